This is an optimization exercise on Yosys and OpenROAD, whose aim is small area, a short achievable clock period and few clock cycles per item, not a production implementation. RTL that was checked went through simulation tests only; none was proved equivalent to the original. Order is by start time. A run may have started before the one above it ended, and the first run may already hold edits. Not every run is shown, and edits may drop behaviour that the tests do not exercise. No functional check of the RTL was part of runs 3, 4, 9 and 11. Power is estimated from default activity; no workload was simulated.

$ cat flow/config.mk
export PLATFORM = sky130hd
export DESIGN_NAME = rename_top
export DESIGN_NICKNAME = rename_top
export VERILOG_FILES = /design/flow/design.v
export SDC_FILE = /design/flow/constraint.sdc
export NUM_CORES = 4
export LEC_CHECK = 0
export CAP_MARGIN = 20
export CORE_MARGIN = 2
export CORE_UTILIZATION = 40
export SLEW_MARGIN = 20
$ cat flow/constraint.sdc
create_clock -name core_clock -period 5.5 [get_ports {clk}]
set_input_delay 1.1000 -clock core_clock [delete_from_list [all_inputs] [get_ports {clk}]]
set_output_delay 1.1000 -clock core_clock [all_outputs]
set_load 0.01 [all_outputs]
$ cat flow/design.v
`timescale 1ns/10ps
package rename_pkg;
    localparam int arch_regs = 32;
    localparam int phys_regs = 64;
    localparam int rob_depth = 16;
    localparam int xlen      = 32;
    typedef logic [4:0]      arch_reg_t;
    typedef logic [5:0]      phys_reg_t;
    typedef logic [3:0]      rob_id_t;
    typedef logic [xlen-1:0] pc_t;
    typedef enum logic {
        st_run     = 1'b0,
        st_recover = 1'b1
    } rec_state_t;
endpackage
`timescale 1ns/10ps
module recovery_ctrl (
    input  logic clk,
    input  logic rst_n,
    input  logic flush,
    input  logic last_index,
    output logic walk_en,
    output logic renaming
);
    rename_pkg::rec_state_t state;
    always_ff @(posedge clk or negedge rst_n) begin
        if (!rst_n) begin
            state <= rename_pkg::st_run;
        end else begin
            case (state)
                rename_pkg::st_run:     if (flush) state <= rename_pkg::st_recover;
                rename_pkg::st_recover: if (last_index) state <= rename_pkg::st_run;
                default:    state <= rename_pkg::st_run;
            endcase
        end
    end
    assign walk_en  = (state == rename_pkg::st_recover) && !flush;
    assign renaming = (state == rename_pkg::st_run) && !flush;
endmodule
`timescale 1ns/10ps
module walk_counter (
    input  logic                  clk,
    input  logic                  rst_n,
    input  logic                  walk_en,
    output rename_pkg::arch_reg_t walk_index,
    output logic                  last_index
);
    always_ff @(posedge clk or negedge rst_n) begin
        if (!rst_n) begin
            walk_index <= '0;
        end else if (walk_en) begin
            walk_index <= walk_index + rename_pkg::arch_reg_t'(1);
        end else begin
            walk_index <= '0;
        end
    end
    assign last_index = walk_en && (walk_index == rename_pkg::arch_reg_t'(rename_pkg::arch_regs - 1));
endmodule
`timescale 1ns/10ps
module alias_table (
    input  logic                  clk,
    input  logic                  rst_n,
    input  rename_pkg::arch_reg_t lookup_rs1,
    input  rename_pkg::arch_reg_t lookup_rs2,
    output rename_pkg::phys_reg_t map_rs1,
    output rename_pkg::phys_reg_t map_rs2,
    input  logic                  rat_write,
    input  rename_pkg::arch_reg_t write_rd,
    input  rename_pkg::phys_reg_t write_phys,
    input  logic                  commit_valid,
    input  rename_pkg::arch_reg_t commit_rd,
    input  rename_pkg::phys_reg_t commit_phys,
    output logic                  release_valid,
    output rename_pkg::phys_reg_t release_phys,
    input  logic                  walk_en,
    input  rename_pkg::arch_reg_t walk_index,
    output rename_pkg::phys_reg_t walk_phys
);
    rename_pkg::phys_reg_t spec_map [rename_pkg::arch_regs];
    rename_pkg::phys_reg_t arch_map [rename_pkg::arch_regs];
    logic commit_real;
    assign commit_real = commit_valid && (commit_rd != '0);
    always_ff @(posedge clk or negedge rst_n) begin
        if (!rst_n) begin
            for (int i = 0; i < rename_pkg::arch_regs; i++) begin
                spec_map[i] <= rename_pkg::phys_reg_t'(i);
                arch_map[i] <= rename_pkg::phys_reg_t'(i);
            end
        end else begin
            if (walk_en) begin
                spec_map[walk_index] <= arch_map[walk_index];
            end else if (rat_write) begin
                spec_map[write_rd] <= write_phys;
            end
            if (commit_real) begin
                arch_map[commit_rd] <= commit_phys;
            end
        end
    end
    assign map_rs1 = spec_map[lookup_rs1];
    assign map_rs2 = spec_map[lookup_rs2];
    assign release_valid = commit_real;
    assign release_phys  = arch_map[commit_rd];
    assign walk_phys = arch_map[walk_index];
endmodule
`timescale 1ns/10ps
module free_list (
    input  logic                  clk,
    input  logic                  rst_n,
    input  logic                  flush,
    input  logic                  alloc,
    output rename_pkg::phys_reg_t free_phys,
    output logic                  any_free,
    input  logic                  release_valid,
    input  rename_pkg::phys_reg_t release_phys,
    input  logic                  walk_en,
    input  rename_pkg::phys_reg_t walk_phys
);
    logic [rename_pkg::phys_regs-1:0] busy;
    always_ff @(posedge clk or negedge rst_n) begin
        if (!rst_n) begin
            busy <= {{(rename_pkg::phys_regs - rename_pkg::arch_regs){1'b0}}, {rename_pkg::arch_regs{1'b1}}};
        end else if (flush) begin
            busy <= '0;
        end else begin
            if (alloc) begin
                busy[free_phys] <= 1'b1;
            end
            if (release_valid) begin
                busy[release_phys] <= 1'b0;
            end
            if (walk_en) begin
                busy[walk_phys] <= 1'b1;
            end
        end
    end
    always_comb begin
        free_phys = '0;
        for (int i = rename_pkg::phys_regs - 1; i >= 0; i--) begin
            if (!busy[i]) free_phys = rename_pkg::phys_reg_t'(i);
        end
    end
    assign any_free = ~&busy;
endmodule
`timescale 1ns/10ps
module rob_id_alloc (
    input  logic                clk,
    input  logic                rst_n,
    input  logic                flush,
    input  logic                alloc,
    input  logic                commit_valid,
    output rename_pkg::rob_id_t next_id,
    output logic                id_free
);
    rename_pkg::rob_id_t    head;
    rename_pkg::rob_id_t    tail;
    logic [4:0] count;
    always_ff @(posedge clk or negedge rst_n) begin
        if (!rst_n) begin
            head  <= '0;
            tail  <= '0;
            count <= '0;
        end else begin
            if (commit_valid) head <= head + rename_pkg::rob_id_t'(1);
            if (flush) begin
                tail  <= commit_valid ? head + rename_pkg::rob_id_t'(1) : head;
                count <= '0;
            end else begin
                if (alloc) tail <= tail + rename_pkg::rob_id_t'(1);
                if (alloc && !commit_valid) count <= count + 5'd1;
                else if (commit_valid && !alloc) count <= count - 5'd1;
            end
        end
    end
    assign next_id = tail;
    assign id_free = (count != 5'(rename_pkg::rob_depth));
endmodule
`timescale 1ns/10ps
module rename_stage (
    input  logic                  clk,
    input  logic                  rst_n,
    input  logic                  flush,
    input  logic                  in_valid,
    input  rename_pkg::pc_t       in_pc,
    input  rename_pkg::arch_reg_t in_rs1,
    input  rename_pkg::arch_reg_t in_rs2,
    input  rename_pkg::arch_reg_t in_rd,
    output logic                  in_ready,
    output logic                  out_valid,
    input  logic                  out_ready,
    output rename_pkg::pc_t       out_pc,
    output rename_pkg::phys_reg_t out_phys_rs1,
    output rename_pkg::phys_reg_t out_phys_rs2,
    output rename_pkg::phys_reg_t out_phys_rd,
    output rename_pkg::rob_id_t   out_rob_id,
    input  logic                  renaming,
    input  rename_pkg::phys_reg_t map_rs1,
    input  rename_pkg::phys_reg_t map_rs2,
    input  rename_pkg::phys_reg_t free_phys,
    input  logic                  any_free,
    input  rename_pkg::rob_id_t   next_id,
    input  logic                  id_free,
    output rename_pkg::arch_reg_t lookup_rs1,
    output rename_pkg::arch_reg_t lookup_rs2,
    output logic                  alloc,
    output logic                  rat_write,
    output rename_pkg::arch_reg_t write_rd,
    output rename_pkg::phys_reg_t write_phys
);
    logic started;
    logic need_rd;
    logic slot_open;
    logic transfer;
    assign need_rd   = (in_rd != '0);
    assign slot_open = !out_valid || out_ready;
    assign in_ready  = started && renaming && slot_open && id_free && (!need_rd || any_free);
    assign transfer  = in_valid && in_ready;
    assign lookup_rs1 = in_rs1;
    assign lookup_rs2 = in_rs2;
    assign alloc      = transfer;
    assign rat_write  = transfer && need_rd;
    assign write_rd   = in_rd;
    assign write_phys = free_phys;
    always_ff @(posedge clk or negedge rst_n) begin
        if (!rst_n) started <= 1'b0;
        else        started <= 1'b1;
    end
    always_ff @(posedge clk or negedge rst_n) begin
        if (!rst_n) begin
            out_valid <= 1'b0;
        end else if (flush) begin
            out_valid <= 1'b0;
        end else if (transfer) begin
            out_valid <= 1'b1;
        end else if (out_ready) begin
            out_valid <= 1'b0;
        end
    end
    always_ff @(posedge clk) begin
        if (transfer) begin
            out_pc       <= in_pc;
            out_phys_rs1 <= map_rs1;
            out_phys_rs2 <= map_rs2;
            out_phys_rd  <= need_rd ? free_phys : '0;
            out_rob_id   <= next_id;
        end
    end
endmodule
`timescale 1ns/10ps
module rename_top (
    input  logic                  clk,
    input  logic                  rst_n,
    input  logic                  in_valid,
    input  rename_pkg::pc_t       in_pc,
    input  rename_pkg::arch_reg_t in_rs1,
    input  rename_pkg::arch_reg_t in_rs2,
    input  rename_pkg::arch_reg_t in_rd,
    output logic                  in_ready,
    output logic                  out_valid,
    input  logic                  out_ready,
    output rename_pkg::pc_t       out_pc,
    output rename_pkg::phys_reg_t out_phys_rs1,
    output rename_pkg::phys_reg_t out_phys_rs2,
    output rename_pkg::phys_reg_t out_phys_rd,
    output rename_pkg::rob_id_t   out_rob_id,
    input  logic                  commit_valid,
    input  rename_pkg::arch_reg_t commit_rd,
    input  rename_pkg::phys_reg_t commit_phys,
    input  logic                  flush
);
    logic      renaming;
    logic      walk_en;
    logic      last_index;
    rename_pkg::arch_reg_t walk_index;
    rename_pkg::phys_reg_t walk_phys;
    rename_pkg::arch_reg_t lookup_rs1;
    rename_pkg::arch_reg_t lookup_rs2;
    rename_pkg::phys_reg_t map_rs1;
    rename_pkg::phys_reg_t map_rs2;
    logic      alloc;
    logic      rat_write;
    rename_pkg::arch_reg_t write_rd;
    rename_pkg::phys_reg_t write_phys;
    logic      release_valid;
    rename_pkg::phys_reg_t release_phys;
    rename_pkg::phys_reg_t free_phys;
    logic      any_free;
    rename_pkg::rob_id_t   next_id;
    logic      id_free;
    recovery_ctrl u_recovery_ctrl (.*);
    walk_counter u_walk_counter (.*);
    alias_table u_alias_table (.*);
    free_list u_free_list (
        .clk           (clk),
        .rst_n         (rst_n),
        .flush         (flush),
        .alloc         (rat_write),
        .free_phys     (free_phys),
        .any_free      (any_free),
        .release_valid (release_valid),
        .release_phys  (release_phys),
        .walk_en       (walk_en),
        .walk_phys     (walk_phys)
    );
    rob_id_alloc u_rob_id_alloc (.*);
    rename_stage u_rename_stage (.*);
endmodule
$ cat flow/run.sh
#!/bin/bash
# synth_recipe.tcl (not shown) runs the flow's synth.tcl, then flattens the netlist and writes it again
# the make line also repeats each setting of config.mk as NAME=value (left out here)
make -C /OpenROAD-flow-scripts/flow DESIGN_CONFIG=/design/flow/config.mk WORK_HOME=/design/flow/orfs CLKGATE_MAP_FILE= SYNTH_SCRIPT=/design/flow/synth_recipe.tcl finish
==> results of run 1 <==
[layout by cell type, fill, tap and decap left out, types with 11 or more instances in the layout]
cell,synthesis,final
sky130_fd_sc_hd__inv_1,42,42
sky130_fd_sc_hd__a2bb2oi_1,17,17
sky130_fd_sc_hd__nand2_1,152,152
sky130_fd_sc_hd__o21ai_0,68,63
sky130_fd_sc_hd__a22o_1,43,43
sky130_fd_sc_hd__a32o_1,12,12
sky130_fd_sc_hd__nor3_2,8,11
sky130_fd_sc_hd__clkdlybuf4s50_1,0,109
sky130_fd_sc_hd__edfxtp_1,54,54
sky130_fd_sc_hd__nand3b_1,22,22
sky130_fd_sc_hd__ha_1,19,19
sky130_fd_sc_hd__and3b_1,13,13
sky130_fd_sc_hd__mux2_2,412,412
sky130_fd_sc_hd__nor2_1,163,162
sky130_fd_sc_hd__a31oi_1,30,30
sky130_fd_sc_hd__a221oi_1,23,23
sky130_fd_sc_hd__dfrtp_1,277,274
sky130_fd_sc_hd__o22ai_1,67,67
sky130_fd_sc_hd__nor2b_1,85,85
sky130_fd_sc_hd__clkbuf_1,126,18
sky130_fd_sc_hd__mux2i_1,40,40
sky130_fd_sc_hd__a21oi_1,140,139
sky130_fd_sc_hd__a32oi_1,27,27
sky130_fd_sc_hd__nand4_1,47,47
sky130_fd_sc_hd__o211ai_1,17,17
sky130_fd_sc_hd__nor3_1,60,57
sky130_fd_sc_hd__clkbuf_16,0,67
sky130_fd_sc_hd__nand2b_1,33,33
sky130_fd_sc_hd__and3_1,36,36
sky130_fd_sc_hd__dfstp_2,192,192
sky130_fd_sc_hd__a222oi_1,14,14
sky130_fd_sc_hd__nor3b_1,36,31
sky130_fd_sc_hd__a22oi_1,93,93
sky130_fd_sc_hd__and2_1,26,25
sky130_fd_sc_hd__buf_4,17,170
sky130_fd_sc_hd__nand3_1,120,120
[state kept, by name, summed over array words and instances, names as in the netlist]
signal / cells
u_alias_table.arch_map: 192
u_alias_table.spec_map: 192
u_free_list.busy: 64
u_rename_stage.out_pc: 32
u_rename_stage.out_phys_rd: 6
u_rename_stage.out_phys_rs1: 6
u_rename_stage.out_phys_rs2: 6
u_rob_id_alloc.count: 5
u_walk_counter.walk_index: 5
u_rename_stage.out_rob_id: 4
u_rob_id_alloc.head: 4
u_rob_id_alloc.tail: 4
u_recovery_ctrl.state: 1
u_rename_stage.out_valid: 1
u_rename_stage.started: 1
[how the worst min path moves through the flow]
stage / from / to / slack, ns / cells past startpoint
after global routing: u_alias_table.arch_map[0][3] / u_alias_table.arch_map[0][3] / 0.49 / 0
after CTS: u_rob_id_alloc.head[3] / u_rob_id_alloc.head[3] / 0.48 / 1
after detailed placement: u_rob_id_alloc.head[3] / u_rob_id_alloc.head[3] / 0.47 / 1
final: u_rob_id_alloc.head[3] / u_rob_id_alloc.head[3] / 0.47 / 1
after floorplan: u_rob_id_alloc.head[3] / u_rob_id_alloc.head[3] / 0.44 / 1
after global placement: u_rob_id_alloc.tail[3] / u_rename_stage.out_rob_id[3] / 0.46 / 0
[per-layer routing]
layer,track usage,wire [um],vias up
met5,0,58,-
met2,0.510,59300,1867
li1,-,-,11200
met4,0.142,6940,8
met1,0.503,60800,14000
met3,0.114,16100,408
[critical path: cells and delay by family (launching register included)]
family,cells,cell delay [ns]
AOI/OAI and AO/OA,5,1.60
and+or+nand+nor,2,0.38
buffers and inverters,3,0.80
adders and majority gates,2,1.26
DFF,1,0.43
muxes,1,0.16
[power by group through the flow]
stage | Clock, mW | Sequential (mW) | Combinational (mW)
4_1_cts | 4.59 | 4.92 | 2.15
5_1_grt | 4.74 | 4.96 | 2.31
6_report | 4.51 | 4.96 | 2.20
2_1_floorplan | 0 | 4.66 | 1.40
3_5_place_dp | 0 | 4.98 | 2.14
3_3_place_gp | 0 | 4.98 | 2.10
[final cells by class]
class / instances / area, sq um / share of cell area
clock inverter: 26 / 345 / 0.00969
inverter: 45 / 169 / 0.00474
antenna: 1 / 2.50 / 0.0000702
clock buffer: 95 / 1880 / 0.0528
sequential: 523 / 13600 / 0.382
multi-input combinational: 2089 / 15900 / 0.445
tap: 978 / 1220 / 0.0343
timing repair buffer: 296 / 2570 / 0.0720
[through the flow]
stage                     utilization  cells  cell area, sq um  hold slack (ns)  worst slack (ns)
after floorplan                     -   2872             30600            0.439             0.404
after global placement          0.441   3931             33400            0.459             0.346
after detailed placement        0.441   3931             33400            0.468             0.220
after CTS                       0.470   4052             35700            0.479             0.815
after global routing            0.470   4052             35700            0.490             0.569
final                           0.470   4053             35700            0.473             0.672
[cells by family (layout without fill, tap and decap cells)]
group | after synthesis | count (layout) | synth area share
flops | 523 | 523 | 0.444
other cells | 1 | 2 | 0.000123
mux | 465 | 465 | 0.172
xor+xnor | 19 | 19 | 0.00568
compound gates | 713 | 713 | 0.175
fa+ha+maj | 20 | 20 | 0.00842
buf+inv | 260 | 462 | 0.0399
simple gates | 871 | 871 | 0.155
==> run summary, run 1 <==
For this run, asynchronously set or reset flops after synthesis account for 0.897. Of the available clock period, the critical path in the final layout requires 0.878. From synthesis to final layout, the design area changed by 16.5%.

IR analysis of the VDD net gives a maximum drop of about 0.00025 V. The netlist area before placement is 0.0306 sq mm. The count of instances resized after the clock tree is built came out at 0. The cell internal power dissipation is 7.92 mW. The gate count of the mapped netlist came out at 2872.

The H-tree was split into 3 levels. For the worst flop-to-flop path, the logic depth is 13. The fmax is ~0.21 GHz.

The post-synthesis sequential element count came out at 523. Wires add up to 143000 um. At the end of routability-driven placement, the weighted congestion stood at 1.06.

The launching instance or port of the critical path is u_walk_counter.walk_index[0]. The total power draw came out at 11.7 mW. The initialized floorplan defines 101 standard-cell rows.

The final critical-path required period is 4.83 ns. The clock tree from TritonCTS is done. The critical path launch point type is a flip-flop. The ratio of routed vias to standard cells came out at 6.79.

The total overflow reported by the global router came out at 0. The maximum clock skew at final layout is roughly 0.021 ns. The maximum number of pins on one net before global-route repair is 110.

Max-cap violations in this run came to 0. The number of nets handed over by synthesis was 2956. After synthesis, the cell types taking the most area are sky130_fd_sc_hd__dfrtp_1, sky130_fd_sc_hd__dfstp_2, sky130_fd_sc_hd__mux2_2. The root buffer cell chosen for the clock tree is sky130_fd_sc_hd__clkbuf_16. Setup slack on the worst reg-to-reg path comes out at 0.67 ns.

The initial antenna violation count came out at 5. The peak fanout along the critical path is 16. The number of flops mapped to enable cells by yosys came out at 54. The endpoint identified for the worst register-to-register timing path is u_free_list.busy[47].

On the critical path, the stage with the largest delay is an instance of sky130_fd_sc_hd__ha_1. The run finished with no timing, DRC or antenna violations. The core region is between 0.07 and 0.08 sq mm. sky130_fd_sc_hd__mux2_2 is the most common cell in the netlist. The number of buffers created by CTS is 66. The starting DRC count in detailed routing came out at 4050. The setup TNS came out at 0 ns. The number of nets at the end of the flow is between 3000 and 4000. For this run, the slowest stage of the critical path takes 0.92 ns.

In this run the critical register-to-register path is launched from u_walk_counter.walk_index[0]. In this run the remaining antenna-violating nets after routing total 0. The count of hold-fix buffers inserted at cts is 0.

The sequential-to-total area share from yosys stat is 0.444. The count of cell types in the netlist came out at 115. Walking the worst path, the cells encountered are inv_1, ha_1, inv_1, a211oi_1, buf_4, a2111oi_2, nand4_1, mux2i_4, ha_1, nand2_1, o22ai_1, o21ai_2, o22ai_2.

The cell type with the highest aggregate area in the netlist is sky130_fd_sc_hd__dfrtp_1. The share of total power dissipated in combinational logic is 0.188. Setup repair after global routing left no endpoint under its margin.

The clock transition at the register clock pins on the worst setup and hold paths after CTS came out at 0.05 ns. The total setup buffers inserted after CTS came out at 0. The combined global-route utilization of all metal layers is 0.359.

The initial utilization of the core area, before any placement, comes to 0.404. The DRC violation count after routing came out at 0. STA classifies the critical path endpoint as a flip-flop. The net switching power came out at 3.76 mW.

The floorplan die height came out at 281 um. The per-instance average area after synthesis came out at 10.7 sq um. The share of total power dissipated in the clock network is 0.386.

The total of endpoints with negative setup slack in the final report is 0. The setup path with the least slack is of type reg2reg. The clock sink count came out at 523. Of the total power, registers draw 0.425.

The maximum root-to-sink buffer count is 3. The half-perimeter wire length after placement is 104000 um. The power density normalized to cell area came out at 327 mW/mm^2. Summed over all cells, the static leakage comes to 13.9 nW. The layout has 7034 filler cells. In the final layout, the share of cells above drive strength 1 is 0.328.

In the synthesized netlist, the cells that appear most often are sky130_fd_sc_hd__mux2_2, sky130_fd_sc_hd__dfrtp_1, sky130_fd_sc_hd__dfstp_2, sky130_fd_sc_hd__nor2_1, sky130_fd_sc_hd__nand2_1. The net switching fraction of the power is 0.322. The share of Yosys cell area claimed by the top area cell type is 0.227. The wire length of the first global-routing pass is 202000 um. The clock latency at the later pin of the worst-skew pair is 0.62 ns. For this run, the number of Yosys warnings is 8. The min-delay analysis places its worst path in the category reg2reg. In the synthesized netlist the dominant register cell turns out to be sky130_fd_sc_hd__dfrtp_1. The detailed-route wire length per cell is 35.3 um. The width of the chip is 281 um. The count of TritonRoute iterations in the first routing pass is 9. The floorplan step defined a die boundary enclosing 0.0787 sq mm. The number of global-route vias before repair came out at ~27000. The endpoint required time on the critical path is between 5 and 6 ns.

The worst endpoint data arrival time is 5.27 ns. The number of max-slew violations in the final report came out at 0. The worst-case headroom to the max-slew limit came out at 0.195.

The final hold violation count came out at 0. The routed layout has approximately 28000 vias. The slew at the pin closest to its max-slew limit came out at 1.21 ns.

The I/O pin total came out at 120. Following the worst setup path forward leads to its endpoint at u_free_list.busy[47]. The number of port buffers is 119.
Testbench counts, summed over its fixed seeds: cycles 10,452, items 4,096.
==> inputs of run 2 (changes only) <==
==> flow/design.v (replaced) <==
`timescale 1ns/10ps
package rename_pkg;
    localparam int arch_regs = 32;
    localparam int phys_regs = 64;
    localparam int rob_depth = 16;
    localparam int xlen      = 32;
    typedef logic [4:0]      arch_reg_t;
    typedef logic [5:0]      phys_reg_t;
    typedef logic [3:0]      rob_id_t;
    typedef logic [xlen-1:0] pc_t;
    typedef enum logic {
        st_run     = 1'b0,
        st_recover = 1'b1
    } rec_state_t;
endpackage
`timescale 1ns/10ps
module recovery_ctrl (
    input  logic started,
    input  logic flush,
    output logic recover
);
    assign recover = flush || !started;
endmodule
`timescale 1ns/10ps
module walk_counter (
    input  logic clk,
    input  logic rst_n,
    output logic started
);
    always_ff @(posedge clk or negedge rst_n) begin
        if (!rst_n) started <= 1'b0;
        else        started <= 1'b1;
    end
endmodule
`timescale 1ns/10ps
module alias_table (
    input  logic                  clk,
    input  logic                  rst_n,
    input  logic                  recover,
    input  rename_pkg::arch_reg_t lookup_rs1,
    input  rename_pkg::arch_reg_t lookup_rs2,
    output rename_pkg::phys_reg_t map_rs1,
    output rename_pkg::phys_reg_t map_rs2,
    input  logic                  rat_write,
    input  rename_pkg::arch_reg_t write_rd,
    input  rename_pkg::phys_reg_t write_phys,
    input  logic                  commit_valid,
    input  rename_pkg::arch_reg_t commit_rd,
    input  rename_pkg::phys_reg_t commit_phys,
    output rename_pkg::phys_reg_t release_phys
);
    rename_pkg::phys_reg_t spec_map [1:rename_pkg::arch_regs-1];
    rename_pkg::phys_reg_t arch_map [1:rename_pkg::arch_regs-1];
    always_ff @(posedge clk or negedge rst_n) begin
        if (!rst_n) begin
            for (int i = 1; i < rename_pkg::arch_regs; i++)
                arch_map[i] <= rename_pkg::phys_reg_t'(i);
        end else begin
            for (int i = 1; i < rename_pkg::arch_regs; i++)
                if (commit_valid && commit_rd == rename_pkg::arch_reg_t'(i))
                    arch_map[i] <= commit_phys;
        end
    end
    always_ff @(posedge clk) begin
        for (int i = 1; i < rename_pkg::arch_regs; i++) begin
            if (recover) begin
                if (commit_valid && commit_rd == rename_pkg::arch_reg_t'(i))
                    spec_map[i] <= commit_phys;
                else
                    spec_map[i] <= arch_map[i];
            end else if (rat_write && write_rd == rename_pkg::arch_reg_t'(i)) begin
                spec_map[i] <= write_phys;
            end
        end
    end
    always_comb begin
        map_rs1      = '0;
        map_rs2      = '0;
        release_phys = '0;
        for (int i = 1; i < rename_pkg::arch_regs; i++) begin
            if (lookup_rs1 == rename_pkg::arch_reg_t'(i)) map_rs1 = spec_map[i];
            if (lookup_rs2 == rename_pkg::arch_reg_t'(i)) map_rs2 = spec_map[i];
            if (commit_rd  == rename_pkg::arch_reg_t'(i)) release_phys = arch_map[i];
        end
    end
endmodule
`timescale 1ns/10ps
module free_list (
    input  logic                  clk,
    input  logic                  rst_n,
    input  logic                  recover,
    input  logic                  alloc,
    output rename_pkg::phys_reg_t free_phys,
    output logic [rename_pkg::phys_regs-1:0] free_onehot,
    input  logic                  commit_valid,
    input  rename_pkg::arch_reg_t commit_rd,
    input  rename_pkg::phys_reg_t commit_phys,
    input  rename_pkg::phys_reg_t release_phys
);
    logic [rename_pkg::phys_regs-1:1] arch_busy;
    logic [rename_pkg::phys_regs-1:1] infl;
    logic                             rel_valid;
    rename_pkg::phys_reg_t            rel_phys;
    logic                             commit_real;
    logic [rename_pkg::phys_regs-1:1] free_vec;
    assign commit_real = commit_valid && (commit_rd != '0);
    always_ff @(posedge clk or negedge rst_n) begin
        if (!rst_n) begin
            rel_valid <= 1'b0;
            arch_busy <= {{(rename_pkg::phys_regs - rename_pkg::arch_regs){1'b0}},
                          {(rename_pkg::arch_regs - 1){1'b1}}};
        end else begin
            rel_valid <= commit_real;
            for (int i = 1; i < rename_pkg::phys_regs; i++) begin
                if (commit_real && commit_phys == rename_pkg::phys_reg_t'(i))
                    arch_busy[i] <= 1'b1;
                else if (rel_valid && rel_phys == rename_pkg::phys_reg_t'(i))
                    arch_busy[i] <= 1'b0;
            end
        end
    end
    always_ff @(posedge clk) begin
        rel_phys <= release_phys;
        for (int i = 1; i < rename_pkg::phys_regs; i++) begin
            if (recover)
                infl[i] <= 1'b0;
            else if (alloc && free_onehot[i])
                infl[i] <= 1'b1;
            else if (commit_valid && commit_phys == rename_pkg::phys_reg_t'(i))
                infl[i] <= 1'b0;
        end
    end
    assign free_vec = ~(arch_busy | infl);
    always_comb begin
        free_onehot = '0;
        free_phys   = '0;
        for (int i = rename_pkg::phys_regs - 1; i >= 1; i--) begin
            if (free_vec[i]) begin
                free_onehot    = '0;
                free_onehot[i] = 1'b1;
                free_phys      = rename_pkg::phys_reg_t'(i);
            end
        end
    end
endmodule
`timescale 1ns/10ps
module rob_id_alloc (
    input  logic                clk,
    input  logic                rst_n,
    input  logic                flush,
    input  logic                alloc,
    input  logic                commit_valid,
    output rename_pkg::rob_id_t next_id,
    output logic                id_free
);
    rename_pkg::rob_id_t    head;
    rename_pkg::rob_id_t    tail;
    logic [4:0] count;
    always_ff @(posedge clk or negedge rst_n) begin
        if (!rst_n) begin
            head  <= '0;
            tail  <= '0;
            count <= '0;
        end else begin
            if (commit_valid) head <= head + rename_pkg::rob_id_t'(1);
            if (flush) begin
                tail  <= commit_valid ? head + rename_pkg::rob_id_t'(1) : head;
                count <= '0;
            end else begin
                if (alloc) tail <= tail + rename_pkg::rob_id_t'(1);
                if (alloc && !commit_valid) count <= count + 5'd1;
                else if (commit_valid && !alloc) count <= count - 5'd1;
            end
        end
    end
    assign next_id = tail;
    assign id_free = (count != 5'(rename_pkg::rob_depth));
endmodule
`timescale 1ns/10ps
module rename_stage (
    input  logic                  clk,
    input  logic                  rst_n,
    input  logic                  flush,
    input  logic                  started,
    input  logic                  in_valid,
    input  rename_pkg::pc_t       in_pc,
    input  rename_pkg::arch_reg_t in_rd,
    output logic                  in_ready,
    output logic                  out_valid,
    input  logic                  out_ready,
    output rename_pkg::pc_t       out_pc,
    output rename_pkg::phys_reg_t out_phys_rs1,
    output rename_pkg::phys_reg_t out_phys_rs2,
    output rename_pkg::phys_reg_t out_phys_rd,
    output rename_pkg::rob_id_t   out_rob_id,
    input  rename_pkg::phys_reg_t map_rs1,
    input  rename_pkg::phys_reg_t map_rs2,
    input  rename_pkg::phys_reg_t free_phys,
    input  rename_pkg::rob_id_t   next_id,
    input  logic                  id_free,
    output logic                  alloc,
    output logic                  rat_write
);
    logic need_rd;
    logic slot_open;
    assign need_rd   = (in_rd != '0);
    assign slot_open = !out_valid || out_ready;
    assign in_ready  = started && id_free && slot_open;
    assign alloc     = in_valid && in_ready && !flush;
    assign rat_write = alloc && need_rd;
    always_ff @(posedge clk or negedge rst_n) begin
        if (!rst_n) begin
            out_valid <= 1'b0;
        end else if (flush) begin
            out_valid <= 1'b0;
        end else if (alloc) begin
            out_valid <= 1'b1;
        end else if (out_ready) begin
            out_valid <= 1'b0;
        end
    end
    always_ff @(posedge clk) begin
        if (slot_open) begin
            out_pc       <= in_pc;
            out_phys_rs1 <= map_rs1;
            out_phys_rs2 <= map_rs2;
            out_phys_rd  <= need_rd ? free_phys : '0;
            out_rob_id   <= next_id;
        end
    end
endmodule
`timescale 1ns/10ps
module rename_top (
    input  logic                  clk,
    input  logic                  rst_n,
    input  logic                  in_valid,
    input  rename_pkg::pc_t       in_pc,
    input  rename_pkg::arch_reg_t in_rs1,
    input  rename_pkg::arch_reg_t in_rs2,
    input  rename_pkg::arch_reg_t in_rd,
    output logic                  in_ready,
    output logic                  out_valid,
    input  logic                  out_ready,
    output rename_pkg::pc_t       out_pc,
    output rename_pkg::phys_reg_t out_phys_rs1,
    output rename_pkg::phys_reg_t out_phys_rs2,
    output rename_pkg::phys_reg_t out_phys_rd,
    output rename_pkg::rob_id_t   out_rob_id,
    input  logic                  commit_valid,
    input  rename_pkg::arch_reg_t commit_rd,
    input  rename_pkg::phys_reg_t commit_phys,
    input  logic                  flush
);
    logic      started;
    logic      recover;
    rename_pkg::phys_reg_t map_rs1;
    rename_pkg::phys_reg_t map_rs2;
    logic      alloc;
    logic      rat_write;
    rename_pkg::phys_reg_t free_phys;
    logic [rename_pkg::phys_regs-1:0] free_onehot;
    rename_pkg::phys_reg_t release_phys;
    rename_pkg::rob_id_t   next_id;
    logic      id_free;
    walk_counter u_walk_counter (
        .clk     (clk),
        .rst_n   (rst_n),
        .started (started)
    );
    recovery_ctrl u_recovery_ctrl (
        .started (started),
        .flush   (flush),
        .recover (recover)
    );
    alias_table u_alias_table (
        .clk          (clk),
        .rst_n        (rst_n),
        .recover      (recover),
        .lookup_rs1   (in_rs1),
        .lookup_rs2   (in_rs2),
        .map_rs1      (map_rs1),
        .map_rs2      (map_rs2),
        .rat_write    (rat_write),
        .write_rd     (in_rd),
        .write_phys   (free_phys),
        .commit_valid (commit_valid),
        .commit_rd    (commit_rd),
        .commit_phys  (commit_phys),
        .release_phys (release_phys)
    );
    free_list u_free_list (
        .clk          (clk),
        .rst_n        (rst_n),
        .recover      (recover),
        .alloc        (rat_write),
        .free_phys    (free_phys),
        .free_onehot  (free_onehot),
        .commit_valid (commit_valid),
        .commit_rd    (commit_rd),
        .commit_phys  (commit_phys),
        .release_phys (release_phys)
    );
    rob_id_alloc u_rob_id_alloc (.*);
    rename_stage u_rename_stage (.*);
endmodule
==> run summary, run 2 <==
The portion of total power attributed to the clock network came out at 0.317. The worst setup path is launched from a primary input. The wire length of the first global-routing pass is approximately 180000 um.

The synthesized design contains 240 enable-type register cells. The clock sink count came out at 574. The share of the cycle needed by the critical path after routing came out at 0.830.

The layout-stage area growth over the synthesis result came out at 14.7%. The per-instance average area after synthesis is 9.96 sq um. The endpoint required time on the critical path came out at about 6.1 ns. The number of antenna-violating nets in the routed design is 0. The startpoint identified for the worst register-to-register timing path is u_free_list.arch_busy[56]. The I/O pin total is 120. The library cell used most frequently in the layout, excluding fill and tap cells, is sky130_fd_sc_hd__o21ai_0.

The worst-path cell with the longest stage delay is sky130_fd_sc_hd__clkdlybuf4s50_1. The starting DRC count in detailed routing came out at 3426. The setup slack of the worst register-to-register path came out at 1.95 ns. The power density normalized to cell area is 397 mW/mm^2. The core region is 0.0762 sq mm.

The worst pin sits at a relative slew slack of 0.229. The maximum clock skew at final layout came out at about 0.023 ns. Based on the critical path, the design can be clocked at up to 0.219 GHz. The detailed-route wire length per cell is 29.4 um. In the routed layout, each cell is associated on average with a via count of 6.45. The layout has 7101 filler cells. Setup repair after global routing left no endpoint under its margin. The critical path starts at commit_rd[2]. STA classifies the critical path endpoint as a flip-flop. Total power for the finished layout comes to 14.1 mW.

The clock latency at the later pin of the worst-skew pair is 0.65 ns. For this configuration, the core starts out at a cell density of 0.406. The share of synthesized area in the top cell type comes to 0.233. In the synthesized netlist the dominant register cell turns out to be sky130_fd_sc_hd__edfxtp_1. The number of max-slew violations in the final report came out at 0. Setup violations remaining at the end of the flow were counted as 0. For this run, the number of Yosys warnings is 7. The peak fanout along the critical path came out at 25. The endpoint identified for the worst register-to-register timing path is u_alias_table.spec_map[12][1]. The longest individual stage delay on the worst path is 1.17 ns. Summed over all cells, the static leakage comes to 13.0 nW. The number of cells on the worst reg-to-reg path came out at 7. By instance count, the leading cell after synthesis is sky130_fd_sc_hd__o21ai_0.

Summing over every cut layer, the via total after detailed routing is 27300. The mapped netlist covers 0.0309 sq mm. The number of nets at the end of the flow is 3226. The post-synthesis sequential element count came out at 574. The count of instances resized after the clock tree is built came out at 0. The global placement routability congestion came out at around 1. The clock transition at the register clock pins on the worst setup and hold paths after CTS came out at 0.06 ns. The die is about 280 um wide. In the synthesized netlist, the number of instances is 3108. The net switching power is about 4.6 mW. The part of the total power dissipated in sequential elements is 0.447. The number of global-route vias before repair is between 20000 and 30000. Entering global routing, the biggest net connects ~110 pins. The library cells used most frequently in the layout, excluding fill and tap cells, are sky130_fd_sc_hd__o21ai_0, sky130_fd_sc_hd__nor2_1, sky130_fd_sc_hd__edfxtp_1. The critical path is of the in2reg type. The total setup buffers inserted after CTS came out at 0. The slew at the pin closest to its max-slew limit is 1.15 ns. Traced cell by cell, the critical path runs through clkdlybuf4s50_1, inv_2, or3_1, o32ai_1, nand2_1, a2111oi_1, o21ai_1, nand3_1. The tool flagged a number of max-cap violations equal to 0. The endpoint of the most critical setup path is u_free_list.rel_phys[1]. The cell internal power dissipation is 9.46 mW. The H-tree depth is 2. Of the total power, the share spent switching nets is 0.329. The final hold violation count came out at 0. The row count came out at between 100 and 150.

After synthesis, the netlist uses 99 different library cells. The combined global-route utilization of all metal layers is 0.309. The clock period could shrink to 4.56 ns.

The die covers 0.0796 sq mm. The proportion of layout cells with a drive suffix above 1 came out at 0.200. In the routed design, unresolved DRC markers number 0. The count of TritonRoute iterations in the first routing pass came out at 6.

The sequential-to-total area share from yosys stat came out at 0.496. The share of total power dissipated in combinational logic is 0.236. The total overflow reported by the global router is 0. By count the netlist is led by sky130_fd_sc_hd__o21ai_0, sky130_fd_sc_hd__nor2_1, sky130_fd_sc_hd__edfxtp_1, sky130_fd_sc_hd__a21oi_1, sky130_fd_sc_hd__nand2_1.

The biggest area contributor in the post-synthesis netlist is sky130_fd_sc_hd__edfxtp_1. The longest clock path from root to sink contains 3 buffers. The tightest min-delay check is of the in2async type. The worst voltage drop across the vdd grid is approximately 0.00023 V. By area the synthesized netlist is led by sky130_fd_sc_hd__edfxtp_1, sky130_fd_sc_hd__dfrtp_1, sky130_fd_sc_hd__dfstp_2. The floorplan die height is ~280 um.

The HPWL after detailed placement is 91100 um. The number of buffers created by CTS is a little over 60. In the final timing run, aggregate negative setup slack is 0 ns. The largest registers in the layout are u_alias_table.arch_map: 186 flops, u_alias_table.spec_map: 186 flops.

After clock tree synthesis, the flow added hold-fix buffers numbering 0. The wire length reported by the detailed router came out at 125000 um. In this run the clock root is driven by a sky130_fd_sc_hd__clkbuf_16. The total nets after synthesis is approximately 3200. The clock tree from TritonCTS is done.

The number of port buffers came out at 119. The async set-or-reset flop fraction in the synthesized netlist is 0.462. The initial antenna violation count came to 4. The flow ran to the end and the layout has no timing, DRC or antenna violations. Data on the critical path arrives at its endpoint at slightly above 5 ns.
[run 2: cell families (layout without fill, tap and decap cells)]
kind of cell               Yosys count  after routing  synth area share
adders and majority gates            6              6           0.00267
buffers and inverters              258            359            0.0328
other                                1              3          0.000121
AOI/OAI and AO/OA                 1077           1077             0.220
xor gates and xnor gates            11             11           0.00311
DFF                                574            574             0.496
muxes                              280            280             0.102
and+or+nand+nor                    901            901             0.143
[run 2: worst min path at each step]
stage                                       from                             to  slack [ns]  depth (start not counted)
after global placement    u_rob_id_alloc.tail[3]   u_rename_stage.out_rob_id[3]        0.46                          0
after CTS                 u_rob_id_alloc.tail[3]   u_rename_stage.out_rob_id[3]        0.48                          0
after detailed placement  u_rob_id_alloc.tail[3]   u_rename_stage.out_rob_id[3]        0.46                          0
after global routing      u_rob_id_alloc.tail[3]   u_rename_stage.out_rob_id[3]        0.49                          0
after floorplan           u_rob_id_alloc.head[3]         u_rob_id_alloc.head[3]        0.44                          1
final                                      rst_n  u_alias_table.arch_map[26][5]        0.47                          1
[run 2: per-layer routing]
metal,routed length (um),vias up,global-route usage
li1,-,11800,-
met1,51800,13500,0.427
met2,54100,1706,0.465
met3,11900,320,0.0596
met4,6760,6,0.149
met5,39,-,0
[run 2: critical path, delay by kind of cell]
family / cells / cell delay (ns)
buffers and inverters: 2 / 1.50
AO/OA/AOI/OAI: 3 / 1.57
AND/OR/NAND/NOR: 3 / 0.94
[run 2: layout make-up]
class                           instances  area (sq um)  share of cell area
Clock buffer                           84          1760              0.0495
Multi-Input combinational cell       2276         14600               0.412
Antenna cell                            2          5.00            0.000141
Inverter                               32           120             0.00339
Sequential cell                       574         15400               0.433
Clock inverter                         32           425              0.0120
Tap cell                             1030          1290              0.0363
Timing Repair Buffer                  211          1900              0.0535
[run 2: metrics by stage]
step / cell area, sq um / cells / hold WS [ns] / setup WS [ns] / util
floorplan: 30900 / 3108 / 0.439 / 0.580 / -
global placement: 33300 / 4122 / 0.457 / 0.490 / 0.437
detailed placement: 33300 / 4123 / 0.460 / 0.476 / 0.437
CTS: 35500 / 4239 / 0.476 / 1.13 / 0.466
global route: 35500 / 4240 / 0.491 / 1.16 / 0.466
finish: 35500 / 4241 / 0.469 / 0.936 / 0.466
[run 2: power groups by stage]
| stage | logic (mW) | registers, mW | clock network [mW] |
|---|---|---|---|
| after CTS | 3.25 | 6.25 | 4.53 |
| final | 3.33 | 6.31 | 4.47 |
| after detailed placement | 3.22 | 6.33 | 0 |
| after global routing | 3.56 | 6.36 | 4.70 |
| after global placement | 3.19 | 6.32 | 0 |
| after floorplan | 2.01 | 5.98 | 0 |
Testbench counts for the RTL of run 2, summed over its fixed seeds: cycles 5,204, items 4,096.
==> inputs of run 3 (changes only) <==
==> flow/design.v (replaced) <==
`timescale 1ns/10ps
package rename_pkg;
    localparam int arch_regs = 32;
    localparam int phys_regs = 64;
    localparam int rob_depth = 16;
    localparam int xlen      = 32;
    typedef logic [4:0]      arch_reg_t;
    typedef logic [5:0]      phys_reg_t;
    typedef logic [3:0]      rob_id_t;
    typedef logic [xlen-1:0] pc_t;
endpackage
`timescale 1ns/10ps
module recovery_ctrl (
    input  logic flush,
    output logic recover
);
    assign recover = flush;
endmodule
`timescale 1ns/10ps
module walk_counter (
    input  logic                clk,
    input  logic                rst_n,
    input  rename_pkg::rob_id_t reset_value,
    input  logic                step,
    input  logic                load,
    input  rename_pkg::rob_id_t load_value,
    output rename_pkg::rob_id_t value
);
    always_ff @(posedge clk or negedge rst_n) begin
        if (!rst_n)     value <= reset_value;
        else if (load)  value <= load_value;
        else if (step)  value <= value + rename_pkg::rob_id_t'(1);
    end
endmodule
`timescale 1ns/10ps
module alias_table (
    input  logic [rename_pkg::arch_regs-1:1] gen,
    input  logic [rename_pkg::arch_regs-1:1] pend,
    input  rename_pkg::arch_reg_t lookup_rs1,
    input  rename_pkg::arch_reg_t lookup_rs2,
    input  rename_pkg::arch_reg_t write_rd,
    input  logic                  commit_valid,
    input  rename_pkg::arch_reg_t commit_rd,
    output rename_pkg::phys_reg_t map_rs1,
    output rename_pkg::phys_reg_t map_rs2,
    output rename_pkg::phys_reg_t free_phys,
    output logic                  rd_busy
);
    logic [rename_pkg::arch_regs-1:0] spec_gen;
    logic [rename_pkg::arch_regs-1:0] free_gen;
    logic [rename_pkg::arch_regs-1:0] busy;
    logic                             rd_commit;
    assign spec_gen = {gen ^ pend, 1'b0};
    assign free_gen = {~gen, 1'b0};
    assign busy     = {pend, 1'b0};
    assign map_rs1   = {spec_gen[lookup_rs1], lookup_rs1};
    assign map_rs2   = {spec_gen[lookup_rs2], lookup_rs2};
    assign rd_commit = commit_valid && (commit_rd == write_rd);
    assign free_phys = {free_gen[write_rd] ^ rd_commit, write_rd};
    assign rd_busy   = busy[write_rd] && !rd_commit;
endmodule
`timescale 1ns/10ps
module free_list (
    input  logic                  clk,
    input  logic                  rst_n,
    input  logic                  recover,
    input  logic                  rat_write,
    input  rename_pkg::arch_reg_t write_rd,
    input  logic                  commit_valid,
    input  rename_pkg::arch_reg_t commit_rd,
    input  rename_pkg::phys_reg_t commit_phys,
    output logic [rename_pkg::arch_regs-1:1] gen,
    output logic [rename_pkg::arch_regs-1:1] pend
);
    always_ff @(posedge clk or negedge rst_n) begin
        if (!rst_n) begin
            gen  <= '0;
            pend <= '0;
        end else begin
            for (int i = 1; i < rename_pkg::arch_regs; i++) begin
                if (commit_valid && commit_rd == rename_pkg::arch_reg_t'(i))
                    gen[i] <= commit_phys[5];
                if (recover)
                    pend[i] <= 1'b0;
                else if (rat_write && write_rd == rename_pkg::arch_reg_t'(i))
                    pend[i] <= 1'b1;
                else if (commit_valid && commit_rd == rename_pkg::arch_reg_t'(i))
                    pend[i] <= 1'b0;
            end
        end
    end
endmodule
`timescale 1ns/10ps
module rob_id_alloc (
    input  logic                clk,
    input  logic                rst_n,
    input  logic                flush,
    input  logic                alloc,
    input  logic                commit_valid,
    output rename_pkg::rob_id_t last_id,
    output logic                id_free
);
    rename_pkg::rob_id_t head;
    walk_counter u_head (
        .clk         (clk),
        .rst_n       (rst_n),
        .reset_value (4'd0),
        .step        (commit_valid),
        .load        (1'b0),
        .load_value  (4'd0),
        .value       (head)
    );
    walk_counter u_last (
        .clk         (clk),
        .rst_n       (rst_n),
        .reset_value (4'd15),
        .step        (alloc),
        .load        (flush),
        .load_value  (commit_valid ? head : head - rename_pkg::rob_id_t'(1)),
        .value       (last_id)
    );
    assign id_free = (last_id - head) != rename_pkg::rob_id_t'(rename_pkg::rob_depth - 2);
endmodule
`timescale 1ns/10ps
module rename_stage (
    input  logic                  clk,
    input  logic                  rst_n,
    input  logic                  flush,
    input  logic                  in_valid,
    input  rename_pkg::pc_t       in_pc,
    input  rename_pkg::arch_reg_t in_rd,
    output logic                  in_ready,
    output logic                  out_valid,
    input  logic                  out_ready,
    output rename_pkg::pc_t       out_pc,
    output rename_pkg::phys_reg_t out_phys_rs1,
    output rename_pkg::phys_reg_t out_phys_rs2,
    output rename_pkg::phys_reg_t out_phys_rd,
    input  rename_pkg::phys_reg_t map_rs1,
    input  rename_pkg::phys_reg_t map_rs2,
    input  rename_pkg::phys_reg_t free_phys,
    input  logic                  rd_busy,
    input  logic                  id_free,
    output logic                  alloc,
    output logic                  rat_write
);
    logic need_rd;
    logic slot_open;
    assign need_rd   = (in_rd != '0);
    assign slot_open = !out_valid || out_ready;
    assign in_ready  = id_free && slot_open && !rd_busy;
    assign alloc     = in_valid && in_ready && !flush;
    assign rat_write = alloc && need_rd;
    always_ff @(posedge clk or negedge rst_n) begin
        if (!rst_n) begin
            out_valid <= 1'b0;
        end else if (flush) begin
            out_valid <= 1'b0;
        end else if (alloc) begin
            out_valid <= 1'b1;
        end else if (out_ready) begin
            out_valid <= 1'b0;
        end
    end
    always_ff @(posedge clk) begin
        if (slot_open) begin
            out_pc       <= in_pc;
            out_phys_rs1 <= map_rs1;
            out_phys_rs2 <= map_rs2;
            out_phys_rd  <= need_rd ? free_phys : '0;
        end
    end
endmodule
`timescale 1ns/10ps
module rename_top (
    input  logic                  clk,
    input  logic                  rst_n,
    input  logic                  in_valid,
    input  rename_pkg::pc_t       in_pc,
    input  rename_pkg::arch_reg_t in_rs1,
    input  rename_pkg::arch_reg_t in_rs2,
    input  rename_pkg::arch_reg_t in_rd,
    output logic                  in_ready,
    output logic                  out_valid,
    input  logic                  out_ready,
    output rename_pkg::pc_t       out_pc,
    output rename_pkg::phys_reg_t out_phys_rs1,
    output rename_pkg::phys_reg_t out_phys_rs2,
    output rename_pkg::phys_reg_t out_phys_rd,
    output rename_pkg::rob_id_t   out_rob_id,
    input  logic                  commit_valid,
    input  rename_pkg::arch_reg_t commit_rd,
    input  rename_pkg::phys_reg_t commit_phys,
    input  logic                  flush
);
    logic                  recover;
    rename_pkg::phys_reg_t map_rs1;
    rename_pkg::phys_reg_t map_rs2;
    rename_pkg::phys_reg_t free_phys;
    logic                  rd_busy;
    logic                  alloc;
    logic                  rat_write;
    logic                  id_free;
    logic [rename_pkg::arch_regs-1:1] gen;
    logic [rename_pkg::arch_regs-1:1] pend;
    recovery_ctrl u_recovery_ctrl (
        .flush   (flush),
        .recover (recover)
    );
    free_list u_free_list (
        .clk          (clk),
        .rst_n        (rst_n),
        .recover      (recover),
        .rat_write    (rat_write),
        .write_rd     (in_rd),
        .commit_valid (commit_valid),
        .commit_rd    (commit_rd),
        .commit_phys  (commit_phys),
        .gen          (gen),
        .pend         (pend)
    );
    alias_table u_alias_table (
        .gen        (gen),
        .pend       (pend),
        .lookup_rs1 (in_rs1),
        .lookup_rs2 (in_rs2),
        .write_rd   (in_rd),
        .commit_valid (commit_valid),
        .commit_rd  (commit_rd),
        .map_rs1    (map_rs1),
        .map_rs2    (map_rs2),
        .free_phys  (free_phys),
        .rd_busy    (rd_busy)
    );
    rob_id_alloc u_rob_id_alloc (
        .clk          (clk),
        .rst_n        (rst_n),
        .flush        (flush),
        .alloc        (alloc),
        .commit_valid (commit_valid),
        .last_id      (out_rob_id),
        .id_free      (id_free)
    );
    rename_stage u_rename_stage (.*);
endmodule
==> run summary, run 3 <==
The run finished with no timing, DRC or antenna violations. Setup total negative slack on the finished layout was measured at 0 ns. The setup path with the least slack is of type in2out. Setup violations remaining at the end of the flow were counted as 0. The area occupied by registers is approximately 0.0033 sq mm. The area after detailed placement is 0.00767 sq mm. After clock tree synthesis, the clock-pin slew on the worst setup and hold paths is 0.06 ns. The H-tree depth is 4. The classification of the worst-slack hold path is reg2reg. Clock tree synthesis selected as its root buffer the cell sky130_fd_sc_hd__clkbuf_16.

Dividing the detail-routed wire length by the instance count gives 20.6 um. After synthesis, the netlist uses 51 different library cells. The clock sink count came out at 121. The cell type with the highest aggregate area in the netlist is sky130_fd_sc_hd__dfrtp_1. At the end of routability-driven placement, the weighted congestion stood at 0.899. The largest registers in the layout are u_rename_stage.out_pc: 32 flops, u_free_list.gen: 31 flops, u_free_list.pend: 31 flops. The core footprint came out at 0.0153 sq mm. The critical path launch point type is a primary input. The multi-input combinational cells in the finished layout cover a total of around 0.0028 sq mm. The worst endpoint data arrival time came out at 3.95 ns. The commonest cells after synthesis are sky130_fd_sc_hd__dfrtp_1, sky130_fd_sc_hd__edfxtp_1, sky130_fd_sc_hd__nand2_1, sky130_fd_sc_hd__mux2_2, sky130_fd_sc_hd__nor2_1.

The most instantiated library cell after synthesis is sky130_fd_sc_hd__dfrtp_1. The width of the chip is ~130 um. Setup repair after global routing left no endpoint under its margin. The wire length reported by the detailed router came out at 17500 um. The share of the cycle needed by the critical path after routing came out at 0.919. The endpoint required time on the critical path is between 4 and 5 ns. The total overflow reported by the global router is 0.

The share of synthesized area in the top cell type comes to 0.265. The fmax came out at between 0.15 and 0.2 GHz. The combined global-route utilization of all metal layers is 0.215.

The post-synthesis sequential element count came out at 121. For met1 alone, demand over resource in global routing was 0.295. The ratio of routed vias to standard cells came out at 5.61. The final hold violation count was 0. In this run the most used layer during global routing was met2. After the first detailed-routing iteration, the DRC count stood at 401.

The count of TritonRoute iterations in the first routing pass came out at 5. The half-perimeter wire length after placement came out at ~13000 um. The library cell used most frequently in the layout, excluding fill and tap cells, is sky130_fd_sc_hd__clkdlybuf4s50_1. The area enclosed by the die boundary is about 0.017 sq mm. For this run, design rule violations remaining after detail routing come to 0. For met2 alone, demand over resource in global routing was 0.334.

Buffers placed on the I/O ports in this run total 114. The register with the most flip-flops in the final layout is u_rename_stage.out_pc. The power density normalized to cell area is roughly 370 mW/mm^2. The static power due to leakage came out at 3.23 nW. After synthesis, the cell types taking the most area are sky130_fd_sc_hd__dfrtp_1, sky130_fd_sc_hd__edfxtp_1, sky130_fd_sc_hd__mux4_2. The clock tree from TritonCTS is done. The count of warnings emitted by yosys came out at 4.

The initial antenna violation count is 0. The row count came out at 45. The number of buffers created by CTS came out at 17. The routed layout has 4777 vias.

After clock tree synthesis, the setup repair step added 0 buffers. The total nets after synthesis is 589. The proportion of layout cells with a drive suffix above 1 is 0.181. The total power draw is 3.10 mW. The maximum clock skew at final layout came out at 0.00786 ns. The slew at the pin closest to its max-slew limit came out at approximately 0.94 ns. Compared with the post-synthesis result, the final layout area differs by 30.9%. The final critical-path required period is 5.05 ns.

The number of flops mapped to enable cells by yosys came out at 50. The number of diodes added for antenna fixing came out at 0. The most common flop cell mapped by yosys is sky130_fd_sc_hd__dfrtp_1. The gate count of the mapped netlist came out at about 520. The number of antenna-violating nets in the routed design is 0. The I/O pin total came out at 120. The met3 track demand over resource is 0.0557. The kind of end point of the critical path is an output pin. The die is approximately 130 um tall. Entering global routing, the biggest net connects 72 pins. The async set-or-reset flop fraction in the synthesized netlist came out at 0.587.

The max-cap check violation count came out at 0. The clock latency at the later pin of the worst-skew pair is 0.42 ns. In the layout the commonest cells are sky130_fd_sc_hd__clkdlybuf4s50_1, sky130_fd_sc_hd__dfrtp_1, sky130_fd_sc_hd__nand2_1, sky130_fd_sc_hd__edfxtp_1. The initial standard-cell utilization of the core came out at 0.413. The number of flip-flops in the largest register came out at 32.

The peak fanout along the critical path came out at 9. The count of instances resized after the clock tree is built is 0. The count of hold-fix buffers inserted at cts came out at 0. The number of nets at the end of the flow is 698. The layout has 1346 filler cells. Headroom to the max-slew limit came out at 0.373. The number of global-route vias before repair came out at 4733. For this run, the register share of the synthesized area comes to 0.520. Counting along the longest clock path gives a buffer depth of 2.

The per-instance average area after synthesis came out at 12.2 sq um. The post-route standard cell area excluding fillers is about 0.0083 sq mm. Across the VDD grid, the largest voltage drop is about 0.00029 V. The netlist area before placement is 0.00632 sq mm. The number of max-slew violations in the final report is 0. The first global-routing pass estimated 27000 um of wire.
[run 3: cell types whose count changed in the layout (fill, tap and decap cells not counted), sizes merged, moves of 80 or more]
cell,delta
nor2,-273
o22ai,-80
edfxtp,-190
dfrtp,-87
o21ai,-373
nand2,-179
mux2,-182
dfstp,-107
buf,-82
a21oi,-225
[run 3: logic make-up (layout without fill, tap and decap cells)]
logic type	Yosys count	count (layout)	synth area share
AOI/OAI and AO/OA	65	65	0.0745
xor gates and xnor gates	46	46	0.0638
adders and majority gates	6	6	0.0119
buffers and inverters	50	172	0.0331
DFF	121	121	0.520
muxes	69	69	0.173
and+or+nand+nor	162	162	0.124
[run 3: worst paths after layout]
path	start	endpoint	slack (ns)	depth (start not counted)
worst max register to register	u_free_list.pend[1]	u_free_list.pend[19]	3.05	7
worst min-delay path	u_rob_id_alloc.u_head.value[2]	u_rob_id_alloc.u_head.value[2]	0.53	1
min in group asynchronous	rst_n	u_rob_id_alloc.u_head.value[3]	0.88	2
max in group asynchronous	rst_n	u_free_list.gen[17]	3.97	2
worst min register to register	u_rob_id_alloc.u_head.value[2]	u_rob_id_alloc.u_head.value[2]	0.53	1
worst max-delay path	in_rd[0]	in_ready	0.45	9
[run 3: metrics by stage]
| step | worst slack (ns) | cells | hold WS [ns] | utilization |
|---|---|---|---|---|
| floorplan | 1.11 | 519 | 0.487 | - |
| global placement | 0.494 | 820 | 0.514 | 0.501 |
| detailed placement | 0.469 | 820 | 0.514 | 0.501 |
| CTS | 0.460 | 852 | 0.527 | 0.540 |
| global route | 0.291 | 852 | 0.538 | 0.540 |
| finish | 0.446 | 852 | 0.526 | 0.540 |
[run 3: report_power, final]
part	switching, mW	internal, mW	total (mW)
registers	0.103	1.09	1.19
clock network	0.408	0.753	1.16
logic	0.367	0.383	0.750
total	0.878	2.22	3.10
[run 3: critical path, stage by stage]
cell	delay (ns)
sky130_fd_sc_hd__clkdlybuf4s50_1	0.91
sky130_fd_sc_hd__buf_4	0.31
sky130_fd_sc_hd__nor2b_1	0.09
sky130_fd_sc_hd__a221oi_1	0.37
sky130_fd_sc_hd__nor3_1	0.16
sky130_fd_sc_hd__o311ai_4	0.29
sky130_fd_sc_hd__nand2_2	0.11
sky130_fd_sc_hd__inv_1	0.07
sky130_fd_sc_hd__clkdlybuf4s50_1	0.53
[run 3: final cells by class]
type / count / share of cell area
flip-flops and latches: 121 / 0.397
well taps: 211 / 0.0319
clock buffers: 19 / 0.0523
inverters: 11 / 0.00499
multi-input cells: 348 / 0.342
repair buffers: 129 / 0.150
clock inverters: 13 / 0.0215
[run 3: per-layer routing]
layer	vias to the layer above	part of all wire
met5	-	0
met4	0	0.016
met3	26	0.081
met2	271	0.46
met1	2340	0.44
li1	2140	-
==> inputs of run 4 (changes only) <==
--- a/flow/design.v
+++ b/flow/design.v
@@ -50,12 +50,17 @@
     logic [rename_pkg::arch_regs-1:0] free_gen;
-    logic [rename_pkg::arch_regs-1:0] busy;
-    logic                             rd_commit;
+    logic [rename_pkg::arch_regs-1:0] blocked;
+    logic [rename_pkg::arch_regs-1:0] rd_sel;
     assign spec_gen = {gen ^ pend, 1'b0};
-    assign free_gen = {~gen, 1'b0};
-    assign busy     = {pend, 1'b0};
+    assign free_gen = {~(gen ^ pend), 1'b0};
+    always_comb begin
+        for (int i = 0; i < rename_pkg::arch_regs; i++) begin
+            blocked[i] = (i != 0) && pend[i] &&
+                         !(commit_valid && commit_rd == rename_pkg::arch_reg_t'(i));
+            rd_sel[i]  = (write_rd == rename_pkg::arch_reg_t'(i));
+        end
+    end
     assign map_rs1   = {spec_gen[lookup_rs1], lookup_rs1};
     assign map_rs2   = {spec_gen[lookup_rs2], lookup_rs2};
-    assign rd_commit = commit_valid && (commit_rd == write_rd);
-    assign free_phys = {free_gen[write_rd] ^ rd_commit, write_rd};
-    assign rd_busy   = busy[write_rd] && !rd_commit;
+    assign free_phys = {free_gen[write_rd], write_rd};
+    assign rd_busy   = |(blocked & rd_sel);
 endmodule
@@ -169,3 +174,3 @@
             out_phys_rs2 <= map_rs2;
-            out_phys_rd  <= need_rd ? free_phys : '0;
+            out_phys_rd  <= free_phys;
         end
--- a/flow/config.mk
+++ b/flow/config.mk
@@ -7,2 +7,3 @@
 export LEC_CHECK = 0
+export ABC_CLOCK_PERIOD_IN_PS = 3000
 export CAP_MARGIN = 20
@@ -10,2 +11,3 @@
 export CORE_UTILIZATION = 40
+export SETUP_SLACK_MARGIN = 2.5
 export SLEW_MARGIN = 20
==> run summary, run 4 <==
The per-instance average area after synthesis came out at 11.9 sq um. The endpoint required time on the critical path came out at roughly 4.4 ns. The highest routing layer actually used is met4. The share of total power in combinational logic is 0.302. The final-layout fill cell count is 1265. For this run, design rule violations remaining after detail routing come to 0.

The register with the most flip-flops in the layout has 32 of them. The part of the total power dissipated in sequential elements came out at 0.363. The net switching fraction of the power came out at 0.288. The worst setup path is captured at an output pin.

The least setup slack across all paths after layout is between 1.5 and 2 ns. The count of TritonRoute iterations in the first routing pass came out at 5. The clock latency at the later pin of the worst-skew pair is roughly 0.42 ns. On the final layout, the worst clock skew is 0.0127 ns.

The count of hold-fix buffers inserted at cts is 0. The synthesized netlist occupies a cell area of 0.00646 sq mm. The sequential-to-total area share from yosys stat is 0.508.

The run finished with no timing, DRC or antenna violations. The number of global-route vias before repair is 5279. The number of flops mapped to enable cells by yosys is 50.

Setup repair after global routing could not meet its margin everywhere. The maximum root-to-sink buffer count is 2. The total overflow reported by the global router is 0.

The critical path is of the in2out type. Across all hold checks on the routed design, the worst slack comes to 0.523 ns. The initial standard-cell utilization of the core came out at 0.408. The area enclosed by the die boundary came out at between 0.015 and 0.02 sq mm.

After detailed routing, the wire length on met1 is 8520 um. The most common flop cell mapped by yosys is sky130_fd_sc_hd__dfrtp_1. The power density normalized to cell area came out at about 360 mW/mm^2.

The net switching power came out at 0.942 mW. The worst-case headroom to the max-slew limit is 0.313. The worst slack at placement is approximately 0.23 ns. The routed length on met3 came out at 1820 um. After technology mapping, the gate count stands at 544. The final hold violation count is 0. The count of nets left with antenna violations once routing finished came out at 0. The library cell used most frequently in the layout, excluding fill and tap cells, is sky130_fd_sc_hd__clkdlybuf4s50_1. The half-perimeter wire length after placement is 13400 um.

Row generation in the floorplan step produced 46 rows. The number of buffers created by CTS is 17. The I/O pin total is 120.

The clock transition at the register clock pins on the worst setup and hold paths after CTS is approximately 0.05 ns. sky130_fd_sc_hd__dfrtp_1 is the most common cell in the netlist. The share of Yosys cell area claimed by the top area cell type came out at 0.260. Counting flops and latches in the post-synthesis netlist gives about 120. The width of the chip is 131 um. The starting DRC count in detailed routing came out at around 480. The initial antenna violation count came to 0. The final cell count without fillers came out at 921.

The clock sink count is 121. The number of nets in the synthesized netlist is 614. The number of nets at the end of the flow came out at ~760. The H-tree depth came out at 4. The master cell of the clock root buffer is sky130_fd_sc_hd__clkbuf_16. Of the available clock period, the critical path in the final layout requires 0.723. The number of max-slew violations in the final report is 0. The total instance count after detailed placement came out at 857. The count of cell types in the netlist is 63.

For this run, the share of the core covered by cells in the final layout is 0.580. The wire length of the first global-routing pass came out at roughly 30000 um. The routed length on met2 came out at around 8800 um.

Summed over all layers, the routed wires come to 19900 um. In this run the tool buffered the top-level ports with about 110 buffer cells. Yosys attributes the largest share of cell area to sky130_fd_sc_hd__dfrtp_1, sky130_fd_sc_hd__edfxtp_1, sky130_fd_sc_hd__mux4_2.

Entering global routing, the biggest net connects 72 pins. Static timing analysis puts the maximum clock frequency at 0.251 GHz. The core footprint is 0.0158 sq mm.

The top cell types in the final layout, fill and taps aside, are sky130_fd_sc_hd__clkdlybuf4s50_1, sky130_fd_sc_hd__dfrtp_1, sky130_fd_sc_hd__nand2_1. The slew at the pin closest to its max-slew limit came out at 1.03 ns. The clock tree from TritonCTS is done. The worst endpoint data arrival time came out at between 2 and 3 ns.

In this run the worst hold path is classified as reg2reg. Summing all multi-input logic gate instances after layout gives 0.00330 sq mm. The worst setup path is launched from a primary input.

After synthesis, the share of flip-flops with an asynchronous set or reset is 0.587. The combined global-route utilization of all metal layers came out at 0.237. The ratio of routed vias to standard cells came out at 5.74. The cell type with the highest aggregate area in the netlist is sky130_fd_sc_hd__dfrtp_1. The layout-stage area growth over the synthesis result came out at 42.1%. By count the netlist is led by sky130_fd_sc_hd__dfrtp_1, sky130_fd_sc_hd__nand2_1, sky130_fd_sc_hd__edfxtp_1, sky130_fd_sc_hd__nor2_1, sky130_fd_sc_hd__mux2_2. The worst voltage drop across the vdd grid came out at 0.000213 V.

Summed over all cells, the static leakage comes to 3.46 nW. In the final layout, the registers with the most flip-flops are u_rename_stage.out_pc: 32 flops, u_free_list.gen: 31 flops, u_free_list.pend: 31 flops. Yosys printed 6 warnings.

The max-cap check violation count is 0. The routed design could run at a clock period as short as 3.98 ns. The total via count after detailed routing came out at 5285. Summing all flip-flop and latch instances after layout gives 0.00328 sq mm. The total of endpoints with negative setup slack in the final report is 0. The floorplan die height came out at 131 um.

The congestion estimate from routability-driven global placement came to 0.901. The cell internal power dissipation is 2.33 mW. After detailed routing, the average wire length per cell comes to 21.6 um. The register with the most flip-flops in the final layout is u_rename_stage.out_pc.

The number of diodes added for antenna fixing came out at 0. The setup TNS came out at 0 ns. Of all nets on the critical path, the largest fanout is 8. Of the cells placed in the final design, the portion with a size suffix greater than 1 is 0.296.

The share of total power dissipated in the clock network is 0.336.
-- run 4: layout make-up --
type,instances,area share
repair buffers,166,0.182
well taps,216,0.0294
inverters,22,0.00899
flip-flops and latches,121,0.358
multi-input cells,364,0.359
clock buffers,22,0.0484
clock inverters,10,0.0138
-- run 4: timing repair --
item                                    CTS  global route
endpoints found under the setup margin   38            37
setup buffers                            23             5
resized for setup                       136            40
endpoints found under the hold margin     0             0
gates cloned                              4             0
pin swaps                                31            26
-- run 4: layer usage --
layer / vias to the layer above / GRT usage
li1: 2341 / -
met1: 2577 / 0.311
met2: 304 / 0.376
met3: 63 / 0.0601
met4: 0 / 0.0982
met5: - / 0
-- run 4: worst paths after layout --
| kind | cells past startpoint | end | start | slack [ns] |
|---|---|---|---|---|
| worst max-delay path | 8 | in_ready | commit_rd[3] | 1.52 |
| worst min-delay path | 1 | u_free_list.gen[15] | u_free_list.gen[15] | 0.52 |
| worst min register to register | 1 | u_free_list.gen[15] | u_free_list.gen[15] | 0.52 |
| min in group asynchronous | 2 | u_free_list.pend[30] | rst_n | 0.90 |
| max in group asynchronous | 2 | u_free_list.pend[10] | rst_n | 3.99 |
| worst max register to register | 17 | u_rob_id_alloc.u_last.value[1] | u_free_list.pend[1] | 2.30 |
-- run 4: kinds of logic (layout without fill, tap and decap cells) --
kind of cell    after synthesis  in the layout  synth area share
xor+xnor                     40             40            0.0542
fa+ha+maj                     6              6            0.0116
buf+inv                      59            220            0.0414
flops                       121            121             0.508
simple gates                165            165             0.132
mux                          60             60             0.139
compound gates               93             93             0.113
-- run 4: critical path: stages --
cell and delay (ns):
sky130_fd_sc_hd__buf_4 0.14, sky130_fd_sc_hd__nor2_2 0.36, sky130_fd_sc_hd__a2111oi_4 0.16, sky130_fd_sc_hd__nor4_2 0.38
sky130_fd_sc_hd__nand4_1 0.22, sky130_fd_sc_hd__nor2_1 0.17, sky130_fd_sc_hd__o2111a_1 0.21, sky130_fd_sc_hd__buf_2 0.14
-- run 4: through the flow --
stage	area (sq um)	total power, mW
4_1_cts	8930	3.26
6_report	9180	3.28
3_3_place_gp	7900	1.99
3_5_place_dp	7900	2.01
2_1_floorplan	6540	1.68
5_1_grt	9180	3.43
-- run 4: power by group through the flow --
stage          logic (mW)  registers, mW  clock network [mW]
2_1_floorplan       0.462           1.22                   0
3_3_place_gp        0.793           1.20                   0
3_5_place_dp        0.807           1.20                   0
4_1_cts             0.958           1.19                1.12
5_1_grt              1.06           1.21                1.16
6_report            0.988           1.19                1.10
==> inputs of run 5 (changes only) <==
--- a/flow/design.v
+++ b/flow/design.v
@@ -50,13 +50,7 @@
     logic [rename_pkg::arch_regs-1:0] free_gen;
-    logic [rename_pkg::arch_regs-1:0] blocked;
-    logic [rename_pkg::arch_regs-1:0] rd_sel;
+    logic [rename_pkg::arch_regs-1:0] busy;
+    logic                             rd_commit;
     assign spec_gen = {gen ^ pend, 1'b0};
     assign free_gen = {~(gen ^ pend), 1'b0};
-    always_comb begin
-        for (int i = 0; i < rename_pkg::arch_regs; i++) begin
-            blocked[i] = (i != 0) && pend[i] &&
-                         !(commit_valid && commit_rd == rename_pkg::arch_reg_t'(i));
-            rd_sel[i]  = (write_rd == rename_pkg::arch_reg_t'(i));
-        end
-    end
+    assign busy     = {pend, 1'b0};
     assign map_rs1   = {spec_gen[lookup_rs1], lookup_rs1};
@@ -64,3 +58,4 @@
     assign free_phys = {free_gen[write_rd], write_rd};
-    assign rd_busy   = |(blocked & rd_sel);
+    assign rd_commit = commit_valid && (commit_rd == write_rd);
+    assign rd_busy   = busy[write_rd] && !rd_commit;
 endmodule
--- a/flow/config.mk
+++ b/flow/config.mk
@@ -7,6 +7,5 @@
 export LEC_CHECK = 0
-export ABC_CLOCK_PERIOD_IN_PS = 3000
 export CAP_MARGIN = 20
 export CORE_MARGIN = 2
-export CORE_UTILIZATION = 40
+export CORE_UTILIZATION = 50
 export SETUP_SLACK_MARGIN = 2.5
==> run summary, run 5 <==
Of the synthesized area, sequential elements account for 0.525. The layout-stage area growth over the synthesis result came out at 30.3%. The share of synthesized cell area in full adder, half adder and majority cells is 0.0120.

Summed over all nets, the switching power comes to about 0.83 mW. The synthesized-area fraction occupied by ao, oa, aoi and oai cells came out at 0.0839. The netlist area before placement came out at 0.00625 sq mm.

The met2 usage is 0.374. The clock transition at the register clock pins on the worst setup and hold paths after CTS came out at ~0.050 ns. Setup violations remaining at the end of the flow were counted as 0. The parity-gate share of the synthesized area counting xor and xnor cells came out at 0.0638. The initial standard-cell utilization of the core is 0.516.

The ratio of routed vias to standard cells is ~5.7. The I/O pin total is 120. The least setup slack across all paths after layout came out at 1.75 ns. Static timing analysis puts the maximum clock frequency at 0.267 GHz. The met1 usage came out at 0.368. CTS saw about 120 sinks. STA classifies the critical path endpoint as an output pin. The wire length reported by the detailed router is 16100 um. The total overflow reported by the global router came out at 0. The static power due to leakage is 3.24 nW.

The count of warnings emitted by yosys came out at 4. The area used by multi-input combinational logic came out at 0.00274 sq mm. The maximum root-to-sink buffer count came out at 2. The setup TNS came out at 0 ns.

Entering global routing, the biggest net connects between 70 and 80 pins. The most frequent standard cell in the layout excluding fill and tap cells is sky130_fd_sc_hd__clkdlybuf4s50_1. The proportion of layout cells with a drive suffix above 1 is 0.180.

The most flop-heavy register is u_rename_stage.out_pc. Measured along the y axis, the die boundary spans 116 um. After detailed routing, the average wire length per cell comes to 19.7 um. In this run the worst setup path terminates at in_ready.

After filler insertion, the fill cell instance count of the layout stands at approximately 960. The power density normalized to cell area came out at 368 mW/mm^2. The netlist uses 50 different library cells.

The share of Yosys cell area claimed by the top area cell type is 0.268. In this run the worst hold path is classified as reg2reg. The number of buffers created by CTS came out at 17. The final hold violation count is 0.

The total via count after detailed routing is 4649. The flow ran to the end and the layout has no timing, DRC or antenna violations. Setup repair after global routing could not meet its margin everywhere. For this run, global-route usage on met3 was measured as 0.0492. The register with the most flip-flops in the layout has 32 of them.

From left edge to right edge, the die measures roughly 120 um. The critical path class is in2out. The worst register-to-register path has a depth of 9.

The most instantiated library cell after synthesis is sky130_fd_sc_hd__dfrtp_1. The number of max-slew violations in the final report is 0. After synthesis, the cell types taking the most area are sky130_fd_sc_hd__dfrtp_1, sky130_fd_sc_hd__edfxtp_1, sky130_fd_sc_hd__mux4_2. The row count is 40. The master cell of the clock root buffer is sky130_fd_sc_hd__clkbuf_16. The simple-gate share of the synthesized area came out at 0.111.

The max-cap check violation count is 0. The maximum clock skew at final layout came out at 0.00659 ns. The combined global-route utilization of all metal layers came out at 0.252. The per-instance average area after synthesis is between 10 and 15 sq um.

STA puts the critical path data required time at 4.40 ns. The number of antenna-violating nets in the routed design is 0. The clock latency at the later pin of the worst-skew pair came out at roughly 0.42 ns.

The part of the total power dissipated in sequential elements is 0.390. The cell internal power dissipation is between 2 and 2.5 mW. The core footprint is 0.0121 sq mm. The final critical-path required period came out at 3.75 ns. The DRC violation count after routing came out at 0. The initial antenna violation count came out at 0.

The count of TritonRoute iterations in the first routing pass is 5. In this run the register-to-register setup slack is about 2.8 ns. The worst slack at placement came out at 0.556 ns. The startpoint identified for the worst register-to-register timing path is u_rob_id_alloc.u_head.value[2]. The most critical setup path has its startpoint at in_rd[0]. Counting every instance in the synthesized netlist gives 519. The largest registers in the layout are u_rename_stage.out_pc: 32 flops, u_free_list.gen: 31 flops, u_free_list.pend: 31 flops.

The number of global-route vias before repair came out at 4571. The starting DRC count in detailed routing came out at 613. The peak fanout along the critical path came out at 6. The worst-case headroom to the max-slew limit came out at 0.313. Routability-driven placement finished with a final weighted congestion of approximately 0.92. The first global-routing pass estimated 25100 um of wire. The endpoint identified for the worst register-to-register timing path is u_free_list.pend[15]. The busiest layer in global routing is met2. The most common flop cell mapped by yosys is sky130_fd_sc_hd__dfrtp_1. The number of diodes added for antenna fixing came out at 0. sky130_fd_sc_hd__dfrtp_1 takes more of the synthesized area than any other cell. The worst voltage drop across the vdd grid is 0.000235 V. The area occupied by registers came out at approximately 0.0033 sq mm. The die covers 0.0134 sq mm. The post-synthesis sequential element count is 121. The wire-length estimate of the detail-placed layout is 11400 um.

Dividing the final minimum period by the clock period gives 0.682. The worst hold slack came out at 0.525 ns. The H-tree depth is 4.

The net switching fraction of the power came out at 0.277. Of all flip-flops after synthesis, the portion carrying an async set or reset was 0.587. Leaving out fill and tap cells, the most frequent cells in the layout are sky130_fd_sc_hd__clkdlybuf4s50_1, sky130_fd_sc_hd__dfrtp_1, sky130_fd_sc_hd__edfxtp_1. The utilization after layout is 0.673.

The number of nets at the end of the flow is around 700. Ranked by instance count, the synthesized netlist is headed by sky130_fd_sc_hd__dfrtp_1, sky130_fd_sc_hd__edfxtp_1, sky130_fd_sc_hd__nor2_1, sky130_fd_sc_hd__mux2_2, sky130_fd_sc_hd__nand2_1. The portion of synthesized area spent on multiplexers is 0.165.

The slew at the pin closest to its max-slew limit is 1.03 ns. The share of total power dissipated in combinational logic is 0.247. The clock tree from TritonCTS is done. The number of flops mapped to enable cells by yosys is 50.

Port buffering added 114 buffers. Counting every net in the synthesized netlist gives 589. The critical path launch point type is a primary input.

The portion of total power attributed to the clock network is 0.363. The worst endpoint data arrival time came out at 2.65 ns. The largest family of logic cells by synthesized area is multiplexers.
==> run 5: changes by cell type after synthesis, sizes merged, moves of 11 or more <==
cell     change
nand3       +13
nand2       -26
xor2        +16
a2111oi     -19
a21oi       +12
o32ai       +19
o21ai       +11
xnor2       -13
a32oi       -23
==> run 5: area by class of cell <==
class,count,share of cell area
clock inverters,11,0.0158
repair buffers,128,0.152
clock buffers,21,0.0540
well taps,168,0.0258
multi-input cells,338,0.337
inverters,27,0.0124
flip-flops and latches,121,0.403
==> run 5: through the flow <==
step                      cells  area [sq um]  total power [mW]
after detailed placement    778          7540              1.91
after global routing        814          8150              3.14
after global placement      778          7540              1.89
after CTS                   814          8150              3.02
after floorplan             519          6270              1.62
final                       814          8150              3.00
==> run 5: repair_timing <==
item                                    in CTS  in global routing
cloned                                       1                  0
setup buffers                                3                  0
endpoints found under the setup margin      40                  9
pin swaps                                    2                  2
resized for setup                           30                  3
hold buffers                                 0                  0
==> run 5: cell families after synthesis <==
| group | Yosys count |
|---|---|
| compound gates | 78 |
| xor+xnor | 44 |
| fa+ha+maj | 6 |
| buf+inv | 60 |
| flops | 121 |
| mux | 70 |
| simple gates | 140 |
==> run 5: power by group through the flow <==
stage	registers (mW)	clock network [mW]	logic, mW
floorplan	1.20	0	0.421
detailed placement	1.19	0	0.727
global placement	1.18	0	0.710
CTS	1.17	1.10	0.746
finish	1.17	1.09	0.741
global route	1.19	1.15	0.805
==> run 5: worst min path at each step <==
stage               slack, ns                           start                              to  depth (start not counted)
global route             0.54             u_free_list.gen[15]             u_free_list.gen[15]                          1
detailed placement       0.52              u_free_list.gen[5]              u_free_list.gen[5]                          1
finish                   0.52             u_free_list.gen[15]             u_free_list.gen[15]                          1
global placement         0.51             u_free_list.gen[16]             u_free_list.gen[16]                          1
CTS                      0.53              u_free_list.gen[5]              u_free_list.gen[5]                          1
floorplan                0.49  u_rob_id_alloc.u_head.value[3]  u_rob_id_alloc.u_head.value[3]                          1
==> run 5: routing by layer <==
metal | wire length, um | part of all wire
met3 | 1300 | 0.081
met1 | 7160 | 0.45
met5 | 0 | 0
met4 | 326 | 0.020
met2 | 7260 | 0.45
==> run 5: worst max-delay path: stages <==
cell	delay [ns]
sky130_fd_sc_hd__buf_12	0.10
sky130_fd_sc_hd__mux4_2	0.50
sky130_fd_sc_hd__mux4_2	0.53
sky130_fd_sc_hd__nand3b_4	0.18
sky130_fd_sc_hd__o211ai_4	0.10
sky130_fd_sc_hd__buf_6	0.13
Testbench counts for the RTL of run 5, summed over its fixed seeds: cycles 6,716, items 4,096.
==> inputs of run 6 (changes only) <==
--- a/flow/design.v
+++ b/flow/design.v
@@ -152,3 +152,3 @@
     assign alloc     = in_valid && in_ready && !flush;
-    assign rat_write = alloc && need_rd;
+    assign rat_write = in_valid && id_free && slot_open && need_rd;
     always_ff @(posedge clk or negedge rst_n) begin
==> run summary, run 6 <==
The gate count of the mapped netlist came out at between 500 and 600. The final-layout fill cell count came out at 921. The H-tree depth came out at 4. Summed over all instances, the cell type with the most area after synthesis is sky130_fd_sc_hd__dfrtp_1.

Summed over all layers, the routed wires come to 15800 um. The worst-case headroom to the max-slew limit came out at 0.392. The critical path goes through buf_12, buf_12, mux2i_1, mux4_2, a22oi_4, nand4_1, and3_1, buf_2. Of the synthesized area, sequential elements account for 0.531.

The kind of cell with the highest combined delay along the critical path is multiplexers. The count of cell types in the netlist is 45. The slew at the pin closest to its max-slew limit came out at approximately 0.9 ns.

In the final layout, the share of cells above drive strength 1 is 0.192. The total via count after detailed routing came out at 4536. The commonest cells after synthesis are sky130_fd_sc_hd__dfrtp_1, sky130_fd_sc_hd__nand2_1, sky130_fd_sc_hd__edfxtp_1, sky130_fd_sc_hd__nor2_1, sky130_fd_sc_hd__mux2_2. The maximum root-to-sink buffer count is 2.

The path with the worst hold slack has its endpoint at u_rob_id_alloc.u_head.value[3]. The final hold violation count came to 0. The fmax came out at roughly 0.27 GHz. 120 I/O pins were placed. The number of antenna-violating nets in the routed design came out at 0. The number of cells on the worst reg-to-reg path came out at 8.

Across all register-to-register paths, the minimum setup slack is 3.10 ns. Across every metal layer, demand over resource in global routing totals 0.252. The total instance count after detailed placement is 763.

The first global-routing pass estimated 24700 um of wire. For this run, the share of the core covered by cells in the final layout is 0.679. The repair_antennas step left the layout with diodes totalling 0.

The DRC violation count after routing came out at 0. The number of global-route vias before repair is ~4600. The most instantiated library cell after synthesis is sky130_fd_sc_hd__dfrtp_1. For this run, the number of Yosys warnings is 4. The half-perimeter wire length after placement is around 11000 um. Setup repair after global routing could not meet its margin everywhere. Ranked by total cell area, the synthesized netlist is headed by sky130_fd_sc_hd__dfrtp_1, sky130_fd_sc_hd__edfxtp_1, sky130_fd_sc_hd__mux4_2.

For this run, the leading register cell type out of synthesis is sky130_fd_sc_hd__dfrtp_1. The layout-stage area growth over the synthesis result is 32.4%. The part of the total power dissipated in sequential elements is 0.390. The longest individual stage delay on the worst path came out at about 0.50 ns. The path class of the tightest hold or removal check is reg2reg. The reg-to-reg critical path startpoint is u_rob_id_alloc.u_head.value[2]. Leaving out fill and tap cells, the most frequent cell in the layout is sky130_fd_sc_hd__clkdlybuf4s50_1.

The share of Yosys cell area claimed by the top area cell type came out at 0.271. The total overflow left after global routing is 0. The setup TNS came out at 0 ns. The hold path depth came out at 1.

The initial standard-cell utilization of the core came out at 0.513. The max-cap check violation count came out at 0. The run finished with no timing, DRC or antenna violations. The width of the chip came out at 115 um. The count of TritonRoute iterations in the first routing pass came out at 5. The worst endpoint data arrival time came out at 2.66 ns. Setup violations remaining at the end of the flow were counted as 0.

TritonCTS built the clock tree. For this design the total switching power over the nets is 0.811 mW. After the flow finishes, the layout carries non-filler instances totaling 804.

Setup slack closes at about 1.7 ns. The worst voltage drop across the vdd grid came out at 0.000277 V. The async set-or-reset flop fraction in the synthesized netlist is 0.587. The final critical-path required period is approximately 3.8 ns. The clock sink count is 121.

On the final layout, the worst clock skew is 0.00701 ns. The area enclosed by the die boundary came out at 0.0133 sq mm. After the first detailed-routing iteration, the DRC count stood at 415. The number of nets at the end of the flow came out at 693. The static power due to leakage is 3.36 nW. The clock latency at the later pin of the worst-skew pair came out at 0.42 ns. The floorplan die height came out at 115 um. The worst setup path is launched from a primary input. The net switching fraction of the power is 0.268. The cell that appears most often on the critical path is sky130_fd_sc_hd__buf_12. The worst flop-to-flop path endpoint is u_free_list.pend[23]. The number of max-slew violations in the final report is 0. The detailed-route wire length per cell is 19.6 um. The power density normalized to cell area is 369 mW/mm^2. The hold path startpoint is u_rob_id_alloc.u_head.value[3]. Along the worst path, the maximum fanout reaches 5. Counting flops with a built-in enable in the synthesized netlist gives 50. The number of nets in the synthesized netlist is 574.

The cell internal power dissipation came out at 2.21 mW. Counting buffers and inverters, the worst setup path is 8 cells deep. In the layout the commonest cells are sky130_fd_sc_hd__clkdlybuf4s50_1, sky130_fd_sc_hd__dfrtp_1, sky130_fd_sc_hd__nand2_1.

The worst setup path is of the in2out kind. The post-synthesis sequential element count is 121. Ranked by flip-flop count, first place goes to u_rename_stage.out_pc. The master cell of the clock root buffer is sky130_fd_sc_hd__clkbuf_16. The endpoint required time on the critical path is roughly 4.4 ns. The worst slack at placement came out at 0.757 ns. The largest registers in the layout are u_rename_stage.out_pc: 32 flops, u_free_list.gen: 31 flops, u_free_list.pend: 31 flops. The core footprint came out at 0.0121 sq mm. The initial antenna violation count came out at 0. The worst setup path is captured at an output pin. The area used by multi-input combinational logic came out at 0.00277 sq mm. The critical path contains buffers and inverters numbering 3 combined.

Of the total power, the clock network draws 0.365. The clock transition at the register clock pins on the worst setup and hold paths after CTS is about 0.05 ns. The per-instance average area after synthesis came out at 12.3 sq um. For this design, the slowest cell found on the critical path is sky130_fd_sc_hd__mux4_2. Of the total power, combinational logic draws 0.244. Across the whole layout, storage elements account for between 0.003 and 0.004 sq mm. The share of the cycle needed by the critical path after routing is 0.684. The row count came out at 40. The global placement routability congestion came out at about 0.95. In the routed layout, each cell is associated on average with a via count of 5.64.

Entering global routing, the biggest net connects 72 pins. The number of port buffers came out at roughly 110. The number of flip-flops in the largest register came out at 32.

The number of buffers created by CTS is 17. The netlist area before placement is slightly above 0.006 sq mm. The number of hold buffers added after CTS was 0.
==> run 6: changes by cell type after synthesis, sizes merged, moves of 10 or more <==
| cell | previous run | this run |
|---|---|---|
| inv | 26 | 11 |
| o32ai | 19 | 0 |
| a22oi | 1 | 32 |
| o21ai | 22 | 12 |
| nand2 | 31 | 60 |
| nand3 | 21 | 5 |
==> run 6: power groups by stage <==
stage	combinational, mW	sequential (mW)	clock (mW)
3_5_place_dp	0.720	1.19	0
6_report	0.738	1.18	1.10
2_1_floorplan	0.414	1.21	0
3_3_place_gp	0.701	1.19	0
4_1_cts	0.739	1.18	1.12
5_1_grt	0.811	1.19	1.17
==> run 6: how the worst max path moves through the flow <==
stage / startpoint / slack [ns] / end
2_1_floorplan: in_rd[1] / 2.02 / in_ready
3_3_place_gp: in_rd[1] / 0.80 / in_ready
3_5_place_dp: in_rd[1] / 0.76 / in_ready
4_1_cts: in_rd[1] / 1.71 / in_ready
5_1_grt: in_rd[1] / 1.68 / in_ready
6_report: in_rd[1] / 1.74 / in_ready
==> run 6: cell type report <==
type | instances | area share
Multi-Input combinational cell | 342 | 0.338
Timing Repair Buffer | 129 | 0.158
Inverter | 12 | 0.00580
Clock inverter | 10 | 0.0153
Clock buffer | 22 | 0.0567
Tap cell | 168 | 0.0257
Sequential cell | 121 | 0.401
==> run 6: routing by layer <==
| layer | GRT usage | vias to the layer above | wire length [um] |
|---|---|---|---|
| li1 | - | 2071 | - |
| met1 | 0.331 | 2233 | 6640 |
| met2 | 0.398 | 195 | 7320 |
| met3 | 0.0606 | 37 | 1290 |
| met4 | 0.119 | 0 | 501 |
| met5 | 0 | - | 0 |
==> run 6: kinds of logic (layout without fill, tap and decap cells) <==
kind of cell	Yosys count	in the layout	share of synthesized area
AND/OR/NAND/NOR	148	148	0.107
flip-flops	121	121	0.531
multiplexers	77	77	0.176
AO/OA/AOI/OAI	67	67	0.0791
XOR/XNOR	44	44	0.0645
buffers and inverters	41	173	0.0303
adder cells (fa/ha/maj)	6	6	0.0121
==> run 6: metrics by stage <==
step                      instance area (sq um)  power, mW  hold WS (ns)
final                                      8190       3.02         0.520
after detailed placement                   7430       1.91         0.509
after floorplan                            6190       1.62         0.487
after global placement                     7440       1.89         0.509
after global routing                       8190       3.17         0.544
after CTS                                  8180       3.04         0.521
==> run 6: repair_timing <==
action,in CTS,in global routing
gates cloned,2,0
hold endpoints to repair,0,0
pin swaps,4,4
gates resized for setup,34,11
endpoints found under the setup margin,40,18
setup buffers,7,0
Testbench counts for the RTL of run 6, summed over its fixed seeds: cycles 6,716, items 4,096.
==> inputs of run 7 (changes only) <==
==> flow/flow/run.sh (new file) <==
#!/bin/bash
# The standard layout, with the resizer free to change a cell's footprint
# and the port buffers made of buf_4 cells instead of delay buffers.
set -euo pipefail
bash standard.sh MATCH_CELL_FOOTPRINT=0 \
    "BUFFER_PORTS_ARGS=-buffer_cell sky130_fd_sc_hd__buf_4" \
    finish > standard_flow.log 2>&1
==> flow/standard.sh (new file) <==
#!/bin/bash
# synth_recipe.tcl (not shown) runs the flow's synth.tcl, then flattens the netlist and writes it again
# the make line also repeats each setting of config.mk as NAME=value (left out here)
make -C /OpenROAD-flow-scripts/flow DESIGN_CONFIG=/design/flow/config.mk WORK_HOME=/design/flow/orfs CLKGATE_MAP_FILE= SYNTH_SCRIPT=/design/flow/synth_recipe.tcl "${@:-finish}"
removed: flow/run.sh
==> run summary, run 7 <==
The run finished with no timing, DRC or antenna violations. The number of buffers created by CTS came out at 17. The proportion of layout cells with a drive suffix above 1 came out at 0.360. The row count came out at 40. Among all cell types in the netlist, the one instantiated most often is sky130_fd_sc_hd__dfrtp_1. The total of endpoints with negative setup slack in the final report came out at 0. The initial antenna violation count is 0. The area enclosed by the die boundary is 0.0133 sq mm.

The number of global-route vias before repair came out at 4430. The part of the total power dissipated in sequential elements came out at 0.404. The worst register-to-register path begins at u_rob_id_alloc.u_last.value[2]. The width of the chip is 115 um.

The per-instance average area after synthesis came out at 12.3 sq um. Routability-driven placement finished with a final weighted congestion of 0.867. The sequential-to-total area share from yosys stat is 0.531. By count the netlist is led by sky130_fd_sc_hd__dfrtp_1, sky130_fd_sc_hd__nand2_1, sky130_fd_sc_hd__edfxtp_1, sky130_fd_sc_hd__nor2_1, sky130_fd_sc_hd__mux2_2. The highest routing layer actually used is met4.

The cell type with the highest aggregate area in the netlist is sky130_fd_sc_hd__dfrtp_1. The core footprint came out at around 0.012 sq mm. The most flop-heavy register is u_rename_stage.out_pc. After detailed routing, the number of remaining DRC violations is 0. The total power draw came out at 2.91 mW. The total nets after synthesis came out at 574.

The clock tree from TritonCTS is done. The endpoint required time on the critical path is approximately 4.4 ns. The number of nets at the end of the flow came out at about 690. Buffers inserted to repair hold after CTS numbered 0. The post-route standard cell area excluding fillers came out at a little under 0.008 sq mm. Of all flip-flops after synthesis, the portion carrying an async set or reset was 0.587. In the synthesized netlist the dominant register cell turns out to be sky130_fd_sc_hd__dfrtp_1. Headroom to the max-slew limit came out at 0.315. By area the synthesized netlist is led by sky130_fd_sc_hd__dfrtp_1, sky130_fd_sc_hd__edfxtp_1, sky130_fd_sc_hd__mux4_2. The netlist area before placement is 0.00618 sq mm. The area after detailed placement is 0.00712 sq mm. Across the run, the number of max-cap violations was 0.

The initial standard-cell utilization of the core came out at 0.513. The half-perimeter wire length after placement is 10300 um. The wire length of the first global-routing pass is about 24000 um.

Setup repair after global routing could not meet its margin everywhere. The launching instance or port of the critical path is in_rd[1]. The final critical-path required period is 3.63 ns. The layout-stage area growth over the synthesis result came out at 27.0%. In the final routing, the length of wire on met1 measures between 6000 and 7000 um. The clock latency at the later pin of the worst-skew pair came out at 0.42 ns. The hold path startpoint is u_free_list.gen[8]. The worst setup path is launched from a primary input. Counting flops with a built-in enable in the synthesized netlist gives 50. Of the total power, combinational logic draws 0.241.

The share of the cycle needed by the critical path after routing is 0.661. The number of antenna diodes in the final layout is 0. The routed length on met2 is a little over 7000 um.

The gate count of the mapped netlist is 504. The routed design has ~16000 um of wire. The worst setup path is of the in2out kind. In the final layout, the registers with the most flip-flops are u_rename_stage.out_pc: 32 flops, u_free_list.gen: 31 flops, u_free_list.pend: 31 flops. The register with the most flip-flops in the layout has 32 of them.

Summed over all cells, the static leakage comes to roughly 3.4 nW. The I/O pin total came out at 120. The power density normalized to cell area came out at approximately 370 mW/mm^2. The worst hold path belongs to the class reg2reg. The cell internal power dissipation is 2.07 mW. The total via count after detailed routing is ~4500. The routed length on met3 is 1130 um. Summed over all failing endpoints, the final setup total negative slack is 0 ns.

The worst endpoint data arrival time is 2.53 ns. The slew at the pin closest to its max-slew limit is slightly above 1 ns. The total instance count after detailed placement came out at 757.

The net switching power came out at 0.844 mW. Of the total power, the share spent switching nets is 0.290. For this run, the top clock speed supported by timing is 0.275 GHz.

The clock sink count came out at 121. The utilization after layout is 0.651. The combined global-route utilization of all metal layers is 0.250. The count of cell types in the netlist is 45. The number of max-slew violations in the final report is 0. The library cells used most frequently in the layout, excluding fill and tap cells, are sky130_fd_sc_hd__buf_4, sky130_fd_sc_hd__dfrtp_1, sky130_fd_sc_hd__nand2_1. The peak fanout along the critical path came out at 5. Leaving out fill and tap cells, the most frequent cell in the layout is sky130_fd_sc_hd__buf_4. The total overflow reported by the global router is 0.

The number of antenna-violating nets in the routed design came out at 0. The starting DRC count in detailed routing came out at 370. Across the VDD grid, the largest voltage drop is roughly 0.00026 V.

The share of Yosys cell area claimed by the top area cell type is 0.271. After clock tree synthesis, the clock-pin slew on the worst setup and hold paths is 0.06 ns. Entering global routing, the biggest net connects 72 pins. The count of TritonRoute iterations in the first routing pass is 5. The portion of total power attributed to the clock network came out at 0.355. The tree is rooted in a sky130_fd_sc_hd__clkbuf_16.

The maximum root-to-sink buffer count came out at 2. The post-synthesis sequential element count is 121. The final hold violation count was 0. The kind of end point of the critical path is an output pin. The count of warnings emitted by yosys is 4. On the final layout, the worst clock skew is 0.00906 ns. The floorplan die height came out at 115 um. After detailed routing, the average wire length per cell comes to 19.5 um. The finished layout holds 799 standard cells, fillers aside. The number of port buffers came out at between 100 and 150. The H-tree depth is 4. The ratio of routed vias to standard cells is roughly 5.6.
==> run 7: cell counts after synthesis <==
No cell type changed its count.
==> run 7: cell families (layout without fill, tap and decap cells) <==
kind of cell,after synthesis,after routing,synth area share
mux,77,77,0.176
xor+xnor,44,44,0.0645
compound gates,67,67,0.0791
fa+ha+maj,6,6,0.0121
flops,121,121,0.531
buf+inv,41,168,0.0303
simple gates,148,148,0.107
==> run 7: final timing paths <==
| path | endpoint | cells past startpoint | slack, ns |
|---|---|---|---|
| worst max-delay path | in_ready | 8 | 1.87 |
| worst max register to register | u_rob_id_alloc.u_last.value[3] | 7 | 2.90 |
| max in group asynchronous | u_free_list.pend[16] | 1 | 4.09 |
| worst min register to register | u_free_list.gen[8] | 1 | 0.52 |
| worst min-delay path | u_free_list.gen[8] | 1 | 0.52 |
| min in group asynchronous | u_rob_id_alloc.u_head.value[1] | 1 | 0.82 |
==> run 7: layout make-up <==
| type | count | area (sq um) |
|---|---|---|
| multi-input combinational | 342 | 2750 |
| inverter | 12 | 56.3 |
| fill | 946 | 4210 |
| clock inverter | 15 | 130 |
| clock buffer | 17 | 425 |
| tap | 168 | 210 |
| timing repair buffer | 124 | 997 |
| sequential | 121 | 3280 |
==> run 7: what timing repair did <==
item,4_1_cts,5_1_grt
gates resized for setup,10,6
endpoints found under the hold margin,0,0
gates cloned,2,0
setup endpoints to repair,1,26
setup buffers,6,2
pin swaps,2,1
==> run 7: critical path: stages <==
cell and delay, ns:
sky130_fd_sc_hd__buf_16 0.12, sky130_fd_sc_hd__buf_6 0.13, sky130_fd_sc_hd__mux2i_2 0.15, sky130_fd_sc_hd__mux4_2 0.49
sky130_fd_sc_hd__nand3b_1 0.14, sky130_fd_sc_hd__nand4_1 0.11, sky130_fd_sc_hd__and3_1 0.17, sky130_fd_sc_hd__buf_6 0.12
==> run 7: power groups by stage <==
stage,clock network [mW],logic [mW],registers [mW]
2_1_floorplan,0,0.414,1.21
3_3_place_gp,0,0.663,1.19
3_5_place_dp,0,0.681,1.19
4_1_cts,1.05,0.696,1.18
5_1_grt,1.09,0.771,1.19
6_report,1.03,0.700,1.18
==> run 7: metal layers <==
layer / vias up / global-route usage
li1: 2065 / -
met1: 2206 / 0.351
met2: 200 / 0.373
met3: 30 / 0.0590
met4: 0 / 0.112
met5: - / 0
==> run 7: through the flow <==
| step | hold slack [ns] | worst slack [ns] |
|---|---|---|
| finish | 0.525 | 1.87 |
| global route | 0.541 | 1.81 |
| CTS | 0.527 | 1.80 |
| detailed placement | 0.512 | 1.53 |
| global placement | 0.510 | 1.57 |
| floorplan | 0.487 | 2.02 |
==> inputs of run 8 (changes only) <==
==> flow/flow/run.sh (replaced) <==
#!/bin/bash
# The standard layout, with the resizer free to change a cell's footprint
# and the port buffers made of buf_2 cells instead of delay buffers.
set -euo pipefail
bash standard.sh MATCH_CELL_FOOTPRINT=0 \
    "BUFFER_PORTS_ARGS=-buffer_cell sky130_fd_sc_hd__buf_2" \
    finish > standard_flow.log 2>&1
--- a/flow/config.mk
+++ b/flow/config.mk
@@ -10,2 +10,5 @@
 export CORE_UTILIZATION = 50
+export CTS_BUF_LIST = sky130_fd_sc_hd__clkbuf_8
+export CTS_CLUSTER_DIAMETER = 60
+export CTS_CLUSTER_SIZE = 30
 export SETUP_SLACK_MARGIN = 2.5
==> run summary, run 8 <==
The part of the total power dissipated in sequential elements is 0.439. The share of total power in combinational logic came out at 0.243. The share of Yosys cell area claimed by the top area cell type is 0.271. The static power due to leakage is 3.24 nW. The setup TNS is 0 ns.

The library cell used most frequently in the layout, excluding fill and tap cells, is sky130_fd_sc_hd__buf_2. The kind of end point of the critical path is an output pin. The core footprint came out at 0.0121 sq mm. The count of cell types in the netlist came out at 45.

The run finished with no timing, DRC or antenna violations. The largest registers in the layout are u_rename_stage.out_pc: 32 flops, u_free_list.gen: 31 flops, u_free_list.pend: 31 flops. The layout-stage area growth over the synthesis result is 19.9%.

The clock latency at the later pin of the worst-skew pair came out at 0.45 ns. The final-layout fill cell count is 978. Routability-driven placement finished with a final weighted congestion of 0.839. The clock passes through at most 2 buffers. After clock tree synthesis, the clock-pin slew on the worst setup and hold paths is 0.07 ns. In this run the tightest slew margin relative to its limit is 0.300. Averaged over all synthesized cells, the footprint is 12.3 sq um.

In the layout the commonest cells are sky130_fd_sc_hd__buf_2, sky130_fd_sc_hd__dfrtp_1, sky130_fd_sc_hd__nand2_1. The worst hold slack is 0.525 ns. The detailed-route wire length per cell came out at 18.9 um. The setup path with the least slack is of type in2out. Once routing completed, OpenROAD measured the worst setup slack at between 1.5 and 2 ns. Setup repair after global routing could not meet its margin everywhere. u_rename_stage.out_pc holds more flip-flops than any other register. The I/O pin total is 120. The maximum clock skew at final layout is between 0.01 and 0.015 ns.

Buffers inserted to repair hold after CTS numbered 0. Buffers inserted during clock tree synthesis total 17. Measured along the x axis, the die boundary spans 115 um. The utilization after layout is 0.615. The final critical-path required period is 3.62 ns. The most used flip-flop cell after synthesis is sky130_fd_sc_hd__dfrtp_1. The endpoint required time on the critical path came out at 4.40 ns. The worst slack at placement came out at 1.30 ns. The proportion of layout cells with a drive suffix above 1 is 0.353. The area enclosed by the die boundary is 0.0133 sq mm. Wires add up to around 15000 um. The count of TritonRoute iterations in the first routing pass is 5. CTS built an H-tree with a depth of 4. The register with the most flip-flops in the layout has 32 of them. The post-synthesis sequential element count came out at 121. The ratio of routed vias to standard cells is ~5.6.

After synthesis, the share of flip-flops with an asynchronous set or reset is 0.587. The gate count of the mapped netlist is 504. For this design the total switching power over the nets is 0.783 mW.

The number of diodes added for antenna fixing came out at 0. The number of antenna-violating nets in the routed design is 0. TritonCTS built the clock tree.

Timing would allow up to 0.276 GHz. For this run, the register share of the synthesized area comes to 0.531. The number of flops mapped to enable cells by yosys is 50.

After synthesis, the cell types taking the most area are sky130_fd_sc_hd__dfrtp_1, sky130_fd_sc_hd__edfxtp_1, sky130_fd_sc_hd__mux4_2. The total instance count after detailed placement is between 700 and 800. Power spread over the standard cell area amounts to 360 mW/mm^2. The net switching fraction of the power came out at 0.293. The cell type with the highest aggregate area in the netlist is sky130_fd_sc_hd__dfrtp_1.

The count of warnings emitted by yosys is 4. IR analysis of the VDD net gives a maximum drop of 0.000277 V. The first global-routing pass estimated ~24000 um of wire. The total of endpoints with negative setup slack in the final report is 0. The number of nets at the end of the flow came out at 686. Summed over all layers, the global routing overflow is 0. For the pin with the worst max-slew slack, the measured transition is approximately 1.0 ns. The worst endpoint data arrival time is 2.52 ns.

For this run, the number of standard cells in the final layout without fillers is 797. The initial antenna violation count is 0. The worst hold path belongs to the class reg2reg. The maximum number of pins on one net before global-route repair came out at slightly above 70. The half-perimeter wire length after placement is 10200 um. The max-cap check violation count came out at 0. The initial standard-cell utilization of the core came out at 0.513. Port buffering added about 110 buffers. The total via count after detailed routing came out at around 4500.

Ranked by instance count, the synthesized netlist is headed by sky130_fd_sc_hd__dfrtp_1, sky130_fd_sc_hd__nand2_1, sky130_fd_sc_hd__edfxtp_1, sky130_fd_sc_hd__nor2_1, sky130_fd_sc_hd__mux2_2. After floorplanning, the core was divided into 40 placement rows. When the netlist entered floorplanning its net count stood at 574. The root buffer cell chosen for the clock tree is sky130_fd_sc_hd__clkbuf_8. The clock sink count is 121. The number of global-route vias before repair came to 4374. The DRC violation count after routing is 0. The starting DRC count in detailed routing is 363. The worst setup path is launched from a primary input. In the finished design, the share of the clock period the worst path needs comes to 0.658. In the post-synthesis netlist, the cell with the most instances is sky130_fd_sc_hd__dfrtp_1. The final hold violation count came out at 0. The cell internal power dissipation came out at between 1.5 and 2 mW. The netlist area before placement came out at 0.00618 sq mm. Along the worst path, the maximum fanout reaches 7. The combined global-route utilization of all metal layers is 0.241. The number of max-slew violations in the final report is 0. The portion of total power attributed to the clock network is 0.317.

The floorplan die height is 115 um.
## run 8: cell counts after synthesis
Identical to the previous run, type by type.
## run 8: metal layers
metal,share of wire,GRT usage,vias up
li1,-,-,2057
met1,0.44,0.324,2220
met2,0.46,0.372,181
met3,0.069,0.0685,33
met4,0.025,0.0980,0
met5,0,0,-
## run 8: final timing paths
kind / start / end / slack [ns] / cells after the start
min: u_rob_id_alloc.u_head.value[3] / u_rob_id_alloc.u_head.value[3] / 0.53 / 1
min in group asynchronous: rst_n / u_rob_id_alloc.u_head.value[1] / 0.86 / 2
min reg2reg: u_rob_id_alloc.u_head.value[3] / u_rob_id_alloc.u_head.value[3] / 0.53 / 1
max in group asynchronous: rst_n / u_free_list.gen[16] / 4.05 / 2
max reg2reg: u_rob_id_alloc.u_head.value[2] / u_free_list.pend[12] / 2.82 / 8
max: in_rd[1] / in_ready / 1.88 / 7
## run 8: cell type report
type / count / area [sq um] / share of cell area
Sequential cell: 121 / 3280 / 0.443
Timing Repair Buffer: 122 / 699 / 0.0943
Inverter: 12 / 56.3 / 0.00759
Tap cell: 168 / 210 / 0.0283
Multi-Input combinational cell: 342 / 2740 / 0.370
Clock inverter: 15 / 188 / 0.0253
Clock buffer: 17 / 234 / 0.0316
## run 8: metrics by stage
step | area, sq um | power [mW]
floorplan | 6190 | 1.62
global placement | 6840 | 1.80
detailed placement | 6840 | 1.83
CTS | 7390 | 2.69
global route | 7410 | 2.81
finish | 7410 | 2.67
## run 8: cells by family (layout without fill, tap and decap cells)
| kind of cell | after synthesis | count (layout) | synth area share |
|---|---|---|---|
| buffers and inverters | 41 | 166 | 0.0303 |
| flip-flops | 121 | 121 | 0.531 |
| multiplexers | 77 | 77 | 0.176 |
| AO/OA/AOI/OAI | 67 | 67 | 0.0791 |
| adder cells (fa/ha/maj) | 6 | 6 | 0.0121 |
| AND/OR/NAND/NOR | 148 | 148 | 0.107 |
| XOR/XNOR | 44 | 44 | 0.0645 |
## run 8: worst max-delay path, cell delays in order
cell and delay, ns:
sky130_fd_sc_hd__buf_16 0.13, sky130_fd_sc_hd__mux2i_2 0.15, sky130_fd_sc_hd__mux4_2 0.50, sky130_fd_sc_hd__a22oi_4 0.23, sky130_fd_sc_hd__nand4_1 0.12, sky130_fd_sc_hd__and3_1 0.16, sky130_fd_sc_hd__buf_2 0.13
## run 8: repair_timing
item                                    in CTS  in global routing
resized for setup                           15                  4
gates cloned                                 2                  0
setup buffers                                5                  0
endpoints found under the setup margin       1                 19
pin swaps                                    1                  1
## run 8: power groups by stage
stage               sequential [mW]  combinational [mW]  clock (mW)
global placement               1.18               0.619           0
floorplan                      1.21               0.414           0
detailed placement             1.19               0.635           0
global route                   1.19               0.718       0.905
finish                         1.17               0.649       0.847
CTS                            1.17               0.647       0.866
==> inputs of run 9 (changes only) <==
--- a/flow/design.v
+++ b/flow/design.v
@@ -13,6 +13,13 @@
 module recovery_ctrl (
+    input  logic clk,
+    input  logic rst_n,
     input  logic flush,
+    output logic started,
     output logic recover
 );
-    assign recover = flush;
+    always_ff @(posedge clk or negedge rst_n) begin
+        if (!rst_n) started <= 1'b0;
+        else        started <= 1'b1;
+    end
+    assign recover = flush || !started;
 endmodule
@@ -77,7 +84,10 @@
             gen  <= '0;
-            pend <= '0;
         end else begin
-            for (int i = 1; i < rename_pkg::arch_regs; i++) begin
+            for (int i = 1; i < rename_pkg::arch_regs; i++)
                 if (commit_valid && commit_rd == rename_pkg::arch_reg_t'(i))
                     gen[i] <= commit_phys[5];
+        end
+    end
+    always_ff @(posedge clk) begin
+            for (int i = 1; i < rename_pkg::arch_regs; i++) begin
                 if (recover)
@@ -89,3 +99,2 @@
             end
-        end
     end
@@ -205,4 +214,9 @@
     logic [rename_pkg::arch_regs-1:1] pend;
+    logic                  started;
+    logic                  id_ok;
     recovery_ctrl u_recovery_ctrl (
+        .clk     (clk),
+        .rst_n   (rst_n),
         .flush   (flush),
+        .started (started),
         .recover (recover)
@@ -243,3 +257,25 @@
     );
-    rename_stage u_rename_stage (.*);
-endmodule
+    assign id_ok = id_free && started;
+    rename_stage u_rename_stage (
+        .clk          (clk),
+        .rst_n        (rst_n),
+        .flush        (flush),
+        .in_valid     (in_valid),
+        .in_pc        (in_pc),
+        .in_rd        (in_rd),
+        .in_ready     (in_ready),
+        .out_valid    (out_valid),
+        .out_ready    (out_ready),
+        .out_pc       (out_pc),
+        .out_phys_rs1 (out_phys_rs1),
+        .out_phys_rs2 (out_phys_rs2),
+        .out_phys_rd  (out_phys_rd),
+        .map_rs1      (map_rs1),
+        .map_rs2      (map_rs2),
+        .free_phys    (free_phys),
+        .rd_busy      (rd_busy),
+        .id_free      (id_ok),
+        .alloc        (alloc),
+        .rat_write    (rat_write)
+    );
+endmodule
==> flow/flow/run.sh (replaced) <==
#!/bin/bash
# The standard layout, with the resizer free to change a cell's footprint,
# port buffers made of buf_1 cells (the resizer upsizes those that need it)
# and a clock tree of small clock buffers with no dummy loads.
set -euo pipefail
bash standard.sh MATCH_CELL_FOOTPRINT=0 \
    "BUFFER_PORTS_ARGS=-buffer_cell sky130_fd_sc_hd__buf_1" \
    "CTS_ARGS=-sink_clustering_enable -repair_clock_nets -sink_clustering_size 20 -sink_clustering_max_diameter 80 -buf_list {sky130_fd_sc_hd__clkbuf_4 sky130_fd_sc_hd__clkbuf_8} -dont_use_dummy_load" \
    finish > standard_flow.log 2>&1
--- a/flow/config.mk
+++ b/flow/config.mk
@@ -10,5 +10,2 @@
 export CORE_UTILIZATION = 50
-export CTS_BUF_LIST = sky130_fd_sc_hd__clkbuf_8
-export CTS_CLUSTER_DIAMETER = 60
-export CTS_CLUSTER_SIZE = 30
 export SETUP_SLACK_MARGIN = 2.5
==> run summary, run 9 <==
The worst voltage drop across the vdd grid is 0.000194 V. The worst slack at placement is 1.06 ns. The post-route standard cell area excluding fillers came out at 0.00713 sq mm.

The final cell count without fillers came out at 781. In the synthesized netlist, the number of instances is a little over 500. The master cell of the clock root buffer is sky130_fd_sc_hd__clkbuf_8. The number of antenna-violating nets in the routed design came out at 0. The net switching fraction of the power is 0.301. The initial standard-cell utilization of the core came out at 0.511. Yosys mapped a number of flops with a built-in enable equal to 50.

The area occupied by registers is 0.00315 sq mm. The area after detailed placement is 0.00669 sq mm. The most frequent standard cell in the layout excluding fill and tap cells is sky130_fd_sc_hd__buf_1. The peak fanout along the critical path is 5. The number of max-slew violations in the final report is 0. Yosys instantiated no cell more often than sky130_fd_sc_hd__nand2_1. The maximum number of pins on one net before global-route repair is 53.

For this run, asynchronously set or reset flops after synthesis account for 0.336. The pre-antenna-repair detailed-routing pass consisted of 5 iterations. The clock latency at the later pin of the worst-skew pair came out at about 0.45 ns. In the layout the commonest cells are sky130_fd_sc_hd__buf_1, sky130_fd_sc_hd__nand2_1, sky130_fd_sc_hd__edfxtp_1. The I/O pin total is 120. The post-synthesis sequential element count is 122. The longest clock path from root to sink contains 2 buffers.

The parity-gate share of the synthesized area counting xor and xnor cells is 0.0639. The initialized floorplan defines 40 standard-cell rows. Clock tree synthesis found a total of roughly 120 sinks. The power density normalized to cell area is 329 mW/mm^2.

The count of warnings emitted by yosys came out at 5. The area used by multi-input combinational logic is 0.00285 sq mm. The routed layout has 4704 vias.

The net switching power is 0.708 mW. A synthesized cell averages 11.9 sq um. The proportion of layout cells with a drive suffix above 1 is 0.186. Setup repair after global routing could not meet its margin everywhere. TritonCTS built the clock tree. The final critical-path required period is 3.75 ns.

More flip-flops sit in one register than any other, and that register is u_rename_stage.out_pc. The detailed router finished its first iteration with between 400 and 500 violations. In the synthesized netlist, the cells that appear most often are sky130_fd_sc_hd__nand2_1, sky130_fd_sc_hd__edfxtp_1, sky130_fd_sc_hd__nor2_1, sky130_fd_sc_hd__dfrtp_1, sky130_fd_sc_hd__xnor2_1. The total nets after synthesis is 586.

For the worst setup path, the data required time is 4.40 ns. For this run, the register share of the synthesized area comes to 0.514. In the synthesized netlist the dominant register cell turns out to be sky130_fd_sc_hd__edfxtp_1. The share of Yosys cell area claimed by the top area cell type is 0.245.

Of the total synthesized cell area, the portion taken by AND, OR, NAND and NOR gates is 0.120. The slew at the pin closest to its max-slew limit is ~0.90 ns. The count of cell types in the netlist came out at 53. The layout-stage area growth over the synthesis result came out at 16.3%. The portion of netlist area occupied by mux cells came out at 0.171. The least setup slack across all paths after layout is about 1.8 ns. The fmax came out at 0.267 GHz.

The routed length on met3 is 1540 um. The detailed-route wire length per cell came out at 20.7 um. The highest routing layer actually used is met4. The part of the total power dissipated in sequential elements came out at 0.495. The worst setup path is launched from a primary input. The half-perimeter wire length after placement is between 10000 and 15000 um.

The synthesized-area fraction occupied by ao, oa, aoi and oai cells is 0.0853. The final hold violation count came out at 0. The share of total power in combinational logic came out at 0.263.

The cell type with the highest aggregate area in the netlist is sky130_fd_sc_hd__edfxtp_1. The netlist area before placement is 0.00613 sq mm. The ratio of routed vias to standard cells is 6.02. Data on the critical path arrives at its endpoint at 2.65 ns. The initial antenna violation count is 0.

The width of the chip is 115 um. The length of routed wiring on met1 came out at 7040 um. The register with the most flip-flops in the layout has 32 of them.

The cell internal power dissipation came out at 1.64 mW. The largest registers in the layout are u_rename_stage.out_pc: 32 flops, u_free_list.gen: 31 flops, u_free_list.pend: 31 flops. TritonCTS created 17 clock buffers.

Max-cap violations in this run came to 0. Routability-driven placement finished with a final weighted congestion of approximately 0.88. The flow ran to the end and the layout has no timing, DRC or antenna violations. The maximum clock skew at final layout is 0.0161 ns. The total instance count after detailed placement is 751. The wire length of the first global-routing pass is 24400 um. Setup violations remaining at the end of the flow were counted as 0.

The core footprint is about 0.012 sq mm. The worst hold path belongs to the class reg2reg. By area, the combinational part of the netlist is dominated by multiplexers. The H-tree depth is 4. The portion of total power attributed to the clock network came out at 0.242. For this run, design rule violations remaining after detail routing come to 0. The area enclosed by the die boundary came out at 0.0132 sq mm. The total overflow reported by the global router came out at 0.

The routed length on met2 came out at 7200 um. The combined global-route utilization of all metal layers is 0.250. The setup TNS came out at 0 ns.

The share of the cycle needed by the critical path after routing came out at 0.681. The worst setup path is captured at an output pin. The number of port buffers came out at 114. The number of nets at the end of the flow came out at 706.

The final-layout fill cell count came out at 1030. The worst-case headroom to the max-slew limit came out at 0.398. The number of diodes added for antenna fixing is 0. The wire length reported by the detailed router came out at 16200 um.

The critical path class is in2out. In the post-synthesis netlist, the biggest area contributors are sky130_fd_sc_hd__edfxtp_1, sky130_fd_sc_hd__dfrtp_1, sky130_fd_sc_hd__dfxtp_1. The share of synthesized cell area in full adder, half adder and majority cells came out at 0.0122. The clock transition at the register clock pins on the worst setup and hold paths after CTS is 0.06 ns. The number of global-route vias before repair is 4469.

The floorplan die height is 115 um. In this run the static leakage power is 2.56 nW. The utilization after layout is 0.594.
[run 9: changes by cell type after synthesis, sizes merged, moves of 8 or more]
cell,delta
xnor2,+14
nor2,-8
dfxtp,+31
dfrtp,-30
xor2,-15
mux2i,-9
a32oi,+19
a21oi,+13
a22oi,-30
nand4,+9
[run 9: worst paths after layout]
kind                                           startpoint                             end  slack, ns  cells after the start
setup / recovery                                 in_rd[1]                        in_ready       1.75                      8
max in group asynchronous                           rst_n             u_free_list.gen[28]       4.35                      2
hold / removal                       u_free_list.pend[11]            u_free_list.pend[11]       0.48                      2
hold reg to reg                      u_free_list.pend[11]            u_free_list.pend[11]       0.48                      2
setup reg to reg           u_rob_id_alloc.u_last.value[2]            u_free_list.pend[13]       2.78                      7
min in group asynchronous                           rst_n  u_rob_id_alloc.u_head.value[1]       0.74                      2
[run 9: critical path, cell delays in order]
cell and delay [ns]:
sky130_fd_sc_hd__buf_6 0.12, sky130_fd_sc_hd__buf_12 0.14, sky130_fd_sc_hd__mux2_4 0.31, sky130_fd_sc_hd__a221oi_4 0.24
sky130_fd_sc_hd__a311oi_2 0.10, sky130_fd_sc_hd__o31a_2 0.40, sky130_fd_sc_hd__a21oi_4 0.13, sky130_fd_sc_hd__buf_6 0.11
[run 9: layout make-up]
type                            count  share of cell area
Sequential cell                   122               0.442
Multi-Input combinational cell    351               0.400
Timing Repair Buffer              135              0.0951
Clock buffer                       17              0.0328
Tap cell                          147              0.0258
Inverter                            9             0.00474
[run 9: timing repair]
item,4_1_cts,5_1_grt
hold buffers,0,0
pin swaps,3,4
gates cloned,2,1
setup endpoints to repair,19,27
resized for setup,23,6
setup buffers,7,3
[run 9: metrics by stage]
step	total power, mW	hold WS (ns)
final	2.35	0.483
after global routing	2.46	0.501
after CTS	2.36	0.481
after detailed placement	1.77	0.473
after global placement	1.75	0.466
after floorplan	1.59	0.454
[run 9: power groups by stage]
stage / logic (mW) / registers [mW] / clock network [mW]
finish: 0.618 / 1.16 / 0.569
global placement: 0.578 / 1.17 / 0
global route: 0.674 / 1.18 / 0.614
detailed placement: 0.590 / 1.18 / 0
CTS: 0.609 / 1.16 / 0.586
floorplan: 0.405 / 1.19 / 0
[run 9: metal layers]
| metal | vias to the layer above | GRT usage |
|---|---|---|
| met1 | 2271 | 0.350 |
| met4 | 0 | 0.108 |
| met5 | - | 0 |
| met3 | 35 | 0.0675 |
| li1 | 2133 | - |
| met2 | 265 | 0.371 |
[run 9: logic make-up (layout without fill, tap and decap cells)]
group | count (synthesis) | in the layout
AND/OR/NAND/NOR | 156 | 157
flip-flops | 122 | 122
AO/OA/AOI/OAI | 75 | 75
multiplexers | 69 | 69
buffers and inverters | 44 | 161
XOR/XNOR | 43 | 43
adder cells (fa/ha/maj) | 6 | 6
other | 1 | 1
==> inputs of run 10 (changes only) <==
--- a/flow/design.v
+++ b/flow/design.v
@@ -65,4 +65,14 @@
     assign free_phys = {free_gen[write_rd], write_rd};
+    logic [3:0] rd_lo;
+    logic [7:0] rd_hi;
+    logic [7:0] group_busy;
+    always_comb begin
+        for (int j = 0; j < 4; j++) rd_lo[j] = (write_rd[1:0] == 2'(j));
+        for (int g = 0; g < 8; g++) begin
+            rd_hi[g]      = (write_rd[4:2] == 3'(g));
+            group_busy[g] = |(busy[4*g +: 4] & rd_lo);
+        end
+    end
     assign rd_commit = commit_valid && (commit_rd == write_rd);
-    assign rd_busy   = busy[write_rd] && !rd_commit;
+    assign rd_busy   = |(group_busy & rd_hi) && !rd_commit;
 endmodule
==> run summary, run 10 <==
The setup path with the least slack is of type in2out. Summing over every cut layer, the via total after detailed routing is 4607. The simple-gate share of the synthesized area is 0.118.

The worst setup path is launched from a primary input. The most critical setup path has its startpoint at in_rd[0]. The number of nets handed over by synthesis was 594. The maximum root-to-sink buffer count is 2.

The clock latency at the later pin of the worst-skew pair came out at ~0.45 ns. The area enclosed by the die boundary came out at around 0.013 sq mm. The I/O pin total is 120. The worst voltage drop across the vdd grid came out at 0.000225 V. Data on the critical path arrives at its endpoint at roughly 2.7 ns.

The die is 114 um wide. The reg-to-reg critical path startpoint is u_rob_id_alloc.u_last.value[0]. The count of hold-fix buffers inserted at cts came out at 0. The number of nets at the end of the flow is 709. The run finished with no timing, DRC or antenna violations.

In this run the tightest slew margin relative to its limit is 0.341. The most instantiated library cell after synthesis is sky130_fd_sc_hd__nand2_1. After routing, the total negative slack on setup checks comes to 0 ns.

The count of warnings emitted by yosys came out at 6. The total power draw came out at 2.30 mW. The initial utilization of the core area, before any placement, comes to 0.507. In the post-synthesis netlist, the biggest area contributors are sky130_fd_sc_hd__edfxtp_1, sky130_fd_sc_hd__dfrtp_1, sky130_fd_sc_hd__dfxtp_1. The clock tree from TritonCTS is done. The library cells used most frequently in the layout, excluding fill and tap cells, are sky130_fd_sc_hd__buf_1, sky130_fd_sc_hd__nand2_1, sky130_fd_sc_hd__nor2_1. The clock transition at the register clock pins on the worst setup and hold paths after CTS came out at approximately 0.070 ns.

The congestion estimate from routability-driven global placement came to 0.895. The peak fanout along the critical path came out at 4. The hold path depth came out at 2.

The cell type with the highest aggregate area in the netlist is sky130_fd_sc_hd__edfxtp_1. After synthesis, the largest family of logic cells by area is multiplexers. The number of flip-flops in the largest register came out at 32.

Counting flops and latches in the post-synthesis netlist gives ~120. The gate count of the mapped netlist is 524. The number of diodes added for antenna fixing is 0.

The first global-routing pass estimated 24700 um of wire. The row count came out at 40. The floorplan die height is 114 um.

Across every metal layer, demand over resource in global routing totals 0.255. From synthesis to final layout, the design area changed by 16.5%. For this design the static power due to leakage is approximately 2.7 nW. The post-route standard cell area excluding fillers came out at 0.00704 sq mm. The starting DRC count in detailed routing is 480. Of the synthesized area, sequential elements account for 0.522. The largest registers in the layout are u_rename_stage.out_pc: 32 flops, u_free_list.gen: 31 flops, u_free_list.pend: 31 flops. The count of cell types in the netlist is 50. The register with the most flip-flops in the final layout is u_rename_stage.out_pc. The total overflow reported by the global router came out at 0.

In this run the standard cell core region covers approximately 0.012 sq mm. Of the available clock period, the critical path in the final layout requires 0.689. The max-cap check violation count came out at 0. The first TritonRoute pass finished after 5 iterations. The slew at the pin closest to its max-slew limit is 0.987 ns.

The initial antenna violation count came to 0. The number of max-slew violations in the final report came out at 0. The number of port buffers came out at 114. The number of antenna-violating nets in the routed design came out at 0. The maximum number of pins on one net before global-route repair came out at 53. The endpoint required time on the critical path is around 4.4 ns. The share of synthesized area in the top cell type comes to 0.248.

The fmax is around 0.26 GHz. The most used flip-flop cell after synthesis is sky130_fd_sc_hd__edfxtp_1. The synthesized-area fraction occupied by ao, oa, aoi and oai cells came to 0.0934. Once placement finished, the instance area stood at 0.00658 sq mm. The number of cells on the worst reg-to-reg path is 8.

Of the cells placed in the final design, the portion with a size suffix greater than 1 is 0.181. The detailed-route wire length per cell came out at 20.5 um. Sorting the synthesized cells by how often they occur yields sky130_fd_sc_hd__nand2_1, sky130_fd_sc_hd__nor2_1, sky130_fd_sc_hd__edfxtp_1, sky130_fd_sc_hd__dfrtp_1, sky130_fd_sc_hd__mux2_2. The power density normalized to cell area came out at 327 mW/mm^2. The clock tree synthesis step divided the H-tree into 4 levels. The parity-gate share of the synthesized area counting xor and xnor cells is 0.0648. The share of synthesized cell area in full adder, half adder and majority cells came out at 0.0124.

The final hold violation count was 0. The classification of the worst-slack hold path is reg2reg. The master cell of the clock root buffer is sky130_fd_sc_hd__clkbuf_8. The wire length reported by the detailed router is 16100 um. The netlist area before placement is 0.00604 sq mm. The worst setup path is captured at an output pin. The async set-or-reset flop fraction in the synthesized netlist came out at 0.336. Counting flops with a built-in enable in the synthesized netlist gives 50.

Setup repair after global routing could not meet its margin everywhere. The worst hold path begins at u_free_list.pend[11]. The ratio of routed vias to standard cells came out at 5.88.

The final critical-path required period came out at 3.79 ns. The per-instance average area after synthesis is 11.5 sq um. The number of global-route vias before repair is 4407. Clock skew on the completed layout was measured at about 0.027 ns.

The portion of netlist area occupied by mux cells came out at 0.158. The clock sink count came out at 122. The number of buffers created by CTS is 17. The HPWL after detailed placement is 11100 um. Setup violations remaining at the end of the flow were counted as 0.

Leaving out fill and tap cells, the most frequent cell in the layout is sky130_fd_sc_hd__buf_1. For this run, design rule violations remaining after detail routing come to 0.
## run 10: layer usage
layer	wire [um]	GRT usage	share of wire
met1	7130	0.351	0.44
met4	463	0.0846	0.029
met2	7150	0.390	0.44
met5	0	0	0
met3	1350	0.0723	0.084
## run 10: final cells by class
cell class              instances  area (sq um)
multi-input cells             356          2820
repair buffers                128           602
clock buffers                  17           234
inverters                      14          52.6
well taps                     147           184
flip-flops and latches        122          3150
fillers                      1031          4870
## run 10: final timing paths
| kind | to | slack (ns) |
|---|---|---|
| setup / recovery | in_ready | 1.71 |
| hold / removal | u_free_list.pend[11] | 0.49 |
| setup reg to reg | u_free_list.pend[19] | 2.86 |
| hold reg to reg | u_free_list.pend[11] | 0.49 |
| max in group asynchronous | u_rob_id_alloc.u_head.value[3] | 4.35 |
| min in group asynchronous | u_free_list.gen[10] | 0.74 |
## run 10: power by group
part	switching, mW	internal [mW]
registers	0.0842	1.07
logic	0.306	0.271
clock network	0.297	0.270
total	0.687	1.61
## run 10: critical path, stage by stage
cell and delay, ns:
sky130_fd_sc_hd__buf_4 0.13, sky130_fd_sc_hd__buf_12 0.12, sky130_fd_sc_hd__mux4_2 0.55, sky130_fd_sc_hd__a32oi_1 0.19, sky130_fd_sc_hd__a21o_1 0.18, sky130_fd_sc_hd__a31oi_4 0.10, sky130_fd_sc_hd__and2b_1 0.20, sky130_fd_sc_hd__buf_2 0.12
## run 10: logic make-up (layout without fill, tap and decap cells)
family / count (synthesis) / count (layout)
buf+inv: 47 / 159
simple gates: 161 / 162
compound gates: 81 / 81
other cells: 1 / 1
flops: 122 / 122
fa+ha+maj: 6 / 6
mux: 63 / 63
xor+xnor: 43 / 43
## run 10: repair_timing
item,CTS,global route
gates resized for setup,30,11
gates cloned,1,1
setup endpoints to repair,23,28
setup buffers,6,0
pin swaps,3,5
## run 10: stage by stage
step / util / hold slack [ns] / worst slack [ns] / cells
after global placement: 0.553 / 0.471 / 1.05 / 759
final: 0.591 / 0.494 / 1.71 / 784
after global routing: 0.591 / 0.513 / 1.67 / 784
after floorplan: - / 0.458 / 1.81 / 524
after CTS: 0.587 / 0.489 / 1.64 / 783
after detailed placement: 0.553 / 0.478 / 1.05 / 759
Testbench counts for the RTL of run 10, summed over its fixed seeds: cycles 6,724, items 4,096.
==> inputs of run 11 (changes only) <==
--- a/flow/design.v
+++ b/flow/design.v
@@ -97,3 +97,3 @@
                 if (commit_valid && commit_rd == rename_pkg::arch_reg_t'(i))
-                    gen[i] <= commit_phys[5];
+                    gen[i] <= !gen[i];
         end
==> run summary, run 11 <==
The run finished with no timing, DRC or antenna violations. The number of buffers created by CTS came out at 17. The floorplan die height is between 100 and 150 um. The family with the most delay on the worst path is multiplexers. In the synthesized netlist, the number of instances is 543. For this design the ratio of total power to cell area is 391 mW/mm^2.

The number of max-slew violations in the final report came out at 0. The H-tree depth came out at 4. The detailed-route wire length per cell is roughly 20 um. The longest individual stage delay on the worst path came out at about 0.48 ns. The most flop-heavy register is u_rename_stage.out_pc. In the finished design, the share of the clock period the worst path needs comes to 0.681.

The core region is 0.0120 sq mm. Counting instances in the post-synthesis netlist gives the leading cell types as sky130_fd_sc_hd__nor2_1, sky130_fd_sc_hd__edfxtp_1, sky130_fd_sc_hd__nand2_1, sky130_fd_sc_hd__xnor2_1, sky130_fd_sc_hd__dfrtp_1. Yosys attributes the largest share of cell area to sky130_fd_sc_hd__edfxtp_1, sky130_fd_sc_hd__dfrtp_1, sky130_fd_sc_hd__dfxtp_1. For this design, the sink count on the clock tree is 122. The critical path launch point type is a primary input.

In the final layout, the share of cells above drive strength 1 is 0.124. The worst setup path is of the in2out kind. For the final database, setup skew stands at 0.0228 ns. At the later pin of the worst-skew pair, clock insertion delay measures about 0.45 ns. The setup slack of the worst register-to-register path is 2.76 ns. The worst setup path is captured at an output pin.

After global routing the overflow that remains totals 0. The starting DRC count in detailed routing is 337. The largest individual stage delay along the critical path comes from the cell sky130_fd_sc_hd__mux4_2. The number of cells on the worst reg-to-reg path came out at 8.

Following the worst setup path forward leads to its endpoint at in_ready. The slew at the pin closest to its max-slew limit came out at between 0.9 and 1 ns. The worst-case IR drop observed on VDD is 0.000225 V. The combined global-route utilization of all metal layers came out at 0.258. The number of port buffers is 113. The final hold violation count came to 0. The total of endpoints with negative setup slack in the final report is 0.

In this run the remaining antenna-violating nets after routing total 0. The tool flagged a number of max-cap violations equal to 0. The count of warnings emitted by yosys came out at 6.

After layout, the minimum clock period comes to about 3.7 ns. The largest registers in the layout are u_rename_stage.out_pc: 32 flops, u_free_list.gen: 31 flops, u_free_list.pend: 31 flops. The wire length of the first global-routing pass is 25200 um. The library cell used most frequently in the layout, excluding fill and tap cells, is sky130_fd_sc_hd__buf_1. The count of cell types in the netlist is 59. The sequential-to-total area share from yosys stat came out at 0.516.

The count of hold-fix buffers inserted at cts is 0. The total via count after detailed routing is 4689. The share of Yosys cell area claimed by the top area cell type came out at 0.246. Using the TritonRoute via totals, the vias-per-cell ratio works out to approximately 5.8.

The worst register-to-register path begins at u_rob_id_alloc.u_last.value[2]. For this configuration, the core starts out at a cell density of 0.510. For this run, design rule violations remaining after detail routing come to 0. The most common flop cell mapped by yosys is sky130_fd_sc_hd__edfxtp_1.

The row count is 40. The half-perimeter wire length after placement is ~11000 um. The endpoint required time on the critical path is 4.40 ns.

The critical path goes through buf_16, mux2i_4, mux4_2, or3b_4, nand4_4, a21oi_4, buf_6. The wire length reported by the detailed router is ~16000 um. The global placement routability congestion came out at 0.903. The clock transition at the register clock pins on the worst setup and hold paths after CTS came out at 0.05 ns. The per-instance average area after synthesis came out at 11.2 sq um. The worst pin sits at a relative slew slack of 0.382.

Entering global routing, the biggest net connects 53 pins. The die covers 0.0131 sq mm. The number of flip-flops in the largest register is 32.

The async set-or-reset flop fraction in the synthesized netlist came out at 0.336. The layout-stage area growth over the synthesis result came out at 16.3%. Yosys instantiated no cell more often than sky130_fd_sc_hd__nor2_1.

The endpoint identified for the worst register-to-register timing path is u_free_list.pend[5]. The synthesized design contains 50 enable-type register cells. TritonCTS built the clock tree.

Measured along the x axis, the die boundary spans roughly 110 um. The repair_antennas step left the layout with diodes totalling 0. Along the worst path, the maximum fanout reaches 5. Setup repair after global routing could not meet its margin everywhere.

The min-delay analysis places its worst path in the category reg2reg. The static power due to leakage is 2.63 nW. Adding up every negative setup slack in the final design gives 0 ns. The initial antenna violation count is 0. sky130_fd_sc_hd__edfxtp_1 takes more of the synthesized area than any other cell. The longest clock path from root to sink contains 2 buffers. The netlist area before placement is 0.00611 sq mm. The number of logic stages on the critical path including buffering came out at 7. The count of TritonRoute iterations in the first routing pass is 5. The launching instance or port of the critical path is in_rd[1].

The total nets after synthesis came out at roughly 610. At the end of the flow, the number of nets in the layout was around 730. The worst endpoint data arrival time came out at 2.65 ns. In this run the clock root is driven by a sky130_fd_sc_hd__clkbuf_8. The I/O pin total came out at 120. The fmax is about 0.27 GHz.

The top cell types in the final layout, fill and taps aside, are sky130_fd_sc_hd__buf_1, sky130_fd_sc_hd__nor2_1, sky130_fd_sc_hd__xnor2_1, sky130_fd_sc_hd__edfxtp_1, sky130_fd_sc_hd__nand2_1. The critical path contains buffers and inverters numbering 2 combined. The post-synthesis sequential element count came out at 122. On the final layout, the worst hold slack is between 0.4 and 0.5 ns. After filler insertion, the fill cell instance count of the layout stands at between 1000 and 1500.

The number of global-route vias before repair was 4518.
[run 11: power by group]
part	switching [mW]	leakage [nW]	total [mW]	internal, mW
clock network	0.297	0.122	0.568	0.271
registers	0.158	1.27	1.31	1.15
logic	0.484	1.24	0.898	0.414
total	0.940	2.63	2.77	1.83
[run 11: cells by family (layout without fill, tap and decap cells)]
logic type / after synthesis / in the layout / share of synthesized area
AND/OR/NAND/NOR: 169 / 170 / 0.129
flip-flops: 122 / 122 / 0.516
AO/OA/AOI/OAI: 87 / 87 / 0.106
XOR/XNOR: 76 / 76 / 0.111
buffers and inverters: 43 / 160 / 0.0309
multiplexers: 39 / 39 / 0.0932
adder cells (fa/ha/maj): 6 / 6 / 0.0123
other: 1 / 1 / 0.000614
[run 11: worst register-to-register path, cell delays in order, from the launching register on]
cell	delay, ns
sky130_fd_sc_hd__dfstp_2	0.58
sky130_fd_sc_hd__ha_1	0.18
sky130_fd_sc_hd__xor3_1	0.30
sky130_fd_sc_hd__o311ai_1	0.47
sky130_fd_sc_hd__or2_1	0.52
sky130_fd_sc_hd__a211oi_4	0.11
sky130_fd_sc_hd__buf_12	0.20
sky130_fd_sc_hd__a32oi_1	0.19
sky130_fd_sc_hd__nor2_1	0.06
[run 11: layer usage]
layer	part of all wire	wire length (um)	vias to the layer above	GRT usage
li1	-	-	2192	-
met1	0.45	7280	2273	0.352
met2	0.45	7320	194	0.397
met3	0.079	1280	30	0.0783
met4	0.017	279	0	0.0805
met5	0	0	-	0
[run 11: cell type report]
cell class | count | area [sq um] | area share
clock buffers | 17 | 234 | 0.0330
inverters | 11 | 43.8 | 0.00617
multi-input cells | 379 | 2850 | 0.401
flip-flops and latches | 122 | 3150 | 0.444
well taps | 147 | 184 | 0.0259
repair buffers | 132 | 641 | 0.0902
[run 11: worst min-delay path by stage]
| stage | cells after the start | endpoint | slack [ns] | startpoint |
|---|---|---|---|---|
| 2_1_floorplan | 1 | u_free_list.gen[1] | 0.46 | u_free_list.gen[1] |
| 3_3_place_gp | 1 | u_free_list.gen[17] | 0.48 | u_free_list.gen[17] |
| 3_5_place_dp | 1 | u_free_list.gen[19] | 0.48 | u_free_list.gen[19] |
| 4_1_cts | 1 | u_free_list.gen[4] | 0.49 | u_free_list.gen[4] |
| 5_1_grt | 1 | u_free_list.gen[31] | 0.51 | u_free_list.gen[31] |
| 6_report | 1 | u_free_list.gen[12] | 0.49 | u_free_list.gen[12] |
[run 11: what timing repair did]
action	4_1_cts	5_1_grt
setup endpoints to repair	32	28
pin swaps	4	1
setup buffers	8	2
gates cloned	2	1
hold endpoints to repair	0	0
gates resized for setup	21	5
[run 11: stage by stage]
stage	total power, mW	cell area, sq um	instances	worst slack (ns)	util
after global routing	2.93	7100	808	1.73	0.594
after detailed placement	2.19	6650	778	1.26	0.556
after CTS	2.78	7060	805	1.74	0.590
after global placement	2.17	6650	778	1.31	0.556
final	2.77	7100	808	1.75	0.594
after floorplan	1.92	6150	543	1.99	-
==> inputs of run 12 (changes only) <==
--- a/flow/design.v
+++ b/flow/design.v
@@ -97,3 +97,3 @@
                 if (commit_valid && commit_rd == rename_pkg::arch_reg_t'(i))
-                    gen[i] <= !gen[i];
+                    gen[i] <= commit_phys[5];
         end
==> flow/flow/run.sh (replaced) <==
#!/bin/bash
set -euo pipefail
bash standard.sh MATCH_CELL_FOOTPRINT=0 \
    "BUFFER_PORTS_ARGS=-buffer_cell sky130_fd_sc_hd__buf_1" \
    "CTS_ARGS=-repair_clock_nets -buf_list {sky130_fd_sc_hd__clkbuf_4 sky130_fd_sc_hd__clkbuf_8} -dont_use_dummy_load" \
    finish > standard_flow.log 2>&1
==> run summary, run 12 <==
The run finished with no timing, DRC or antenna violations. A synthesized cell averages approximately 12 sq um. The synthesized-area fraction occupied by ao, oa, aoi and oai cells is 0.0934. The final-layout fill cell count came out at between 1000 and 1500. The number of cells on the worst reg-to-reg path is 8. The register with the most flip-flops in the final layout is u_rename_stage.out_pc. The clock sink count came out at between 100 and 150. The number of diodes added for antenna fixing is 0. In the final layout, the registers with the most flip-flops are u_rename_stage.out_pc: 32 flops, u_free_list.gen: 31 flops, u_free_list.pend: 31 flops. Counting the buffers created by CTS gives 17. The library cells used most frequently in the layout, excluding fill and tap cells, are sky130_fd_sc_hd__buf_1, sky130_fd_sc_hd__nand2_1, sky130_fd_sc_hd__nor2_1. The congestion estimate from routability-driven global placement came to 0.895.

The number of max-slew violations in the final report is 0. The initial standard-cell utilization of the core is 0.507. The worst hold slack is 0.494 ns. The number of flops mapped to enable cells by yosys is 50. For this design, the slowest cell found on the critical path is sky130_fd_sc_hd__mux4_2. The endpoint required time on the critical path came out at 4.40 ns. The count of warnings emitted by yosys came out at 6. The area used by multi-input combinational logic came out at between 0.002 and 0.003 sq mm. The endpoint of the most critical setup path is in_ready. Of the total power, the share spent switching nets is 0.299.

The total instance count after detailed placement came out at 759. Leaving out fill and tap cells, the most frequent cell in the layout is sky130_fd_sc_hd__buf_1. The number of global-route vias before repair came out at 4407. The ratio of routed vias to standard cells came out at between 5 and 6. The placed instances occupy a cell area of 0.00658 sq mm. For the pin with the worst max-slew slack, the measured transition is slightly below 1 ns. The total via count after detailed routing is ~4600. The routed length on met2 is between 7000 and 8000 um. The max-cap check violation count is 0.

After detailed routing, the total wire length is 16100 um. In the synthesized netlist the async set-or-reset flop fraction comes to 0.336. The combined global-route utilization of all metal layers is 0.255. For this run, the top clock speed supported by timing is between 0.2 and 0.3 GHz. After routing the design area is slightly above 0.007 sq mm. At the worst endpoint, the arrival time is 2.69 ns. The H-tree depth is 4. TritonCTS built the clock tree.

The share of total power in combinational logic is 0.251. Of the total power, the clock network draws 0.247. The total of endpoints with negative setup slack in the final report is 0. In the final layout, flip-flops and latches occupy 0.00315 sq mm. The worst hold path belongs to the class reg2reg. Ranked by total cell area, the synthesized netlist is headed by sky130_fd_sc_hd__edfxtp_1, sky130_fd_sc_hd__dfrtp_1, sky130_fd_sc_hd__dfxtp_1. The power density normalized to cell area came out at between 300 and 400 mW/mm^2. The part of the total power dissipated in sequential elements came out at 0.503. The row count came out at 40. sky130_fd_sc_hd__nand2_1 is the most common cell in the netlist.

After detailed routing, the number of remaining DRC violations is 0. The core footprint came out at 0.0119 sq mm. The number of different library cells used by synthesis comes to 50. Dividing the final minimum period by the clock period gives 0.689.

Entering global routing, the biggest net connects 53 pins. For the worst-skew pair, the clock arrives at the later sink with an insertion delay of ~0.45 ns. The endpoint identified for the worst register-to-register timing path is u_free_list.pend[19].

The first routing iteration left 480 violations. The post-synthesis sequential element count is approximately 120. The layout-stage area growth over the synthesis result came out at 16.5%. The final critical-path required period came out at about 3.8 ns. The initial antenna violation count is 0. The sequential-to-total area share from yosys stat came out at 0.522. Traced cell by cell, the critical path runs through buf_4, buf_12, mux4_2, a32oi_1, a21o_1, a31oi_4, and2b_1, buf_2. Once layout is complete, the cells apart from fillers number 784. The parity-gate share of the synthesized area counting xor and xnor cells is 0.0648. The longest clock path from root to sink contains 2 buffers. Setup repair after global routing could not meet its margin everywhere.

The share of synthesized cell area in full adder, half adder and majority cells came out at 0.0124. The count of TritonRoute iterations in the first routing pass is 5. The portion of netlist area occupied by mux cells came out at 0.158. The static power due to leakage is approximately 2.7 nW. Buffers inserted to repair hold after CTS numbered 0. The final hold violation count was 0.

Counting every instance in the synthesized netlist gives approximately 520. The first global-routing pass estimated 24700 um of wire. The master cell of the clock root buffer is sky130_fd_sc_hd__clkbuf_8. The routed design uses 1350 um of met3 wire.

After clock tree synthesis, the clock-pin slew on the worst setup and hold paths is 0.07 ns. Global routing finished with a remaining overflow of 0. The I/O pin total is 120.

The worst voltage drop across the vdd grid came out at 0.000225 V. The utilization after layout came out at 0.591. Along the worst path, the maximum fanout reaches 4. The reg-to-reg critical path startpoint is u_rob_id_alloc.u_last.value[0]. The proportion of layout cells with a drive suffix above 1 came out at 0.181.

The worst setup path is captured at an output pin. In this run the top signal layer used is met4. The critical path is of the in2out type. Of the total synthesized cell area, the portion taken by AND, OR, NAND and NOR gates is 0.118. The launching instance or port of the critical path is in_rd[0].

Dividing the detail-routed wire length by the instance count gives between 20 and 25 um. The synthesized design spends more area on one cell type than any other, namely sky130_fd_sc_hd__edfxtp_1. The half-perimeter wire length after placement is between 10000 and 15000 um.

After synthesis, the most frequently instantiated cells are sky130_fd_sc_hd__nand2_1, sky130_fd_sc_hd__nor2_1, sky130_fd_sc_hd__edfxtp_1, sky130_fd_sc_hd__dfrtp_1, sky130_fd_sc_hd__mux2_2. The net switching power came out at 0.687 mW. The largest family of logic cells by synthesized area is multiplexers. The setup TNS came out at 0 ns. The count of nets left with antenna violations once routing finished came out at 0. The longest individual stage delay on the worst path is approximately 0.55 ns.

The setup slack of the worst register-to-register path is 2.86 ns. Port buffering added 114 buffers. The number of nets at the end of the flow is 709.

In the synthesized netlist the dominant register cell turns out to be sky130_fd_sc_hd__edfxtp_1. Measured along the y axis, the die boundary spans 114 um. The internal portion of the total power is roughly 1.6 mW. The length of routed wiring on met1 came out at 7130 um. The width of the chip came out at 114 um. The floorplan step defined a die boundary enclosing 0.0130 sq mm.

After synthesis the cells add up to 0.00604 sq mm. The share of Yosys cell area claimed by the top area cell type came out at 0.248. STA classifies the critical path startpoint as a primary input. The total nets after synthesis came out at roughly 600. The number of flip-flops in the largest register came out at 32. The maximum clock skew at final layout came out at approximately 0.027 ns. The worst pin sits at a relative slew slack of 0.341.
==> run 12: cell count changes in the layout (fill, tap and decap cells not counted), moves of 11 or more <==
cell                      previous run  this run
sky130_fd_sc_hd__mux2_2              3        34
sky130_fd_sc_hd__mux2i_1            21         6
sky130_fd_sc_hd__nand2_1            49        60
sky130_fd_sc_hd__xnor2_1            50        19
sky130_fd_sc_hd__a32oi_1            27         7
sky130_fd_sc_hd__a22oi_1             5        24
==> run 12: logic make-up after synthesis <==
family,after synthesis
xor gates and xnor gates,43
other,1
muxes,63
AOI/OAI and AO/OA,81
and+or+nand+nor,161
DFF,122
buffers and inverters,47
adders and majority gates,6
==> run 12: worst min-delay path by stage <==
stage          cells past startpoint                  from  slack, ns                    to
2_1_floorplan                      2   u_free_list.pend[7]       0.46   u_free_list.pend[7]
3_3_place_gp                       2   u_free_list.pend[3]       0.47   u_free_list.pend[3]
3_5_place_dp                       2  u_free_list.pend[11]       0.48  u_free_list.pend[11]
4_1_cts                            2  u_free_list.pend[11]       0.49  u_free_list.pend[11]
5_1_grt                            2   u_free_list.pend[3]       0.51   u_free_list.pend[3]
6_report                           2  u_free_list.pend[11]       0.49  u_free_list.pend[11]
==> run 12: per-stage QoR <==
step | total power, mW | setup slack (ns)
floorplan | 1.55 | 1.81
global placement | 1.71 | 1.05
detailed placement | 1.73 | 1.05
CTS | 2.31 | 1.64
global route | 2.42 | 1.67
finish | 2.30 | 1.71
==> run 12: metal layers <==
layer	up-vias	global-route usage
li1	2140	-
met5	-	0
met2	230	0.390
met1	2199	0.351
met3	38	0.0723
met4	0	0.0846
==> run 12: critical path, delay by kind of cell <==
family / cells / cell delay, ns
simple gates: 1 / 0.20
mux: 1 / 0.55
buf+inv: 3 / 0.37
compound gates: 3 / 0.47
==> run 12: layout make-up <==
class                      instances  share of cell area
clock buffer                      17              0.0332
inverter                          14             0.00746
multi-input combinational        356               0.400
sequential                       122               0.448
tap                              147              0.0261
timing repair buffer             128              0.0855
==> run 12: what timing repair did <==
| action | in CTS | in global routing |
|---|---|---|
| pin swaps | 3 | 5 |
| endpoints found under the setup margin | 23 | 28 |
| gates cloned | 1 | 1 |
| setup buffers | 6 | 0 |
| gates resized for setup | 30 | 11 |
==> run 12: power by group through the flow <==
stage	Clock (mW)	Sequential, mW	Combinational (mW)
after floorplan	0	1.18	0.372
after global placement	0	1.17	0.543
after detailed placement	0	1.17	0.554
after CTS	0.585	1.16	0.572
after global routing	0.617	1.17	0.638
final	0.568	1.16	0.576
Testbench counts for the RTL of run 12, summed over its fixed seeds: cycles 6,724, items 4,096.
==> inputs of run 13 (changes only) <==
==> flow/flow/run.sh (replaced) <==
#!/bin/bash
set -euo pipefail
bash standard.sh MATCH_CELL_FOOTPRINT=0 \
    "BUFFER_PORTS_ARGS=-buffer_cell sky130_fd_sc_hd__buf_1" \
    "CTS_ARGS=-sink_clustering_enable -repair_clock_nets -sink_clustering_size 40 -sink_clustering_max_diameter 200 -sink_clustering_levels 1 -buf_list {sky130_fd_sc_hd__clkbuf_8 sky130_fd_sc_hd__clkbuf_16} -dont_use_dummy_load" \
    finish > standard_flow.log 2>&1
==> run summary, run 13 <==
The clock sink count is 122. Buffers inserted to repair hold after CTS numbered 0. After filler insertion, the fill cell instance count of the layout stands at 1011. The total of endpoints with negative setup slack in the final report came out at 0. The endpoint of the most critical setup path is in_ready. The library cell used most frequently in the layout, excluding fill and tap cells, is sky130_fd_sc_hd__buf_1. The worst voltage drop across the vdd grid is 0.000228 V. The cell internal power dissipation is 1.88 mW.

The routed length on met2 came out at 7100 um. The net switching fraction of the power came out at 0.277. The classification of the worst-slack hold path is reg2reg. The proportion of layout cells with a drive suffix above 1 is 0.180. The maximum root-to-sink buffer count is 2. The share of total power in combinational logic came out at 0.223. Signal routing reaches up to met4. In this run the critical register-to-register path is launched from u_rob_id_alloc.u_last.value[0]. Summing internal, switching and leakage power gives approximately 2.6 mW. TritonCTS built the clock tree. Setup repair after global routing could not meet its margin everywhere. The core footprint is 0.0119 sq mm.

The worst setup path is captured at an output pin. The worst setup path is launched from a primary input. The fmax came out at roughly 0.26 GHz. The repair_antennas step left the layout with diodes totalling 0.

The number of antenna-violating nets in the routed design came out at 0. The total nets after synthesis came out at 594. The netlist area before placement came out at 0.00604 sq mm. The longest individual stage delay on the worst path is 0.53 ns. Buffers placed on the I/O ports in this run total roughly 110. The net switching power is 0.718 mW. The total via count after detailed routing is 4629. The starting DRC count in detailed routing came out at slightly above 500. The sequential-to-total area share from yosys stat is 0.522. The flow ran to the end and the layout has no timing, DRC or antenna violations.

The number of max-slew violations in the final report came to 0. The critical path starts at in_rd[1]. By area the synthesized netlist is led by sky130_fd_sc_hd__edfxtp_1, sky130_fd_sc_hd__dfrtp_1, sky130_fd_sc_hd__dfxtp_1. The maximum number of pins on one net before global-route repair came out at 53. The clock transition at the register clock pins on the worst setup and hold paths after CTS came out at about 0.050 ns. Clock skew on the completed layout was measured at 0.0191 ns. The setup path with the least slack is of type in2out.

The worst hold path was traced through 2 stages. Wires add up to ~16000 um. In this run the worst path has a maximum fanout of 6. The share of Yosys cell area claimed by the top area cell type is 0.248. The part of the total power dissipated in sequential elements came out at 0.446. In the post-synthesis netlist, the cell with the most instances is sky130_fd_sc_hd__nand2_1. The post-synthesis sequential element count came out at 122. The analysis attributes to cell leakage a power of 2.75 nW.

At the pin with the least slew margin, the transition time is between 1 and 1.5 ns. TritonCTS created 17 clock buffers. The final hold violation count came to 0.

The ratio of routed vias to standard cells came out at 5.90. The endpoint required time on the critical path is 4.40 ns. The number of global-route vias before repair came out at 4415. The H-tree generated during clock tree synthesis spans 4 levels.

For this run, asynchronously set or reset flops after synthesis account for 0.336. From synthesis to final layout, the design area changed by 19.8%. The count of TritonRoute iterations in the first routing pass came out at 5.

The initial antenna violation count is 0. Max-cap violations in this run came to 0. The share of the cycle needed by the critical path after routing is 0.690. In the layout the commonest cells are sky130_fd_sc_hd__buf_1, sky130_fd_sc_hd__nand2_1, sky130_fd_sc_hd__nor2_1.

At the end of the flow, the number of nets in the layout was 710. The worst register-to-register path ends at u_free_list.pend[23]. The per-instance average area after synthesis came out at approximately 12 sq um.

The number of flip-flops in the largest register is 32. Counting every instance in the synthesized netlist gives 524. The count of warnings emitted by yosys came out at 6. Subtracting the final worst setup slack from the clock period gives 3.80 ns. The worst endpoint data arrival time is roughly 2.7 ns. The power density normalized to cell area is between 300 and 400 mW/mm^2. Counting flops with a built-in enable in the synthesized netlist gives 50. The initial standard-cell utilization of the core is 0.507. The I/O pin total came out at between 100 and 150. The wire length of the first global-routing pass is 24600 um. The synthesized design spends more area on one cell type than any other, namely sky130_fd_sc_hd__edfxtp_1. The clock latency at the later pin of the worst-skew pair came out at 0.41 ns. The synthesized netlist contains 50 unique library cells. In the final timing run, aggregate negative setup slack is 0 ns. The largest registers in the layout are u_rename_stage.out_pc: 32 flops, u_free_list.gen: 31 flops, u_free_list.pend: 31 flops.

The die covers around 0.013 sq mm. The worst-case headroom to the max-slew limit came out at 0.306. At the end of routability-driven placement, the weighted congestion stood at 0.895. The floorplan die height came out at 114 um.

Of the total power, the clock network draws 0.331. After detailed routing, the average wire length per cell comes to just over 20 um. The commonest cells after synthesis are sky130_fd_sc_hd__nand2_1, sky130_fd_sc_hd__nor2_1, sky130_fd_sc_hd__edfxtp_1, sky130_fd_sc_hd__dfrtp_1, sky130_fd_sc_hd__mux2_2. Among all flip-flop cells after synthesis, the most frequent one is sky130_fd_sc_hd__edfxtp_1. The width of the chip is around 110 um. The tree is rooted in a sky130_fd_sc_hd__clkbuf_16. The detailed router put a total of 7150 um of wire on met1. The worst-path cell with the longest stage delay is sky130_fd_sc_hd__mux4_2. u_rename_stage.out_pc holds more flip-flops than any other register. The row count came out at 40. The wire-length estimate of the detail-placed layout is 11100 um.

The combined global-route utilization of all metal layers came out at 0.254. Traced cell by cell, the critical path runs through buf_12, mux4_2, mux2_4, a32oi_4, a31oi_4, and2b_1, buf_2. The DRC violation count after routing is 0. The total overflow reported by the global router is 0. For the worst flop-to-flop path, the logic depth is 8. In the detailed route, the total length drawn on met3 is approximately 1300 um. The setup slack of the worst register-to-register path came out at 2.64 ns.
## run 13: changes by cell type in the layout (fill, tap and decap cells not counted)
| cell | before | now |
|---|---|---|
| sky130_fd_sc_hd__buf_6 | 2 | 3 |
| sky130_fd_sc_hd__clkbuf_16 | 1 | 18 |
| sky130_fd_sc_hd__clkbuf_8 | 17 | 0 |
| sky130_fd_sc_hd__nor4_1 | 7 | 8 |
| sky130_fd_sc_hd__nor4_2 | 2 | 1 |
## run 13: power by group through the flow
| stage | clock network [mW] | registers (mW) | logic (mW) |
|---|---|---|---|
| final | 0.859 | 1.16 | 0.577 |
| after global routing | 0.916 | 1.17 | 0.638 |
| after CTS | 0.881 | 1.16 | 0.573 |
| after detailed placement | 0 | 1.17 | 0.554 |
| after global placement | 0 | 1.17 | 0.543 |
| after floorplan | 0 | 1.18 | 0.372 |
## run 13: cells by family (layout without fill, tap and decap cells)
group | Yosys count | count (layout) | share of synthesized area
AOI/OAI and AO/OA | 81 | 81 | 0.0934
xor gates and xnor gates | 43 | 43 | 0.0648
adders and majority gates | 6 | 6 | 0.0124
buffers and inverters | 47 | 160 | 0.0309
DFF | 122 | 122 | 0.522
muxes | 63 | 63 | 0.158
other | 1 | 1 | 0.000621
and+or+nand+nor | 161 | 162 | 0.118
## run 13: layout make-up
cell class	count	area, sq um	area share
Inverter	14	52.6	0.00726
Multi-Input combinational cell	356	2810	0.388
Clock buffer	17	425	0.0588
Tap cell	147	184	0.0254
Timing Repair Buffer	129	613	0.0847
Sequential cell	122	3150	0.436
## run 13: stage by stage
stage	instance area [sq um]	hold slack [ns]	util	std cells	worst slack (ns)
after CTS	7190	0.487	0.604	784	1.69
after global placement	6580	0.471	0.553	759	1.05
after global routing	7240	0.510	0.608	785	1.68
after floorplan	6050	0.458	-	524	1.81
final	7240	0.492	0.608	785	1.70
after detailed placement	6580	0.478	0.553	759	1.05
## run 13: repair_timing
action	CTS	global route
setup endpoints to repair	24	24
cloned	1	1
resized for setup	32	9
setup buffers	7	0
pin swaps	4	3
## run 13: worst min-delay path by stage
stage               slack, ns                  from              endpoint
finish                   0.49  u_free_list.pend[11]  u_free_list.pend[11]
global placement         0.47   u_free_list.pend[3]   u_free_list.pend[3]
global route             0.51   u_free_list.pend[3]   u_free_list.pend[3]
detailed placement       0.48  u_free_list.pend[11]  u_free_list.pend[11]
floorplan                0.46   u_free_list.pend[7]   u_free_list.pend[7]
CTS                      0.49  u_free_list.pend[11]  u_free_list.pend[11]
## run 13: routing by layer
layer / vias to the layer above / GRT usage
met4: 0 / 0.0992
met2: 223 / 0.380
li1: 2144 / -
met1: 2227 / 0.353
met5: - / 0
met3: 35 / 0.0723
## run 13: critical path, delay by kind of cell
family | cells | cell delay, ns
AO/OA/AOI/OAI | 2 | 0.32
buffers and inverters | 2 | 0.22
multiplexers | 2 | 0.84
AND/OR/NAND/NOR | 1 | 0.20
==> inputs of run 14 (changes only) <==
==> flow/flow/run.sh (replaced) <==
#!/bin/bash
# The standard layout, with the resizer free to change a cell's footprint,
# port buffers made of buf_1 cells (the resizer upsizes those that need it)
# and a clock tree of small clock buffers with no dummy loads.
set -euo pipefail
bash standard.sh MATCH_CELL_FOOTPRINT=0 \
    "BUFFER_PORTS_ARGS=-buffer_cell sky130_fd_sc_hd__buf_1" \
    "CTS_ARGS=-sink_clustering_enable -repair_clock_nets -sink_clustering_size 20 -sink_clustering_max_diameter 80 -buf_list {sky130_fd_sc_hd__clkbuf_4} -dont_use_dummy_load" \
    finish > standard_flow.log 2>&1
==> run summary, run 14 <==
The count of buffers added on input and output ports is 114. The worst setup path is launched from a primary input. The worst register-to-register path begins at u_rob_id_alloc.u_last.value[0]. The number of nets at the end of the flow came out at 709. The worst hold path terminates at u_free_list.pend[11].

For this block, the via count after detailed routing is 4618. The synthesized design spends more area on one cell type than any other, namely sky130_fd_sc_hd__edfxtp_1. The ratio of routed vias to standard cells is approximately 5.9.

For this design the static power due to leakage is approximately 2.6 nW. Of the post-synthesis cell area, the dominant cell type holds 0.248. The core footprint came out at roughly 0.012 sq mm. The most instantiated library cell after synthesis is sky130_fd_sc_hd__nand2_1.

The number of global-route vias before repair is 4435. The I/O pin total came out at 120. The min-delay analysis places its worst path in the category reg2reg.

By area the synthesized netlist is led by sky130_fd_sc_hd__edfxtp_1, sky130_fd_sc_hd__dfrtp_1, sky130_fd_sc_hd__dfxtp_1. The layout-stage area growth over the synthesis result is 14.8%. The post-synthesis sequential element count is around 120. The initial standard-cell utilization of the core is 0.507. The count of warnings emitted by yosys is 6.

The share of the cycle needed by the critical path after routing is 0.692. The row count came out at 40. TritonCTS created 17 clock buffers. In the layout the commonest cells are sky130_fd_sc_hd__buf_1, sky130_fd_sc_hd__nand2_1, sky130_fd_sc_hd__nor2_1. The power density normalized to cell area came out at 310 mW/mm^2.

The per-instance average area after synthesis came out at 11.5 sq um. The total nets after synthesis came out at between 500 and 600. The number of cells on the worst reg-to-reg path is 8. The least setup slack across all paths after layout came out at 1.69 ns.

The largest registers in the layout are u_rename_stage.out_pc: 32 flops, u_free_list.gen: 31 flops, u_free_list.pend: 31 flops. By count the netlist is led by sky130_fd_sc_hd__nand2_1, sky130_fd_sc_hd__nor2_1, sky130_fd_sc_hd__edfxtp_1, sky130_fd_sc_hd__dfrtp_1, sky130_fd_sc_hd__mux2_2. The critical path is of the in2out type. The worst endpoint data arrival time came out at 2.71 ns. The worst hold path passes through 2 cells.

The max-cap check violation count is 0. The family with the most delay on the worst path is multiplexers. The clock transition at the register clock pins on the worst setup and hold paths after CTS is 0.11 ns. The most frequent standard cell in the layout excluding fill and tap cells is sky130_fd_sc_hd__buf_1. The share of the Yosys chip area taken by registers is 0.522. Among all flip-flop cells after synthesis, the most frequent one is sky130_fd_sc_hd__edfxtp_1.

For this block, the initial DRC count from the detailed router was 413. The maximum clock skew at final layout is 0.0459 ns. The total of endpoints with negative setup slack in the final report came out at 0. TritonCTS built the clock tree. Synthesis produced a netlist whose cell count is 524.

The clock latency at the later pin of the worst-skew pair came out at roughly 0.55 ns. The floorplan die height came out at 114 um. The DRC violation count after routing came out at 0.

The signal on the critical path passes through buf_12, mux4_2, mux2_4, a32oi_4, a31oi_4, and2b_1, buf_2. The setup slack of the worst register-to-register path is 2.83 ns. The number of diodes added for antenna fixing came out at 0. The flow ran to the end and the layout has no timing, DRC or antenna violations. The netlist area before placement is 0.00604 sq mm. The worst voltage drop across the vdd grid is 0.000223 V. The total power draw is 2.15 mW.

The initial antenna violation count is 0. The endpoint required time on the critical path is 4.40 ns. The pre-antenna-repair detailed-routing pass consisted of 5 iterations.

The hold path startpoint is u_free_list.pend[11]. The area enclosed by the die boundary is 0.0130 sq mm. The number of max-slew violations in the final report is 0.

The peak fanout along the critical path came out at 6. The tree is rooted in a sky130_fd_sc_hd__clkbuf_4. Hold repair after CTS inserted 0 buffers. Ranked by flip-flop count, first place goes to u_rename_stage.out_pc. The number of buffer and inverter stages on the critical path came out at 2. The worst-case headroom to the max-slew limit is 0.329. Summed over all failing endpoints, the final setup total negative slack is 0 ns.

At the end of routability-driven placement, the weighted congestion stood at a little under 0.9. At the pin with the least slew margin, the transition time is 1.00 ns. The register with the most flip-flops in the layout has 32 of them. The finished layout holds 784 standard cells, fillers aside.

For this run, the top clock speed supported by timing is 0.263 GHz. The H-tree depth came out at 4. Setup repair after global routing could not meet its margin everywhere.

The total overflow reported by the global router came out at 0. The total instance count after detailed placement came out at 759. The number of antenna-violating nets in the routed design is 0.

The final hold violation count is 0. The longest individual stage delay on the worst path is 0.54 ns. The maximum root-to-sink buffer count came out at 2. The wire length reported by the detailed router is about 16000 um. The detailed-route wire length per cell is 20.4 um. For this run, the total global-route usage over all layers was measured as 0.253. Timing analysis after detailed placement gives a worst setup slack of around 1.0 ns. The half-perimeter wire length after placement is 11100 um. Yosys mapped a number of flops with a built-in enable equal to 50. The width of the chip came out at 114 um.

Counting distinct cell types in the post-synthesis netlist gives 50. The worst-path cell with the longest stage delay is sky130_fd_sc_hd__mux4_2. STA classifies the critical path endpoint as an output pin.

Counting every sink on the clock net gives 122. The async set-or-reset flop fraction in the synthesized netlist is 0.336. The routed design could run at a clock period as short as approximately 3.8 ns. The worst flop-to-flop path endpoint is u_free_list.pend[7]. The wire length of the first global-routing pass came out at 24600 um. The proportion of layout cells with a drive suffix above 1 is 0.181. Entering global routing, the biggest net connects 53 pins.
## run 14: cell counts after synthesis
Identical to the previous run, type by type.
## run 14: per-stage QoR
step | area [sq um] | util | hold slack (ns)
after floorplan | 6050 | - | 0.458
after global placement | 6580 | 0.553 | 0.471
after detailed placement | 6580 | 0.553 | 0.478
after CTS | 6880 | 0.578 | 0.494
after global routing | 6930 | 0.582 | 0.518
final | 6930 | 0.582 | 0.496
## run 14: area by class of cell
class                   instances  area [sq um]
well taps                     147           184
flip-flops and latches        122          3150
inverters                      14          52.6
repair buffers                128           602
fillers                      1040          4980
multi-input cells             356          2820
clock buffers                  17           128
## run 14: logic make-up (layout without fill, tap and decap cells)
group	count (synthesis)	count (layout)	synth area share
fa+ha+maj	6	6	0.0124
compound gates	81	81	0.0934
simple gates	161	162	0.118
buf+inv	47	159	0.0309
flops	122	122	0.522
mux	63	63	0.158
xor+xnor	43	43	0.0648
other cells	1	1	0.000621
## run 14: where the power goes
group / switching [mW] / total (mW) / leakage [nW] / internal, mW
logic: 0.305 / 0.576 / 1.25 / 0.271
clock network: 0.280 / 0.420 / 0.0782 / 0.141
registers: 0.0839 / 1.15 / 1.29 / 1.07
total: 0.669 / 2.15 / 2.61 / 1.48
## run 14: routing by layer
layer | wire length, um | vias up | GRT usage
li1 | - | 2146 | -
met1 | 7210 | 2237 | 0.352
met4 | 392 | 0 | 0.0911
met2 | 7130 | 209 | 0.385
met5 | 0 | - | 0
met3 | 1250 | 26 | 0.0654
## run 14: repair_timing
action | in CTS | in global routing
resized for setup | 29 | 12
gates cloned | 1 | 1
setup buffers | 6 | 0
endpoints found under the setup margin | 15 | 17
pin swaps | 3 | 5
## run 14: worst max path at each step
stage                     cells after the start     start  slack (ns)        to
after floorplan                               6  in_rd[1]        1.81  in_ready
after CTS                                     7  in_rd[1]        1.64  in_ready
after detailed placement                      7  in_rd[3]        1.05  in_ready
after global routing                          7  in_rd[1]        1.67  in_ready
after global placement                        7  in_rd[3]        1.05  in_ready
final                                         7  in_rd[1]        1.69  in_ready
## run 14: worst min-delay path: cells and delay by family (launching register included)
kind	cells	cell delay, ns
AO/OA/AOI/OAI	1	0.05
flip-flops	1	0.35
AND/OR/NAND/NOR	1	0.06
==> inputs of run 15 (changes only) <==
--- a/flow/flow/run.sh
+++ b/flow/flow/run.sh
@@ -7,3 +7,3 @@
     "BUFFER_PORTS_ARGS=-buffer_cell sky130_fd_sc_hd__buf_1" \
-    "CTS_ARGS=-sink_clustering_enable -repair_clock_nets -sink_clustering_size 20 -sink_clustering_max_diameter 80 -buf_list {sky130_fd_sc_hd__clkbuf_4} -dont_use_dummy_load" \
+    "CTS_ARGS=-sink_clustering_enable -repair_clock_nets -sink_clustering_size 20 -sink_clustering_max_diameter 80 -buf_list {sky130_fd_sc_hd__clkbuf_4 sky130_fd_sc_hd__clkbuf_8} -dont_use_dummy_load" \
     finish > standard_flow.log 2>&1
--- a/flow/config.mk
+++ b/flow/config.mk
@@ -9,3 +9,3 @@
 export CORE_MARGIN = 2
-export CORE_UTILIZATION = 50
+export CORE_UTILIZATION = 60
 export SETUP_SLACK_MARGIN = 2.5
==> run summary, run 15 <==
The floorplan die height is 104 um. Of all nets on the critical path, the largest fanout is 5. The wire length of the first global-routing pass came out at 24200 um. The signal on the critical path passes through buf_12, mux4_2, mux2_4, a32oi_4, a31oi_4, and2b_1, buf_2. Dividing the detail-routed via count by the number of cells gives 6.16. Measured against its own limit, the worst slew margin works out to 0.358. The critical path in this run is classified as in2out.

The worst voltage drop across the vdd grid is 0.000255 V. The initialized floorplan defines 36 standard-cell rows. The width of the chip is around 100 um. The number of antenna-violating nets in the routed design came out at 0. The detailed-route wire length per cell came out at 19.8 um. The most instantiated library cell after synthesis is sky130_fd_sc_hd__nand2_1. The worst setup path is launched from a primary input. The endpoint required time on the critical path came out at ~4.4 ns. The number of port buffers is between 100 and 150. The most used flip-flop cell after synthesis is sky130_fd_sc_hd__edfxtp_1. Averaged over all synthesized cells, the footprint is roughly 12 sq um.

The count of warnings emitted by yosys is 6. Among cell families on the critical path, the largest total delay comes from multiplexers. The number of diodes added for antenna fixing came out at 0. The initial antenna violation count came out at 0. The number of global-route vias before repair came to 4562. The share of the cycle needed by the critical path after routing came out at 0.698.

Clock skew on the completed layout was measured at 0.0223 ns. The count of TritonRoute iterations in the first routing pass came out at 6. Detailed placement ended at an HPWL of 10800 um.

After routing, the total negative slack on setup checks comes to 0 ns. STA classifies the critical path endpoint as an output pin. The area enclosed by the die boundary came out at 0.0109 sq mm. The power density normalized to cell area is 327 mW/mm^2. The number of max-slew violations in the final report was 0. After synthesis, the most frequently instantiated cells are sky130_fd_sc_hd__nand2_1, sky130_fd_sc_hd__nor2_1, sky130_fd_sc_hd__edfxtp_1, sky130_fd_sc_hd__dfrtp_1, sky130_fd_sc_hd__mux2_2. The core footprint came out at 0.00977 sq mm. The worst slack at placement came out at around 1.1 ns. The global placement routability congestion came out at about 0.94. The total via count after detailed routing came out at 4758. The most flop-heavy register is u_rename_stage.out_pc.

The H-tree generated during clock tree synthesis spans 4 levels. The share of Yosys cell area claimed by the top area cell type is 0.248. Setup repair after global routing could not meet its margin everywhere.

The total power draw came out at 2.29 mW. The layout-stage area growth over the synthesis result came out at 16.0%. The starting DRC count in detailed routing is 478. The initial standard-cell utilization of the core came out at 0.618.

The number of buffer and inverter stages on the critical path came out at 2. The maximum number of pins on one net before global-route repair is 53. The count of hold-fix buffers inserted at cts came out at 0.

The maximum root-to-sink buffer count came out at 2. The clock transition at the register clock pins on the worst setup and hold paths after CTS came out at around 0.060 ns. The synthesized design contains 50 enable-type register cells. The count of cell types in the netlist came out at 50. The static power due to leakage came out at 2.66 nW. The worst endpoint data arrival time came out at 2.74 ns. The sequential-to-total area share from yosys stat is 0.522. The clock sink count is 122. The final cell count without fillers came out at 773. After synthesis, the cell types taking the most area are sky130_fd_sc_hd__edfxtp_1, sky130_fd_sc_hd__dfrtp_1, sky130_fd_sc_hd__dfxtp_1. In this run the worst hold path is classified as reg2reg. The final-layout fill cell count came out at approximately 730. In the final design database the tool counted about 710 nets. The netlist area before placement is a little over 0.006 sq mm. The combined global-route utilization of all metal layers came out at 0.290. The post-synthesis sequential element count came out at ~120. The largest registers in the layout are u_rename_stage.out_pc: 32 flops, u_free_list.gen: 31 flops, u_free_list.pend: 31 flops.

The total overflow reported by the global router is 0. The wire length reported by the detailed router is 15300 um. The register with the most flip-flops in the layout has 32 of them. The cell type with the highest aggregate area in the netlist is sky130_fd_sc_hd__edfxtp_1. The least setup slack across all paths after layout came out at 1.66 ns. Synthesis produced a netlist whose cell count is ~520. The most frequent standard cell in the layout excluding fill and tap cells is sky130_fd_sc_hd__buf_1. Setup violations remaining at the end of the flow were counted as 0. In this design, the stage delay of the slowest critical-path cell is approximately 0.52 ns. The total instance count after detailed placement came out at 744. The clock latency at the later pin of the worst-skew pair is 0.44 ns. The slew at the pin closest to its max-slew limit is 0.961 ns. The final hold violation count is 0. In the synthesized netlist the async set-or-reset flop fraction comes to 0.336. The total nets after synthesis is slightly below 600. The startpoint identified for the worst register-to-register timing path is u_rob_id_alloc.u_head.value[2]. The DRC violation count after routing came out at 0.

Leaving out fill and tap cells, the most frequent cells in the layout are sky130_fd_sc_hd__buf_1, sky130_fd_sc_hd__nand2_1, sky130_fd_sc_hd__nor2_1. The flow ran to the end and the layout has no timing, DRC or antenna violations. The tree is rooted in a sky130_fd_sc_hd__clkbuf_8. The worst-path cell with the longest stage delay is sky130_fd_sc_hd__mux4_2.

The fmax came out at 0.261 GHz. The worst hold slack is ~0.5 ns. In this run, CTS created clock tree buffers numbering 17. The worst hold path begins at u_free_list.pend[11]. The max-cap check violation count came out at 0. The final critical-path required period came out at approximately 3.8 ns.

In this run the worst setup path begins at in_rd[1]. The proportion of layout cells with a drive suffix above 1 came out at 0.181. The I/O pin total came out at 120.

TritonCTS built the clock tree.
## run 15: metrics by stage
step           area (sq um)  utilization
6_report               7010        0.717
5_1_grt                7010        0.717
4_1_cts                6930        0.709
3_5_place_dp           6560        0.671
3_3_place_gp           6560        0.671
2_1_floorplan          6050            -
## run 15: area by class of cell
cell class                 instances  area, sq um  area share
clock buffer                      17          234      0.0334
tap                              133          166      0.0238
multi-input combinational        356         2800       0.400
timing repair buffer             131          597      0.0852
sequential                       122         3150       0.450
inverter                          14         52.6     0.00750
## run 15: timing repair
item / 4_1_cts / 5_1_grt
gates resized for setup: 28 / 7
endpoints found under the setup margin: 19 / 22
pin swaps: 3 / 2
gates cloned: 0 / 1
setup buffers: 6 / 5
## run 15: tightest hold or removal path, cell delays in order, from the launching register on
cell and delay (ns):
sky130_fd_sc_hd__dfxtp_1 0.33, sky130_fd_sc_hd__nand2_1 0.06, sky130_fd_sc_hd__a21oi_1 0.06
## run 15: final timing paths
path	to	slack, ns	cells after the start
worst max-delay path	in_ready	1.66	7
worst min-delay path	u_free_list.pend[11]	0.50	2
worst max register to register	u_free_list.pend[30]	2.89	8
worst min register to register	u_free_list.pend[11]	0.50	2
max in group asynchronous	u_free_list.gen[20]	4.45	1
min in group asynchronous	u_free_list.gen[11]	0.66	1
## run 15: kinds of logic (layout without fill, tap and decap cells)
family | count (synthesis) | in the layout | share of synthesized area
flip-flops | 122 | 122 | 0.522
AO/OA/AOI/OAI | 81 | 81 | 0.0934
adder cells (fa/ha/maj) | 6 | 6 | 0.0124
multiplexers | 63 | 63 | 0.158
AND/OR/NAND/NOR | 161 | 162 | 0.118
XOR/XNOR | 43 | 43 | 0.0648
buffers and inverters | 47 | 162 | 0.0309
other | 1 | 1 | 0.000621
## run 15: power breakdown
part / internal, mW / switching (mW)
clock network: 0.270 / 0.289
logic: 0.271 / 0.306
registers: 1.07 / 0.0860
total: 1.61 / 0.681
## run 15: layer usage
metal,share of wire,wire (um),track usage,up-vias
met2,0.45,6940,0.429,303
li1,-,-,-,2137
met1,0.41,6340,0.411,2273
met5,0,0,0,-
met3,0.10,1570,0.0677,45
met4,0.029,449,0.127,0
==> inputs of run 16 (changes only) <==
--- a/flow/config.mk
+++ b/flow/config.mk
@@ -9,4 +9,4 @@
 export CORE_MARGIN = 2
-export CORE_UTILIZATION = 60
-export SETUP_SLACK_MARGIN = 2.5
+export CORE_UTILIZATION = 50
+export SETUP_SLACK_MARGIN = 1.5
 export SLEW_MARGIN = 20
==> run summary, run 16 <==
The utilization after layout came out at 0.576. The number of global-route vias before repair was around 4300. In the global route stage, overall resource usage came out at 0.245. The maximum number of pins on one net before global-route repair is 52. After synthesis, the most frequently instantiated cells are sky130_fd_sc_hd__nand2_1, sky130_fd_sc_hd__nor2_1, sky130_fd_sc_hd__edfxtp_1, sky130_fd_sc_hd__dfrtp_1, sky130_fd_sc_hd__mux2_2. The global placement routability congestion is 0.916.

Averaged over all synthesized cells, the footprint is 11.5 sq um. The worst-case headroom to the max-slew limit came out at 0.289. TritonCTS built the clock tree. Before antenna repair, the detailed router went through 5 iterations. The number of nets at the end of the flow is 703. The worst register-to-register path ends at u_free_list.pend[5]. The wire length reported by the detailed router came out at 15300 um.

The proportion of layout cells with a drive suffix above 1 came out at 0.154. The starting DRC count in detailed routing is 544. The setup slack of the worst register-to-register path is 2.60 ns.

The setup TNS came out at 0 ns. In this run the power spent charging and discharging nets is between 0.6 and 0.7 mW. The share of total power in combinational logic is 0.246. In the routed design, unresolved DRC markers number 0. The share of the Yosys chip area taken by registers is 0.522. TritonCTS created 17 clock buffers.

From bottom edge to top edge, the die measures 114 um. The post-synthesis sequential element count came out at 122. The portion of total power attributed to the clock network came out at 0.246.

In the post-synthesis netlist, the biggest area contributors are sky130_fd_sc_hd__edfxtp_1, sky130_fd_sc_hd__dfrtp_1, sky130_fd_sc_hd__dfxtp_1. The clock sink count is about 120. The half-perimeter wire length after placement is between 10000 and 15000 um. The max-cap check violation count is 0.

The initial standard-cell utilization of the core is 0.507. The classification of the worst-slack hold path is reg2reg. The endpoint required time on the critical path is 4.40 ns. Internal power comes to 1.61 mW. The net switching fraction of the power came out at 0.294. The core footprint is 0.0119 sq mm. The worst voltage drop across the vdd grid came out at 0.000210 V. The flow ran to the end and the layout has no timing, DRC or antenna violations. The critical path is of the in2out type. The number of flops mapped to enable cells by yosys is 50. The least setup slack across all paths after layout is 1.57 ns. Among all cell types in the netlist, the one instantiated most often is sky130_fd_sc_hd__nand2_1.

Setup repair after global routing left no endpoint under its margin. The largest total area in the synthesized netlist belongs to sky130_fd_sc_hd__edfxtp_1. The worst-path cell with the longest stage delay is sky130_fd_sc_hd__mux4_1.

The peak fanout along the critical path came out at 8. The detailed-route wire length per cell is between 15 and 20 um. The I/O pin total came out at 120.

The netlist area before placement is between 0.006 and 0.007 sq mm. The gate count of the mapped netlist is 524. The clock transition at the register clock pins on the worst setup and hold paths after CTS came out at 0.05 ns. The number of flip-flops in the largest register came out at 32. The share of the cycle needed by the critical path after routing is 0.715. The maximum root-to-sink buffer count came out at 2. The initial antenna violation count is 0. The row count is 40. The number of nets handed over by synthesis was just under 600. The total via count after detailed routing came out at approximately 4600. The number of antenna-violating nets in the routed design is 0.

Using the TritonRoute via totals, the vias-per-cell ratio works out to 5.88. The count of buffers added on input and output ports is between 100 and 150. For the pin with the worst max-slew slack, the measured transition is 1.06 ns. The clock latency at the later pin of the worst-skew pair is 0.45 ns. Data on the critical path arrives at its endpoint at 2.83 ns. The async set-or-reset flop fraction in the synthesized netlist came out at 0.336. Of the total power, registers draw 0.507. The total of endpoints with negative setup slack in the final report came out at 0.

The maximum clock skew at final layout came out at 0.0324 ns. Tracing the worst setup path back leads to its startpoint at in_rd[1]. The number of placed instances, taps included, is 760. The reg-to-reg critical path startpoint is u_rob_id_alloc.u_last.value[0]. In the layout the commonest cells are sky130_fd_sc_hd__buf_1, sky130_fd_sc_hd__nand2_1, sky130_fd_sc_hd__nor2_1. Leaving out fill and tap cells, the most frequent cell in the layout is sky130_fd_sc_hd__buf_1. The wire length of the first global-routing pass is about 24000 um. In the synthesized netlist the dominant register cell turns out to be sky130_fd_sc_hd__edfxtp_1.

The area enclosed by the die boundary came out at about 0.013 sq mm. The worst setup path is captured at an output pin. The register with the most flip-flops in the final layout is u_rename_stage.out_pc. Excluding fillers, the count of instances in the completed layout stands at 778. The final critical-path required period is slightly below 4 ns.

The final-layout fill cell count came out at about 1000. The number of max-slew violations in the final report is 0. On the worst path, the slowest cell contributes a delay of roughly 0.55 ns.

In the final layout, the registers with the most flip-flops are u_rename_stage.out_pc: 32 flops, u_free_list.gen: 31 flops, u_free_list.pend: 31 flops. The final hold violation count came out at 0. The area growth from synthesis to layout is 13.6%. The power density normalized to cell area is 331 mW/mm^2.

The static power due to leakage is 2.60 nW. The root buffer cell chosen for the clock tree is sky130_fd_sc_hd__clkbuf_8. For this run, the top clock speed supported by timing is around 0.25 GHz. STA classifies the critical path startpoint as a primary input. The share of Yosys cell area claimed by the top area cell type came out at 0.248.

The total overflow left after global routing is 0. The number of cells on the worst reg-to-reg path came out at 8. In this run the number of H-tree levels came out at 4. The critical path goes through buf_4, mux4_1, mux2_2, a32oi_2, a31oi_4, and2b_1, clkbuf_2.

The count of cell types in the netlist came out at 50. Timing analysis after detailed placement gives a worst setup slack of ~1.1 ns. The number of diodes added for antenna fixing is 0. The count of warnings emitted by yosys is 6.

Following the worst setup path forward leads to its endpoint at in_ready. The width of the chip is roughly 110 um.
[run 16: cell counts after synthesis]
No cell type changed its count.
[run 16: worst min-delay path by stage]
stage | end | startpoint | cells past startpoint | slack, ns
detailed placement | u_free_list.pend[7] | u_free_list.pend[7] | 2 | 0.48
floorplan | u_free_list.pend[7] | u_free_list.pend[7] | 2 | 0.46
global route | u_free_list.pend[7] | u_free_list.pend[7] | 2 | 0.51
global placement | u_free_list.pend[11] | u_free_list.pend[11] | 2 | 0.48
CTS | u_free_list.pend[7] | u_free_list.pend[7] | 2 | 0.49
finish | u_free_list.pend[7] | u_free_list.pend[7] | 2 | 0.50
[run 16: stage by stage]
stage / area (sq um) / power, mW / hold slack [ns]
4_1_cts: 6860 / 2.29 / 0.493
6_report: 6870 / 2.27 / 0.504
3_3_place_gp: 6580 / 1.71 / 0.477
2_1_floorplan: 6040 / 1.55 / 0.458
3_5_place_dp: 6590 / 1.73 / 0.482
5_1_grt: 6870 / 2.40 / 0.511
[run 16: layer usage]
layer,part of all wire,GRT usage
met4,0.016,0.0894
met1,0.46,0.346
met5,0,0
met2,0.44,0.371
met3,0.077,0.0563
[run 16: cell families (layout without fill, tap and decap cells)]
family          Yosys count  count (layout)  synth area share
fa+ha+maj                 6               6            0.0124
simple gates            161             161             0.118
flops                   122             122             0.522
mux                      63              63             0.158
buf+inv                  47             154            0.0309
xor+xnor                 43              43            0.0648
compound gates           81              81            0.0934
other cells               1               1          0.000621
[run 16: cell type report]
cell class	count	area [sq um]	area share
Timing Repair Buffer	123	519	0.0756
Multi-Input combinational cell	355	2720	0.397
Sequential cell	122	3150	0.459
Clock buffer	17	234	0.0341
Inverter	14	52.6	0.00765
Tap cell	147	184	0.0268
[run 16: power groups by stage]
stage | Clock (mW) | Combinational [mW] | Sequential [mW]
2_1_floorplan | 0 | 0.372 | 1.18
3_3_place_gp | 0 | 0.543 | 1.17
3_5_place_dp | 0 | 0.556 | 1.17
4_1_cts | 0.578 | 0.560 | 1.15
5_1_grt | 0.613 | 0.620 | 1.17
6_report | 0.560 | 0.561 | 1.15
[run 16: worst max-delay path, delay by kind of cell]
kind / cells / cell delay [ns]
compound gates: 2 / 0.40
buf+inv: 2 / 0.29
mux: 2 / 0.83
simple gates: 1 / 0.21
[run 16: repair_timing]
action,CTS,global route
hold endpoints to repair,0,0
hold buffers,0,0
setup buffers,1,0
gates resized for setup,10,6
setup endpoints to repair,1,1
pin swaps,2,1
==> inputs of run 17 (changes only) <==
--- a/flow/config.mk
+++ b/flow/config.mk
@@ -9,4 +9,4 @@
 export CORE_MARGIN = 2
-export CORE_UTILIZATION = 50
-export SETUP_SLACK_MARGIN = 1.5
+export CORE_UTILIZATION = 45
+export SETUP_SLACK_MARGIN = 1.9
 export SLEW_MARGIN = 20
==> run summary, run 17 <==
The commonest cells after synthesis are sky130_fd_sc_hd__nand2_1, sky130_fd_sc_hd__nor2_1, sky130_fd_sc_hd__edfxtp_1, sky130_fd_sc_hd__dfrtp_1, sky130_fd_sc_hd__mux2_2. Setup repair after global routing could not meet its margin everywhere. The clock tree from TritonCTS is done. The area enclosed by the die boundary is 0.0144 sq mm.

The net switching fraction of the power is 0.293. The async set-or-reset flop fraction in the synthesized netlist came out at 0.336. The flow ran to the end and the layout has no timing, DRC or antenna violations. The portion of total power attributed to the clock network is 0.244. The gate count of the mapped netlist is 524. Measured along the x axis, the die boundary spans 120 um. The kind of end point of the critical path is an output pin.

For this design the top-level I/O count stands at 120. The worst endpoint data arrival time came out at 2.73 ns. The critical path class is in2out. The ratio of routed vias to standard cells is between 5 and 6. The worst slack at placement came out at ~0.96 ns. The most instantiated library cell after synthesis is sky130_fd_sc_hd__nand2_1. The maximum root-to-sink buffer count is 2. The detailed-route wire length per cell came out at 19.7 um.

In this run the remaining antenna-violating nets after routing total 0. The number of diodes added for antenna fixing is 0. The initial standard-cell utilization of the core came out at 0.458. Of the total power, combinational logic draws 0.250.

The clock sink count came out at 122. The static power due to leakage came out at 2.66 nW. The final critical-path required period is between 3 and 4 ns. The initial antenna violation count came to 0.

The netlist area before placement came out at 0.00604 sq mm. The setup slack of the worst register-to-register path came out at between 2 and 3 ns. The share of the cycle needed by the critical path after routing came out at 0.696. sky130_fd_sc_hd__edfxtp_1 takes more of the synthesized area than any other cell. The worst-case headroom to the max-slew limit is 0.332. The critical path launch point type is a primary input. The sequential-to-total area share from yosys stat came out at 0.522. The setup TNS came out at 0 ns. The number of flops mapped to enable cells by yosys came out at 50. The total nets after synthesis is 594. The power density normalized to cell area is 323 mW/mm^2.

Leaving out fill and tap cells, the most frequent cell in the layout is sky130_fd_sc_hd__buf_1. The launching instance or port of the critical path is in_rd[1]. The combined global-route utilization of all metal layers is 0.235. The total of endpoints with negative setup slack in the final report is 0.

The final hold violation count was 0. The least setup slack across all paths after layout is around 1.7 ns. The final-layout fill cell count came out at 1204. The placed instances occupy a cell area of 0.00664 sq mm.

Detailed routing inserted a total of 4669 vias. The floorplan die height came out at 120 um. The maximum number of pins on one net before global-route repair is 53. Among all flip-flop cells after synthesis, the most frequent one is sky130_fd_sc_hd__edfxtp_1. In this run the critical register-to-register path is launched from u_rename_stage.out_valid. The slew at the pin closest to its max-slew limit is 1.00 ns. The maximum clock skew at final layout came out at 0.0158 ns.

The wire length of the first global-routing pass came out at about 25000 um. The global placement routability congestion came out at between 0.9 and 1. The master cell of the clock root buffer is sky130_fd_sc_hd__clkbuf_8. Leaving out fill and tap cells, the most frequent cells in the layout are sky130_fd_sc_hd__buf_1, sky130_fd_sc_hd__nand2_1, sky130_fd_sc_hd__nor2_1. The number of buffers created by CTS is 17.

The number of cells on the worst reg-to-reg path came out at 7. For this design the total switching power over the nets is approximately 0.67 mW. The endpoint required time on the critical path is 4.40 ns. Sorting the synthesized cells by area gives the leading types as sky130_fd_sc_hd__edfxtp_1, sky130_fd_sc_hd__dfrtp_1, sky130_fd_sc_hd__dfxtp_1.

The routed design has 16000 um of wire. The DRC violation count after routing came out at 0. For this run the aggregate overflow at the end of global routing stands at 0. The core footprint came out at around 0.013 sq mm.

The classification of the worst-slack hold path is reg2reg. With fillers left out, the area of the finished cells amounts to 0.00707 sq mm. The cell internal power dissipation came out at 1.61 mW. For this run, the detailed router's first-pass iteration total came to 5.

u_rename_stage.out_pc holds more flip-flops than any other register. Of the cells placed in the final design, the portion with a size suffix greater than 1 is 0.168. The starting DRC count in detailed routing came out at around 360. The share of synthesized area in the top cell type comes to 0.248. Of the total power, registers draw 0.505.

The number of port buffers came out at 114. The number of max-slew violations in the final report came out at 0. The number of nets at the end of the flow came out at 709. Summed over all nets, the half-perimeter wirelength after detailed placement is around 11000 um. The number of flip-flops in the largest register is 32. The count of warnings emitted by yosys came out at 6. The post-synthesis sequential element count is roughly 120. The worst-case IR drop observed on VDD is 0.000142 V. Timing would allow up to 0.261 GHz. In this run the critical register-to-register path is captured at u_free_list.pend[1]. The end of the worst hold path is u_free_list.pend[7].

The clock transition at the register clock pins on the worst setup and hold paths after CTS is 0.05 ns. The startpoint identified for the worst hold timing path is u_free_list.pend[7]. The row count is 42.

The count of cell types in the netlist came out at 50. The number of global-route vias before repair is 4487. The H-tree depth is 4. The hold path depth is 2. The layout-stage area growth over the synthesis result came out at 16.9%. The peak fanout along the critical path is 6. The per-instance average area after synthesis came out at roughly 12 sq um.

The largest registers in the layout are u_rename_stage.out_pc: 32 flops, u_free_list.gen: 31 flops, u_free_list.pend: 31 flops. The max-cap check violation count came out at 0. The later pin in the worst-skew pair is clocked with a latency of 0.43 ns.
==> run 17: cell counts after synthesis <==
Identical to the previous run, type by type.
==> run 17: per-layer routing <==
metal	up-vias	global-route usage	share of wire
met4	0	0.0971	0.033
met3	35	0.0651	0.083
met1	2257	0.321	0.44
met5	-	0	0
li1	2133	-	-
met2	244	0.356	0.45
==> run 17: cells by family after synthesis <==
logic type | share of synthesized area
AO/OA/AOI/OAI | 0.0934
XOR/XNOR | 0.0648
adder cells (fa/ha/maj) | 0.0124
buffers and inverters | 0.0309
flip-flops | 0.522
multiplexers | 0.158
other | 0.000621
AND/OR/NAND/NOR | 0.118
==> run 17: how the worst max path moves through the flow <==
| stage | endpoint | slack (ns) |
|---|---|---|
| floorplan | in_ready | 1.81 |
| CTS | in_ready | 1.60 |
| detailed placement | in_ready | 0.96 |
| finish | in_ready | 1.67 |
| global placement | in_ready | 0.97 |
| global route | in_ready | 1.63 |
==> run 17: through the flow <==
| stage | hold WS (ns) | cells | power [mW] | utilization |
|---|---|---|---|---|
| finish | 0.493 | 813 | 2.28 | 0.536 |
| floorplan | 0.458 | 524 | 1.55 | - |
| global route | 0.509 | 813 | 2.42 | 0.536 |
| global placement | 0.467 | 789 | 1.71 | 0.502 |
| detailed placement | 0.480 | 790 | 1.72 | 0.503 |
| CTS | 0.487 | 813 | 2.30 | 0.534 |
==> run 17: repair_timing <==
action	4_1_cts	5_1_grt
pin swaps	3	1
gates cloned	2	0
setup buffers	4	0
gates resized for setup	25	6
hold buffers	0	0
setup endpoints to repair	1	1
==> run 17: layout make-up <==
type | instances | area (sq um) | share of cell area
Sequential cell | 122 | 3150 | 0.446
Multi-Input combinational cell | 355 | 2770 | 0.392
Timing Repair Buffer | 129 | 639 | 0.0905
Clock buffer | 17 | 234 | 0.0331
Tap cell | 176 | 220 | 0.0312
Inverter | 14 | 52.6 | 0.00744
==> run 17: worst max-delay path: stages <==
cell and delay [ns]:
sky130_fd_sc_hd__buf_16 0.10, sky130_fd_sc_hd__mux4_2 0.54, sky130_fd_sc_hd__mux2_4 0.30, sky130_fd_sc_hd__a32oi_4 0.21, sky130_fd_sc_hd__a31oi_4 0.14, sky130_fd_sc_hd__and2b_1 0.21, sky130_fd_sc_hd__buf_2 0.12
==> run 17: power groups by stage <==
stage / Sequential, mW / Clock, mW / Combinational, mW
after floorplan: 1.18 / 0 / 0.372
after global placement: 1.17 / 0 / 0.541
after detailed placement: 1.17 / 0 / 0.551
after CTS: 1.15 / 0.581 / 0.568
after global routing: 1.17 / 0.624 / 0.632
final: 1.15 / 0.558 / 0.571
==> inputs of run 18 (changes only) <==
--- a/flow/config.mk
+++ b/flow/config.mk
@@ -9,4 +9,5 @@
 export CORE_MARGIN = 2
-export CORE_UTILIZATION = 45
+export CORE_UTILIZATION = 50
 export SETUP_SLACK_MARGIN = 1.9
 export SLEW_MARGIN = 20
+export TNS_END_PERCENT = 100
==> run summary, run 18 <==
In the layout the commonest cells are sky130_fd_sc_hd__buf_1, sky130_fd_sc_hd__nand2_1, sky130_fd_sc_hd__nor2_1. The worst hold path was traced through 2 stages. The worst-case headroom to the max-slew limit is 0.335.

The most instantiated library cell after synthesis is sky130_fd_sc_hd__nand2_1. The setup TNS came out at 0 ns. Of the total power, registers draw 0.504.

The synthesized design spends more area on one cell type than any other, namely sky130_fd_sc_hd__edfxtp_1. The total overflow reported by the global router is 0. The core footprint came out at about 0.012 sq mm. The number of global-route vias before repair was ~4400. The floorplan has 40 rows. Of the total power, the clock network draws 0.248.

The layout-stage area growth over the synthesis result is 15.2%. The final cell count without fillers is about 780. The share of Yosys cell area claimed by the top area cell type is 0.248. The most flop-heavy register is u_rename_stage.out_pc. The number of port buffers is approximately 110. The H-tree depth came out at 4. Clock skew on the completed layout was measured at 0.0225 ns.

The endpoint required time on the critical path is 4.40 ns. The area occupied by registers came out at 0.00315 sq mm. The async set-or-reset flop fraction in the synthesized netlist came out at 0.336. Setup repair after global routing could not meet its margin everywhere. The area after detailed placement is between 0.006 and 0.007 sq mm. The least setup slack across all paths after layout came out at approximately 1.7 ns. Each instance of the synthesized netlist takes up on average 11.5 sq um. The total power draw is 2.29 mW. In the final layout, the registers with the most flip-flops are u_rename_stage.out_pc: 32 flops, u_free_list.gen: 31 flops, u_free_list.pend: 31 flops. The peak fanout along the critical path came out at 5. Counting cells, the worst reg-to-reg path comes to 8. The worst slack at placement is 1.02 ns.

The number of nets at the end of the flow is ~710. The count of TritonRoute iterations in the first routing pass is 5. After clock tree synthesis, the flow added hold-fix buffers numbering 0. The share of the cycle needed by the critical path after routing came out at 0.685.

The total of endpoints with negative setup slack in the final report is 0. The number of buffers created by CTS is 17. The total nets after synthesis is approximately 600. The global placement routability congestion came out at about 0.96.

The floorplan die height is 114 um. The number of flip-flops in the largest register came out at 32. Of the total power, the share spent switching nets is 0.296. TritonCTS built the clock tree.

CTS saw 122 sinks. The kind of end point of the critical path is an output pin. The master cell of the clock root buffer is sky130_fd_sc_hd__clkbuf_8. The startpoint identified for the worst register-to-register timing path is u_rob_id_alloc.u_head.value[2].

The final hold violation count came out at 0. The starting DRC count in detailed routing came out at 340. The width of the chip is 114 um. The worst voltage drop across the vdd grid is 0.000211 V.

The clock transition at the register clock pins on the worst setup and hold paths after CTS is 0.06 ns. The DRC violation count after routing is 0. The utilization after layout came out at 0.585.

The slew at the pin closest to its max-slew limit is 0.988 ns. The wire length of the first global-routing pass came out at 24500 um. The proportion of layout cells with a drive suffix above 1 came out at 0.169. The initial standard-cell utilization of the core came out at 0.507. The initial antenna violation count came out at 0. 120 I/O pins were placed. In the synthesized netlist, the number of instances is 524. The share of total power in combinational logic is 0.248.

No sink is reached through more buffers than the 2 on the longest clock path. The worst hold slack came out at ~0.5 ns. The count of warnings emitted by yosys is 6. The clock latency at the later pin of the worst-skew pair came out at ~0.44 ns. The worst hold path belongs to the class reg2reg. STA classifies the critical path startpoint as a primary input.

The detailed-route wire length per cell is 19.9 um. The most frequent standard cell in the layout excluding fill and tap cells is sky130_fd_sc_hd__buf_1. The cell area that synthesis handed to floorplanning was slightly above 0.006 sq mm.

After synthesis the netlist holds a flip-flop and latch count of 122. The power density normalized to cell area is 329 mW/mm^2. Counting the fill cells in the layout gives 1058.

Yosys attributes the largest share of cell area to sky130_fd_sc_hd__edfxtp_1, sky130_fd_sc_hd__dfrtp_1, sky130_fd_sc_hd__dfxtp_1. The max-cap check violation count came out at 0. Tracing the worst setup path back leads to its startpoint at in_rd[1]. Summing all non-filler instances in the final layout gives an area of 0.00696 sq mm. The analysis attributes to net switching a power of 0.679 mW. For this block, the via count after detailed routing is 4591. The total instance count after detailed placement is ~760. The hold path startpoint is u_free_list.pend[3]. The fmax came out at 0.265 GHz. Dividing the detail-routed via count by the number of cells gives 5.87. The worst endpoint data arrival time came out at 2.67 ns.

The number of flops mapped to enable cells by yosys is 50. The count of cell types in the netlist came out at 50. The flow ran to the end and the layout has no timing, DRC or antenna violations. Of the synthesized area, sequential elements account for 0.522. Ranked by instance count, the synthesized netlist is headed by sky130_fd_sc_hd__nand2_1, sky130_fd_sc_hd__nor2_1, sky130_fd_sc_hd__edfxtp_1, sky130_fd_sc_hd__dfrtp_1, sky130_fd_sc_hd__mux2_2.

In the final layout, the multi-input gates occupy between 0.002 and 0.003 sq mm. The most common flop cell mapped by yosys is sky130_fd_sc_hd__edfxtp_1. For this design the static power due to leakage is 2.64 nW. The combined global-route utilization of all metal layers is 0.252.

The half-perimeter wire length after placement came out at between 10000 and 15000 um. The cell internal power dissipation came out at roughly 1.6 mW. The floorplan step defined a die boundary enclosing 0.0130 sq mm. The number of max-slew violations in the final report came out at 0. The final critical-path required period came out at 3.77 ns. The number of diodes added for antenna fixing came out at 0. The worst setup path is of the in2out kind.

The wire length reported by the detailed router came out at 15600 um. The maximum number of pins on one net before global-route repair came out at 52. Once detail routing completed, the nets flagged for antenna violations numbered 0.
[run 18: cell count changes in the layout (fill, tap and decap cells not counted), sizes merged]
cell	delta
buf	+2
clkbuf	-4
[run 18: final cells by class]
| class | instances | share of cell area |
|---|---|---|
| sequential | 122 | 0.453 |
| multi-input combinational | 355 | 0.396 |
| timing repair buffer | 127 | 0.0839 |
| clock buffer | 17 | 0.0336 |
| tap | 147 | 0.0264 |
| inverter | 14 | 0.00755 |
[run 18: power by group through the flow]
stage	logic [mW]	clock network, mW	registers, mW
after floorplan	0.372	0	1.18
after global placement	0.543	0	1.17
after detailed placement	0.557	0	1.17
after CTS	0.567	0.585	1.15
after global routing	0.626	0.623	1.17
final	0.567	0.568	1.15
[run 18: layer usage]
metal  vias to the layer above  global-route usage  part of all wire
met4                         0              0.0984             0.026
met1                      2217               0.354              0.46
met2                       212               0.376              0.44
li1                       2130                   -                 -
met5                         -                   0                 0
met3                        32              0.0643             0.073
[run 18: path summary, 6_finish.rpt]
| check | to | slack (ns) |
|---|---|---|
| max | in_ready | 1.73 |
| min | u_free_list.pend[3] | 0.49 |
| max reg2reg | u_free_list.pend[3] | 2.69 |
| min reg2reg | u_free_list.pend[3] | 0.49 |
| max in group asynchronous | u_free_list.gen[22] | 4.45 |
| min in group asynchronous | u_rob_id_alloc.u_head.value[0] | 0.64 |
[run 18: worst max-delay path, stage by stage]
cell	delay, ns
sky130_fd_sc_hd__buf_12	0.10
sky130_fd_sc_hd__mux4_2	0.52
sky130_fd_sc_hd__mux2_4	0.30
sky130_fd_sc_hd__a32oi_4	0.20
sky130_fd_sc_hd__a31oi_4	0.13
sky130_fd_sc_hd__and2b_1	0.20
sky130_fd_sc_hd__buf_2	0.12
[run 18: cells by family (layout without fill, tap and decap cells)]
kind of cell,count (synthesis),count (layout),synth area share
compound gates,81,81,0.0934
xor+xnor,43,43,0.0648
fa+ha+maj,6,6,0.0124
buf+inv,47,158,0.0309
flops,122,122,0.522
mux,63,63,0.158
other cells,1,1,0.000621
simple gates,161,161,0.118
[run 18: what timing repair did]
| action | 4_1_cts | 5_1_grt |
|---|---|---|
| resized for setup | 28 | 9 |
| pin swaps | 2 | 1 |
| cloned | 0 | 0 |
| setup endpoints to repair | 1 | 1 |
| setup buffers | 6 | 0 |

[re-timing with driven ports]
How much do the figures lean on ideal ports? The routed layouts below were timed once more, with nothing changed but the port constraints. Step 1: set_driving_cell puts a clkbuf_16 on clk and a buf_2 on each other input, an assumption about the parent block. Step 2 moves the port delays by t, midway between the first and last clock arrival at a register: inputs arrive t later, outputs are due t later. That takes back most of the time a late clock gives input paths. a / b / c = no drivers / after step 1 / after step 2; a / b = the first two.
run	t (ns)	slack for setup (ns)	clock arrival spread, ns	worst slew at a driven data input, ns	cell pins on the clock port's net
run 1	0.675	0.672 / 0.672 / 0.119	0.021 / 0.021	0.09	1
run 2	0.702	0.936 / 0.903 / 0.201	0.024 / 0.023	0.10	1
run 3	0.455	0.446 / 0.419 / 0.419	0.010 / 0.010	0.05	1
run 4	0.453	1.522 / 1.479 / 1.101	0.015 / 0.015	0.06	1
run 5	0.455	1.749 / 1.688 / 1.688	0.007 / 0.007	0.06	1
run 6	0.451	1.739 / 1.694 / 1.694	0.008 / 0.008	0.06	1
run 7	0.455	1.866 / 1.744 / 1.744	0.009 / 0.010	0.19	1
run 8	0.475	1.883 / 1.745 / 1.745	0.011 / 0.011	0.22	1
run 9	0.474	1.752 / 1.709 / 1.709	0.017 / 0.017	0.05	1
run 10	0.472	1.710 / 1.648 / 1.648	0.033 / 0.033	0.07	1
run 11	0.472	1.752 / 1.660 / 1.660	0.024 / 0.024	0.14	1
run 12	0.472	1.710 / 1.648 / 1.648	0.033 / 0.033	0.07	1
run 13	0.444	1.704 / 1.634 / 1.634	0.024 / 0.024	0.07	1
run 14	0.553	1.693 / 1.623 / 1.623	0.053 / 0.054	0.07	1
run 15	0.462	1.663 / 1.596 / 1.596	0.024 / 0.024	0.06	1
run 16	0.473	1.569 / 1.545 / 1.545	0.033 / 0.033	0.04	1
run 17	0.463	1.670 / 1.498 / 1.498	0.026 / 0.026	0.17	1
run 18	0.471	1.733 / 1.670 / 1.670	0.031 / 0.031	0.06	1
After both steps every run listed still meets setup and hold. The setup slack of run 2, which loses most, moves by -0.033 ns with the drivers and by -0.735 ns with both steps.
